This design comes from an exercise in tuning for a short achievable clock period and few clock cycles on the open sky130 flow, not from production work. RTL that was checked went through simulation tests only; none was proved equivalent to the original. Runs are listed by start time; runs that overlapped did not see each other's results, and the first one shown may already differ from the original design. Not every run is shown, and edits may drop behaviour that the tests do not exercise. The RTL of run 3 was laid out without a check of its function. Power figures rest on the tool's default switching activity, not on a simulated workload.

File: config.mk
export PLATFORM = sky130hd
export DESIGN_NAME = serial_cpu_top
export DESIGN_NICKNAME = serial_cpu_top
export VERILOG_FILES = /design/flow/design.v
export SDC_FILE = /design/flow/constraint.sdc
export NUM_CORES = 4
export LEC_CHECK = 0
export CAP_MARGIN = 20
export CORE_MARGIN = 2
export CORE_UTILIZATION = 40
export SLEW_MARGIN = 20
File: constraint.sdc
create_clock -name core_clock -period 6.0 [get_ports {clk}]
set_input_delay 1.2000 -clock core_clock [delete_from_list [all_inputs] [get_ports {clk}]]
set_output_delay 1.2000 -clock core_clock [all_outputs]
set_load 0.01 [all_outputs]
File: design.v
`default_nettype none
package cpu_pkg;
    localparam int WORD_W    = 16;
    localparam int BYTE_W    = 8;
    localparam int PC_W      = 8;
    localparam int REG_IDX_W = 3;
    localparam int OP_W      = 5;
    localparam int VAL3_W    = 4;
    localparam int NUM_REGS  = 8;
    localparam int PC_LAST   = 255;
    localparam int OP_LSB   = 11;
    localparam int R1_LSB   = 8;
    localparam int R2_LSB   = 4;
    localparam int R3_LSB   = 0;
    localparam int IMM8_LSB = 0;
    typedef logic [WORD_W-1:0]    word_t;
    typedef logic [BYTE_W-1:0]    byte_t;
    typedef logic [PC_W-1:0]      pc_t;
    typedef logic [PC_W:0]        mem_addr_t;
    typedef logic [REG_IDX_W-1:0] reg_idx_t;
    typedef enum logic [OP_W-1:0] {
        NOP  = 5'd0,  HALT = 5'd1,  LOAD = 5'd2,  STORE = 5'd3,
        LDIH = 5'd4,  ADD  = 5'd5,  ADDI = 5'd6,  SUB   = 5'd7,
        SUBI = 5'd8,  CMP  = 5'd9,  AND  = 5'd10, OR    = 5'd11,
        XOR  = 5'd12, SLL  = 5'd13, SRL  = 5'd14, SET   = 5'd15,
        JUMP = 5'd16, JMPR = 5'd17, BZ   = 5'd18, BNZ   = 5'd19,
        BN   = 5'd20, BNN  = 5'd21, BC   = 5'd22, BNC   = 5'd23
    } opcode_e;
    typedef enum logic [2:0] {
        IDLE, IF, IF2, ID, EX, MEM, MEM2, WB
    } state_e;
    typedef enum logic [1:0] {
        RUNNING = 2'd0,
        HALTED  = 2'd1,
        MEM_END = 2'd2
    } run_status_e;
    function automatic logic [OP_W-1:0] instr_op(word_t w);
        instr_op = w[OP_LSB +: OP_W];
    endfunction
    function automatic reg_idx_t instr_r1(word_t w);
        instr_r1 = w[R1_LSB +: REG_IDX_W];
    endfunction
    function automatic logic writes_reg(logic [OP_W-1:0] op);
        writes_reg = (op == LOAD) || (op == LDIH) || (op == ADD) || (op == ADDI) ||
                     (op == SUB) || (op == SUBI) || (op == AND) || (op == OR) ||
                     (op == XOR) || (op == SLL) || (op == SRL) || (op == SET);
    endfunction
    function automatic logic sets_flags(logic [OP_W-1:0] op);
        sets_flags = (op == LDIH) || (op == ADD) || (op == ADDI) || (op == SUB) ||
                     (op == SUBI) || (op == CMP) || (op == AND) || (op == OR) ||
                     (op == XOR) || (op == SLL) || (op == SRL);
    endfunction
    function automatic logic uses_r1_as_a(logic [OP_W-1:0] op);
        uses_r1_as_a = (op == LDIH) || (op == ADDI) || (op == SUBI) || (op == JMPR) ||
                       (op == BZ) || (op == BNZ) || (op == BN) || (op == BNN) ||
                       (op == BC) || (op == BNC);
    endfunction
    function automatic logic uses_r2_as_a(logic [OP_W-1:0] op);
        uses_r2_as_a = (op == LOAD) || (op == STORE) || (op == ADD) || (op == SUB) ||
                       (op == CMP) || (op == AND) || (op == OR) || (op == XOR) ||
                       (op == SLL) || (op == SRL);
    endfunction
endpackage
`default_nettype wire
`timescale 1ns/1ps
`default_nettype none
import cpu_pkg::*;
module seq_control (
    input  wire                       clk,
    input  wire                       rst_n,
    input  wire                       start,
    input  wire cpu_pkg::byte_t       i_datain,
    input  wire                       branch_taken,
    input  wire cpu_pkg::pc_t         new_pc,
    output cpu_pkg::state_e           state,
    output cpu_pkg::word_t            instr,
    output logic                      byte_sel,
    output cpu_pkg::mem_addr_t        i_addr,
    output cpu_pkg::run_status_e      run_status
);
    cpu_pkg::state_e next_state;
    cpu_pkg::pc_t pc;
    logic   halt_op;
    logic   at_last;
    assign halt_op = (cpu_pkg::instr_op(instr) == HALT);
    assign at_last = (pc == 8'd255);
    assign byte_sel = (state == IF2) || (state == MEM2);
    assign i_addr   = {pc, byte_sel};
    always_comb
    begin
        next_state = state;
        case (state)
            IDLE:
                if (start)
                    next_state = IF;
            IF:      next_state = IF2;
            IF2:     next_state = ID;
            ID:      next_state = EX;
            EX:      next_state = MEM;
            MEM:     next_state = MEM2;
            MEM2:    next_state = WB;
            WB:
                if (halt_op || at_last)
                    next_state = IDLE;
                else
                    next_state = IF;
            default: next_state = IDLE;
        endcase
    end
    always_ff @(posedge clk or negedge rst_n)
    begin
        if (!rst_n)
        begin
            state      <= IDLE;
            pc         <= '0;
            run_status <= HALTED;
        end
        else
        begin
            state <= next_state;
            if ((state == IDLE) && start)
            begin
                pc         <= '0;
                run_status <= RUNNING;
            end
            else if (state == WB)
            begin
                if (branch_taken)
                    pc <= new_pc;
                else if (!at_last)
                    pc <= pc + 1'b1;
                if (halt_op)
                    run_status <= HALTED;
                else if (at_last)
                    run_status <= MEM_END;
            end
        end
    end
    always_ff @(posedge clk or negedge rst_n)
    begin
        if (!rst_n)
            instr <= '0;
        else if (state == IF)
            instr[BYTE_W-1:0] <= i_datain;
        else if (state == IF2)
            instr[WORD_W-1:BYTE_W] <= i_datain;
    end
endmodule
`default_nettype wire
`timescale 1ns/1ps
`default_nettype none
import cpu_pkg::*;
module reg_file (
    input  wire                    clk,
    input  wire                    rst_n,
    input  wire cpu_pkg::reg_idx_t rd_a_idx,
    input  wire cpu_pkg::reg_idx_t rd_b_idx,
    input  wire cpu_pkg::reg_idx_t wr_idx,
    input  wire                    wr_word,
    input  wire                    wr_lo,
    input  wire                    wr_hi,
    input  wire cpu_pkg::word_t    wr_data,
    output cpu_pkg::word_t         rd_a,
    output cpu_pkg::word_t         rd_b
);
    cpu_pkg::word_t gr [NUM_REGS];
    assign rd_a = gr[rd_a_idx];
    assign rd_b = gr[rd_b_idx];
    always_ff @(posedge clk or negedge rst_n)
    begin
        if (!rst_n)
        begin
            for (int i = 0; i < NUM_REGS; i++)
                gr[i] <= '0;
        end
        else if (wr_word)
            gr[wr_idx] <= wr_data;
        else
        begin
            if (wr_lo)
                gr[wr_idx][BYTE_W-1:0] <= wr_data[BYTE_W-1:0];
            if (wr_hi)
                gr[wr_idx][WORD_W-1:BYTE_W] <= wr_data[WORD_W-1:BYTE_W];
        end
    end
endmodule
`default_nettype wire
`timescale 1ns/1ps
`default_nettype none
import cpu_pkg::*;
module operand_decode (
    input  wire                    clk,
    input  wire                    rst_n,
    input  wire cpu_pkg::state_e   state,
    input  wire cpu_pkg::word_t    instr,
    input  wire cpu_pkg::word_t    rd_a,
    input  wire cpu_pkg::word_t    rd_b,
    output cpu_pkg::reg_idx_t      rd_a_idx,
    output cpu_pkg::reg_idx_t      rd_b_idx,
    output cpu_pkg::word_t         op_a,
    output cpu_pkg::word_t         op_b,
    output cpu_pkg::word_t         store_data
);
    logic [cpu_pkg::OP_W-1:0] op;
    cpu_pkg::reg_idx_t r2;
    cpu_pkg::reg_idx_t r3;
    cpu_pkg::byte_t    imm8;
    logic     b_from_reg;
    cpu_pkg::word_t    a_next;
    cpu_pkg::word_t    b_next;
    assign op   = cpu_pkg::instr_op(instr);
    assign r2   = instr[R2_LSB +: REG_IDX_W];
    assign r3   = instr[R3_LSB +: REG_IDX_W];
    assign imm8 = instr[IMM8_LSB +: BYTE_W];
    assign rd_a_idx = cpu_pkg::uses_r1_as_a(op) ? cpu_pkg::instr_r1(instr) : r2;
    assign rd_b_idx = b_from_reg ? r3 : cpu_pkg::instr_r1(instr);
    assign a_next = (cpu_pkg::uses_r1_as_a(op) || cpu_pkg::uses_r2_as_a(op)) ? rd_a : '0;
    always_comb
    begin
        b_from_reg = 1'b0;
        case (op)
            LOAD, STORE, SLL, SRL:
                b_next = {12'd0, instr[VAL3_W-1:0]};
            ADDI, SUBI, SET, JUMP, JMPR, BZ, BNZ, BN, BNN, BC, BNC:
                b_next = {8'd0, imm8};
            LDIH:
                b_next = {imm8, 8'd0};
            ADD, SUB, CMP, AND, OR, XOR:
            begin
                b_from_reg = 1'b1;
                b_next     = rd_b;
            end
            default:
                b_next = '0;
        endcase
    end
    always_ff @(posedge clk or negedge rst_n)
    begin
        if (!rst_n)
        begin
            op_a       <= '0;
            op_b       <= '0;
            store_data <= '0;
        end
        else if (state == ID)
        begin
            op_a <= a_next;
            op_b <= b_next;
            if (op == STORE)
                store_data <= rd_b;
        end
    end
endmodule
`default_nettype wire
`timescale 1ns/1ps
`default_nettype none
import cpu_pkg::*;
module alu_execute (
    input  wire                    clk,
    input  wire                    rst_n,
    input  wire cpu_pkg::state_e   state,
    input  wire cpu_pkg::word_t    instr,
    input  wire cpu_pkg::word_t    op_a,
    input  wire cpu_pkg::word_t    op_b,
    output cpu_pkg::word_t         result,
    output logic                   branch_taken,
    output cpu_pkg::pc_t           new_pc
);
    logic [cpu_pkg::OP_W-1:0] op;
    logic [WORD_W:0] sum;
    logic [WORD_W:0] diff;
    cpu_pkg::word_t           alu_out;
    logic            alu_carry;
    logic            zf;
    logic            nf;
    logic            cf;
    assign op = cpu_pkg::instr_op(instr);
    assign sum  = {1'b0, op_a} + {1'b0, op_b};
    assign diff = {1'b0, op_a} - {1'b0, op_b};
    always_comb
    begin
        alu_carry = cf;
        case (op)
            ADD, ADDI, LDIH: {alu_carry, alu_out} = sum;
            SUB, SUBI, CMP:  {alu_carry, alu_out} = diff;
            AND:
            begin
                alu_out   = op_a & op_b;
                alu_carry = 1'b0;
            end
            OR:
            begin
                alu_out   = op_a | op_b;
                alu_carry = 1'b0;
            end
            XOR:
            begin
                alu_out   = op_a ^ op_b;
                alu_carry = 1'b0;
            end
            SLL:        alu_out = op_a << op_b[VAL3_W-1:0];
            SRL:        alu_out = op_a >> op_b[VAL3_W-1:0];
            SET, JUMP:  alu_out = op_b;
            default:    alu_out = sum[WORD_W-1:0];
        endcase
    end
    always_ff @(posedge clk or negedge rst_n)
    begin
        if (!rst_n)
        begin
            result <= '0;
            zf     <= 1'b0;
            nf     <= 1'b0;
            cf     <= 1'b0;
        end
        else if (state == EX)
        begin
            result <= alu_out;
            if (cpu_pkg::sets_flags(op))
            begin
                cf <= alu_carry;
                zf <= (alu_out == '0);
                nf <= alu_out[WORD_W-1];
            end
        end
    end
    always_comb
    begin
        case (op)
            JUMP, JMPR: branch_taken = 1'b1;
            BZ:         branch_taken = zf;
            BNZ:        branch_taken = !zf;
            BN:         branch_taken = nf;
            BNN:        branch_taken = !nf;
            BC:         branch_taken = cf;
            BNC:        branch_taken = !cf;
            default:    branch_taken = 1'b0;
        endcase
    end
    assign new_pc = result[PC_W-1:0];
endmodule
`default_nettype wire
`timescale 1ns/1ps
`default_nettype none
import cpu_pkg::*;
module result_writeback (
    input  wire cpu_pkg::state_e   state,
    input  wire cpu_pkg::word_t    instr,
    input  wire                    byte_sel,
    input  wire cpu_pkg::word_t    result,
    input  wire cpu_pkg::word_t    store_data,
    input  wire cpu_pkg::byte_t    d_datain,
    output cpu_pkg::mem_addr_t     d_addr,
    output logic                   d_we,
    output cpu_pkg::byte_t         d_dataout,
    output cpu_pkg::reg_idx_t      wr_idx,
    output logic                   wr_word,
    output logic                   wr_lo,
    output logic                   wr_hi,
    output cpu_pkg::word_t         wr_data
);
    logic [cpu_pkg::OP_W-1:0] op;
    logic    mem_phase;
    assign op        = cpu_pkg::instr_op(instr);
    assign mem_phase = (state == MEM) || (state == MEM2);
    assign d_addr    = {result[PC_W-1:0], byte_sel};
    assign d_we      = mem_phase && (op == STORE);
    assign d_dataout = byte_sel ? store_data[WORD_W-1:BYTE_W] : store_data[BYTE_W-1:0];
    assign wr_idx  = cpu_pkg::instr_r1(instr);
    assign wr_lo   = (state == MEM) && (op == LOAD);
    assign wr_hi   = (state == MEM2) && (op == LOAD);
    assign wr_word = (state == WB) && cpu_pkg::writes_reg(op) && (op != LOAD);
    assign wr_data = wr_word ? result : {d_datain, d_datain};
endmodule
`default_nettype wire
`timescale 1ns/1ps
`default_nettype none
import cpu_pkg::*;
module serial_cpu_top (
    input  wire                       clk,
    input  wire                       rst_n,
    input  wire                       start,
    input  wire cpu_pkg::byte_t       i_datain,
    input  wire cpu_pkg::byte_t       d_datain,
    output cpu_pkg::mem_addr_t        i_addr,
    output cpu_pkg::mem_addr_t        d_addr,
    output logic                      d_we,
    output cpu_pkg::byte_t            d_dataout,
    output cpu_pkg::run_status_e      run_status
);
    cpu_pkg::state_e   state;
    cpu_pkg::word_t    instr;
    logic     byte_sel;
    logic     branch_taken;
    cpu_pkg::pc_t      new_pc;
    cpu_pkg::reg_idx_t rd_a_idx;
    cpu_pkg::reg_idx_t rd_b_idx;
    cpu_pkg::word_t    rd_a;
    cpu_pkg::word_t    rd_b;
    cpu_pkg::word_t    op_a;
    cpu_pkg::word_t    op_b;
    cpu_pkg::word_t    store_data;
    cpu_pkg::word_t    result;
    cpu_pkg::reg_idx_t wr_idx;
    logic     wr_word;
    logic     wr_lo;
    logic     wr_hi;
    cpu_pkg::word_t    wr_data;
    seq_control seq_control_i (
        .clk          (clk),
        .rst_n        (rst_n),
        .start        (start),
        .i_datain     (i_datain),
        .branch_taken (branch_taken),
        .new_pc       (new_pc),
        .state        (state),
        .instr        (instr),
        .byte_sel     (byte_sel),
        .i_addr       (i_addr),
        .run_status   (run_status)
    );
    reg_file reg_file_i (
        .clk      (clk),
        .rst_n    (rst_n),
        .rd_a_idx (rd_a_idx),
        .rd_b_idx (rd_b_idx),
        .wr_idx   (wr_idx),
        .wr_word  (wr_word),
        .wr_lo    (wr_lo),
        .wr_hi    (wr_hi),
        .wr_data  (wr_data),
        .rd_a     (rd_a),
        .rd_b     (rd_b)
    );
    operand_decode operand_decode_i (
        .clk        (clk),
        .rst_n      (rst_n),
        .state      (state),
        .instr      (instr),
        .rd_a       (rd_a),
        .rd_b       (rd_b),
        .rd_a_idx   (rd_a_idx),
        .rd_b_idx   (rd_b_idx),
        .op_a       (op_a),
        .op_b       (op_b),
        .store_data (store_data)
    );
    alu_execute alu_execute_i (
        .clk          (clk),
        .rst_n        (rst_n),
        .state        (state),
        .instr        (instr),
        .op_a         (op_a),
        .op_b         (op_b),
        .result       (result),
        .branch_taken (branch_taken),
        .new_pc       (new_pc)
    );
    result_writeback result_writeback_i (
        .state      (state),
        .instr      (instr),
        .byte_sel   (byte_sel),
        .result     (result),
        .store_data (store_data),
        .d_datain   (d_datain),
        .d_addr     (d_addr),
        .d_we       (d_we),
        .d_dataout  (d_dataout),
        .wr_idx     (wr_idx),
        .wr_word    (wr_word),
        .wr_lo      (wr_lo),
        .wr_hi      (wr_hi),
        .wr_data    (wr_data)
    );
endmodule
`default_nettype wire
File: run.sh
#!/bin/bash
# synth_recipe.tcl (not shown) runs the flow's synth.tcl, then flattens the netlist and writes it again
# the make line also repeats each setting of config.mk as NAME=value (left out here)
make -C /OpenROAD-flow-scripts/flow DESIGN_CONFIG=/design/flow/config.mk WORK_HOME=/design/flow/orfs CLKGATE_MAP_FILE= SYNTH_SCRIPT=/design/flow/synth_recipe.tcl finish
==> results of run 1 <==
[critical path, stage by stage (launching register included)]
cell and delay, ns:
dfrtp_1 0.82, nand2_1 0.56, nor3_1 0.33, clkdlybuf4s50_1 0.58
[Yosys cell counts, types with 17 or more instances]
master	number
nand2_1	237
nor3_1	35
nor2b_1	22
inv_1	53
clkbuf_1	73
a31oi_1	25
mux2i_1	46
a21oi_1	179
a311oi_1	17
a22oi_1	23
o22ai_1	22
mux4_2	20
o21ai_0	132
mux2_2	61
dfrtp_1	223
buf_2	33
ha_1	54
and3_1	24
nor2_1	186
nand3_1	51
[stage by stage]
step	hold WS, ns	std cells	worst slack, ns	area [um2]	utilization, %
detailed placement	0.469	2262	2.18	16100	42.9
finish	0.480	2307	1.99	17000	45.2
global placement	0.464	2262	2.23	16100	42.8
global route	0.486	2307	1.81	17000	45.2
CTS	0.478	2306	2.05	17000	45.1
floorplan	0.450	1806	2.31	15300	-
[final timing paths]
path	endpoint	slack, ns	cells after the start
worst min-delay path	seq_control_i.run_status[0]$_DFFE_PN1P_	0.48	2
min in group asynchronous	reg_file_i.gr[5][9]$_DFFE_PN0P_	0.51	1
worst min register to register	seq_control_i.run_status[0]$_DFFE_PN1P_	0.48	2
worst max register to register	alu_execute_i.zf$_DFFE_PN0P_	2.04	11
worst max-delay path	d_we	1.99	3
max in group asynchronous	seq_control_i.run_status[0]$_DFFE_PN1P_	4.63	2
[layout make-up]
type | instances | share of cell area [%]
flip-flops and latches | 224 | 33.0
repair buffers | 78 | 4.35
clock buffers | 37 | 4.12
clock inverters | 7 | 0.757
multi-input cells | 1396 | 52.9
well taps | 511 | 3.76
inverters | 54 | 1.19
[registers in the layout, summed over array words and instances, names as in the netlist]
signal and flops:
alu_execute_i.zf 1, seq_control_i.instr 16, alu_execute_i.nf 1, reg_file_i.gr 128
seq_control_i.state 3, seq_control_i.run_status 2, operand_decode_i.op_a 16, alu_execute_i.cf 1
operand_decode_i.op_b 16, operand_decode_i.store_data 16, alu_execute_i.result 16, seq_control_i.pc 8
[where the power goes]
part | internal, mW | leakage [nW] | switching (mW)
Sequential | 2.18 | 2.45 | 1.07
Combinational | 2.80 | 4.11 | 4.42
Clock | 0.940 | 0.405 | 0.646
[logic make-up (layout without fill, tap and decap cells)]
family / after synthesis / count (layout) / share of synthesized area [%]
AO/OA/AOI/OAI: 567 / 567 / 23.4
XOR/XNOR: 9 / 9 / 0.516
adder cells (fa/ha/maj): 56 / 56 / 4.68
buffers and inverters: 186 / 176 / 5.35
flip-flops: 224 / 224 / 36.7
multiplexers: 128 / 128 / 10.5
AND/OR/NAND/NOR: 636 / 636 / 18.8
[layer usage]
layer	track usage (%)	up-vias	share of wire, %
met5	0	-	0
met4	11.5	0	4.7
met3	3.29	132	6.8
met2	42.2	601	44
met1	39.2	6905	44
li1	-	6502	-
==> metrics.csv, run 1 <==
stage,metric,value,unit
outcome,result of the run,finished clean,
placed_design,RD Place Congestion,0.969,
clock_network,post-CTS setup-driven buffer insertion count,0,
logic_synthesis,area share of the leading cell type in the synthesized netlist,36.5,%
route,Routed wire per std cell,23.5,um
worst_hold_path,class of the worst hold path,reg2reg,
floorplanning,number of placed I/O pins,48,
clock_network,clock-pin slew of the registers on the worst-case setup and hold paths,0.06,ns
setup_path,class of the most critical setup path,reg2out,
finish,fillcell total,3762,
timing,unrepaired setup endpoints after global routing,no,
logic_synthesis,cell types with the largest area share after synthesis,"dfrtp_1 (36%), a21oi_1 (5.9%), nand2_1 (5.8%), nor2_1 (4.6%), mux2_2 (4.5%)",
clock_network,clock tree from TritonCTS,done,
setup_path,reg-to-reg critical path startpoint,operand_decode_i.op_a[5]$_DFFE_PN0P_,
clock_network,clock root cell,clkbuf_16,
floorplanning,Rows,71,
placed_design,detailed-placement wirelength estimate,38400,um
setup_path,WP data arrival,2.81,ns
flow_run,max_cap viols,0,
clock_network,clock latency at the later pin of the worst-skew pair,0.56,ns
floorplanning,area of the core,37700,um2
logic_synthesis,synthesized instance count,1806,
logic_synthesis,warnings from Yosys,6,
setup_path,Critical Path Fanout Max,26,
timing,Setup Viol. Count Final,0,
timing,setup TNS,0,ns
grt,wire length of the first global-routing pass,83400,um
finish,final antenna diode count,0,
finish,most common library cell in the layout ignoring fill and taps,nand2_1,
logic_synthesis,number of register bits inferred by synthesis,224,
logic_synthesis,post-synthesis async set-or-reset flop share,100,%
clock_network,Max Buffers Root-to-Sink,3,
timing,Slew Limit Fails,0,
power_and_ir_drop,Overall Power,12.1,mW
timing,share of the clock period used by the worst path,66.9,%
grt,grt total ovfl,0,
route,post-route ant nets,0,
logic_synthesis,share of synthesized area occupied by flip-flops and latches,36.7,%
route,total number of vias,14140,
logic_synthesis,distinct cell type count after synthesis,86,
grt,initial antenna violation count,0,
timing,Worst Clk Skew,0.0354,ns
finish,"commonest cells after routing, fill and taps aside","nand2_1 (237), dfrtp_1 (222), nor2_1 (186)",
timing,Highest Clock Rate,0.249,GHz
route,Vias per Instance,6.13,
clock_network,number of levels in the clock H-tree,1,
logic_synthesis,cell type contributing the most total cell area after synthesis,dfrtp_1,
placed_design,count of input and output buffers,47,
route,violation count after the first detailed-routing iteration,1328,
logic_synthesis,Synth Flop Type,dfrtp_1,
floorplanning,area enclosed by the die boundary,39800,um2
floorplanning,vertical die dimension,200,um
grt,global-route total usage across every layer,27.5,%
finish,"Net count, final",1854,
setup_path,startpoint type of the worst setup path,flip-flop,
clock_network,number of buffers created by CTS,25,
finish,sequential cell area,5610,um2
timing,normalized max-slew margin,29.2,%
worst_hold_path,startpoint of the worst hold path,seq_control_i.run_status[0]$_DFFE_PN1P_,
timing,number of hold-slack violations in the final timing report,0,
timing,fin crit period,4.01,ns
floorplanning,initial cell density of the core,40.6,%
logic_synthesis,"EDFF count, synth",0,
power_and_ir_drop,power density of the placed cells,709,nW/um2
grt,vias in the first global route,13295,
clock_network,post-CTS sizing,0,
finish,signed area change from the synthesized netlist to the final layout,11.3,%
route,DRT Wirelength,54100,um
finish,fraction of layout instances using a drive strength above 1,10.7,%
setup_path,Critical Path RT,4.80,ns
logic_synthesis,average instance area after synthesis,8.47,um2
clock_network,hold bufs inserted after CTS,0,
finish,area occupied by multi-input gates,8990,um2
logic_synthesis,Synth Cell Area,15300,um2
power_and_ir_drop,leakage power of the design,6.96,nW
route,iteration count of the initial detailed-routing pass,6,
grt,largest net degree at the start of global routing,130,
setup_path,kind of capture point of the worst setup path,output port,
timing,slew at the pin with the worst max-slew slack,1.05,ns
logic_synthesis,syn nets,1881,
power_and_ir_drop,Max VDD drop,0.000322,V
route,Post-route DRC,0,
setup_path,Worst setup startpoint,seq_control_i.instr[11]$_DFFE_PN0P_,
clock_network,number of clock sinks,224,
floorplanning,die width,200,um
Testbench counts, summed over its fixed seeds: cycles 358,809.
==> run 2: changes to the inputs <==
==> design.v (replaced) <==
`timescale 1ns/1ps
`default_nettype none
module serial_cpu_top (
    input  wire        clk,
    input  wire        rst_n,
    input  wire        start,
    input  wire [7:0]  i_datain,
    input  wire [7:0]  d_datain,
    output wire [8:0]  i_addr,
    output wire [8:0]  d_addr,
    output wire        d_we,
    output wire [7:0]  d_dataout,
    output wire [1:0]  run_status
);
    localparam [4:0] NOP  = 5'd0,  HALT = 5'd1,  LOAD = 5'd2,  STORE = 5'd3,
                     LDIH = 5'd4,  ADD  = 5'd5,  ADDI = 5'd6,  SUB   = 5'd7,
                     SUBI = 5'd8,  CMP  = 5'd9,  AND  = 5'd10, OR    = 5'd11,
                     XOR  = 5'd12, SLL  = 5'd13, SRL  = 5'd14, SET   = 5'd15,
                     JUMP = 5'd16, JMPR = 5'd17, BZ   = 5'd18, BNZ   = 5'd19,
                     BN   = 5'd20, BNN  = 5'd21, BC   = 5'd22, BNC   = 5'd23;
    localparam [1:0] RUNNING = 2'd0, HALTED = 2'd1, MEM_END = 2'd2;
    reg  [1:0]  status;
    reg         fetching;    
    reg         ph;          
    reg         drain;       
    reg  [7:0]  pc;
    reg  [7:0]  lo;          
    reg  [15:0] gr [0:7];
    reg         cf;
    reg         zv;          
    reg  [15:0] zres;        
    reg         ex_we;
    reg         ex_zn;
    reg         ex_c;
    reg  [2:0]  rd;          
    reg  [15:0] opa;
    reg  [15:0] opb;
    reg         cin;
    reg  [3:0]  shamt;
    reg         s_add, s_and, s_or, s_xor, s_sll, s_srl, s_b;
    reg         m1, m2, mst;
    reg  [7:0]  maddr;
    reg  [7:0]  dout;
    reg         we_q;
    wire f1 = fetching & ~ph;
    wire f2 = fetching &  ph;
    assign i_addr     = {pc, ph};
    assign d_addr     = {maddr, m2};
    assign d_we       = we_q;
    assign d_dataout  = dout;
    assign run_status = status;
    wire [4:0] op  = i_datain[7:3];
    wire [2:0] r1  = i_datain[2:0];
    wire [2:0] r2  = lo[6:4];
    wire [2:0] r3  = lo[2:0];
    wire m2ld = m2 & ~mst;
    wire [15:0] gv [0:7];
    genvar gi;
    generate
        for (gi = 0; gi < 8; gi = gi + 1) begin : g_view
            assign gv[gi] = {(m2ld && rd == gi) ? d_datain : gr[gi][15:8], gr[gi][7:0]};
        end
    endgenerate
    wire [7:0] tsum [0:7];
    generate
        for (gi = 0; gi < 8; gi = gi + 1) begin : g_tgt
            assign tsum[gi] = gr[gi][7:0] + lo;
        end
    endgenerate
    wire zf = zv & (zres == 16'd0);
    wire nf = zres[15];
    reg taken;
    always @(*) begin
        case (op)
            JUMP, JMPR: taken = 1'b1;
            BZ:         taken = zf;
            BNZ:        taken = ~zf;
            BN:         taken = nf;
            BNN:        taken = ~nf;
            BC:         taken = cf;
            BNC:        taken = ~cf;
            default:    taken = 1'b0;
        endcase
    end
    wire [7:0] target = (op == JUMP) ? lo : tsum[r1];
    wire [7:0] pc_inc = pc + 8'd1;
    wire [15:0] ra1 = gv[r1];
    wire [15:0] ra2 = gv[r2];
    wire [15:0] rb3 = gv[r3];
    wire use_r1  = (op == LDIH) || (op == ADDI) || (op == SUBI);
    wire is_sub  = (op == SUB) || (op == SUBI) || (op == CMP);
    wire b_reg   = (op == ADD) || (op == SUB) || (op == CMP) ||
                   (op == AND) || (op == OR)  || (op == XOR);
    wire is_mem  = (op == LOAD) || (op == STORE);
    reg [15:0] b_sel;
    always @(*) begin
        if (b_reg)
            b_sel = rb3;
        else if (op == LDIH)
            b_sel = {lo, 8'd0};
        else
            b_sel = {8'd0, lo};
    end
    wire [16:0] sum = {1'b0, opa} + {1'b0, opb} + {16'd0, cin};
    wire [15:0] res = ({16{s_add}} & sum[15:0]) |
                      ({16{s_and}} & (opa & opb)) |
                      ({16{s_or}}  & (opa | opb)) |
                      ({16{s_xor}} & (opa ^ opb)) |
                      ({16{s_sll}} & (opa << shamt)) |
                      ({16{s_srl}} & (opa >> shamt)) |
                      ({16{s_b}}   & opb);
    wire c_new = s_add & (sum[16] ^ cin);
    always @(posedge clk or negedge rst_n) begin
        if (!rst_n) begin
            status   <= HALTED;
            fetching <= 1'b0;
            ph       <= 1'b0;
            drain    <= 1'b0;
            pc       <= 8'd0;
        end else begin
            if (f1)
                ph <= 1'b1;
            if (f2) begin
                ph <= 1'b0;
                if (op == HALT) begin
                    status   <= HALTED;
                    fetching <= 1'b0;
                end else if (pc == 8'd255) begin
                    fetching <= 1'b0;
                    if (is_mem)
                        drain <= 1'b1;
                    else
                        status <= MEM_END;
                end else begin
                    pc <= taken ? target : pc_inc;
                end
            end
            if (drain && m2) begin
                drain  <= 1'b0;
                status <= MEM_END;
            end
            if (status != RUNNING && start) begin
                status   <= RUNNING;
                fetching <= 1'b1;
                ph       <= 1'b0;
                pc       <= 8'd0;
            end
        end
    end
    always @(posedge clk)
        if (f1)
            lo <= i_datain;
    always @(posedge clk or negedge rst_n) begin
        if (!rst_n) begin
            ex_we <= 1'b0;
            ex_zn <= 1'b0;
            ex_c  <= 1'b0;
            m1    <= 1'b0;
            m2    <= 1'b0;
            mst   <= 1'b0;
            we_q  <= 1'b0;
            rd    <= 3'd0;
        end else begin
            ex_we <= f2 && ((op == LDIH) || (op == ADD) || (op == ADDI) || (op == SUB) ||
                            (op == SUBI) || (op == AND) || (op == OR) || (op == XOR) ||
                            (op == SLL) || (op == SRL) || (op == SET));
            ex_zn <= f2 && ((op == LDIH) || (op == ADD) || (op == ADDI) || (op == SUB) ||
                            (op == SUBI) || (op == CMP) || (op == AND) || (op == OR) ||
                            (op == XOR) || (op == SLL) || (op == SRL));
            ex_c  <= f2 && ((op == LDIH) || (op == ADD) || (op == ADDI) || (op == SUB) ||
                            (op == SUBI) || (op == CMP) || (op == AND) || (op == OR) ||
                            (op == XOR));
            m1    <= f2 && is_mem;
            m2    <= m1;
            we_q  <= (f2 && (op == STORE)) || (m1 && mst);
            if (f2) begin
                mst <= (op == STORE);
                rd  <= r1;
            end
        end
    end
    always @(posedge clk) begin
        if (f2) begin
            opa   <= use_r1 ? ra1 : ra2;
            opb   <= is_sub ? ~b_sel : b_sel;
            cin   <= is_sub;
            shamt <= lo[3:0];
            s_add <= (op == LDIH) || (op == ADD) || (op == ADDI) || (op == SUB) ||
                     (op == SUBI) || (op == CMP);
            s_and <= (op == AND);
            s_or  <= (op == OR);
            s_xor <= (op == XOR);
            s_sll <= (op == SLL);
            s_srl <= (op == SRL);
            s_b   <= (op == SET);
            maddr <= gr[r2][7:0] + {4'd0, lo[3:0]};
            dout  <= gr[r1][7:0];
        end else if (m1) begin
            dout  <= gr[rd][15:8];
        end
    end
    always @(posedge clk or negedge rst_n) begin
        if (!rst_n) begin
            cf   <= 1'b0;
            zv   <= 1'b0;
            zres <= 16'd0;
        end else begin
            if (ex_zn) begin
                zv   <= 1'b1;
                zres <= res;
            end
            if (ex_c)
                cf <= c_new;
        end
    end
    integer i;
    always @(posedge clk or negedge rst_n) begin
        if (!rst_n) begin
            for (i = 0; i < 8; i = i + 1)
                gr[i] <= 16'd0;
        end else begin
            for (i = 0; i < 8; i = i + 1) begin
                if (ex_we && rd == i)
                    gr[i] <= res;
                else begin
                    if (m1 && !mst && rd == i)
                        gr[i][7:0] <= d_datain;
                    if (m2ld && rd == i)
                        gr[i][15:8] <= d_datain;
                end
            end
        end
    end
endmodule
`default_nettype wire
==> run 2 against run 1 <==
  * Maximum frequency shrank 10%
  * Worst setup slack worse by 0.45 ns
  * Clock power rose by 9%
  * Largest cell class unchanged
  * Die area is 14% higher
  * Still clean
==> metrics.csv, run 2 <==
stage,metric,value,unit,change
clock_network,clock latency at the later pin of the worst-skew pair,0.58,ns,was 0.56 ns
route,Post-route DRC,0,,unchanged
clock_network,clock root cell,clkbuf_16,,unchanged
logic_synthesis,warnings from Yosys,2,,was 6
logic_synthesis,Synth Cell Area,17500,um2,was 15300 um2
timing,fin crit period,4.46,ns,was 4.01 ns
clock_network,post-CTS setup-driven buffer insertion count,0,,unchanged
finish,most common library cell in the layout ignoring fill and taps,nand2_1,,unchanged
worst_hold_path,class of the worst hold path,reg2reg,,unchanged
outcome,result of the run,finished clean,,unchanged
placed_design,count of input and output buffers,47,,unchanged
logic_synthesis,Synth Flop Type,dfrtp_1,,unchanged
setup_path,Critical Path Fanout Max,12,,was 26
timing,setup TNS,0,ns,unchanged
setup_path,class of the most critical setup path,in2reg,,was reg2out
grt,vias in the first global route,15281,,was 13295
logic_synthesis,number of register bits inferred by synthesis,237,,was 224
timing,Highest Clock Rate,0.224,GHz,was 0.249 GHz
timing,share of the clock period used by the worst path,74.4,%,was 66.9%
route,violation count after the first detailed-routing iteration,2132,,was 1328
floorplanning,Rows,76,,was 71
grt,largest net degree at the start of global routing,91,,was 130
setup_path,WP data arrival,4.92,ns,was 2.81 ns
logic_synthesis,area share of the leading cell type in the synthesized netlist,24.0,%,was 36.5%
logic_synthesis,average instance area after synthesis,9.28,um2,was 8.47 um2
finish,final antenna diode count,0,,unchanged
floorplanning,initial cell density of the core,40.6,%,about the same
timing,unrepaired setup endpoints after global routing,no,,unchanged
route,Routed wire per std cell,27.3,um,was 23.5 um
logic_synthesis,post-synthesis async set-or-reset flop share,71.3,%,was 100%
clock_network,hold bufs inserted after CTS,0,,unchanged
placed_design,detailed-placement wirelength estimate,50000,um,was 38400 um
power_and_ir_drop,leakage power of the design,8.00,nW,was 6.96 nW
route,Vias per Instance,6.46,,was 6.13
logic_synthesis,syn nets,1955,,was 1881
grt,most heavily used metal layer in global routing,met2,,unchanged
timing,Setup Viol. Count Final,0,,unchanged
finish,"Net count, final",1933,,was 1854
route,iteration count of the initial detailed-routing pass,6,,unchanged
flow_run,max_cap viols,0,,unchanged
floorplanning,area of the core,43200,um2,was 37700 um2
finish,"commonest cells after routing, fill and taps aside","nand2_1 (207), mux2i_1 (201), dfrtp_1 (168)",,"was nand2_1 (237), dfrtp_1 (222), nor2_1 (186)"
logic_synthesis,leading post-synthesis cells by instance count,"nand2_1 (207), mux2i_1 (201), dfrtp_1 (168)",,"was nand2_1 (237), dfrtp_1 (223), nor2_1 (186)"
grt,wire length of the first global-routing pass,101000,um,was 83400 um
grt,GR met1 Demand/Resource,41.4,%,was 39.2%
logic_synthesis,synthesized instance count,1888,,was 1806
route,DRT Wirelength,67600,um,was 54100 um
logic_synthesis,share of synthesized area occupied by flip-flops and latches,35.8,%,was 36.7%
floorplanning,number of placed I/O pins,48,,unchanged
clock_network,clock-pin slew of the registers on the worst-case setup and hold paths,0.06,ns,about the same
setup_path,startpoint type of the worst setup path,input pin,,was flip-flop
floorplanning,vertical die dimension,213,um,was 200 um
clock_network,number of clock sinks,237,,was 224
clock_network,clock tree from TritonCTS,done,,unchanged
grt,global-route total usage across every layer,29.8,%,was 27.5%
logic_synthesis,library cell with the highest instance count after synthesis,nand2_1,,unchanged
logic_synthesis,cell types with the largest area share after synthesis,"dfrtp_1 (24%), edfxtp_1 (12%), mux2i_1 (11%), mux4_2 (6.3%), nand2_1 (4.4%)",,"was dfrtp_1 (36%), a21oi_1 (5.9%), nand2_1 (5.8%), nor2_1 (4.6%), mux2_2 (4.5%)"
clock_network,Max Buffers Root-to-Sink,3,,unchanged
finish,number of flip-flops under the largest register name,128,,unchanged
grt,initial antenna violation count,0,,unchanged
power_and_ir_drop,Max VDD drop,0.000310,V,was 0.000322 V
clock_network,number of levels in the clock H-tree,1,,unchanged
placed_design,minimum setup slack after placement,1.05,ns,was 2.18 ns
clock_network,post-CTS sizing,0,,unchanged
logic_synthesis,distinct cell type count after synthesis,89,,was 86
timing,min setup slack post-route,1.54,ns,was 1.99 ns
finish,signed area change from the synthesized netlist to the final layout,10.5,%,was 11.3%
floorplanning,die width,213,um,was 200 um
power_and_ir_drop,power density of the placed cells,638,nW/um2,was 709 nW/um2
clock_network,number of buffers created by CTS,28,,was 25
logic_synthesis,"EDFF count, synth",68,,was 0
finish,core utilization of the finished layout,44.9,%,was 45.2%
floorplanning,area enclosed by the die boundary,45500,um2,was 39800 um2
power_and_ir_drop,Overall Power,12.4,mW,was 12.1 mW
timing,number of hold-slack violations in the final timing report,0,,unchanged
setup_path,Critical Path RT,6.46,ns,was 4.80 ns
finish,largest register by flop count,gr,,was reg_file_i.gr
route,post-route ant nets,0,,unchanged
timing,normalized max-slew margin,28.2,%,was 29.2%
finish,fraction of layout instances using a drive strength above 1,10.5,%,was 10.7%
grt,M3 GR Usage,6.33,%,was 3.29%
finish,fillcell total,4162,,was 3762
timing,worst slack on hold paths,0.465,ns,was 0.480 ns
timing,Worst Clk Skew,0.0127,ns,was 0.0354 ns
route,total number of vias,15968,,was 14140
grt,grt total ovfl,0,,unchanged
timing,Slew Limit Fails,0,,unchanged
setup_path,kind of capture point of the worst setup path,flip-flop,,was output port
grt,GRT met2 Usage,45.2,%,was 42.2%
placed_design,RD Place Congestion,1.03,,was 0.969
timing,slew at the pin with the worst max-slew slack,1.07,ns,was 1.05 ns
logic_synthesis,cell type contributing the most total cell area after synthesis,dfrtp_1,,unchanged
run 2: cell count changes in the layout (fill, tap and decap cells not counted), sizes merged, moves of 12 or more:
cell | previous run | this run
and3 | 24 | 12
mux2 | 62 | 26
mux2i | 46 | 201
edfxtp | 0 | 68
a221oi | 16 | 32
nand2 | 237 | 211
nor3 | 35 | 55
dfrtp | 223 | 168
a21oi | 181 | 116
mux4 | 20 | 50
nand3 | 51 | 24
nor2 | 186 | 157
inv | 56 | 70
run 2: report_power, final:
| group | internal [mW] | switching (mW) | leakage [nW] |
|---|---|---|---|
| Clock | 1.01 | 0.733 | 0.457 |
| Combinational | 2.65 | 4.45 | 5.09 |
| Sequential | 2.54 | 0.973 | 2.46 |
run 2: stage by stage:
step,area (um2),std cells
final,19400,2473
after global routing,19400,2473
after CTS,19400,2472
after detailed placement,18400,2420
after global placement,18400,2418
after floorplan,17500,1888
run 2: path summary, 6_finish.rpt:
check	start	to	slack (ns)	depth (start not counted)
worst min-delay path	m1$_DFF_PN0_	m2$_DFF_PN0_	0.46	0
worst min register to register	m1$_DFF_PN0_	m2$_DFF_PN0_	0.46	0
min in group asynchronous	rst_n	gr[6][5]$_DFFE_PN0P_	0.65	1
max in group asynchronous	rst_n	cf$_DFFE_PN0P_	4.20	2
worst max-delay path	i_datain[2]	pc[7]$_DFFE_PN0P_	1.54	13
worst max register to register	rd[0]$_DFFE_PN0P_	opb[11]$_DFFE_PP_	1.96	8
run 2: cell type report:
class	count	area, um2	area share [%]
clock buffer	38	790	4.08
clock inverter	14	144	0.743
inverter	73	274	1.41
multi-input combinational	1443	10400	53.8
sequential	237	6270	32.4
tap	585	732	3.78
timing repair buffer	83	732	3.78
run 2: critical path, stage by stage:
cell,delay [ns]
clkdlybuf4s50_1,0.55
buf_4,0.25
or3_1,0.51
o21ai_0,0.41
inv_1,0.10
ha_1,0.34
nand3_1,0.09
nor2_1,0.04
a2111oi_0,0.77
a21oi_1,0.17
xor2_1,0.21
mux2i_1,0.20
a21oi_1,0.08
run 2: metal layers:
metal	vias up	wire, um
met5	-	83
met4	2	3230
met3	191	6450
met2	941	29500
met1	7816	28300
li1	7018	-
run 2: cell families (layout without fill, tap and decap cells):
kind of cell / after synthesis / count (layout) / synth area share, %
flops: 237 / 237 / 35.8
simple gates: 553 / 553 / 14.4
mux: 277 / 277 / 19.6
compound gates: 536 / 536 / 20.3
fa+ha+maj: 48 / 48 / 3.60
xor+xnor: 29 / 29 / 1.45
buf+inv: 208 / 208 / 4.88
Testbench counts for the RTL of run 2, summed over its fixed seeds: cycles 102,654.
==> run 3: changes to the inputs <==
--- a/design.v
+++ b/design.v
@@ -32,2 +32,6 @@
     reg         ex_we;
+    reg  [7:0]  wbsel;       
+    reg  [7:0]  m1sel;       
+    reg  [7:0]  m2sel;       
+    reg  [15:0] res_q;
     reg         ex_zn;
@@ -51,2 +55,42 @@
     assign run_status = status;
+    function automatic [16:0] ks16(input [15:0] a, input [15:0] b, input ci);
+        reg [15:0] g, p, gn, pn;
+        reg [16:0] c;
+        integer j, d;
+        begin
+            g = a & b;
+            p = a ^ b;
+            for (d = 1; d < 16; d = d * 2) begin
+                gn = g; pn = p;
+                for (j = d; j < 16; j = j + 1) begin
+                    gn[j] = g[j] | (p[j] & g[j-d]);
+                    pn[j] = p[j] & p[j-d];
+                end
+                g = gn; p = pn;
+            end
+            c[0] = ci;
+            for (j = 0; j < 16; j = j + 1)
+                c[j+1] = g[j] | (p[j] & ci);
+            ks16 = {c[16], (a ^ b) ^ c[15:0]};
+        end
+    endfunction
+    function automatic [7:0] ks8(input [7:0] a, input [7:0] b);
+        reg [7:0] g, p, gn, pn;
+        reg [7:0] c;
+        integer j, d;
+        begin
+            g = a & b;
+            p = a ^ b;
+            for (d = 1; d < 8; d = d * 2) begin
+                gn = g; pn = p;
+                for (j = d; j < 8; j = j + 1) begin
+                    gn[j] = g[j] | (p[j] & g[j-d]);
+                    pn[j] = p[j] & p[j-d];
+                end
+                g = gn; p = pn;
+            end
+            c = {g[6:0], 1'b0};
+            ks8 = (a ^ b) ^ c;
+        end
+    endfunction
     wire [4:0] op  = i_datain[7:3];
@@ -55,4 +99,5 @@
     wire [2:0] r3  = lo[2:0];
-    wire m2ld = m2 & ~mst;
     wire [15:0] gv [0:7];
+    wire [7:0]  tsum [0:7];
+    wire [7:0]  tfwd = ks8(res_q[7:0], lo);
     genvar gi;
@@ -60,9 +105,5 @@
         for (gi = 0; gi < 8; gi = gi + 1) begin : g_view
-            assign gv[gi] = {(m2ld && rd == gi) ? d_datain : gr[gi][15:8], gr[gi][7:0]};
-        end
-    endgenerate
-    wire [7:0] tsum [0:7];
-    generate
-        for (gi = 0; gi < 8; gi = gi + 1) begin : g_tgt
-            assign tsum[gi] = gr[gi][7:0] + lo;
+            assign gv[gi] = wbsel[gi] ? res_q :
+                            m2sel[gi] ? {d_datain, gr[gi][7:0]} : gr[gi];
+            assign tsum[gi] = wbsel[gi] ? tfwd : ks8(gr[gi][7:0], lo);
         end
@@ -84,5 +125,21 @@
     end
-    wire [7:0] target = (op == JUMP) ? lo : tsum[r1];
+    wire [7:0] r1oh;
+    generate
+        for (gi = 0; gi < 8; gi = gi + 1) begin : g_r1oh
+            assign r1oh[gi] = (r1 == gi);
+        end
+    endgenerate
+    reg [7:0]  tsel;
+    reg [15:0] ra1;
+    integer k;
+    always @(*) begin
+        tsel = 8'd0;
+        ra1  = 16'd0;
+        for (k = 0; k < 8; k = k + 1) begin
+            tsel = tsel | ({8{r1oh[k]}} & tsum[k]);
+            ra1  = ra1  | ({16{r1oh[k]}} & gv[k]);
+        end
+    end
+    wire [7:0] target = (op == JUMP) ? lo : tsel;
     wire [7:0] pc_inc = pc + 8'd1;
-    wire [15:0] ra1 = gv[r1];
     wire [15:0] ra2 = gv[r2];
@@ -103,3 +160,3 @@
     end
-    wire [16:0] sum = {1'b0, opa} + {1'b0, opb} + {16'd0, cin};
+    wire [16:0] sum = ks16(opa, opb, cin);
     wire [15:0] res = ({16{s_add}} & sum[15:0]) |
@@ -150,4 +207,3 @@
     always @(posedge clk)
-        if (f1)
-            lo <= i_datain;
+        lo <= i_datain;
     always @(posedge clk or negedge rst_n) begin
@@ -155,2 +211,5 @@
             ex_we <= 1'b0;
+            wbsel <= 8'd0;
+            m1sel <= 8'd0;
+            m2sel <= 8'd0;
             ex_zn <= 1'b0;
@@ -174,2 +233,5 @@
             m2    <= m1;
+            wbsel <= {8{ex_we}} & (8'd1 << rd);
+            m1sel <= {8{f2 && (op == LOAD)}} & (8'd1 << r1);
+            m2sel <= m1sel;
             we_q  <= (f2 && (op == STORE)) || (m1 && mst);
@@ -182,21 +244,20 @@
     always @(posedge clk) begin
-        if (f2) begin
-            opa   <= use_r1 ? ra1 : ra2;
-            opb   <= is_sub ? ~b_sel : b_sel;
-            cin   <= is_sub;
-            shamt <= lo[3:0];
-            s_add <= (op == LDIH) || (op == ADD) || (op == ADDI) || (op == SUB) ||
-                     (op == SUBI) || (op == CMP);
-            s_and <= (op == AND);
-            s_or  <= (op == OR);
-            s_xor <= (op == XOR);
-            s_sll <= (op == SLL);
-            s_srl <= (op == SRL);
-            s_b   <= (op == SET);
-            maddr <= gr[r2][7:0] + {4'd0, lo[3:0]};
-            dout  <= gr[r1][7:0];
-        end else if (m1) begin
-            dout  <= gr[rd][15:8];
-        end
-    end
+        opa   <= use_r1 ? ra1 : ra2;
+        opb   <= is_sub ? ~b_sel : b_sel;
+        cin   <= is_sub;
+        shamt <= lo[3:0];
+        s_add <= (op == LDIH) || (op == ADD) || (op == ADDI) || (op == SUB) ||
+                 (op == SUBI) || (op == CMP);
+        s_and <= (op == AND);
+        s_or  <= (op == OR);
+        s_xor <= (op == XOR);
+        s_sll <= (op == SLL);
+        s_srl <= (op == SRL);
+        s_b   <= (op == SET);
+        dout  <= f2 ? ra1[7:0] : gr[rd][15:8];
+        if (f2)
+            maddr <= ks8(gv[r2][7:0], {4'd0, lo[3:0]});
+    end
+    always @(posedge clk)
+        res_q <= res;
     always @(posedge clk or negedge rst_n) begin
@@ -222,8 +283,8 @@
             for (i = 0; i < 8; i = i + 1) begin
-                if (ex_we && rd == i)
-                    gr[i] <= res;
+                if (wbsel[i])
+                    gr[i] <= res_q;
                 else begin
-                    if (m1 && !mst && rd == i)
+                    if (m1sel[i])
                         gr[i][7:0] <= d_datain;
-                    if (m2ld && rd == i)
+                    if (m2sel[i])
                         gr[i][15:8] <= d_datain;
==> flow/run.sh (new file) <==
#!/bin/bash
# The standard layout, with faster cells for the port buffers.
set -euo pipefail
export BUFFER_PORTS_ARGS="-buffer_cell sky130_fd_sc_hd__buf_4"
bash standard.sh > standard.log 2>&1
==> standard.sh (new file) <==
#!/bin/bash
# synth_recipe.tcl (not shown) runs the flow's synth.tcl, then flattens the netlist and writes it again
# the make line also repeats each setting of config.mk as NAME=value (left out here)
make -C /OpenROAD-flow-scripts/flow DESIGN_CONFIG=/design/flow/config.mk WORK_HOME=/design/flow/orfs CLKGATE_MAP_FILE= SYNTH_SCRIPT=/design/flow/synth_recipe.tcl "${@:-finish}"
--- a/config.mk
+++ b/config.mk
@@ -7,5 +7,8 @@
 export LEC_CHECK = 0
+export ABC_CLOCK_PERIOD_IN_PS = 2200
 export CAP_MARGIN = 20
 export CORE_MARGIN = 2
-export CORE_UTILIZATION = 40
+export CORE_UTILIZATION = 25
+export CTS_BUF_LIST = sky130_fd_sc_hd__clkbuf_16
+export SETUP_SLACK_MARGIN = 3.8
 export SLEW_MARGIN = 20
removed: run.sh
==> run 3 against run 2 <==
  * Still clean on timing, DRC and antenna
  * Critical path type is now reg2reg
  * Flip-flop and latch count is 40 higher
  * Synthesized cell count increased by 36%
  * Count of clock-buffer cells in the layout fell by 2
  * Via count grew 48%
  * Final area grew 61%
  * Worst hold slack worse by 0.080 ns
  * Clock skew is 0.011 ns higher
  * Worst setup slack gained 1.5 ns
  * Sequential power increased by 1%
==> metrics.csv, run 3 <==
stage,metric,value,unit,change
grt,vias in the first global route,22118,,was 15281
grt,wire length of the first global-routing pass,150000,um,was 101000 um
finish,largest register by flop count,gr,,unchanged
timing,fin crit period,2.98,ns,was 4.46 ns
logic_synthesis,share of synthesized area occupied by flip-flops and latches,30.6,%,was 35.8%
placed_design,count of input and output buffers,47,,unchanged
flow_run,max_cap viols,0,,unchanged
clock_network,clock root cell,clkbuf_16,,unchanged
floorplanning,vertical die dimension,298,um,was 213 um
logic_synthesis,cell types with the largest area share after synthesis,"dfrtp_1 (22%), mux2i_1 (11%), dfxtp_1 (7.1%), ha_1 (5.8%), o21ai_0 (5.6%)",,"was dfrtp_1 (24%), edfxtp_1 (12%), mux2i_1 (11%), mux4_2 (6.3%), nand2_1 (4.4%)"
power_and_ir_drop,Overall Power,13.6,mW,was 12.4 mW
logic_synthesis,library cell with the highest instance count after synthesis,nand2_1,,unchanged
finish,"commonest cells after routing, fill and taps aside","nand2_1 (229), buf_4 (214), mux2i_1 (193)",,"was nand2_1 (207), mux2i_1 (201), dfrtp_1 (168)"
floorplanning,Rows,107,,was 76
power_and_ir_drop,Max VDD drop,0.000212,V,was 0.000310 V
finish,area occupied by multi-input gates,16900,um2,was 10400 um2
grt,largest net degree at the start of global routing,91,,unchanged
logic_synthesis,average instance area after synthesis,8.38,um2,was 9.28 um2
logic_synthesis,post-synthesis async set-or-reset flop share,69.7,%,was 71.3%
placed_design,detailed-placement wirelength estimate,65800,um,was 50000 um
setup_path,delay contributed by the slowest stage of the critical path,0.47,ns,was 0.77 ns
logic_synthesis,Synth Flop Type,dfrtp_1,,unchanged
floorplanning,initial cell density of the core,25.3,%,was 40.6%
route,iteration count of the initial detailed-routing pass,9,,was 6
clock_network,clock-pin slew of the registers on the worst-case setup and hold paths,0.06,ns,about the same
finish,count of non-filler cells in the finished layout,3970,,was 2473
setup_path,count of buffering cells on the critical path with inverters included,2,,was 3
setup_path,class of the most critical setup path,reg2reg,,was in2reg
setup_path,R2R Path End,maddr[7]$_DFFE_PP_,,was opb[11]$_DFFE_PP_
timing,unrepaired setup endpoints after global routing,yes,,was no
finish,sequential cell area,6760,um2,was 6270 um2
clock_network,clock latency at the later pin of the worst-skew pair,0.57,ns,was 0.58 ns
timing,setup TNS,0,ns,unchanged
logic_synthesis,synthesized instance count,2571,,was 1888
timing,slew at the pin with the worst max-slew slack,0.955,ns,was 1.07 ns
setup_path,cell with the largest stage delay on the worst path,dfrtp_2,,was a2111oi_0
grt,global-route total usage across every layer,22.4,%,was 29.8%
power_and_ir_drop,switching share of power,46.9,%,was 49.8%
logic_synthesis,warnings from Yosys,2,,unchanged
clock_network,hold bufs inserted after CTS,0,,unchanged
placed_design,minimum setup slack after placement,2.07,ns,was 1.05 ns
grt,initial antenna violation count,4,,was 0
logic_synthesis,cell type contributing the most total cell area after synthesis,dfrtp_1,,unchanged
finish,fraction of layout instances using a drive strength above 1,38.2,%,was 10.5%
clock_network,number of clock sinks,277,,was 237
placed_design,Post-DP Area,23200,um2,was 18400 um2
setup_path,cell count along the critical path,13,,unchanged
clock_network,number of levels in the clock H-tree,2,,was 1
logic_synthesis,Synth Cell Area,21500,um2,was 17500 um2
finish,number of flip-flops under the largest register name,128,,unchanged
setup_path,startpoint type of the worst setup path,flip-flop,,was input pin
setup_path,Critical Path Fanout Max,5,,was 12
power_and_ir_drop,leakage power of the design,12.3,nW,was 8.00 nW
setup_path,timing endpoint of the critical path,maddr[7]$_DFFE_PP_,,was pc[7]$_DFFE_PN0P_
power_and_ir_drop,power density of the placed cells,434,nW/um2,was 638 nW/um2
timing,share of the clock period used by the worst path,49.7,%,was 74.4%
setup_path,FF-to-FF setup slack,3.02,ns,was 1.96 ns
finish,"Net count, final",2930,,was 1933
clock_network,Max Buffers Root-to-Sink,3,,unchanged
power_and_ir_drop,net load switching power,6.36,mW,was 6.15 mW
power_and_ir_drop,sequential power share,26.4,%,was 28.5%
setup_path,Critical Path RT,6.29,ns,was 6.46 ns
route,Vias per Instance,5.95,,was 6.46
power_and_ir_drop,internal power summed over all cells,7.19,mW,was 6.21 mW
finish,fillcell total,8342,,was 4162
route,Post-route DRC,0,,unchanged
setup_path,number of cell instances on the worst register-to-register path,13,,was 8
logic_synthesis,"EDFF count, synth",8,,was 68
timing,Highest Clock Rate,0.335,GHz,was 0.224 GHz
timing,normalized max-slew margin,36.3,%,was 28.2%
route,DRT Wirelength,106000,um,was 67600 um
power_and_ir_drop,clock network power share,15.5,%,was 14.1%
logic_synthesis,leading post-synthesis cells by instance count,"nand2_1 (248), o21ai_0 (242), mux2i_1 (226)",,"was nand2_1 (207), mux2i_1 (201), dfrtp_1 (168)"
worst_hold_path,startpoint of the worst hold path,m1$_DFF_PN0_,,unchanged
timing,Slew Limit Fails,0,,unchanged
setup_path,kind of capture point of the worst setup path,flip-flop,,unchanged
timing,worst slack on hold paths,0.384,ns,was 0.465 ns
setup_path,WP data arrival,3.28,ns,was 4.92 ns
finish,signed area change from the synthesized netlist to the final layout,45.0,%,was 10.5%
timing,Setup Viol. Count Final,0,,unchanged
finish,most common library cell in the layout ignoring fill and taps,nand2_1,,unchanged
worst_hold_path,class of the worst hold path,reg2reg,,unchanged
floorplanning,die width,298,um,was 213 um
route,violation count after the first detailed-routing iteration,3438,,was 2132
setup_path,family of cells with the greatest summed delay on the critical path,compound AO/OA/AOI/OAI gates,,unchanged
logic_synthesis,area share of the leading cell type in the synthesized netlist,22.3,%,was 24.0%
power_and_ir_drop,combinational share of power,58.1,%,was 57.4%
placed_design,# placed instances,3604,,was 2420
clock_network,number of buffers created by CTS,34,,was 28
finish,final antenna diode count,0,,unchanged
route,post-route ant nets,0,,unchanged
setup_path,Worst setup startpoint,wbsel[7]$_DFF_PN0_,,was i_datain[2]
setup_path,cell repeated most along the worst path,a21oi_2,,was a21oi_1
timing,Worst Clk Skew,0.0239,ns,was 0.0127 ns
logic_synthesis,number of register bits inferred by synthesis,277,,was 237
placed_design,RD Place Congestion,0.990,,was 1.03
outcome,result of the run,finished clean,,unchanged
setup_path,list of cells traversed by the critical path,buf_12 -> clkinvlp_4 -> a21boi_4 -> mux2i_1 -> a22o_1 -> a21oi_2 -> a21oi_2 -> ha_1 -> a21o_1 -> a21oi_2 -> nor2b_4 -> o2111ai_1 -> xor2_1,,was clkdlybuf4s50_1 -> buf_4 -> or3_1 -> o21ai_0 -> inv_1 -> ha_1 -> nand3_1 -> nor2_1 -> a2111oi_0 -> a21oi_1 -> xor2_1 -> mux2i_1 -> a21oi_1
floorplanning,area of the core,85300,um2,was 43200 um2
setup_path,reg-to-reg critical path startpoint,wbsel[7]$_DFF_PN0_,,was rd[0]$_DFFE_PN0P_
grt,grt total ovfl,0,,unchanged
route,Routed wire per std cell,26.6,um,was 27.3 um
finish,Finished Cell Area,31200,um2,was 19400 um2
logic_synthesis,syn nets,2701,,was 1955
timing,number of hold-slack violations in the final timing report,0,,unchanged
route,total number of vias,23616,,was 15968
clock_network,clock tree from TritonCTS,done,,unchanged
logic_synthesis,distinct cell type count after synthesis,81,,was 89
floorplanning,number of placed I/O pins,48,,unchanged
finish,core utilization of the finished layout,36.6,%,was 44.9%
floorplanning,area enclosed by the die boundary,88500,um2,was 45500 um2
timing,min setup slack post-route,3.02,ns,was 1.54 ns
## run 3: final cells by class
cell class / count / area share (%)
Clock buffer: 36 / 2.88
Clock inverter: 26 / 0.681
Inverter: 143 / 1.95
Multi-Input combinational cell: 1964 / 54.0
Sequential cell: 277 / 21.6
Tap cell: 1144 / 4.58
Timing Repair Buffer: 380 / 14.2
## run 3: repair_timing
action	in CTS	in global routing
cloned	22	3
endpoints found under the setup margin	137	157
pin swaps	114	160
gates resized for setup	615	352
setup buffers	186	93
## run 3: power by group through the flow
stage	logic (mW)	clock network, mW	registers, mW
detailed placement	5.46	0	3.47
global route	8.27	2.20	3.60
floorplan	3.85	0	2.97
CTS	6.80	2.11	3.46
global placement	5.45	0	3.46
finish	7.87	2.10	3.57
## run 3: cells by family after synthesis
group	count (synthesis)	share of synthesized area (%)
xor+xnor	73	2.97
fa+ha+maj	111	6.83
buf+inv	334	6.29
mux	289	15.2
flops	277	30.6
simple gates	683	14.7
compound gates	804	23.4
## run 3: worst min path at each step
stage	end	slack, ns	depth (start not counted)
floorplan	m2sel[0]$_DFF_PN0_	0.35	0
detailed placement	m2$_DFF_PN0_	0.38	0
global route	m2$_DFF_PN0_	0.39	0
finish	m2$_DFF_PN0_	0.38	0
global placement	m2$_DFF_PN0_	0.37	0
CTS	m2$_DFF_PN0_	0.39	0
## run 3: per-layer routing
layer  share of wire [%]  global-route usage (%)
met1                  37                    28.0
met2                  43                    34.7
met3                  12                    6.06
met4                 7.5                    12.6
met5               0.056                       0
==> run 4: changes to the inputs <==
--- a/design.v
+++ b/design.v
@@ -99,13 +99,2 @@
     wire [2:0] r3  = lo[2:0];
-    wire [15:0] gv [0:7];
-    wire [7:0]  tsum [0:7];
-    wire [7:0]  tfwd = ks8(res_q[7:0], lo);
-    genvar gi;
-    generate
-        for (gi = 0; gi < 8; gi = gi + 1) begin : g_view
-            assign gv[gi] = wbsel[gi] ? res_q :
-                            m2sel[gi] ? {d_datain, gr[gi][7:0]} : gr[gi];
-            assign tsum[gi] = wbsel[gi] ? tfwd : ks8(gr[gi][7:0], lo);
-        end
-    endgenerate
     wire zf = zv & (zres == 16'd0);
@@ -125,23 +114,44 @@
     end
-    wire [7:0] r1oh;
+    wire [7:0] r1oh, r2oh, r3oh;
+    wire [7:0] tsum [0:7];       
+    wire [7:0] asum [0:7];       
+    genvar gi;
     generate
-        for (gi = 0; gi < 8; gi = gi + 1) begin : g_r1oh
+        for (gi = 0; gi < 8; gi = gi + 1) begin : g_rd
             assign r1oh[gi] = (r1 == gi);
+            assign r2oh[gi] = (r2 == gi);
+            assign r3oh[gi] = (r3 == gi);
+            assign tsum[gi] = ks8(gr[gi][7:0], lo);
+            assign asum[gi] = ks8(gr[gi][7:0], {4'd0, lo[3:0]});
         end
     endgenerate
-    reg [7:0]  tsel;
-    reg [15:0] ra1;
+    wire [7:0] tfwd = ks8(res_q[7:0], lo);
+    wire [7:0] afwd = ks8(res_q[7:0], {4'd0, lo[3:0]});
+    reg [15:0] g1, g2, g3;
+    reg [7:0]  t1, a2;
     integer k;
     always @(*) begin
-        tsel = 8'd0;
-        ra1  = 16'd0;
+        g1 = 16'd0; g2 = 16'd0; g3 = 16'd0; t1 = 8'd0; a2 = 8'd0;
         for (k = 0; k < 8; k = k + 1) begin
-            tsel = tsel | ({8{r1oh[k]}} & tsum[k]);
-            ra1  = ra1  | ({16{r1oh[k]}} & gv[k]);
+            g1 = g1 | ({16{r1oh[k]}} & gr[k]);
+            g2 = g2 | ({16{r2oh[k]}} & gr[k]);
+            g3 = g3 | ({16{r3oh[k]}} & gr[k]);
+            t1 = t1 | ({8{r1oh[k] & ~wbsel[k]}} & tsum[k]);
+            a2 = a2 | ({8{r2oh[k] & ~wbsel[k]}} & asum[k]);
         end
     end
+    wire wb1 = |(r1oh & wbsel);
+    wire wb2 = |(r2oh & wbsel);
+    wire wb3 = |(r3oh & wbsel);
+    wire ld1 = |(r1oh & m2sel);
+    wire ld2 = |(r2oh & m2sel);
+    wire ld3 = |(r3oh & m2sel);
+    wire [15:0] ra1 = wb1 ? res_q : {ld1 ? d_datain : g1[15:8], g1[7:0]};
+    wire [15:0] ra2 = wb2 ? res_q : {ld2 ? d_datain : g2[15:8], g2[7:0]};
+    wire [15:0] rb3 = wb3 ? res_q : {ld3 ? d_datain : g3[15:8], g3[7:0]};
+    wire [7:0]  tsel = t1 | ({8{wb1}} & tfwd);
+    wire [7:0]  asel = a2 | ({8{wb2}} & afwd);
+    wire [7:0] g_rd_hi = gr[rd][15:8];
     wire [7:0] target = (op == JUMP) ? lo : tsel;
     wire [7:0] pc_inc = pc + 8'd1;
-    wire [15:0] ra2 = gv[r2];
-    wire [15:0] rb3 = gv[r3];
     wire use_r1  = (op == LDIH) || (op == ADDI) || (op == SUBI);
@@ -256,5 +266,5 @@
         s_b   <= (op == SET);
-        dout  <= f2 ? ra1[7:0] : gr[rd][15:8];
+        dout  <= f2 ? ra1[7:0] : g_rd_hi;
         if (f2)
-            maddr <= ks8(gv[r2][7:0], {4'd0, lo[3:0]});
+            maddr <= asel;
     end
--- a/config.mk
+++ b/config.mk
@@ -7,8 +7,8 @@
 export LEC_CHECK = 0
-export ABC_CLOCK_PERIOD_IN_PS = 2200
+export ABC_CLOCK_PERIOD_IN_PS = 2300
 export CAP_MARGIN = 20
 export CORE_MARGIN = 2
-export CORE_UTILIZATION = 25
+export CORE_UTILIZATION = 30
 export CTS_BUF_LIST = sky130_fd_sc_hd__clkbuf_16
-export SETUP_SLACK_MARGIN = 3.8
+export SETUP_SLACK_MARGIN = 3.7
 export SLEW_MARGIN = 20
==> run 4 against run 3 <==
  * Die area is 16% lower
  * Largest power group unchanged
  * Non-clock buffer count is 70 lower
  * Sequential share of layout area is 2.4 points higher
  * Clock power hardly changed
  * Flip-flop and latch count stayed put
  * Worst setup slack better by 0.28 ns
  * Area after synthesis is 0.98% higher
  * Critical path type is now in2reg
  * Wire length is 4.0% lower
  * Clock skew is 0.021 ns higher
==> metrics.csv, run 4 <==
stage,metric,value,unit,change
outcome,result of the run,finished clean,,unchanged
clock_network,number of buffers created by CTS,34,,unchanged
route,Routed wire per std cell,28.3,um,was 26.6 um
setup_path,cell with the largest stage delay on the worst path,mux4_2,,was dfrtp_2
timing,share of the clock period used by the worst path,45.1,%,was 49.7%
timing,unrepaired setup endpoints after global routing,yes,,unchanged
placed_design,count of input and output buffers,47,,unchanged
route,violation count after the first detailed-routing iteration,3864,,was 3438
clock_network,clock latency at the later pin of the worst-skew pair,0.59,ns,was 0.57 ns
logic_synthesis,distinct cell type count after synthesis,93,,was 81
grt,initial antenna violation count,3,,was 4
clock_network,clock-pin slew of the registers on the worst-case setup and hold paths,0.06,ns,about the same
route,Vias per Instance,6.39,,was 5.95
route,post-route ant nets,0,,unchanged
worst_hold_path,class of the worst hold path,reg2reg,,unchanged
power_and_ir_drop,internal power summed over all cells,6.91,mW,was 7.19 mW
finish,"Net count, final",2729,,was 2930
flow_run,max_cap viols,0,,unchanged
setup_path,family of cells with the greatest summed delay on the critical path,multiplexers,,was compound AO/OA/AOI/OAI gates
floorplanning,die width,273,um,was 298 um
setup_path,WP data arrival,3.15,ns,was 3.28 ns
power_and_ir_drop,sequential power share,33.7,%,was 26.4%
placed_design,minimum setup slack after placement,2.39,ns,was 2.07 ns
timing,normalized max-slew margin,19.8,%,was 36.3%
setup_path,list of cells traversed by the critical path,buf_16 -> mux4_2 -> mux2i_4 -> buf_6 -> a31oi_4 -> a2111oi_4 -> nand4_1 -> a32o_1,,was buf_12 -> clkinvlp_4 -> a21boi_4 -> mux2i_1 -> a22o_1 -> a21oi_2 -> a21oi_2 -> ha_1 -> a21o_1 -> a21oi_2 -> nor2b_4 -> o2111ai_1 -> xor2_1
floorplanning,Rows,98,,was 107
logic_synthesis,warnings from Yosys,2,,unchanged
power_and_ir_drop,net load switching power,6.21,mW,was 6.36 mW
setup_path,startpoint type of the worst setup path,input pin,,was flip-flop
timing,Highest Clock Rate,0.369,GHz,was 0.335 GHz
timing,Setup Viol. Count Final,0,,unchanged
grt,global-route total usage across every layer,26.1,%,was 22.4%
power_and_ir_drop,leakage power of the design,10.7,nW,was 12.3 nW
logic_synthesis,number of register bits inferred by synthesis,277,,unchanged
timing,fin crit period,2.71,ns,was 2.98 ns
logic_synthesis,average instance area after synthesis,8.77,um2,was 8.38 um2
power_and_ir_drop,power density of the placed cells,469,nW/um2,was 434 nW/um2
grt,wire length of the first global-routing pass,147000,um,was 150000 um
grt,vias in the first global route,21598,,was 22118
setup_path,kind of capture point of the worst setup path,flip-flop,,unchanged
clock_network,number of clock sinks,277,,unchanged
floorplanning,vertical die dimension,273,um,was 298 um
clock_network,clock tree from TritonCTS,done,,unchanged
logic_synthesis,library cell with the highest instance count after synthesis,nand2_1,,unchanged
route,iteration count of the initial detailed-routing pass,8,,was 9
finish,fraction of layout instances using a drive strength above 1,28.6,%,was 38.2%
floorplanning,area of the core,71600,um2,was 85300 um2
placed_design,detailed-placement wirelength estimate,64600,um,was 65800 um
power_and_ir_drop,clock network power share,16.1,%,was 15.5%
timing,min setup slack post-route,3.29,ns,was 3.02 ns
clock_network,number of levels in the clock H-tree,2,,unchanged
finish,largest register by flop count,gr,,unchanged
finish,"commonest cells after routing, fill and taps aside","nand2_1 (232), buf_4 (202), o21ai_0 (192)",,"was nand2_1 (229), buf_4 (214), mux2i_1 (193)"
logic_synthesis,Synth Cell Area,21800,um2,was 21500 um2
grt,largest net degree at the start of global routing,127,,was 91
logic_synthesis,cell types with the largest area share after synthesis,"dfrtp_1 (22%), mux2i_1 (9.1%), dfxtp_1 (7.0%), a22oi_1 (5.9%), ha_1 (5.5%)",,"was dfrtp_1 (22%), mux2i_1 (11%), dfxtp_1 (7.1%), ha_1 (5.8%), o21ai_0 (5.6%)"
finish,fillcell total,7047,,was 8342
route,total number of vias,22893,,was 23616
logic_synthesis,syn nets,2606,,was 2701
setup_path,Critical Path Fanout Max,5,,unchanged
setup_path,class of the most critical setup path,in2reg,,was reg2reg
logic_synthesis,synthesized instance count,2481,,was 2571
floorplanning,area enclosed by the die boundary,74700,um2,was 88500 um2
placed_design,RD Place Congestion,0.993,,was 0.990
floorplanning,initial cell density of the core,30.4,%,was 25.3%
power_and_ir_drop,Max VDD drop,0.000220,V,was 0.000212 V
clock_network,Max Buffers Root-to-Sink,3,,unchanged
timing,Slew Limit Fails,0,,unchanged
timing,setup TNS,0,ns,unchanged
logic_synthesis,cell type contributing the most total cell area after synthesis,dfrtp_1,,unchanged
setup_path,delay contributed by the slowest stage of the critical path,0.51,ns,was 0.47 ns
setup_path,Critical Path RT,6.44,ns,was 6.29 ns
logic_synthesis,share of synthesized area occupied by flip-flops and latches,30.3,%,was 30.6%
timing,number of hold-slack violations in the final timing report,0,,unchanged
logic_synthesis,area share of the leading cell type in the synthesized netlist,22.1,%,was 22.3%
setup_path,count of buffering cells on the critical path with inverters included,2,,unchanged
grt,grt total ovfl,0,,unchanged
logic_synthesis,"EDFF count, synth",8,,unchanged
finish,signed area change from the synthesized netlist to the final layout,28.6,%,was 45.0%
floorplanning,number of placed I/O pins,48,,unchanged
logic_synthesis,Synth Flop Type,dfrtp_1,,unchanged
route,Post-route DRC,0,,unchanged
logic_synthesis,post-synthesis async set-or-reset flop share,69.7,%,unchanged
timing,Worst Clk Skew,0.0446,ns,was 0.0239 ns
route,DRT Wirelength,101000,um,was 106000 um
power_and_ir_drop,switching share of power,47.3,%,was 46.9%
clock_network,clock root cell,clkbuf_16,,unchanged
logic_synthesis,leading post-synthesis cells by instance count,"nand2_1 (242), o21ai_0 (204), mux2i_1 (198)",,"was nand2_1 (248), o21ai_0 (242), mux2i_1 (226)"
finish,number of flip-flops under the largest register name,128,,unchanged
finish,most common library cell in the layout ignoring fill and taps,nand2_1,,unchanged
power_and_ir_drop,combinational share of power,50.2,%,was 58.1%
timing,slew at the pin with the worst max-slew slack,1.20,ns,was 0.955 ns
run 4: cells by family (layout without fill, tap and decap cells):
group                    Yosys count  in the layout  synth area share, %
multiplexers                     265            265                 14.0
adder cells (fa/ha/maj)          106            106                 6.44
AND/OR/NAND/NOR                  643            645                 14.7
other                              0              3                    0
XOR/XNOR                         108            108                 4.35
flip-flops                       277            277                 30.3
buffers and inverters            294            441                 5.48
AO/OA/AOI/OAI                    788            788                 24.7
run 4: repair_timing:
item / CTS / global route
cloned: 7 / 2
resized for setup: 336 / 147
endpoints found under the setup margin: 112 / 104
hold endpoints to repair: 0 / 0
pin swaps: 89 / 83
hold buffers: 0 / 0
setup buffers: 148 / 59
run 4: final timing paths:
path / from / to / slack [ns] / depth (start not counted)
worst max-delay path: i_datain[1] / pc[6]$_DFFE_PN0P_ / 3.29 / 8
worst min-delay path: m1$_DFF_PN0_ / m2$_DFF_PN0_ / 0.37 / 0
worst max register to register: wbsel[5]$_DFF_PN0_ / pc[6]$_DFFE_PN0P_ / 3.30 / 8
worst min register to register: m1$_DFF_PN0_ / m2$_DFF_PN0_ / 0.37 / 0
max in group asynchronous: rst_n / gr[6][4]$_DFFE_PN0P_ / 4.16 / 2
min in group asynchronous: rst_n / zres[6]$_DFFE_PN0P_ / 0.62 / 1
run 4: power groups by stage:
stage	combinational [mW]	clock (mW)	sequential, mW
after global placement	5.07	0	4.24
after floorplan	3.90	0	3.27
final	6.59	2.12	4.42
after global routing	7.01	2.21	4.42
after detailed placement	5.08	0	4.23
after CTS	5.95	2.13	4.22
run 4: stage by stage:
stage / cell area (um2) / std cells / power (mW) / hold WS (ns) / util [%]
final: 28000 / 3583 / 13.1 / 0.375 / 39.1
after global routing: 28000 / 3581 / 13.6 / 0.385 / 39.1
after CTS: 26800 / 3519 / 12.3 / 0.376 / 37.4
after detailed placement: 22900 / 3302 / 9.31 / 0.362 / 32.0
after global placement: 22900 / 3302 / 9.31 / 0.361 / 32.0
after floorplan: 22000 / 2481 / 7.17 / 0.352 / -
run 4: area by class of cell:
cell class / count / area (um2) / share of cell area (%)
clock buffers: 35 / 876 / 3.13
flip-flops and latches: 277 / 6740 / 24.1
multi-input cells: 1912 / 15500 / 55.5
well taps: 950 / 1190 / 4.25
inverters: 69 / 268 / 0.957
repair buffers: 310 / 3130 / 11.2
clock inverters: 27 / 230 / 0.823
diodes: 3 / 7.51 / 0.0268
run 4: routing by layer:
layer  up-vias  share of wire [%]  global-route usage [%]
met1     10970                 37                    32.6
li1       9574                  -                       -
met4         6                7.7                    15.9
met3       535                 13                    8.84
met2      1808                 42                    38.7
met5         -               0.11                       0
Testbench counts for the RTL of run 4, summed over its fixed seeds: cycles 102,654.
==> run 5: changes to the inputs <==
--- a/design.v
+++ b/design.v
@@ -20,3 +20,3 @@
                      BN   = 5'd20, BNN  = 5'd21, BC   = 5'd22, BNC   = 5'd23;
-    localparam [1:0] RUNNING = 2'd0, HALTED = 2'd1, MEM_END = 2'd2;
+    localparam [1:0] RUNNING = 2'b01, HALTED = 2'b00, MEM_END = 2'b11;
     reg  [1:0]  status;
@@ -24,2 +24,3 @@
     reg         ph;          
+    reg         f2;          
     reg         drain;       
@@ -28,5 +29,8 @@
     reg  [15:0] gr [0:7];
-    reg         cf;
-    reg         zv;          
-    reg  [15:0] zres;        
+    reg         zf_q, nf_q, cf_q;    
+    reg         znp;         
+    reg         cp;          
+    reg         idle;        
+    reg  [7:0]  pc_inc;      
+    reg         at_last;     
     reg         ex_we;
@@ -35,3 +39,11 @@
     reg  [7:0]  m2sel;       
-    reg  [15:0] res_q;
+    reg  [7:0]  rlo_q, rh0_q, rh1_q;
+    reg         c8_q, cx0_q, cx1_q;
+    reg         wbset;       
+    reg  [7:0]  tpre [0:7];  
+    reg         zlo_q, zh0_q, zh1_q;    
+    reg  [7:0]  setfw;       
+    reg  [7:0]  dhi;         
+    wire [15:0] res_q = {c8_q ? rh1_q : rh0_q, rlo_q};
+    wire        c_q   = c8_q ? cx1_q : cx0_q;
     reg         ex_zn;
@@ -48,4 +60,3 @@
     reg         we_q;
-    wire f1 = fetching & ~ph;
-    wire f2 = fetching &  ph;
+    wire f1 = fetching & ~f2;
     assign i_addr     = {pc, ph};
@@ -54,3 +65,3 @@
     assign d_dataout  = dout;
-    assign run_status = status;
+    assign run_status = {status[1], ~status[0]};
     function automatic [16:0] ks16(input [15:0] a, input [15:0] b, input ci);
@@ -62,2 +73,3 @@
             p = a ^ b;
+            g[0] = g[0] | (p[0] & ci);
             for (d = 1; d < 16; d = d * 2) begin
@@ -70,5 +82,3 @@
             end
-            c[0] = ci;
-            for (j = 0; j < 16; j = j + 1)
-                c[j+1] = g[j] | (p[j] & ci);
+            c = {g, ci};
             ks16 = {c[16], (a ^ b) ^ c[15:0]};
@@ -76,2 +86,25 @@
     endfunction
+    function automatic [8:0] ks8c(input [7:0] a, input [7:0] b, input ci);
+        reg [7:0] g, p, gn, pn;
+        integer j, d;
+        begin
+            g = a & b;
+            p = a ^ b;
+            g[0] = g[0] | (p[0] & ci);
+            for (d = 1; d < 8; d = d * 2) begin
+                gn = g; pn = p;
+                for (j = d; j < 8; j = j + 1) begin
+                    gn[j] = g[j] | (p[j] & g[j-d]);
+                    pn[j] = p[j] & p[j-d];
+                end
+                g = gn; p = pn;
+            end
+            ks8c = {g[7], (a ^ b) ^ {g[6:0], ci}};
+        end
+    endfunction
+    function automatic zsum8(input [7:0] a, input [7:0] b, input ci);
+        begin
+            zsum8 = &((a ^ b) ~^ {a[6:0] | b[6:0], ci});
+        end
+    endfunction
     function automatic [7:0] ks8(input [7:0] a, input [7:0] b);
@@ -99,4 +132,5 @@
     wire [2:0] r3  = lo[2:0];
-    wire zf = zv & (zres == 16'd0);
-    wire nf = zres[15];
+    wire zf = znp ? (zlo_q & (c8_q ? zh1_q : zh0_q)) : zf_q;
+    wire nf = znp ? res_q[15] : nf_q;
+    wire cf = cp ? c_q : cf_q;
     reg taken;
@@ -115,3 +149,2 @@
     wire [7:0] r1oh, r2oh, r3oh;
-    wire [7:0] tsum [0:7];       
     wire [7:0] asum [0:7];       
@@ -123,3 +156,2 @@
             assign r3oh[gi] = (r3 == gi);
-            assign tsum[gi] = ks8(gr[gi][7:0], lo);
             assign asum[gi] = ks8(gr[gi][7:0], {4'd0, lo[3:0]});
@@ -127,3 +159,2 @@
     endgenerate
-    wire [7:0] tfwd = ks8(res_q[7:0], lo);
     wire [7:0] afwd = ks8(res_q[7:0], {4'd0, lo[3:0]});
@@ -138,3 +169,3 @@
             g3 = g3 | ({16{r3oh[k]}} & gr[k]);
-            t1 = t1 | ({8{r1oh[k] & ~wbsel[k]}} & tsum[k]);
+            t1 = t1 | ({8{r1oh[k]}} & tpre[k]);
             a2 = a2 | ({8{r2oh[k] & ~wbsel[k]}} & asum[k]);
@@ -151,7 +182,9 @@
     wire [15:0] rb3 = wb3 ? res_q : {ld3 ? d_datain : g3[15:8], g3[7:0]};
-    wire [7:0]  tsel = t1 | ({8{wb1}} & tfwd);
+    wire [7:0]  tsel = t1;
+    wire hz1 = |(r1oh & ((wbsel & {8{~wbset}}) | m2sel));
+    wire is_br = (op == JMPR) || (op == BZ) || (op == BNZ) || (op == BN) ||
+                 (op == BNN) || (op == BC) || (op == BNC);
+    wire hazard = is_br & hz1;
     wire [7:0]  asel = a2 | ({8{wb2}} & afwd);
-    wire [7:0] g_rd_hi = gr[rd][15:8];
     wire [7:0] target = (op == JUMP) ? lo : tsel;
-    wire [7:0] pc_inc = pc + 8'd1;
     wire use_r1  = (op == LDIH) || (op == ADDI) || (op == SUBI);
@@ -170,5 +203,6 @@
     end
-    wire [16:0] sum = ks16(opa, opb, cin);
-    wire [15:0] res = ({16{s_add}} & sum[15:0]) |
-                      ({16{s_and}} & (opa & opb)) |
+    wire [8:0]  slo = ks8c(opa[7:0], opb[7:0], cin);
+    wire [8:0]  sh0 = ks8c(opa[15:8], opb[15:8], 1'b0);
+    wire [8:0]  sh1 = ks8c(opa[15:8], opb[15:8], 1'b1);
+    wire [15:0] oth = ({16{s_and}} & (opa & opb)) |
                       ({16{s_or}}  & (opa | opb)) |
@@ -178,3 +212,3 @@
                       ({16{s_b}}   & opb);
-    wire c_new = s_add & (sum[16] ^ cin);
+    wire [7:0] pcn = taken ? target : pc_inc;
     always @(posedge clk or negedge rst_n) begin
@@ -182,15 +216,16 @@
             status   <= HALTED;
+            idle     <= 1'b1;
             fetching <= 1'b0;
             ph       <= 1'b0;
+            f2       <= 1'b0;
             drain    <= 1'b0;
-            pc       <= 8'd0;
         end else begin
-            if (f1)
-                ph <= 1'b1;
+            ph <= fetching & ~ph;
+            f2 <= fetching & ~f2;
             if (f2) begin
-                ph <= 1'b0;
                 if (op == HALT) begin
                     status   <= HALTED;
+                    idle     <= 1'b1;
                     fetching <= 1'b0;
-                end else if (pc == 8'd255) begin
+                end else if (at_last) begin
                     fetching <= 1'b0;
@@ -198,6 +233,6 @@
                         drain <= 1'b1;
-                    else
+                    else begin
                         status <= MEM_END;
-                end else begin
-                    pc <= taken ? target : pc_inc;
+                        idle   <= 1'b1;
+                    end
                 end
@@ -207,8 +242,8 @@
                 status <= MEM_END;
+                idle   <= 1'b1;
             end
-            if (status != RUNNING && start) begin
+            if (idle && start) begin
                 status   <= RUNNING;
+                idle     <= 1'b0;
                 fetching <= 1'b1;
-                ph       <= 1'b0;
-                pc       <= 8'd0;
             end
@@ -216,2 +251,10 @@
     end
+    always @(posedge clk) begin
+        if (idle)
+            pc <= 8'd0;
+        else if (f2 && !hazard)
+            pc <= pcn;
+        pc_inc  <= pc + 8'd1;
+        at_last <= (pc == 8'd255);
+    end
     always @(posedge clk)
@@ -222,2 +265,3 @@
             wbsel <= 8'd0;
+            wbset <= 1'b0;
             m1sel <= 8'd0;
@@ -244,2 +288,3 @@
             wbsel <= {8{ex_we}} & (8'd1 << rd);
+            wbset <= ex_we & s_b;
             m1sel <= {8{f2 && (op == LOAD)}} & (8'd1 << r1);
@@ -266,3 +311,4 @@
         s_b   <= (op == SET);
-        dout  <= f2 ? ra1[7:0] : g_rd_hi;
+        dout  <= f2 ? ra1[7:0] : dhi;
+        dhi   <= ra1[15:8];
         if (f2)
@@ -271,15 +317,34 @@
     always @(posedge clk)
-        res_q <= res;
+    begin
+        rlo_q <= s_add ? slo[7:0] : oth[7:0];
+        rh0_q <= s_add ? sh0[7:0] : oth[15:8];
+        rh1_q <= s_add ? sh1[7:0] : oth[15:8];
+        c8_q  <= slo[8];
+        cx0_q <= s_add & (sh0[8] ^ cin);
+        cx1_q <= s_add & (sh1[8] ^ cin);
+        zlo_q <= s_add ? zsum8(opa[7:0], opb[7:0], cin) : (oth[7:0] == 8'd0);
+        zh0_q <= s_add ? zsum8(opa[15:8], opb[15:8], 1'b0) : (oth[15:8] == 8'd0);
+        zh1_q <= s_add ? zsum8(opa[15:8], opb[15:8], 1'b1) : (oth[15:8] == 8'd0);
+        setfw <= {8{f2 && (op == SET)}} & r1oh;
+    end
+    wire [7:0] tset = ks8(opb[7:0], i_datain);
+    generate
+        for (gi = 0; gi < 8; gi = gi + 1) begin : g_tpre
+            always @(posedge clk)
+                tpre[gi] <= setfw[gi] ? tset : ks8(gr[gi][7:0], i_datain);
+        end
+    endgenerate
     always @(posedge clk or negedge rst_n) begin
         if (!rst_n) begin
-            cf   <= 1'b0;
-            zv   <= 1'b0;
-            zres <= 16'd0;
+            zf_q <= 1'b0;
+            nf_q <= 1'b0;
+            cf_q <= 1'b0;
+            znp  <= 1'b0;
+            cp   <= 1'b0;
         end else begin
-            if (ex_zn) begin
-                zv   <= 1'b1;
-                zres <= res;
-            end
-            if (ex_c)
-                cf <= c_new;
+            zf_q <= zf;
+            nf_q <= nf;
+            cf_q <= cf;
+            znp  <= ex_zn;
+            cp   <= ex_c;
         end
==> run 5 against run 4 <==
  * Global-route usage fell by 1.0 points
  * Register-to-register slack improved by 0.06 ns
  * Count of clock-buffer cells in the layout rose by 11
  * First-iteration DRC count fell by 7.0%
  * Die area rose by 20%
  * Worst setup slack improved by 0.050 ns
  * Critical path depth rose by 3
  * Via count rose by 10%
  * Worst hold slack got worse by 0.027 ns
  * Clock power rose by 33%
  * Wire length rose by 15%
  * Highest routed layer unchanged
==> metrics.csv, run 5 <==
stage,metric,value,unit,change
setup_path,WP data arrival,3.13,ns,was 3.15 ns
timing,worst slack on hold paths,0.348,ns,was 0.375 ns
grt,global-route total usage across every layer,25.1,%,was 26.1%
floorplanning,number of placed I/O pins,48,,unchanged
grt,wire length of the first global-routing pass,167000,um,was 147000 um
power_and_ir_drop,Overall Power,16.0,mW,was 13.1 mW
power_and_ir_drop,net load switching power,7.03,mW,was 6.21 mW
grt,GRT met2 Usage,38.0,%,was 38.7%
clock_network,clock root cell,clkbuf_16,,unchanged
finish,Finished Cell Area,33700,um2,was 28000 um2
grt,vias in the first global route,24328,,was 21598
logic_synthesis,share of synthesized area occupied by flip-flops and latches,32.1,%,was 30.3%
floorplanning,area enclosed by the die boundary,89300,um2,was 74700 um2
timing,unrepaired setup endpoints after global routing,yes,,unchanged
clock_network,number of buffers created by CTS,44,,was 34
timing,Slew Limit Fails,0,,unchanged
floorplanning,initial cell density of the core,30.1,%,was 30.4%
outcome,result of the run,finished clean,,unchanged
clock_network,number of clock sinks,370,,was 277
route,post-route ant nets,0,,unchanged
logic_synthesis,warnings from Yosys,3,,was 2
floorplanning,vertical die dimension,299,um,was 273 um
clock_network,clock-pin slew of the registers on the worst-case setup and hold paths,0.06,ns,about the same
route,violation count after the first detailed-routing iteration,3592,,was 3864
clock_network,clock tree from TritonCTS,done,,unchanged
setup_path,Critical Path RT,6.47,ns,was 6.44 ns
timing,normalized max-slew margin,30.7,%,was 19.8%
finish,number of flip-flops under the largest register name,128,,unchanged
clock_network,hold bufs inserted after CTS,0,,unchanged
finish,fraction of layout instances using a drive strength above 1,30.3,%,was 28.6%
floorplanning,Rows,108,,was 98
placed_design,detailed-placement wirelength estimate,73000,um,was 64600 um
worst_hold_path,class of the worst hold path,reg2reg,,unchanged
finish,largest register by flop count,gr,,unchanged
route,DRT Wirelength,116000,um,was 101000 um
grt,most heavily used metal layer in global routing,met2,,unchanged
logic_synthesis,Synth Flop Type,dfxtp_1,,was dfrtp_1
logic_synthesis,library cell with the highest instance count after synthesis,nand2_1,,unchanged
logic_synthesis,cell types with the largest area share after synthesis,"dfrtp_1 (17%), dfxtp_1 (14%), mux2i_1 (9.6%), ha_1 (6.3%), mux4_2 (5.2%)",,"was dfrtp_1 (22%), mux2i_1 (9.1%), dfxtp_1 (7.0%), a22oi_1 (5.9%), ha_1 (5.5%)"
placed_design,RD Place Congestion,0.967,,was 0.993
power_and_ir_drop,switching share of power,44.0,%,was 47.3%
grt,GR met1 Demand/Resource,31.6,%,was 32.6%
clock_network,Max Buffers Root-to-Sink,3,,unchanged
logic_synthesis,average instance area after synthesis,9.07,um2,was 8.77 um2
floorplanning,area of the core,86500,um2,was 71600 um2
logic_synthesis,cell type contributing the most total cell area after synthesis,dfrtp_1,,unchanged
logic_synthesis,post-synthesis async set-or-reset flop share,47.3,%,was 69.7%
finish,fillcell total,8354,,was 7047
grt,initial antenna violation count,7,,was 3
route,iteration count of the initial detailed-routing pass,9,,was 8
setup_path,list of cells traversed by the critical path,buf_16 -> inv_12 -> fa_2 -> nor2b_1 -> o21ai_1 -> a21boi_2 -> o21a_1 -> nor2_2 -> xnor2_4 -> buf_12 -> mux2_2,,was buf_16 -> mux4_2 -> mux2i_4 -> buf_6 -> a31oi_4 -> a2111oi_4 -> nand4_1 -> a32o_1
power_and_ir_drop,sequential power share,33.6,%,was 33.7%
setup_path,startpoint type of the worst setup path,input pin,,unchanged
timing,Worst Clk Skew,0.0166,ns,was 0.0446 ns
timing,share of the clock period used by the worst path,44.3,%,was 45.1%
logic_synthesis,area share of the leading cell type in the synthesized netlist,16.7,%,was 22.1%
setup_path,class of the most critical setup path,in2reg,,unchanged
timing,Highest Clock Rate,0.376,GHz,was 0.369 GHz
timing,Setup Viol. Count Final,0,,unchanged
finish,signed area change from the synthesized netlist to the final layout,29.4,%,was 28.6%
logic_synthesis,leading post-synthesis cells by instance count,"nand2_1 (292), mux2i_1 (251), nor2_1 (217)",,"was nand2_1 (242), o21ai_0 (204), mux2i_1 (198)"
setup_path,Critical Path Fanout Max,27,,was 5
clock_network,clock latency at the later pin of the worst-skew pair,0.59,ns,about the same
power_and_ir_drop,combinational share of power,48.8,%,was 50.2%
logic_synthesis,syn nets,3049,,was 2606
setup_path,cell with the largest stage delay on the worst path,fa_2,,was mux4_2
finish,most common library cell in the layout ignoring fill and taps,nand2_1,,unchanged
setup_path,delay contributed by the slowest stage of the critical path,0.27,ns,was 0.51 ns
logic_synthesis,number of register bits inferred by synthesis,370,,was 277
power_and_ir_drop,leakage power of the design,13.2,nW,was 10.7 nW
logic_synthesis,synthesized instance count,2876,,was 2481
placed_design,Post-DP Area,27700,um2,was 22900 um2
logic_synthesis,distinct cell type count after synthesis,78,,was 93
timing,number of hold-slack violations in the final timing report,0,,unchanged
timing,setup TNS,0,ns,unchanged
power_and_ir_drop,internal power summed over all cells,8.95,mW,was 6.91 mW
finish,"Net count, final",3166,,was 2729
finish,core utilization of the finished layout,39.0,%,was 39.1%
power_and_ir_drop,Max VDD drop,0.000218,V,was 0.000220 V
clock_network,number of levels in the clock H-tree,2,,unchanged
placed_design,count of input and output buffers,47,,unchanged
logic_synthesis,Synth Cell Area,26100,um2,was 21800 um2
route,Routed wire per std cell,27.8,um,was 28.3 um
power_and_ir_drop,clock network power share,17.7,%,was 16.1%
route,total number of vias,25279,,was 22893
timing,fin crit period,2.66,ns,was 2.71 ns
logic_synthesis,"EDFF count, synth",8,,unchanged
power_and_ir_drop,power density of the placed cells,473,nW/um2,was 469 nW/um2
timing,slew at the pin with the worst max-slew slack,1.04,ns,was 1.20 ns
grt,largest net degree at the start of global routing,95,,was 127
setup_path,kind of capture point of the worst setup path,flip-flop,,unchanged
finish,"commonest cells after routing, fill and taps aside","nand2_1 (281), mux2i_1 (228), nor2_1 (184)",,"was nand2_1 (232), buf_4 (202), o21ai_0 (192)"
finish,top flop regs,"gr x128, tpre x64",,
route,Vias per Instance,6.04,,was 6.39
grt,grt total ovfl,0,,unchanged
grt,M3 GR Usage,7.58,%,was 8.84%
flow_run,max_cap viols,0,,unchanged
route,Post-route DRC,0,,unchanged
floorplanning,die width,299,um,was 273 um
## run 5: cell count changes in the layout (fill, tap and decap cells not counted), moves of 37 or more
cell,change
mux2_2,+41
a21oi_2,+38
dfxtp_1,+102
xnor2_1,+61
ha_1,+44
buf_4,-38
nor2_1,+75
nand4_1,-37
nand2_1,+49
a22oi_1,-106
mux2i_1,+38
a21oi_1,+37
## run 5: area by class of cell
cell class | count | area, um2 | area share (%)
multi-input combinational | 2187 | 18300 | 54.2
sequential | 370 | 8540 | 25.3
timing repair buffer | 299 | 3610 | 10.7
tap | 1155 | 1450 | 4.28
clock buffer | 46 | 1150 | 3.41
inverter | 91 | 363 | 1.08
clock inverter | 32 | 317 | 0.938
antenna | 5 | 12.5 | 0.0371
## run 5: worst paths after layout
path                                 startpoint                   end  slack, ns  cells past startpoint
setup / recovery                    i_datain[1]    tpre[0][6]$_DFF_P_       3.34                     11
hold / removal                   ex_c$_DFF_PN0_          cp$_DFF_PN0_       0.35                      0
setup reg to reg           gr[4][1]$_DFFE_PN0P_    maddr[5]$_DFFE_PP_       3.36                      8
hold reg to reg                  ex_c$_DFF_PN0_          cp$_DFF_PN0_       0.35                      0
max in group asynchronous                 rst_n  gr[4][0]$_DFFE_PN0P_       4.24                      2
min in group asynchronous                 rst_n       ex_zn$_DFF_PN0_       0.66                      1
## run 5: per-layer routing
| layer | part of all wire [%] | vias to the layer above |
|---|---|---|
| met5 | 0.032 | - |
| met4 | 7.1 | 6 |
| met3 | 12 | 546 |
| met2 | 43 | 1740 |
| met1 | 38 | 12325 |
| li1 | - | 10662 |
## run 5: per-stage QoR
step / worst slack, ns / cells
after detailed placement: 1.94 / 3894
after CTS: 3.43 / 4148
after global routing: 3.30 / 4183
after floorplan: 3.17 / 2876
final: 3.34 / 4185
after global placement: 1.99 / 3894
## run 5: cells by family after synthesis
| group | count (synthesis) | synth area share (%) |
|---|---|---|
| AOI/OAI and AO/OA | 710 | 17.5 |
| xor gates and xnor gates | 159 | 5.34 |
| muxes | 401 | 18.7 |
| buffers and inverters | 320 | 5.07 |
| DFF | 370 | 32.1 |
| and+or+nand+nor | 762 | 13.3 |
| adders and majority gates | 154 | 8.02 |
## run 5: repair_timing
action,4_1_cts,5_1_grt
endpoints found under the hold margin,0,0
pin swaps,94,106
resized for setup,433,181
cloned,25,1
setup endpoints to repair,184,135
setup buffers,151,31
## run 5: critical path: cells and delay by family
family / cells / cell delay (ns)
buffers and inverters: 3 / 0.49
AOI/OAI and AO/OA: 3 / 0.46
adders and majority gates: 1 / 0.27
muxes: 1 / 0.25
and+or+nand+nor: 2 / 0.23
xor gates and xnor gates: 1 / 0.11
## run 5: power groups by stage
| stage | sequential (mW) | clock [mW] | combinational (mW) |
|---|---|---|---|
| 2_1_floorplan | 4.22 | 0 | 4.82 |
| 4_1_cts | 5.20 | 2.84 | 7.20 |
| 3_3_place_gp | 5.31 | 0 | 6.14 |
| 5_1_grt | 5.37 | 2.94 | 8.34 |
| 3_5_place_dp | 5.29 | 0 | 6.23 |
| 6_report | 5.37 | 2.82 | 7.79 |
Testbench counts for the RTL of run 5, summed over its fixed seeds: cycles 102,654.
==> run 6: changes to the inputs <==
--- a/design.v
+++ b/design.v
@@ -329,3 +329,2 @@
     end
-    wire [7:0] tset = ks8(opb[7:0], i_datain);
     generate
@@ -333,3 +332,3 @@
             always @(posedge clk)
-                tpre[gi] <= setfw[gi] ? tset : ks8(gr[gi][7:0], i_datain);
+                tpre[gi] <= ks8(setfw[gi] ? opb[7:0] : gr[gi][7:0], i_datain);
         end
==> run 6 against run 5 <==
  * Still clean on timing, DRC and antenna
  * Sequential power decreased by 2%
  * Critical path depth is 5 lower
  * Final area down 0.90%
  * Area after synthesis is 0.24% lower
  * Critical endpoint is now maddr[5]$_DFFE_PP_
  * Largest cell class unchanged
==> metrics.csv, run 6 <==
stage,metric,value,unit,change
finish,largest register by flop count,gr,,unchanged
route,Vias per Instance,5.98,,was 6.04
setup_path,class of the most critical setup path,reg2reg,,was in2reg
clock_network,number of levels in the clock H-tree,2,,unchanged
logic_synthesis,library cell with the highest instance count after synthesis,nand2_1,,unchanged
floorplanning,die width,298,um,was 299 um
clock_network,clock latency at the later pin of the worst-skew pair,0.61,ns,was 0.59 ns
finish,"commonest cells after routing, fill and taps aside","nand2_1 (301), mux2i_1 (213), o21ai_0 (183)",,"was nand2_1 (281), mux2i_1 (228), nor2_1 (184)"
logic_synthesis,post-synthesis async set-or-reset flop share,47.3,%,unchanged
clock_network,number of buffers created by CTS,44,,unchanged
setup_path,kind of capture point of the worst setup path,flip-flop,,unchanged
route,Post-route DRC,0,,unchanged
floorplanning,initial cell density of the core,30.4,%,was 30.1%
setup_path,Critical Path Fanout Max,13,,was 27
setup_path,startpoint type of the worst setup path,flip-flop,,was input pin
logic_synthesis,leading post-synthesis cells by instance count,"nand2_1 (305), mux2i_1 (247), o21ai_0 (228)",,"was nand2_1 (292), mux2i_1 (251), nor2_1 (217)"
logic_synthesis,"EDFF count, synth",8,,unchanged
floorplanning,area of the core,85500,um2,was 86500 um2
grt,global-route total usage across every layer,24.4,%,was 25.1%
logic_synthesis,syn nets,2989,,was 3049
timing,setup TNS,0,ns,unchanged
finish,fillcell total,8203,,was 8354
clock_network,clock tree from TritonCTS,done,,unchanged
timing,unrepaired setup endpoints after global routing,yes,,unchanged
setup_path,delay contributed by the slowest stage of the critical path,0.68,ns,was 0.27 ns
power_and_ir_drop,internal power summed over all cells,8.80,mW,was 8.95 mW
logic_synthesis,cell types with the largest area share after synthesis,"dfrtp_1 (17%), dfxtp_1 (14%), mux2i_1 (9.5%), ha_1 (6.0%), mux4_2 (5.5%)",,"was dfrtp_1 (17%), dfxtp_1 (14%), mux2i_1 (9.6%), ha_1 (6.3%), mux4_2 (5.2%)"
placed_design,# placed instances,3809,,was 3894
setup_path,Critical Path RT,6.33,ns,was 6.47 ns
setup_path,family of cells with the greatest summed delay on the critical path,simple AND/OR/NAND/NOR gates,,was buffers and inverters
placed_design,detailed-placement wirelength estimate,71700,um,was 73000 um
grt,wire length of the first global-routing pass,162000,um,was 167000 um
finish,area occupied by multi-input gates,17900,um2,was 18300 um2
finish,signed area change from the synthesized netlist to the final layout,28.5,%,was 29.4%
grt,initial antenna violation count,12,,was 7
logic_synthesis,share of synthesized area occupied by flip-flops and latches,32.2,%,was 32.1%
logic_synthesis,warnings from Yosys,3,,unchanged
logic_synthesis,cell type contributing the most total cell area after synthesis,dfrtp_1,,unchanged
logic_synthesis,synthesized instance count,2824,,was 2876
finish,count of non-filler cells in the finished layout,4120,,was 4185
setup_path,cell with the largest stage delay on the worst path,dfxtp_2,,was fa_2
power_and_ir_drop,switching share of power,43.5,%,was 44.0%
route,DRT Wirelength,115000,um,was 116000 um
timing,slew at the pin with the worst max-slew slack,1.01,ns,was 1.04 ns
route,iteration count of the initial detailed-routing pass,7,,was 9
route,post-route ant nets,0,,unchanged
logic_synthesis,Synth Cell Area,26000,um2,was 26100 um2
placed_design,RD Place Congestion,0.961,,was 0.967
logic_synthesis,average instance area after synthesis,9.21,um2,was 9.07 um2
timing,number of hold-slack violations in the final timing report,0,,unchanged
finish,top flop regs,"gr x128, tpre x64",,unchanged
setup_path,WP data arrival,2.93,ns,was 3.13 ns
power_and_ir_drop,Max VDD drop,0.000201,V,was 0.000218 V
power_and_ir_drop,leakage power of the design,13.2,nW,about the same
finish,most common library cell in the layout ignoring fill and taps,nand2_1,,unchanged
logic_synthesis,number of register bits inferred by synthesis,370,,unchanged
grt,grt total ovfl,0,,unchanged
finish,number of flip-flops under the largest register name,128,,unchanged
setup_path,count of buffering cells on the critical path with inverters included,0,,was 3
timing,fin crit period,2.60,ns,was 2.66 ns
power_and_ir_drop,combinational share of power,49.0,%,was 48.8%
timing,Highest Clock Rate,0.385,GHz,was 0.376 GHz
placed_design,count of input and output buffers,47,,unchanged
clock_network,number of clock sinks,370,,unchanged
clock_network,clock root cell,clkbuf_16,,unchanged
timing,worst slack on hold paths,0.351,ns,was 0.348 ns
logic_synthesis,distinct cell type count after synthesis,87,,was 78
finish,sequential cell area,8570,um2,was 8540 um2
route,Routed wire per std cell,27.8,um,about the same
logic_synthesis,Synth Flop Type,dfxtp_1,,unchanged
timing,normalized max-slew margin,32.8,%,was 30.7%
flow_run,max_cap viols,0,,unchanged
power_and_ir_drop,net load switching power,6.78,mW,was 7.03 mW
logic_synthesis,area share of the leading cell type in the synthesized netlist,16.7,%,about the same
setup_path,list of cells traversed by the critical path,ha_1 -> nor2b_2 -> o21a_1 -> xor2_1 -> a22o_1 -> or4_4,,was buf_16 -> inv_12 -> fa_2 -> nor2b_1 -> o21ai_1 -> a21boi_2 -> o21a_1 -> nor2_2 -> xnor2_4 -> buf_12 -> mux2_2
timing,Slew Limit Fails,0,,unchanged
floorplanning,vertical die dimension,298,um,was 299 um
floorplanning,Rows,107,,was 108
floorplanning,number of placed I/O pins,48,,unchanged
outcome,result of the run,finished clean,,unchanged
route,violation count after the first detailed-routing iteration,3600,,was 3592
finish,fraction of layout instances using a drive strength above 1,31.3,%,was 30.3%
clock_network,clock-pin slew of the registers on the worst-case setup and hold paths,0.07,ns,was 0.06 ns
finish,"Net count, final",3102,,was 3166
grt,vias in the first global route,23123,,was 24328
grt,largest net degree at the start of global routing,156,,was 95
floorplanning,area enclosed by the die boundary,89100,um2,was 89300 um2
worst_hold_path,class of the worst hold path,reg2reg,,unchanged
power_and_ir_drop,power density of the placed cells,466,nW/um2,was 473 nW/um2
power_and_ir_drop,clock network power share,17.3,%,was 17.7%
timing,Worst Clk Skew,0.0306,ns,was 0.0166 ns
timing,Setup Viol. Count Final,0,,unchanged
clock_network,Max Buffers Root-to-Sink,3,,unchanged
route,total number of vias,24631,,was 25279
timing,share of the clock period used by the worst path,43.3,%,was 44.3%
power_and_ir_drop,sequential power share,33.7,%,was 33.6%
## run 6: cell count changes after synthesis, moves of 12 or more
cell | before | now
o21ai_0 | 215 | 228
o211ai_1 | 15 | 32
inv_1 | 88 | 105
nor2_1 | 217 | 141
xnor2_1 | 119 | 92
o22ai_1 | 23 | 11
a21oi_1 | 161 | 135
nand2b_1 | 54 | 31
o21bai_1 | 2 | 18
nand2_1 | 292 | 305
xor2_1 | 40 | 59
mux2_2 | 88 | 115
## run 6: final timing paths
path / from / end / slack [ns] / cells after the start
setup / recovery: lo[3]$_DFF_P_ / maddr[5]$_DFFE_PP_ / 3.40 / 6
hold / removal: ex_zn$_DFF_PN0_ / znp$_DFF_PN0_ / 0.35 / 0
setup reg to reg: lo[3]$_DFF_P_ / maddr[5]$_DFFE_PP_ / 3.40 / 6
hold reg to reg: ex_zn$_DFF_PN0_ / znp$_DFF_PN0_ / 0.35 / 0
max in group asynchronous: rst_n / gr[1][4]$_DFFE_PN0P_ / 4.25 / 2
min in group asynchronous: rst_n / drain$_DFFE_PN0P_ / 0.48 / 1
## run 6: cell families after synthesis
kind of cell,synth area share [%]
xor+xnor,5.08
simple gates,11.6
fa+ha+maj,7.63
flops,32.2
mux,20.2
compound gates,17.6
buf+inv,5.72
## run 6: through the flow
stage	power, mW	utilization, %	cell area, um2	setup slack, ns
2_1_floorplan	8.73	-	26500	3.23
3_3_place_gp	11.0	31.9	27300	2.21
3_5_place_dp	11.1	31.9	27300	2.16
4_1_cts	14.6	37.0	31700	3.46
5_1_grt	16.2	39.1	33400	3.38
6_report	15.6	39.1	33400	3.40
## run 6: worst reg2reg max path, delay by kind of cell (launching register included)
family	cells	cell delay, ns
flops	1	0.68
simple gates	2	0.72
compound gates	2	0.42
xor+xnor	1	0.15
fa+ha+maj	1	0.38
## run 6: timing repair
item | 4_1_cts | 5_1_grt
cloned | 20 | 3
hold buffers | 0 | 0
setup endpoints to repair | 174 | 112
setup buffers | 122 | 81
hold endpoints to repair | 0 | 0
pin swaps | 46 | 118
gates resized for setup | 382 | 241
## run 6: power groups by stage
stage / sequential [mW] / combinational, mW / clock (mW)
after global placement: 5.26 / 5.75 / 0
final: 5.25 / 7.63 / 2.69
after detailed placement: 5.25 / 5.83 / 0
after global routing: 5.25 / 8.17 / 2.81
after CTS: 5.13 / 6.75 / 2.71
after floorplan: 4.17 / 4.56 / 0
## run 6: layout make-up
type / instances / share of cell area (%)
clock buffer: 46 / 3.44
sequential: 370 / 25.6
antenna: 6 / 0.0449
tap: 1144 / 4.28
timing repair buffer: 312 / 11.1
inverter: 109 / 1.32
clock inverter: 33 / 0.745
multi-input combinational: 2100 / 53.5
## run 6: routing by layer
metal | part of all wire (%) | track usage (%) | up-vias
met5 | 0.18 | 0 | -
met4 | 7.7 | 14.5 | 12
met3 | 13 | 8.45 | 555
met2 | 41 | 35.6 | 1740
met1 | 38 | 31.0 | 11889
li1 | - | - | 10435
Testbench counts for the RTL of run 6, summed over its fixed seeds: cycles 102,654.
==> run 7: changes to the inputs <==
--- a/design.v
+++ b/design.v
@@ -148,4 +148,5 @@
     end
-    wire [7:0] r1oh, r2oh, r3oh;
-    wire [7:0] asum [0:7];       
+    wire [2:0] r2f = i_datain[6:4];
+    wire [2:0] r3f = i_datain[2:0];
+    wire [7:0] r1oh, r2foh, r3foh;
     genvar gi;
@@ -153,31 +154,35 @@
         for (gi = 0; gi < 8; gi = gi + 1) begin : g_rd
-            assign r1oh[gi] = (r1 == gi);
-            assign r2oh[gi] = (r2 == gi);
-            assign r3oh[gi] = (r3 == gi);
-            assign asum[gi] = ks8(gr[gi][7:0], {4'd0, lo[3:0]});
+            assign r1oh[gi]  = (r1 == gi);
+            assign r2foh[gi] = (r2f == gi);
+            assign r3foh[gi] = (r3f == gi);
         end
     endgenerate
-    wire [7:0] afwd = ks8(res_q[7:0], {4'd0, lo[3:0]});
-    reg [15:0] g1, g2, g3;
-    reg [7:0]  t1, a2;
+    reg [15:0] g1, p2, p3;
+    reg [7:0]  t1;
     integer k;
     always @(*) begin
-        g1 = 16'd0; g2 = 16'd0; g3 = 16'd0; t1 = 8'd0; a2 = 8'd0;
+        g1 = 16'd0; p2 = 16'd0; p3 = 16'd0; t1 = 8'd0;
         for (k = 0; k < 8; k = k + 1) begin
             g1 = g1 | ({16{r1oh[k]}} & gr[k]);
-            g2 = g2 | ({16{r2oh[k]}} & gr[k]);
-            g3 = g3 | ({16{r3oh[k]}} & gr[k]);
             t1 = t1 | ({8{r1oh[k]}} & tpre[k]);
-            a2 = a2 | ({8{r2oh[k] & ~wbsel[k]}} & asum[k]);
+            p2 = p2 | ({16{r2foh[k]}} & {gr[k][15:8], m1sel[k] ? d_datain : gr[k][7:0]});
+            p3 = p3 | ({16{r3foh[k]}} & {gr[k][15:8], m1sel[k] ? d_datain : gr[k][7:0]});
         end
     end
+    reg  [15:0] pre2, pre3;
+    reg         wb2, wb3, ld2, ld3;
+    wire [7:0]  wbnext = {8{ex_we}} & (8'd1 << rd);
+    always @(posedge clk) begin
+        pre2 <= p2;
+        pre3 <= p3;
+        wb2  <= |(r2foh & wbnext);
+        wb3  <= |(r3foh & wbnext);
+        ld2  <= |(r2foh & m1sel);
+        ld3  <= |(r3foh & m1sel);
+    end
     wire wb1 = |(r1oh & wbsel);
-    wire wb2 = |(r2oh & wbsel);
-    wire wb3 = |(r3oh & wbsel);
     wire ld1 = |(r1oh & m2sel);
-    wire ld2 = |(r2oh & m2sel);
-    wire ld3 = |(r3oh & m2sel);
     wire [15:0] ra1 = wb1 ? res_q : {ld1 ? d_datain : g1[15:8], g1[7:0]};
-    wire [15:0] ra2 = wb2 ? res_q : {ld2 ? d_datain : g2[15:8], g2[7:0]};
-    wire [15:0] rb3 = wb3 ? res_q : {ld3 ? d_datain : g3[15:8], g3[7:0]};
+    wire [15:0] ra2 = wb2 ? res_q : {ld2 ? d_datain : pre2[15:8], pre2[7:0]};
+    wire [15:0] rb3 = wb3 ? res_q : {ld3 ? d_datain : pre3[15:8], pre3[7:0]};
     wire [7:0]  tsel = t1;
@@ -187,3 +192,3 @@
     wire hazard = is_br & hz1;
-    wire [7:0]  asel = a2 | ({8{wb2}} & afwd);
+    wire [7:0]  asel = ks8(wb2 ? res_q[7:0] : pre2[7:0], {4'd0, lo[3:0]});
     wire [7:0] target = (op == JUMP) ? lo : tsel;
==> run 7 against run 6 <==
  * Combinational power shrank about 30%
  * Worst hold slack worse by 0.00097 ns
  * Area after synthesis is 8.6% lower
  * First-iteration DRC count fell by 23%
  * Core utilization shrank 1.2 points
  * Sequential power shrank 6.3%
  * Global-route usage fell by 1.4 points
  * Flip-flop and latch count rose by 36
  * Sequential share of layout area rose by 5.4 points
  * Die area fell by 8.5%
  * Clock skew up 0.012 ns
  * Highest routed layer unchanged
==> metrics.csv, run 7 <==
stage,metric,value,unit,change
outcome,result of the run,finished clean,,unchanged
floorplanning,initial cell density of the core,30.2,%,was 30.4%
finish,signed area change from the synthesized netlist to the final layout,25.4,%,was 28.5%
finish,"Net count, final",2674,,was 3102
timing,normalized max-slew margin,32.6,%,was 32.8%
worst_hold_path,class of the worst hold path,reg2reg,,unchanged
finish,fraction of layout instances using a drive strength above 1,28.5,%,was 31.3%
logic_synthesis,number of register bits inferred by synthesis,406,,was 370
timing,slew at the pin with the worst max-slew slack,1.01,ns,about the same
floorplanning,Rows,103,,was 107
clock_network,Max Buffers Root-to-Sink,3,,unchanged
clock_network,hold bufs inserted after CTS,0,,unchanged
flow_run,max_cap viols,0,,unchanged
logic_synthesis,leading post-synthesis cells by instance count,"dfxtp_1 (223), mux2i_1 (220), nand2_1 (211)",,"was nand2_1 (305), mux2i_1 (247), o21ai_0 (228)"
route,violation count after the first detailed-routing iteration,2783,,was 3600
timing,Worst Clk Skew,0.0422,ns,was 0.0306 ns
power_and_ir_drop,leakage power of the design,11.8,nW,was 13.2 nW
logic_synthesis,distinct cell type count after synthesis,86,,was 87
grt,global-route total usage across every layer,23.1,%,was 24.4%
placed_design,RD Place Congestion,0.965,,was 0.961
finish,sequential cell area,9240,um2,was 8570 um2
grt,initial antenna violation count,1,,was 12
clock_network,clock latency at the later pin of the worst-skew pair,0.61,ns,about the same
route,Post-route DRC,0,,unchanged
setup_path,Critical Path Fanout Max,26,,was 13
timing,worst slack on hold paths,0.350,ns,was 0.351 ns
logic_synthesis,Synth Cell Area,23800,um2,was 26000 um2
clock_network,number of clock sinks,406,,was 370
logic_synthesis,cell types with the largest area share after synthesis,"dfxtp_1 (19%), dfrtp_1 (18%), mux2i_1 (9.3%), mux2_2 (6.4%), ha_1 (4.9%)",,"was dfrtp_1 (17%), dfxtp_1 (14%), mux2i_1 (9.5%), ha_1 (6.0%), mux4_2 (5.5%)"
setup_path,startpoint type of the worst setup path,input pin,,was flip-flop
placed_design,detailed-placement wirelength estimate,62100,um,was 71700 um
setup_path,WP data arrival,3.10,ns,was 2.93 ns
finish,largest register by flop count,gr,,unchanged
clock_network,clock-pin slew of the registers on the worst-case setup and hold paths,0.06,ns,was 0.07 ns
route,iteration count of the initial detailed-routing pass,6,,was 7
timing,number of hold-slack violations in the final timing report,0,,unchanged
timing,share of the clock period used by the worst path,43.1,%,was 43.3%
timing,setup TNS,0,ns,unchanged
floorplanning,number of placed I/O pins,48,,unchanged
route,DRT Wirelength,97000,um,was 115000 um
finish,top flop regs,"gr x128, tpre x64",,unchanged
setup_path,Critical Path RT,6.51,ns,was 6.33 ns
route,Routed wire per std cell,26.7,um,was 27.8 um
logic_synthesis,library cell with the highest instance count after synthesis,dfxtp_1,,was nand2_1
clock_network,number of buffers created by CTS,46,,was 44
logic_synthesis,synthesized instance count,2460,,was 2824
timing,fin crit period,2.59,ns,was 2.60 ns
timing,unrepaired setup endpoints after global routing,yes,,unchanged
floorplanning,area enclosed by the die boundary,81500,um2,was 89100 um2
grt,wire length of the first global-routing pass,140000,um,was 162000 um
finish,most common library cell in the layout ignoring fill and taps,mux2i_1,,was nand2_1
logic_synthesis,post-synthesis async set-or-reset flop share,43.1,%,was 47.3%
logic_synthesis,"EDFF count, synth",8,,unchanged
route,total number of vias,21057,,was 24631
finish,number of flip-flops under the largest register name,128,,unchanged
power_and_ir_drop,Max VDD drop,0.000196,V,was 0.000201 V
floorplanning,area of the core,78700,um2,was 85500 um2
clock_network,clock tree from TritonCTS,done,,unchanged
timing,Slew Limit Fails,0,,unchanged
route,Vias per Instance,5.79,,was 5.98
logic_synthesis,share of synthesized area occupied by flip-flops and latches,38.2,%,was 32.2%
route,post-route ant nets,0,,unchanged
clock_network,clock root cell,clkbuf_16,,unchanged
logic_synthesis,cell type contributing the most total cell area after synthesis,dfxtp_1,,was dfrtp_1
grt,grt total ovfl,0,,unchanged
floorplanning,die width,285,um,was 298 um
grt,largest net degree at the start of global routing,64,,was 156
floorplanning,vertical die dimension,285,um,was 298 um
logic_synthesis,syn nets,2585,,was 2989
setup_path,class of the most critical setup path,in2reg,,was reg2reg
power_and_ir_drop,power density of the placed cells,438,nW/um2,was 466 nW/um2
placed_design,count of input and output buffers,47,,unchanged
timing,Setup Viol. Count Final,0,,unchanged
finish,area occupied by multi-input gates,14600,um2,was 17900 um2
finish,"commonest cells after routing, fill and taps aside","mux2i_1 (215), nand2_1 (208), dfxtp_1 (172)",,"was nand2_1 (301), mux2i_1 (213), o21ai_0 (183)"
setup_path,kind of capture point of the worst setup path,flip-flop,,unchanged
timing,Highest Clock Rate,0.387,GHz,was 0.385 GHz
grt,vias in the first global route,20218,,was 23123
logic_synthesis,area share of the leading cell type in the synthesized netlist,18.8,%,was 16.7%
clock_network,number of levels in the clock H-tree,2,,unchanged
logic_synthesis,Synth Flop Type,dfxtp_1,,unchanged
finish,final antenna diode count,0,,was 6
logic_synthesis,warnings from Yosys,3,,unchanged
logic_synthesis,average instance area after synthesis,9.66,um2,was 9.21 um2
finish,fillcell total,7594,,was 8203
[run 7: cell types whose count changed after synthesis, moves of 25 or more]
cell,delta
o21ai_0,-100
a221oi_1,-28
nand2_1,-94
mux2i_1,-27
ha_1,-32
xor2_1,-26
mux4_2,-37
a22oi_1,+80
dfxtp_1,+36
clkbuf_1,-25
[run 7: power by group]
group / total, mW / internal (mW) / switching, mW
clock network: 2.75 / 1.56 / 1.20
registers: 4.92 / 3.84 / 1.09
logic: 5.37 / 2.46 / 2.92
[run 7: kinds of logic (layout without fill, tap and decap cells)]
logic type | count (synthesis) | in the layout | synth area share, %
compound gates | 613 | 614 | 17.6
simple gates | 524 | 524 | 10.0
flops | 406 | 406 | 38.2
mux | 383 | 383 | 18.2
buf+inv | 312 | 437 | 5.59
xor+xnor | 116 | 116 | 4.28
fa+ha+maj | 106 | 106 | 5.99
[run 7: critical path, cell delays in order]
cell	delay, ns
buf_8	0.20
or2_2	0.44
o21ai_2	0.29
nor2_1	0.17
o2bb2ai_4	0.23
a2111oi_2	0.39
a221o_1	0.17
[run 7: repair_timing]
| item | 4_1_cts | 5_1_grt |
|---|---|---|
| gates cloned | 21 | 1 |
| endpoints found under the hold margin | 0 | 0 |
| endpoints found under the setup margin | 194 | 111 |
| setup buffers | 88 | 51 |
| resized for setup | 258 | 116 |
| pin swaps | 58 | 62 |
[run 7: final timing paths]
path | from | to | slack (ns) | cells after the start
min | ex_zn$_DFF_PN0_ | znp$_DFF_PN0_ | 0.35 | 0
min in group asynchronous | rst_n | gr[0][2]$_DFF_PN0_ | 0.58 | 1
max | i_datain[3] | pc[0]$_SDFFE_PP0P_ | 3.41 | 7
min reg2reg | ex_zn$_DFF_PN0_ | znp$_DFF_PN0_ | 0.35 | 0
max reg2reg | m2sel[5]$_DFF_PN0_ | pc[4]$_SDFFE_PP0P_ | 3.45 | 7
max in group asynchronous | rst_n | nf_q$_DFF_PN0_ | 4.10 | 2
[run 7: cell type report]
type                    count  area share [%]
well taps                1050            4.41
clock buffers              49            4.11
repair buffers            238            9.25
flip-flops and latches    406            31.0
multi-input cells        1743            49.0
clock inverters            36           0.752
inverters                 114            1.52
[run 7: per-layer routing]
layer | vias up | global-route usage, % | part of all wire (%)
li1 | 9116 | - | -
met1 | 10160 | 29.3 | 39
met2 | 1409 | 35.7 | 44
met3 | 370 | 5.24 | 10
met4 | 2 | 13.8 | 6.6
met5 | - | 0 | 0.010
[run 7: stage by stage]
stage	total power [mW]	utilization [%]	cells	area [um2]	setup slack, ns
2_1_floorplan	7.79	-	2460	24400	3.03
3_3_place_gp	9.49	32.0	3389	25200	2.02
3_5_place_dp	9.53	32.1	3390	25200	1.87
4_1_cts	12.7	36.8	3584	28900	3.46
5_1_grt	13.7	37.8	3636	29800	3.35
6_report	13.1	37.8	3636	29800	3.41
Testbench counts for the RTL of run 7, summed over its fixed seeds: cycles 102,654.
==> run 8: changes to the inputs <==
--- a/design.v
+++ b/design.v
@@ -25,2 +25,4 @@
     reg         f2;          
+    reg         hzq;         
+    reg  [7:0]  pcb;         
     reg         drain;       
@@ -225,6 +227,8 @@
             f2       <= 1'b0;
+            hzq      <= 1'b0;
             drain    <= 1'b0;
         end else begin
-            ph <= fetching & ~ph;
-            f2 <= fetching & ~f2;
+            ph  <= fetching & ~ph & ~hzq;
+            f2  <= fetching & ~f2 & ~hzq;
+            hzq <= f2 & hazard & ~at_last;
             if (f2) begin
@@ -259,4 +263,7 @@
             pc <= 8'd0;
-        else if (f2 && !hazard)
+        else if (hzq)
+            pc <= pcb;
+        else if (f2)
             pc <= pcn;
+        pcb     <= pc;
         pc_inc  <= pc + 8'd1;
==> run 8 against run 7 <==
  * Worst hold slack is essentially flat
  * Clock skew down 0.0096 ns
  * Total power up 1.0%
  * Register-to-register slack got worse by 0.03 ns
==> metrics.csv, run 8 <==
stage,metric,value,unit,change
outcome,result of the run,finished clean,,unchanged
timing,share of the clock period used by the worst path,43.1,%,about the same
timing,unrepaired setup endpoints after global routing,yes,,unchanged
setup_path,class of the most critical setup path,reg2reg,,was in2reg
setup_path,family of cells with the greatest summed delay on the critical path,multiplexers,,was compound AO/OA/AOI/OAI gates
finish,fraction of layout instances using a drive strength above 1,27.2,%,was 28.5%
timing,Setup Viol. Count Final,0,,unchanged
grt,vias in the first global route,19764,,was 20218
logic_synthesis,Synth Cell Area,23700,um2,was 23800 um2
floorplanning,vertical die dimension,285,um,about the same
timing,Worst Clk Skew,0.0326,ns,was 0.0422 ns
power_and_ir_drop,combinational share of power,39.6,%,was 41.2%
setup_path,Critical Path RT,6.52,ns,was 6.51 ns
floorplanning,area enclosed by the die boundary,81400,um2,was 81500 um2
timing,fin crit period,2.58,ns,was 2.59 ns
placed_design,RD Place Congestion,0.979,,was 0.965
logic_synthesis,leading post-synthesis cells by instance count,"dfxtp_1 (231), mux2i_1 (218), nand2_1 (184)",,"was dfxtp_1 (223), mux2i_1 (220), nand2_1 (211)"
grt,GRT met2 Usage,34.4,%,was 35.7%
floorplanning,initial cell density of the core,30.2,%,about the same
finish,"Net count, final",2654,,was 2674
power_and_ir_drop,internal power summed over all cells,8.02,mW,was 7.85 mW
timing,slew at the pin with the worst max-slew slack,1.09,ns,was 1.01 ns
route,violation count after the first detailed-routing iteration,2576,,was 2783
finish,largest register by flop count,gr,,unchanged
route,total number of vias,21070,,was 21057
logic_synthesis,cell type contributing the most total cell area after synthesis,dfxtp_1,,unchanged
power_and_ir_drop,net load switching power,5.16,mW,was 5.20 mW
clock_network,number of buffers created by CTS,47,,was 46
route,Post-route DRC,0,,unchanged
timing,min setup slack post-route,3.42,ns,was 3.41 ns
floorplanning,area of the core,78600,um2,was 78700 um2
finish,number of flip-flops under the largest register name,128,,unchanged
logic_synthesis,library cell with the highest instance count after synthesis,dfxtp_1,,unchanged
clock_network,clock-pin slew of the registers on the worst-case setup and hold paths,0.07,ns,was 0.06 ns
timing,normalized max-slew margin,27.1,%,was 32.6%
floorplanning,number of placed I/O pins,48,,unchanged
logic_synthesis,"EDFF count, synth",8,,unchanged
grt,initial antenna violation count,2,,was 1
placed_design,detailed-placement wirelength estimate,62300,um,was 62100 um
setup_path,kind of capture point of the worst setup path,flip-flop,,unchanged
power_and_ir_drop,clock network power share,21.8,%,was 21.1%
setup_path,cell with the largest stage delay on the worst path,mux4_2,,was or2_2
grt,GR met1 Demand/Resource,29.6,%,was 29.3%
clock_network,hold bufs inserted after CTS,0,,unchanged
grt,wire length of the first global-routing pass,138000,um,was 140000 um
logic_synthesis,area share of the leading cell type in the synthesized netlist,19.5,%,was 18.8%
finish,most common library cell in the layout ignoring fill and taps,mux2i_1,,unchanged
finish,top flop regs,"gr x128, tpre x64",,unchanged
logic_synthesis,distinct cell type count after synthesis,77,,was 86
timing,number of hold-slack violations in the final timing report,0,,unchanged
setup_path,list of cells traversed by the critical path,buf_12 -> mux2_4 -> mux4_2 -> a22o_1 -> a221o_1 -> or4_4 -> o21ai_4,,was buf_8 -> or2_2 -> o21ai_2 -> nor2_1 -> o2bb2ai_4 -> a2111oi_2 -> a221o_1
clock_network,clock tree from TritonCTS,done,,unchanged
floorplanning,die width,285,um,about the same
clock_network,number of clock sinks,415,,was 406
logic_synthesis,cell types with the largest area share after synthesis,"dfxtp_1 (19%), dfrtp_1 (18%), mux2i_1 (9.2%), mux2_2 (6.8%), ha_1 (4.9%)",,"was dfxtp_1 (19%), dfrtp_1 (18%), mux2i_1 (9.3%), mux2_2 (6.4%), ha_1 (4.9%)"
finish,signed area change from the synthesized netlist to the final layout,24.6,%,was 25.4%
setup_path,Critical Path Fanout Max,5,,was 26
clock_network,clock root cell,clkbuf_16,,unchanged
grt,largest net degree at the start of global routing,100,,was 64
finish,"commonest cells after routing, fill and taps aside","mux2i_1 (207), nand2_1 (178), dfxtp_1 (178)",,"was mux2i_1 (215), nand2_1 (208), dfxtp_1 (172)"
power_and_ir_drop,power density of the placed cells,445,nW/um2,was 438 nW/um2
route,post-route ant nets,0,,unchanged
logic_synthesis,post-synthesis async set-or-reset flop share,42.4,%,was 43.1%
grt,global-route total usage across every layer,22.7,%,was 23.1%
setup_path,WP data arrival,3.10,ns,about the same
grt,M3 GR Usage,4.95,%,was 5.24%
route,Vias per Instance,5.82,,was 5.79
logic_synthesis,number of register bits inferred by synthesis,415,,was 406
timing,Slew Limit Fails,0,,unchanged
clock_network,number of levels in the clock H-tree,2,,unchanged
clock_network,clock latency at the later pin of the worst-skew pair,0.61,ns,about the same
finish,fillcell total,7727,,was 7594
logic_synthesis,warnings from Yosys,3,,unchanged
grt,most heavily used metal layer in global routing,met2,,unchanged
floorplanning,Rows,103,,unchanged
route,iteration count of the initial detailed-routing pass,6,,unchanged
timing,setup TNS,0,ns,unchanged
power_and_ir_drop,leakage power of the design,11.8,nW,about the same
flow_run,max_cap viols,0,,unchanged
power_and_ir_drop,sequential power share,38.5,%,was 37.7%
timing,Highest Clock Rate,0.387,GHz,about the same
worst_hold_path,class of the worst hold path,reg2reg,,unchanged
logic_synthesis,average instance area after synthesis,9.57,um2,was 9.66 um2
power_and_ir_drop,Max VDD drop,0.000232,V,was 0.000196 V
logic_synthesis,syn nets,2606,,was 2585
power_and_ir_drop,switching share of power,39.2,%,was 39.8%
setup_path,FF-to-FF setup slack,3.42,ns,was 3.45 ns
grt,grt total ovfl,0,,unchanged
route,DRT Wirelength,96600,um,was 97000 um
placed_design,minimum setup slack after placement,1.95,ns,was 1.87 ns
logic_synthesis,share of synthesized area occupied by flip-flops and latches,39.0,%,was 38.2%
placed_design,count of input and output buffers,47,,unchanged
route,Routed wire per std cell,26.7,um,about the same
logic_synthesis,Synth Flop Type,dfxtp_1,,unchanged
setup_path,delay contributed by the slowest stage of the critical path,0.48,ns,was 0.44 ns
clock_network,Max Buffers Root-to-Sink,3,,unchanged
setup_path,count of buffering cells on the critical path with inverters included,1,,unchanged
setup_path,startpoint type of the worst setup path,flip-flop,,was input pin
timing,worst slack on hold paths,0.350,ns,about the same
logic_synthesis,synthesized instance count,2481,,was 2460
[run 8: cell count changes in the layout (fill, tap and decap cells not counted), sizes merged, moves of 9 or more]
| cell | previous run | this run |
|---|---|---|
| a221o | 12 | 2 |
| a21oi | 117 | 144 |
| nand3 | 25 | 37 |
| nand4 | 32 | 19 |
| a22o | 11 | 29 |
| mux2 | 137 | 146 |
| nand2 | 211 | 184 |
| a2111oi | 11 | 2 |
| buf | 227 | 193 |
| a22oi | 127 | 95 |
| o2111a | 11 | 2 |
| a221oi | 25 | 38 |
[run 8: what timing repair did]
item,4_1_cts,5_1_grt
pin swaps,30,43
setup buffers,83,25
endpoints found under the setup margin,218,97
gates resized for setup,231,143
gates cloned,11,5
[run 8: power by group through the flow]
stage               Sequential, mW  Clock [mW]  Combinational (mW)
finish                        5.08        2.88                5.22
global route                  5.13        3.01                5.64
CTS                           4.99        2.90                4.84
detailed placement            4.98           0                4.45
global placement              4.99           0                4.41
floorplan                     4.42           0                3.35
[run 8: final cells by class]
type	count	area [um2]	area share, %
Sequential cell	415	9420	31.8
Clock inverter	38	265	0.896
Antenna cell	3	7.51	0.0254
Tap cell	1050	1310	4.44
Multi-Input combinational cell	1745	14600	49.2
Clock buffer	50	1250	4.23
Inverter	116	445	1.51
Timing Repair Buffer	204	2330	7.88
[run 8: worst paths after layout]
path	startpoint	to	cells past startpoint
max	shamt[1]$_DFF_P_	zlo_q$_DFF_P_	7
min	ex_c$_DFF_PN0_	cp$_DFF_PN0_	0
max reg2reg	shamt[1]$_DFF_P_	zlo_q$_DFF_P_	7
min reg2reg	ex_c$_DFF_PN0_	cp$_DFF_PN0_	0
max in group asynchronous	rst_n	m2sel[5]$_DFF_PN0_	2
min in group asynchronous	rst_n	gr[4][0]$_DFF_PN0_	1
[run 8: logic make-up (layout without fill, tap and decap cells)]
| logic type | Yosys count | in the layout | share of synthesized area, % |
|---|---|---|---|
| compound gates | 622 | 623 | 17.3 |
| xor+xnor | 113 | 113 | 4.17 |
| fa+ha+maj | 106 | 106 | 6.00 |
| buf+inv | 323 | 408 | 5.29 |
| flops | 415 | 415 | 39.0 |
| mux | 386 | 386 | 18.2 |
| other cells | 0 | 3 | 0 |
| simple gates | 516 | 517 | 9.98 |
[run 8: metrics by stage]
step | instance area [um2] | power [mW] | cells | utilization (%)
global route | 29600 | 13.8 | 3618 | 37.6
floorplan | 24500 | 7.77 | 2481 | -
CTS | 28600 | 12.7 | 3588 | 36.4
detailed placement | 25300 | 9.43 | 3406 | 32.2
global placement | 25300 | 9.40 | 3406 | 32.2
finish | 29600 | 13.2 | 3621 | 37.6
[run 8: metal layers]
| layer | vias up | wire, um |
|---|---|---|
| li1 | 9064 | - |
| met1 | 10341 | 38200 |
| met2 | 1308 | 41800 |
| met3 | 355 | 9850 |
| met4 | 2 | 6750 |
| met5 | - | 56 |
Testbench counts for the RTL of run 8, summed over its fixed seeds: cycles 102,654.
==> run 9: changes to the inputs <==
--- a/design.v
+++ b/design.v
@@ -46,2 +46,3 @@
     reg         zlo_q, zh0_q, zh1_q;    
+    reg         add_q;       
     reg  [7:0]  setfw;       
@@ -134,3 +135,4 @@
     wire [2:0] r3  = lo[2:0];
-    wire zf = znp ? (zlo_q & (c8_q ? zh1_q : zh0_q)) : zf_q;
+    wire zf = !znp ? zf_q :
+              add_q ? (zlo_q & (c8_q ? zh1_q : zh0_q)) : ({rh0_q, rlo_q} == 16'd0);
     wire nf = znp ? res_q[15] : nf_q;
@@ -336,5 +338,6 @@
         cx1_q <= s_add & (sh1[8] ^ cin);
-        zlo_q <= s_add ? zsum8(opa[7:0], opb[7:0], cin) : (oth[7:0] == 8'd0);
-        zh0_q <= s_add ? zsum8(opa[15:8], opb[15:8], 1'b0) : (oth[15:8] == 8'd0);
-        zh1_q <= s_add ? zsum8(opa[15:8], opb[15:8], 1'b1) : (oth[15:8] == 8'd0);
+        zlo_q <= zsum8(opa[7:0], opb[7:0], cin);
+        zh0_q <= zsum8(opa[15:8], opb[15:8], 1'b0);
+        zh1_q <= zsum8(opa[15:8], opb[15:8], 1'b1);
+        add_q <= s_add;
         setfw <= {8{f2 && (op == SET)}} & r1oh;
==> run 9 against run 8 <==
  * Cell count down 1.8%
  * Global-route usage down 0.44 points
  * Maximum frequency up 6.8%
  * Flip-flop and latch count up 1
  * Wire length down 2.8%
  * Total power up 3.2%
  * Combinational power up 5.4%
  * Sequential share of layout area up 0.50 points
  * Worst hold slack worse by 0.00078 ns
  * Critical path type is now in2reg
  * Largest cell class unchanged
==> metrics.csv, run 9 <==
stage,metric,value,unit,change
outcome,result of the run,finished clean,,unchanged
logic_synthesis,"EDFF count, synth",8,,unchanged
timing,min setup slack post-route,3.58,ns,was 3.42 ns
logic_synthesis,average instance area after synthesis,9.70,um2,was 9.57 um2
setup_path,WP data arrival,2.84,ns,was 3.10 ns
timing,Highest Clock Rate,0.414,GHz,was 0.387 GHz
floorplanning,Rows,102,,was 103
grt,global-route total usage across every layer,22.2,%,was 22.7%
route,post-route ant nets,0,,unchanged
logic_synthesis,largest family of logic cells by synthesized area,multiplexers,,unchanged
setup_path,Critical Path Fanout Max,13,,was 5
clock_network,clock tree from TritonCTS,done,,unchanged
power_and_ir_drop,leakage power of the design,11.5,nW,was 11.8 nW
clock_network,clock root cell,clkbuf_16,,unchanged
power_and_ir_drop,clock network power share,22.2,%,was 21.8%
floorplanning,area of the core,77700,um2,was 78600 um2
power_and_ir_drop,net load switching power,5.33,mW,was 5.16 mW
floorplanning,number of placed I/O pins,48,,unchanged
route,total number of vias,20344,,was 21070
setup_path,startpoint type of the worst setup path,input pin,,was flip-flop
placed_design,count of input and output buffers,47,,unchanged
placed_design,# placed instances,3353,,was 3406
route,violation count after the first detailed-routing iteration,2172,,was 2576
clock_network,number of buffers created by CTS,47,,unchanged
clock_network,clock-pin slew of the registers on the worst-case setup and hold paths,0.06,ns,was 0.07 ns
setup_path,R2R Path End,pre3[2]$_DFF_P_,,was zlo_q$_DFF_P_
clock_network,number of levels in the clock H-tree,2,,unchanged
grt,vias in the first global route,19375,,was 19764
logic_synthesis,syn nets,2558,,was 2606
grt,wire length of the first global-routing pass,134000,um,was 138000 um
logic_synthesis,distinct cell type count after synthesis,73,,was 77
clock_network,hold bufs inserted after CTS,0,,unchanged
timing,normalized max-slew margin,34.5,%,was 27.1%
setup_path,number of cell instances on the worst register-to-register path,3,,was 7
clock_network,Max Buffers Root-to-Sink,3,,unchanged
route,Post-route DRC,0,,unchanged
finish,Finished Cell Area,29200,um2,was 29600 um2
timing,Setup Viol. Count Final,0,,unchanged
power_and_ir_drop,switching share of power,39.2,%,about the same
logic_synthesis,number of register bits inferred by synthesis,416,,was 415
logic_synthesis,cell type contributing the most total cell area after synthesis,dfxtp_1,,unchanged
logic_synthesis,share of cell area taken by muxes after synthesis,17.7,%,was 18.2%
route,Vias per Instance,5.72,,was 5.82
flow_run,max_cap viols,0,,unchanged
logic_synthesis,simple-gate share of the synthesized area,10.4,%,was 9.98%
route,DRT Wirelength,93900,um,was 96600 um
timing,number of hold-slack violations in the final timing report,0,,unchanged
power_and_ir_drop,internal power summed over all cells,8.27,mW,was 8.02 mW
logic_synthesis,synthesized instance count,2433,,was 2481
timing,Slew Limit Fails,0,,unchanged
placed_design,detailed-placement wirelength estimate,62800,um,was 62300 um
placed_design,Post-DP Area,25300,um2,about the same
timing,Worst Clk Skew,0.0380,ns,was 0.0326 ns
logic_synthesis,leading post-synthesis cells by instance count,"dfxtp_1 (232), mux2i_1 (228), nor2_1 (179)",,"was dfxtp_1 (231), mux2i_1 (218), nand2_1 (184)"
placed_design,minimum setup slack after placement,1.63,ns,was 1.95 ns
timing,fin crit period,2.42,ns,was 2.58 ns
setup_path,FF-to-FF setup slack,3.67,ns,was 3.42 ns
placed_design,RD Place Congestion,1.00,,was 0.979
setup_path,Worst setup startpoint,i_datain[2],,was shamt[1]$_DFF_P_
setup_path,timing endpoint of the critical path,pre3[2]$_DFF_P_,,was zlo_q$_DFF_P_
power_and_ir_drop,sequential power share,37.4,%,was 38.5%
logic_synthesis,Synth Cell Area,23600,um2,was 23700 um2
logic_synthesis,share of synthesized area occupied by flip-flops and latches,39.4,%,was 39.0%
timing,slew at the pin with the worst max-slew slack,0.983,ns,was 1.09 ns
finish,count of non-filler cells in the finished layout,3557,,was 3621
floorplanning,initial cell density of the core,30.4,%,was 30.2%
finish,"Net count, final",2599,,was 2654
power_and_ir_drop,power density of the placed cells,466,nW/um2,was 445 nW/um2
power_and_ir_drop,combinational share of power,40.4,%,was 39.6%
logic_synthesis,xor and xnor fraction of the mapped netlist area,4.34,%,was 4.17%
floorplanning,area enclosed by the die boundary,80900,um2,was 81400 um2
clock_network,clock latency at the later pin of the worst-skew pair,0.62,ns,was 0.61 ns
logic_synthesis,post-synthesis adder-cell area fraction,6.03,%,was 6.00%
setup_path,reg-to-reg critical path startpoint,m1sel[2]$_DFF_PN0_,,was shamt[1]$_DFF_P_
grt,largest net degree at the start of global routing,86,,was 100
power_and_ir_drop,Overall Power,13.6,mW,was 13.2 mW
clock_network,number of clock sinks,416,,was 415
setup_path,kind of capture point of the worst setup path,flip-flop,,unchanged
finish,most common library cell in the layout ignoring fill and taps,mux2i_1,,unchanged
route,Routed wire per std cell,26.4,um,was 26.7 um
finish,top flop regs,"gr x128, tpre x64",,unchanged
route,iteration count of the initial detailed-routing pass,9,,was 6
logic_synthesis,library cell with the highest instance count after synthesis,dfxtp_1,,unchanged
worst_hold_path,class of the worst hold path,reg2reg,,unchanged
timing,share of the clock period used by the worst path,40.3,%,was 43.1%
logic_synthesis,cell types with the largest area share after synthesis,"dfxtp_1 (20%), dfrtp_1 (19%), mux2i_1 (9.7%), mux2_2 (5.4%), ha_1 (4.9%)",,"was dfxtp_1 (19%), dfrtp_1 (18%), mux2i_1 (9.2%), mux2_2 (6.8%), ha_1 (4.9%)"
grt,initial antenna violation count,1,,was 2
power_and_ir_drop,Max VDD drop,0.000229,V,was 0.000232 V
finish,largest register by flop count,gr,,unchanged
setup_path,class of the most critical setup path,in2reg,,was reg2reg
finish,"commonest cells after routing, fill and taps aside","mux2i_1 (212), dfxtp_1 (181), dfrtp_1 (174)",,"was mux2i_1 (207), nand2_1 (178), dfxtp_1 (178)"
logic_synthesis,warnings from Yosys,3,,unchanged
finish,fraction of layout instances using a drive strength above 1,26.1,%,was 27.2%
timing,unrepaired setup endpoints after global routing,yes,,unchanged
grt,grt total ovfl,0,,unchanged
timing,setup TNS,0,ns,unchanged
logic_synthesis,area share of the leading cell type in the synthesized netlist,19.7,%,was 19.5%
logic_synthesis,area fraction in compound gates after synthesis,17.1,%,was 17.3%
floorplanning,vertical die dimension,284,um,was 285 um
finish,signed area change from the synthesized netlist to the final layout,23.7,%,was 24.6%
setup_path,Critical Path RT,6.42,ns,was 6.52 ns
finish,number of flip-flops under the largest register name,128,,unchanged
logic_synthesis,Synth Flop Type,dfxtp_1,,unchanged
floorplanning,die width,284,um,was 285 um
finish,fillcell total,7652,,was 7727
logic_synthesis,post-synthesis async set-or-reset flop share,42.3,%,was 42.4%
[run 9: what timing repair did]
item / in CTS / in global routing
pin swaps: 14 / 28
setup buffers: 46 / 50
resized for setup: 190 / 102
cloned: 12 / 4
setup endpoints to repair: 173 / 109
[run 9: layer usage]
metal / up-vias / global-route usage, % / share of wire [%]
li1: 8948 / - / -
met1: 9946 / 30.2 / 42
met2: 1184 / 33.4 / 43
met3: 264 / 5.54 / 11
met4: 2 / 9.21 / 4.4
met5: - / 0.833 / 0.098
[run 9: layout make-up]
type / count / area [um2] / area share (%)
antenna: 4 / 10.0 / 0.0343
clock buffer: 49 / 1230 / 4.20
clock inverter: 39 / 387 / 1.32
inverter: 97 / 380 / 1.30
multi-input combinational: 1725 / 14400 / 49.4
sequential: 416 / 9440 / 32.3
tap: 1040 / 1300 / 4.46
timing repair buffer: 187 / 2020 / 6.91
[run 9: cells by family (layout without fill, tap and decap cells)]
kind of cell,after synthesis,after routing
adders and majority gates,106,106
xor gates and xnor gates,117,117
DFF,416,416
other,0,4
buffers and inverters,295,372
and+or+nand+nor,536,538
muxes,370,370
AOI/OAI and AO/OA,593,594
[run 9: how the worst min path moves through the flow]
stage / startpoint / to / slack [ns] / depth (start not counted)
6_report: ex_zn$_DFF_PN0_ / znp$_DFF_PN0_ / 0.35 / 0
3_3_place_gp: ex_c$_DFF_PN0_ / cp$_DFF_PN0_ / 0.33 / 0
3_5_place_dp: ex_zn$_DFF_PN0_ / znp$_DFF_PN0_ / 0.34 / 0
2_1_floorplan: s_add$_DFF_P_ / add_q$_DFF_P_ / 0.33 / 0
5_1_grt: ex_zn$_DFF_PN0_ / znp$_DFF_PN0_ / 0.37 / 0
4_1_cts: ex_c$_DFF_PN0_ / cp$_DFF_PN0_ / 0.35 / 0
[run 9: power groups by stage]
stage | Sequential (mW) | Clock [mW] | Combinational, mW
floorplan | 4.45 | 0 | 3.67
global placement | 5.03 | 0 | 4.80
detailed placement | 5.01 | 0 | 4.86
CTS | 5.01 | 3.06 | 5.15
global route | 5.14 | 3.18 | 5.94
finish | 5.08 | 3.03 | 5.50
[run 9: critical path: stages]
cell and delay (ns):
buf_16 0.14, buf_16 0.16, buf_4 0.14, or3_1 0.59, o2111ai_1 0.60
[run 9: through the flow]
stage                     util [%]  hold slack (ns)
after floorplan                  -            0.329
after global placement        32.6            0.332
after detailed placement      32.6            0.343
after CTS                     36.5            0.350
after global routing          37.6            0.367
final                         37.6            0.349
Testbench counts for the RTL of run 9, summed over its fixed seeds: cycles 102,654.
==> run 10: changes to the inputs <==
--- a/config.mk
+++ b/config.mk
@@ -10,3 +10,3 @@
 export CORE_MARGIN = 2
-export CORE_UTILIZATION = 30
+export CORE_UTILIZATION = 40
 export CTS_BUF_LIST = sky130_fd_sc_hd__clkbuf_16
==> run 10 against run 9 <==
  * Still clean
  * Final area decreased by 2.1%
  * Global-route usage rose by 8.3 points
  * Total power fell by 0.87%
  * Cell count is 8.1% lower
  * Synthesized cell count did not move
  * Combinational power is 0.7% higher
  * Count of clock-buffer cells in the layout fell by 1
  * Flip-flop and latch count did not move
  * Via count rose by 0.79%
  * Worst setup slack worse by 0.026 ns
  * Sequential share of layout area up 0.58 points
==> metrics.csv, run 10 <==
stage,metric,value,unit,change
finish,"commonest cells after routing, fill and taps aside","mux2i_1 (209), dfxtp_1 (190), dfrtp_1 (175)",,"was mux2i_1 (212), dfxtp_1 (181), dfrtp_1 (174)"
logic_synthesis,post-synthesis async set-or-reset flop share,42.3,%,unchanged
finish,most common library cell in the layout ignoring fill and taps,mux2i_1,,unchanged
logic_synthesis,share of synthesized area occupied by flip-flops and latches,39.4,%,unchanged
logic_synthesis,distinct cell type count after synthesis,73,,unchanged
timing,fin crit period,2.44,ns,was 2.42 ns
setup_path,cell with the largest stage delay on the worst path,mux4_2,,was o2111ai_1
route,iteration count of the initial detailed-routing pass,6,,was 9
timing,Worst Clk Skew,0.0257,ns,was 0.0380 ns
logic_synthesis,cell type contributing the most total cell area after synthesis,dfxtp_1,,unchanged
finish,Finished Cell Area,28600,um2,was 29200 um2
clock_network,number of clock sinks,416,,unchanged
finish,top flop regs,"gr x128, tpre x64",,unchanged
timing,share of the clock period used by the worst path,40.7,%,was 40.3%
clock_network,Max Buffers Root-to-Sink,3,,unchanged
grt,wire length of the first global-routing pass,136000,um,was 134000 um
route,total number of vias,20505,,was 20344
timing,unrepaired setup endpoints after global routing,yes,,unchanged
power_and_ir_drop,leakage power of the design,11.4,nW,was 11.5 nW
finish,fillcell total,5286,,was 7652
power_and_ir_drop,power density of the placed cells,472,nW/um2,was 466 nW/um2
placed_design,Post-DP Area,25000,um2,was 25300 um2
setup_path,cell repeated most along the worst path,buf_12,,was buf_16
setup_path,WP data arrival,2.97,ns,was 2.84 ns
placed_design,count of input and output buffers,47,,unchanged
logic_synthesis,cell types with the largest area share after synthesis,"dfxtp_1 (20%), dfrtp_1 (19%), mux2i_1 (9.7%), mux2_2 (5.4%), ha_1 (4.9%)",,unchanged
logic_synthesis,average instance area after synthesis,9.70,um2,unchanged
power_and_ir_drop,Max VDD drop,0.000252,V,was 0.000229 V
route,post-route ant nets,0,,unchanged
logic_synthesis,Synth Flop Type,dfxtp_1,,unchanged
finish,"Net count, final",2580,,was 2599
grt,initial antenna violation count,3,,was 1
timing,Setup Viol. Count Final,0,,unchanged
timing,number of hold-slack violations in the final timing report,0,,unchanged
route,DRT Wirelength,94300,um,was 93900 um
logic_synthesis,"EDFF count, synth",8,,unchanged
setup_path,class of the most critical setup path,in2reg,,unchanged
logic_synthesis,number of register bits inferred by synthesis,416,,unchanged
floorplanning,Rows,89,,was 102
route,Vias per Instance,6.27,,was 5.72
setup_path,count of buffering cells on the critical path with inverters included,4,,was 3
finish,sequential cell area,9410,um2,was 9440 um2
setup_path,Critical Path RT,6.53,ns,was 6.42 ns
floorplanning,area enclosed by the die boundary,61000,um2,was 80900 um2
floorplanning,vertical die dimension,247,um,was 284 um
finish,area occupied by multi-input gates,14500,um2,was 14400 um2
floorplanning,initial cell density of the core,40.2,%,was 30.4%
grt,most heavily used metal layer in global routing,met2,,unchanged
floorplanning,area of the core,58700,um2,was 77700 um2
floorplanning,die width,247,um,was 284 um
logic_synthesis,syn nets,2558,,unchanged
grt,M3 GR Usage,6.34,%,was 5.54%
logic_synthesis,synthesized instance count,2433,,unchanged
grt,GRT met2 Usage,47.6,%,was 33.4%
route,Post-route DRC,0,,unchanged
clock_network,clock-pin slew of the registers on the worst-case setup and hold paths,0.06,ns,about the same
outcome,result of the run,finished clean,,unchanged
logic_synthesis,leading post-synthesis cells by instance count,"dfxtp_1 (232), mux2i_1 (228), nor2_1 (179)",,unchanged
finish,number of flip-flops under the largest register name,128,,unchanged
timing,slew at the pin with the worst max-slew slack,1.12,ns,was 0.983 ns
setup_path,list of cells traversed by the critical path,buf_16 -> mux4_2 -> mux2i_4 -> buf_12 -> buf_12 -> clkbuf_16 -> nor2_2 -> a31oi_4 -> mux2_4,,was buf_16 -> buf_16 -> buf_4 -> or3_1 -> o2111ai_1
placed_design,detailed-placement wirelength estimate,64300,um,was 62800 um
clock_network,clock root cell,clkbuf_16,,unchanged
timing,normalized max-slew margin,25.6,%,was 34.5%
setup_path,family of cells with the greatest summed delay on the critical path,multiplexers,,was compound AO/OA/AOI/OAI gates
setup_path,delay contributed by the slowest stage of the critical path,0.53,ns,was 0.60 ns
flow_run,max_cap viols,0,,unchanged
clock_network,clock latency at the later pin of the worst-skew pair,0.60,ns,was 0.62 ns
route,Routed wire per std cell,28.9,um,was 26.4 um
logic_synthesis,library cell with the highest instance count after synthesis,dfxtp_1,,unchanged
timing,Highest Clock Rate,0.409,GHz,was 0.414 GHz
grt,global-route total usage across every layer,30.5,%,was 22.2%
finish,fraction of layout instances using a drive strength above 1,25.5,%,was 26.1%
floorplanning,number of placed I/O pins,48,,unchanged
grt,grt total ovfl,0,,unchanged
grt,vias in the first global route,19970,,was 19375
grt,GR met1 Demand/Resource,40.0,%,was 30.2%
worst_hold_path,class of the worst hold path,reg2reg,,unchanged
logic_synthesis,area share of the leading cell type in the synthesized netlist,19.7,%,unchanged
route,violation count after the first detailed-routing iteration,2251,,was 2172
grt,largest net degree at the start of global routing,64,,was 86
setup_path,Critical Path Fanout Max,8,,was 13
clock_network,clock tree from TritonCTS,done,,unchanged
setup_path,startpoint type of the worst setup path,input pin,,unchanged
timing,setup TNS,0,ns,unchanged
clock_network,number of levels in the clock H-tree,2,,unchanged
finish,largest register by flop count,gr,,unchanged
logic_synthesis,Synth Cell Area,23600,um2,unchanged
setup_path,kind of capture point of the worst setup path,flip-flop,,unchanged
placed_design,RD Place Congestion,0.991,,was 1.00
logic_synthesis,warnings from Yosys,3,,unchanged
clock_network,number of buffers created by CTS,47,,unchanged
finish,signed area change from the synthesized netlist to the final layout,21.2,%,was 23.7%
timing,Slew Limit Fails,0,,unchanged
-- run 10: cell count changes in the layout (fill, tap and decap cells not counted), moves of 6 or more --
cell	before	now
buf_4	122	108
nor2_1	168	160
dfxtp_1	181	190
dfxtp_4	33	27
-- run 10: worst paths after layout --
path | start | to | slack [ns] | cells after the start
worst max-delay path | i_datain[0] | dout[2]$_DFF_P_ | 3.56 | 9
worst min-delay path | ex_zn$_DFF_PN0_ | znp$_DFF_PN0_ | 0.35 | 0
worst max register to register | wbsel[5]$_DFF_PN0_ | dout[2]$_DFF_P_ | 3.65 | 9
worst min register to register | ex_zn$_DFF_PN0_ | znp$_DFF_PN0_ | 0.35 | 0
max in group asynchronous | rst_n | wbset$_DFF_PN0_ | 4.09 | 2
min in group asynchronous | rst_n | gr[1][0]$_DFF_PN0_ | 0.57 | 1
-- run 10: cells by family (layout without fill, tap and decap cells) --
kind of cell             Yosys count  after routing  share of synthesized area [%]
other                              0              2                              0
AND/OR/NAND/NOR                  536            538                           10.4
multiplexers                     370            370                           17.7
flip-flops                       416            416                           39.4
AO/OA/AOI/OAI                    593            593                           17.1
XOR/XNOR                         117            117                           4.34
adder cells (fa/ha/maj)          106            106                           6.03
buffers and inverters            295            354                           5.04
-- run 10: per-layer routing --
metal  share of wire (%)  wire length (um)
met1                  40             38000
met2                  44             41800
met3                 9.5              9000
met4                 5.9              5580
met5               0.014                13
-- run 10: power by group --
| group | switching (mW) | leakage (nW) | internal, mW | total [mW] |
|---|---|---|---|---|
| clock | 1.23 | 0.778 | 1.62 | 2.86 |
| sequential | 1.16 | 4.26 | 3.93 | 5.09 |
| combinational | 2.99 | 6.36 | 2.55 | 5.54 |
-- run 10: cell type report --
type	count	share of cell area [%]
multi-input cells	1724	50.7
repair buffers	169	6.43
well taps	773	3.38
diodes	2	0.0175
inverters	97	1.34
clock buffers	48	4.20
clock inverters	40	1.02
flip-flops and latches	416	32.9
-- run 10: worst register-to-register path: stages (launching register included) --
cell and delay (ns):
dfrtp_1 0.36, buf_4 0.28, mux4_2 0.55, mux2i_4 0.18, buf_12 0.14, buf_12 0.10, clkbuf_16 0.17, nor2_2 0.06
a31oi_4 0.25, mux2_4 0.20
-- run 10: timing repair --
| action | 4_1_cts | 5_1_grt |
|---|---|---|
| setup buffers | 55 | 27 |
| resized for setup | 175 | 113 |
| hold buffers | 0 | 0 |
| endpoints found under the setup margin | 197 | 112 |
| pin swaps | 13 | 39 |
| gates cloned | 8 | 4 |
-- run 10: per-stage QoR --
stage | setup WS [ns] | hold slack, ns | utilization (%) | std cells | power [mW]
global route | 3.57 | 0.353 | 48.7 | 3268 | 14.1
floorplan | 3.15 | 0.329 | - | 2433 | 8.12
CTS | 3.63 | 0.348 | 47.4 | 3236 | 13.1
finish | 3.56 | 0.348 | 48.7 | 3269 | 13.5
detailed placement | 1.70 | 0.335 | 42.6 | 3085 | 9.95
global placement | 1.78 | 0.333 | 42.6 | 3085 | 9.84
==> run 11: changes to the inputs <==
--- a/design.v
+++ b/design.v
@@ -28,2 +28,3 @@
     reg         drain;       
+    reg         drain2;
     reg  [7:0]  pc;
@@ -231,2 +232,3 @@
             drain    <= 1'b0;
+            drain2   <= 1'b0;
         end else begin
@@ -242,11 +244,7 @@
                     fetching <= 1'b0;
-                    if (is_mem)
-                        drain <= 1'b1;
-                    else begin
-                        status <= MEM_END;
-                        idle   <= 1'b1;
-                    end
+                    drain    <= 1'b1;
                 end
             end
-            if (drain && m2) begin
+            drain2 <= drain & ~drain2;
+            if (drain2) begin
                 drain  <= 1'b0;
--- a/config.mk
+++ b/config.mk
@@ -10,3 +10,3 @@
 export CORE_MARGIN = 2
-export CORE_UTILIZATION = 40
+export CORE_UTILIZATION = 30
 export CTS_BUF_LIST = sky130_fd_sc_hd__clkbuf_16
==> run 11 against run 10 <==
  * Sequential share of layout area decreased by 0.66 points
  * Cell count up 11%
  * Clock skew shrank 0.0026 ns
  * Global-route usage fell by 7.4 points
  * Worst hold slack got worse by 0.0054 ns
  * Maximum frequency fell by 4.0%
==> metrics.csv, run 11 <==
stage,metric,value,unit,change
outcome,result of the run,finished clean,,unchanged
logic_synthesis,distinct cell type count after synthesis,74,,was 73
route,post-route ant nets,0,,unchanged
floorplanning,vertical die dimension,286,um,was 247 um
route,Post-route DRC,0,,unchanged
logic_synthesis,syn nets,2601,,was 2558
clock_network,clock root cell,clkbuf_16,,unchanged
timing,normalized max-slew margin,33.7,%,was 25.6%
clock_network,number of levels in the clock H-tree,2,,unchanged
setup_path,FF-to-FF setup slack,3.58,ns,was 3.65 ns
route,Vias per Instance,5.72,,was 6.27
grt,wire length of the first global-routing pass,140000,um,was 136000 um
setup_path,Critical Path RT,6.49,ns,was 6.53 ns
grt,largest net degree at the start of global routing,94,,was 64
timing,Slew Limit Fails,0,,unchanged
clock_network,clock tree from TritonCTS,done,,unchanged
timing,fin crit period,2.55,ns,was 2.44 ns
floorplanning,number of placed I/O pins,48,,unchanged
setup_path,startpoint type of the worst setup path,input pin,,unchanged
setup_path,R2R Path End,opa[8]$_DFF_P_,,was dout[2]$_DFF_P_
grt,GR met1 Demand/Resource,30.3,%,was 40.0%
grt,initial antenna violation count,1,,was 3
route,violation count after the first detailed-routing iteration,2464,,was 2251
placed_design,detailed-placement wirelength estimate,65400,um,was 64300 um
finish,largest register by flop count,gr,,unchanged
logic_synthesis,cell type contributing the most total cell area after synthesis,dfxtp_1,,unchanged
logic_synthesis,Synth Cell Area,23800,um2,was 23600 um2
clock_network,hold bufs inserted after CTS,0,,unchanged
floorplanning,Rows,103,,was 89
flow_run,max_cap viols,0,,unchanged
setup_path,delay contributed by the slowest stage of the critical path,0.53,ns,about the same
finish,top flop regs,"gr x128, tpre x64",,unchanged
worst_hold_path,number of cells traversed by the worst hold path,0,,unchanged
finish,fillcell total,7789,,was 5286
finish,"commonest cells after routing, fill and taps aside","mux2i_1 (220), dfxtp_1 (191), nand2_1 (184)",,"was mux2i_1 (209), dfxtp_1 (190), dfrtp_1 (175)"
setup_path,cell with the largest stage delay on the worst path,mux4_2,,unchanged
worst_hold_path,startpoint of the worst hold path,ex_zn$_DFF_PN0_,,unchanged
setup_path,number of cell instances on the worst register-to-register path,5,,was 9
logic_synthesis,area share of the leading cell type in the synthesized netlist,19.5,%,was 19.7%
clock_network,clock-pin slew of the registers on the worst-case setup and hold paths,0.07,ns,was 0.06 ns
finish,most common library cell in the layout ignoring fill and taps,mux2i_1,,unchanged
finish,number of flip-flops under the largest register name,128,,unchanged
finish,signed area change from the synthesized netlist to the final layout,22.8,%,was 21.2%
logic_synthesis,number of register bits inferred by synthesis,417,,was 416
finish,"Net count, final",2654,,was 2580
worst_hold_path,class of the worst hold path,reg2reg,,unchanged
placed_design,count of input and output buffers,47,,unchanged
clock_network,clock latency at the later pin of the worst-skew pair,0.61,ns,was 0.60 ns
timing,Worst Clk Skew,0.0230,ns,was 0.0257 ns
clock_network,number of clock sinks,417,,was 416
setup_path,list of cells traversed by the critical path,buf_16 -> buf_16 -> mux4_2 -> mux2i_4 -> mux2_4 -> mux2_4 -> mux2_2,,was buf_16 -> mux4_2 -> mux2i_4 -> buf_12 -> buf_12 -> clkbuf_16 -> nor2_2 -> a31oi_4 -> mux2_4
setup_path,family of cells with the greatest summed delay on the critical path,multiplexers,,unchanged
power_and_ir_drop,leakage power of the design,11.7,nW,was 11.4 nW
route,DRT Wirelength,97600,um,was 94300 um
placed_design,RD Place Congestion,1.02,,was 0.991
grt,M3 GR Usage,5.99,%,was 6.34%
finish,count of non-filler cells in the finished layout,3619,,was 3269
worst_hold_path,endpoint of the worst hold path,znp$_DFF_PN0_,,unchanged
setup_path,count of buffering cells on the critical path with inverters included,2,,was 4
timing,Highest Clock Rate,0.393,GHz,was 0.409 GHz
floorplanning,die width,286,um,was 247 um
grt,most heavily used metal layer in global routing,met2,,unchanged
power_and_ir_drop,Max VDD drop,0.000218,V,was 0.000252 V
logic_synthesis,library cell with the highest instance count after synthesis,dfxtp_1,,unchanged
setup_path,class of the most critical setup path,in2reg,,unchanged
timing,unrepaired setup endpoints after global routing,yes,,unchanged
timing,worst slack on hold paths,0.343,ns,was 0.348 ns
floorplanning,initial cell density of the core,30.2,%,was 40.2%
timing,Setup Viol. Count Final,0,,unchanged
finish,final antenna diode count,0,,was 2
timing,number of hold-slack violations in the final timing report,0,,unchanged
setup_path,kind of capture point of the worst setup path,flip-flop,,unchanged
grt,grt total ovfl,0,,unchanged
logic_synthesis,Synth Flop Type,dfxtp_1,,unchanged
logic_synthesis,leading post-synthesis cells by instance count,"dfxtp_1 (232), mux2i_1 (231), nand2_1 (192)",,"was dfxtp_1 (232), mux2i_1 (228), nor2_1 (179)"
setup_path,reg-to-reg critical path startpoint,m2sel[7]$_DFF_PN0_,,was wbsel[5]$_DFF_PN0_
logic_synthesis,average instance area after synthesis,9.63,um2,was 9.70 um2
placed_design,# placed instances,3410,,was 3085
logic_synthesis,"EDFF count, synth",8,,unchanged
grt,GRT met2 Usage,34.9,%,was 47.6%
timing,setup TNS,0,ns,unchanged
floorplanning,area enclosed by the die boundary,81700,um2,was 61000 um2
logic_synthesis,post-synthesis async set-or-reset flop share,42.4,%,was 42.3%
timing,slew at the pin with the worst max-slew slack,0.993,ns,was 1.12 ns
clock_network,number of buffers created by CTS,48,,was 47
grt,global-route total usage across every layer,23.1,%,was 30.5%
clock_network,Max Buffers Root-to-Sink,3,,unchanged
power_and_ir_drop,power density of the placed cells,458,nW/um2,was 472 nW/um2
route,total number of vias,20687,,was 20505
route,Routed wire per std cell,27.0,um,was 28.9 um
route,iteration count of the initial detailed-routing pass,6,,unchanged
setup_path,Critical Path Fanout Max,6,,was 8
logic_synthesis,warnings from Yosys,3,,unchanged
setup_path,WP data arrival,3.04,ns,was 2.97 ns
floorplanning,area of the core,78900,um2,was 58700 um2
grt,vias in the first global route,19838,,was 19970
finish,fraction of layout instances using a drive strength above 1,24.8,%,was 25.5%
logic_synthesis,cell types with the largest area share after synthesis,"dfxtp_1 (19%), dfrtp_1 (18%), mux2i_1 (9.7%), mux2_2 (6.3%), ha_1 (4.9%)",,"was dfxtp_1 (20%), dfrtp_1 (19%), mux2i_1 (9.7%), mux2_2 (5.4%), ha_1 (4.9%)"
logic_synthesis,share of synthesized area occupied by flip-flops and latches,39.1,%,was 39.4%
logic_synthesis,synthesized instance count,2476,,was 2433
timing,share of the clock period used by the worst path,42.4,%,was 40.7%
[run 11: logic make-up (layout without fill, tap and decap cells)]
kind of cell	after synthesis	count (layout)	synth area share, %
AO/OA/AOI/OAI	589	592	16.3
XOR/XNOR	115	115	4.23
adder cells (fa/ha/maj)	106	106	5.97
buffers and inverters	292	382	4.82
flip-flops	417	417	39.1
multiplexers	398	398	19.0
AND/OR/NAND/NOR	559	559	10.6
[run 11: layer usage]
metal  routed length [um]  part of all wire [%]
met1                39900                    41
met2                42100                    43
met3                 9510                   9.7
met4                 6100                   6.2
met5                    9                0.0092
[run 11: repair_timing]
item	4_1_cts	5_1_grt
pin swaps	18	33
setup buffers	53	52
gates cloned	10	4
endpoints found under the setup margin	200	114
gates resized for setup	165	90
[run 11: worst max-delay path by stage]
stage                      from               to  cells past startpoint
floorplan           i_datain[2]   opa[8]$_DFF_P_                      7
global placement    i_datain[0]  dout[1]$_DFF_P_                      6
detailed placement  i_datain[0]  dout[1]$_DFF_P_                      6
CTS                 i_datain[1]   opa[8]$_DFF_P_                      7
global route        i_datain[1]   opa[8]$_DFF_P_                      7
finish              i_datain[1]   opa[8]$_DFF_P_                      7
[run 11: area by class of cell]
class	instances	area [um2]	share of cell area, %
repair inverters	1	5.00	0.0171
multi-input cells	1770	14500	49.5
well taps	1050	1310	4.49
clock inverters	40	221	0.757
flip-flops and latches	417	9440	32.3
repair buffers	191	2140	7.31
clock buffers	50	1250	4.28
inverters	100	414	1.42
[run 11: metrics by stage]
| stage | util, % | instance area [um2] | total power [mW] | worst slack [ns] |
|---|---|---|---|---|
| after floorplan | - | 24700 | 8.09 | 3.17 |
| after global placement | 32.4 | 25600 | 9.96 | 1.75 |
| after detailed placement | 32.4 | 25600 | 9.98 | 1.74 |
| after CTS | 36.0 | 28400 | 13.1 | 3.48 |
| after global routing | 37.1 | 29300 | 14.0 | 3.43 |
| final | 37.1 | 29300 | 13.4 | 3.45 |
[run 11: power breakdown]
| group | internal (mW) | switching (mW) |
|---|---|---|
| registers | 3.93 | 1.28 |
| logic | 2.50 | 2.87 |
| clock network | 1.58 | 1.24 |
| total | 8.01 | 5.39 |
Testbench counts for the RTL of run 11, summed over its fixed seeds: cycles 102,654.
==> run 12: changes to the inputs <==
--- a/design.v
+++ b/design.v
@@ -170,3 +170,4 @@
         for (k = 0; k < 8; k = k + 1) begin
-            g1 = g1 | ({16{r1oh[k]}} & gr[k]);
+            g1 = g1 | ({16{r1oh[k]}} & (wbsel[k] ? res_q :
+                                        {m2sel[k] ? d_datain : gr[k][15:8], gr[k][7:0]}));
             t1 = t1 | ({8{r1oh[k]}} & tpre[k]);
@@ -187,5 +188,3 @@
     end
-    wire wb1 = |(r1oh & wbsel);
-    wire ld1 = |(r1oh & m2sel);
-    wire [15:0] ra1 = wb1 ? res_q : {ld1 ? d_datain : g1[15:8], g1[7:0]};
+    wire [15:0] ra1 = g1;
     wire [15:0] ra2 = wb2 ? res_q : {ld2 ? d_datain : pre2[15:8], pre2[7:0]};
==> run 12 against run 11 <==
  * Still clean
  * Final area about the same
  * Sequential share of layout area hardly changed
  * Flip-flop and latch count did not move
  * Area after synthesis increased by 2.5%
  * Wire length down 0.55%
  * Worst hold slack gained 0.0049 ns
  * Total power up 1.2%
  * Synthesized cell count increased by 1.7%
  * Clock skew up 0.0055 ns
  * Critical endpoint is now pc[1]$_SDFFE_PP0P_
  * Largest power group unchanged
  * Highest routed layer is now met4
==> metrics.csv, run 12 <==
stage,metric,value,unit,change
logic_synthesis,syn nets,2643,,was 2601
finish,count of non-filler cells in the finished layout,3618,,was 3619
finish,top flop regs,"gr x128, tpre x64",,unchanged
finish,number of flip-flops under the largest register name,128,,unchanged
logic_synthesis,post-synthesis async set-or-reset flop share,42.4,%,unchanged
timing,Worst Clk Skew,0.0285,ns,was 0.0230 ns
logic_synthesis,Synth Cell Area,24400,um2,was 23800 um2
logic_synthesis,library cell with the highest instance count after synthesis,mux2i_1,,was dfxtp_1
clock_network,number of clock sinks,417,,unchanged
clock_network,clock tree from TritonCTS,done,,unchanged
logic_synthesis,number of register bits inferred by synthesis,417,,unchanged
timing,normalized max-slew margin,31.5,%,was 33.7%
timing,unrepaired setup endpoints after global routing,yes,,unchanged
setup_path,Critical Path Fanout Max,24,,was 6
finish,fillcell total,7941,,was 7789
floorplanning,vertical die dimension,289,um,was 286 um
power_and_ir_drop,net load switching power,5.41,mW,was 5.39 mW
route,iteration count of the initial detailed-routing pass,6,,unchanged
route,violation count after the first detailed-routing iteration,2809,,was 2464
clock_network,hold bufs inserted after CTS,0,,unchanged
finish,"commonest cells after routing, fill and taps aside","mux2i_1 (294), dfxtp_1 (184), dfrtp_1 (173)",,"was mux2i_1 (220), dfxtp_1 (191), nand2_1 (184)"
timing,share of the clock period used by the worst path,39.1,%,was 42.4%
setup_path,kind of capture point of the worst setup path,flip-flop,,unchanged
setup_path,class of the most critical setup path,in2reg,,unchanged
setup_path,WP data arrival,2.86,ns,was 3.04 ns
power_and_ir_drop,switching share of power,39.9,%,was 40.2%
power_and_ir_drop,combinational share of power,40.6,%,was 40.1%
logic_synthesis,leading post-synthesis cells by instance count,"mux2i_1 (311), dfxtp_1 (232), dfrtp_1 (176), nor2_1 (176), clkbuf_1 (143)",,"was dfxtp_1 (232), mux2i_1 (231), nand2_1 (192)"
power_and_ir_drop,power density of the placed cells,463,nW/um2,was 458 nW/um2
floorplanning,area enclosed by the die boundary,83700,um2,was 81700 um2
floorplanning,area of the core,80500,um2,was 78900 um2
clock_network,clock root cell,clkbuf_16,,unchanged
placed_design,RD Place Congestion,0.974,,was 1.02
power_and_ir_drop,sequential power share,37.3,%,was 38.9%
placed_design,detailed-placement wirelength estimate,64700,um,was 65400 um
logic_synthesis,cell types with the largest area share after synthesis,"dfxtp_1 (19%), dfrtp_1 (18%), mux2i_1 (13%), mux2_2 (4.8%), ha_1 (4.8%)",,"was dfxtp_1 (19%), dfrtp_1 (18%), mux2i_1 (9.7%), mux2_2 (6.3%), ha_1 (4.9%)"
logic_synthesis,share of synthesized area occupied by flip-flops and latches,38.1,%,was 39.1%
logic_synthesis,Synth Flop Type,dfxtp_1,,unchanged
logic_synthesis,distinct cell type count after synthesis,77,,was 74
setup_path,startpoint type of the worst setup path,input pin,,unchanged
logic_synthesis,warnings from Yosys,3,,unchanged
grt,global-route total usage across every layer,22.5,%,was 23.1%
floorplanning,initial cell density of the core,30.3,%,was 30.2%
timing,number of hold-slack violations in the final timing report,0,,unchanged
power_and_ir_drop,Max VDD drop,0.000234,V,was 0.000218 V
grt,initial antenna violation count,1,,unchanged
grt,wire length of the first global-routing pass,139000,um,was 140000 um
power_and_ir_drop,internal power summed over all cells,8.16,mW,was 8.01 mW
grt,largest net degree at the start of global routing,84,,was 94
timing,setup TNS,0,ns,unchanged
clock_network,Max Buffers Root-to-Sink,3,,unchanged
route,Post-route DRC,0,,unchanged
placed_design,# placed instances,3446,,was 3410
finish,final antenna diode count,0,,unchanged
logic_synthesis,cell type contributing the most total cell area after synthesis,dfxtp_1,,unchanged
clock_network,clock latency at the later pin of the worst-skew pair,0.61,ns,about the same
worst_hold_path,class of the worst hold path,reg2reg,,unchanged
clock_network,number of levels in the clock H-tree,2,,unchanged
grt,vias in the first global route,20359,,was 19838
timing,Setup Viol. Count Final,0,,unchanged
timing,slew at the pin with the worst max-slew slack,1.03,ns,was 0.993 ns
grt,grt total ovfl,0,,unchanged
logic_synthesis,average instance area after synthesis,9.70,um2,was 9.63 um2
route,post-route ant nets,0,,unchanged
timing,fin crit period,2.34,ns,was 2.55 ns
placed_design,count of input and output buffers,47,,unchanged
floorplanning,die width,289,um,was 286 um
power_and_ir_drop,leakage power of the design,11.3,nW,was 11.7 nW
logic_synthesis,"EDFF count, synth",8,,unchanged
outcome,result of the run,finished clean,,unchanged
clock_network,number of buffers created by CTS,48,,unchanged
route,total number of vias,21224,,was 20687
finish,most common library cell in the layout ignoring fill and taps,mux2i_1,,unchanged
finish,"Net count, final",2643,,was 2654
floorplanning,Rows,104,,was 103
route,DRT Wirelength,97100,um,was 97600 um
logic_synthesis,area share of the leading cell type in the synthesized netlist,19.0,%,was 19.5%
finish,largest register by flop count,gr,,unchanged
setup_path,Critical Path RT,6.52,ns,was 6.49 ns
power_and_ir_drop,clock network power share,22.1,%,was 21.1%
floorplanning,number of placed I/O pins,48,,unchanged
finish,signed area change from the synthesized netlist to the final layout,19.9,%,was 22.8%
route,Vias per Instance,5.87,,was 5.72
timing,Slew Limit Fails,0,,unchanged
logic_synthesis,synthesized instance count,2518,,was 2476
clock_network,clock-pin slew of the registers on the worst-case setup and hold paths,0.06,ns,was 0.07 ns
flow_run,max_cap viols,0,,unchanged
route,Routed wire per std cell,26.8,um,was 27.0 um
timing,Highest Clock Rate,0.427,GHz,was 0.393 GHz
finish,fraction of layout instances using a drive strength above 1,22.3,%,was 24.8%
run 12: cell types whose count changed after synthesis, moves of 13 or more:
| cell | previous run | this run |
|---|---|---|
| mux2_2 | 134 | 104 |
| nand3_1 | 21 | 34 |
| nand2_1 | 192 | 120 |
| nor2b_1 | 31 | 45 |
| mux2i_1 | 231 | 311 |
| a22oi_1 | 60 | 128 |
| o21ai_0 | 136 | 79 |
| nand4_1 | 11 | 30 |
| o22ai_1 | 30 | 67 |
| a221oi_1 | 44 | 21 |
run 12: worst max-delay path, stage by stage:
cell and delay, ns:
buf_16 0.15, nand2b_1 0.19, nor2_2 0.08, buf_4 0.47
a22oi_1 0.25, nand4_1 0.21, o211ai_1 0.12, o211ai_1 0.17
run 12: final cells by class:
type | instances | area, um2 | share of cell area (%)
clock inverter | 39 | 302 | 1.03
clock buffer | 51 | 1280 | 4.36
multi-input combinational | 1803 | 14900 | 50.9
sequential | 417 | 9450 | 32.3
tap | 1060 | 1330 | 4.53
timing repair buffer | 156 | 1660 | 5.65
inverter | 92 | 358 | 1.22
run 12: repair_timing:
item | CTS | global route
resized for setup | 160 | 66
gates cloned | 5 | 4
pin swaps | 10 | 17
endpoints found under the setup margin | 195 | 110
setup buffers | 45 | 28
run 12: path summary, 6_finish.rpt:
check                                     start                  end  slack (ns)  depth (start not counted)
worst min-delay path            ex_zn$_DFF_PN0_        znp$_DFF_PN0_        0.35                          0
worst min register to register  ex_zn$_DFF_PN0_        znp$_DFF_PN0_        0.35                          0
worst max register to register   opb[0]$_DFF_P_     rlo_q[6]$_DFF_P_        3.70                         10
max in group asynchronous                 rst_n   wbsel[2]$_DFF_PN0_        4.13                          2
worst max-delay path                i_datain[0]   pc[1]$_SDFFE_PP0P_        3.66                          8
min in group asynchronous                 rst_n  gr[4][14]$_DFF_PN0_        0.66                          1
run 12: kinds of logic (layout without fill, tap and decap cells):
| kind of cell | after synthesis | in the layout | share of synthesized area [%] |
|---|---|---|---|
| compound gates | 618 | 618 | 17.0 |
| xor+xnor | 119 | 119 | 4.27 |
| fa+ha+maj | 106 | 106 | 5.83 |
| buf+inv | 300 | 338 | 4.97 |
| flops | 417 | 417 | 38.1 |
| mux | 439 | 439 | 19.8 |
| simple gates | 519 | 521 | 10.1 |
run 12: power by group through the flow:
stage	clock, mW	combinational [mW]	sequential, mW
2_1_floorplan	0	3.76	4.41
3_3_place_gp	0	4.94	5.00
3_5_place_dp	0	4.99	4.99
4_1_cts	3.02	5.28	4.97
5_1_grt	3.12	5.99	5.10
6_report	3.00	5.51	5.06
run 12: routing by layer:
layer	part of all wire (%)	track usage (%)
met5	0	0
met4	4.9	9.18
met2	43	33.6
met3	12	6.37
met1	41	30.4
run 12: per-stage QoR:
step / setup WS (ns) / total power, mW / hold WS, ns / utilization [%] / area [um2]
floorplan: 3.28 / 8.17 / 0.329 / - / 25400
global placement: 2.04 / 9.94 / 0.335 / 32.3 / 26100
detailed placement: 1.95 / 9.98 / 0.337 / 32.3 / 26100
CTS: 3.61 / 13.3 / 0.350 / 35.7 / 28700
global route: 3.61 / 14.2 / 0.356 / 36.4 / 29300
finish: 3.66 / 13.6 / 0.347 / 36.4 / 29300
Testbench counts for the RTL of run 12, summed over its fixed seeds: cycles 102,654.

## static timing again, ports no longer ideal
The flow's constraints put no driver on any port. The routed layouts listed below were extracted and timed again, unchanged, in two steps. Step 1, drivers: a clkbuf_16 drives clk and a buf_2 each remaining input, both assumed. Step 2 moves the port delays by t, midway between the first and last clock arrival at a register: inputs arrive t later, outputs are due t later. That takes back most of the time a late clock gives input paths. a / b / c = no drivers / after step 1 / after step 2; a / b = the first two.
| run | t (ns) | setup slack, ns | hold slack, ns |
|---|---|---|---|
| run 1 | 0.589 | 1.987 / 1.936 / 2.041 | 0.480 / 0.480 / 0.480 |
| run 2 | 0.631 | 1.539 / 1.576 / 0.945 | 0.465 / 0.465 / 0.465 |
| run 3 | 0.608 | 3.016 / 3.016 / 2.603 | 0.384 / 0.384 / 0.384 |
| run 4 | 0.633 | 3.291 / 3.193 / 2.559 | 0.375 / 0.375 / 0.375 |
| run 5 | 0.649 | 3.341 / 3.077 / 2.429 | 0.348 / 0.348 / 0.348 |
| run 6 | 0.649 | 3.404 / 3.250 / 2.601 | 0.351 / 0.351 / 0.351 |
| run 7 | 0.657 | 3.414 / 3.181 / 2.523 | 0.350 / 0.350 / 0.350 |
| run 8 | 0.657 | 3.417 / 3.267 / 2.610 | 0.350 / 0.350 / 0.350 |
| run 9 | 0.657 | 3.582 / 3.379 / 2.721 | 0.349 / 0.349 / 0.349 |
| run 10 | 0.651 | 3.556 / 3.288 / 2.637 | 0.348 / 0.348 / 0.348 |
| run 11 | 0.656 | 3.454 / 3.310 / 2.654 | 0.343 / 0.343 / 0.343 |
| run 12 | 0.662 | 3.657 / 3.572 / 2.910 | 0.347 / 0.347 / 0.347 |
After both steps setup and hold are still met in every run listed. The setup slack of run 10, which loses most, moves by -0.268 ns with the drivers and by -0.919 ns with both steps.
